Source: an optimization exercise on an open RTL-to-GDS flow (aim: a short achievable clock period and few clock cycles). Production flows keep margins and buffers that such runs may drop. RTL that was checked went through simulation tests only; none was proved equivalent to the original. Runs are listed by start time; runs that overlapped did not see each other's results, and the first one shown may already differ from the original design. Some runs may be left out. An edit can pass the tests and still lose a function that they never use. No functional check of the RTL was part of runs 1 to 5. No activity file was given, so power comes from the tool's default toggle rates.

File: flow/config.mk
export PLATFORM = sky130hd
export DESIGN_NAME = riscvTop
export DESIGN_NICKNAME = riscvTop
export VERILOG_FILES = /design/flow/design.v
export SDC_FILE = /design/flow/constraint.sdc
export NUM_CORES = 4
export LEC_CHECK = 0
export ABC_CLOCK_PERIOD_IN_PS = 2500
export CAP_MARGIN = 20
export CORE_MARGIN = 2
export CORE_UTILIZATION = 40
export SETUP_SLACK_MARGIN = 4
export SLEW_MARGIN = 20
export TNS_END_PERCENT = 100
File: flow/design.v
`timescale 1ns/1ps
package riscvPkg;
   localparam int addrWidth = 12;
   localparam logic [6:0] opLui    = 7'b0110111;
   localparam logic [6:0] opJal    = 7'b1101111;
   localparam logic [6:0] opBranch = 7'b1100011;
   localparam logic [6:0] opLoad   = 7'b0000011;
   localparam logic [6:0] opStore  = 7'b0100011;
   localparam logic [6:0] opImm    = 7'b0010011;
   localparam logic [6:0] opReg    = 7'b0110011;
   localparam logic [6:0] opSystem = 7'b1110011;
   localparam logic [3:0] aluAdd   = 4'd0;
   localparam logic [3:0] aluSub   = 4'd1;
   localparam logic [3:0] aluAnd   = 4'd2;
   localparam logic [3:0] aluOr    = 4'd3;
   localparam logic [3:0] aluXor   = 4'd4;
   localparam logic [3:0] aluSlt   = 4'd5;
   localparam logic [3:0] aluSll   = 4'd6;
   localparam logic [3:0] aluSrl   = 4'd7;
   localparam logic [3:0] aluPassB = 4'd8;   
   localparam logic [1:0] rwAlu  = 2'd0;
   localparam logic [1:0] rwMem  = 2'd1;
   localparam logic [1:0] rwLink = 2'd2;
   localparam logic [1:0] fwdNone = 2'd0;
   localparam logic [1:0] fwdMem  = 2'd1;
   localparam logic [1:0] fwdWb   = 2'd2;
   localparam logic [31:0] nopInstr  = 32'h0000_0013;   
   localparam logic [31:0] haltInstr = 32'h0010_0073;   
   typedef union packed {
      struct packed {
         logic [6:0] funct7;
         logic [4:0] rs2;
         logic [4:0] rs1;
         logic [2:0] funct3;
         logic [4:0] rd;
         logic [6:0] opcode;
      } r;
      struct packed {
         logic [11:0] imm;
         logic [4:0]  rs1;
         logic [2:0]  funct3;
         logic [4:0]  rd;
         logic [6:0]  opcode;
      } i;
      struct packed {
         logic [6:0] immHi;
         logic [4:0] rs2;
         logic [4:0] rs1;
         logic [2:0] funct3;
         logic [4:0] immLo;
         logic [6:0] opcode;
      } s;
      struct packed {
         logic       imm12;
         logic [5:0] imm10_5;
         logic [4:0] rs2;
         logic [4:0] rs1;
         logic [2:0] funct3;
         logic [3:0] imm4_1;
         logic       imm11;
         logic [6:0] opcode;
      } b;
      struct packed {
         logic [19:0] imm;
         logic [4:0]  rd;
         logic [6:0]  opcode;
      } u;
      struct packed {
         logic       imm20;
         logic [9:0] imm10_1;
         logic       imm11;
         logic [7:0] imm19_12;
         logic [4:0] rd;
         logic [6:0] opcode;
      } j;
   } instrWord_u;
endpackage
`timescale 1ns/1ps
`timescale 1ns/1ps
`timescale 1ns/1ps
`timescale 1ns/1ps
`timescale 1ns/1ps
module riscvTop (
   input  logic                           CLK,
   input  logic                           RSTn,
   output logic                           iMemCsn,
   output logic [riscvPkg::addrWidth-1:0] iMemAddr,   
   input  logic [31:0]                    iMemData,
   output logic                           dMemCsn,
   output logic [riscvPkg::addrWidth-1:0] dMemAddr,   
   output logic [31:0]                    dMemDout,
   input  logic [31:0]                    dMemData,
   output logic                           dMemWen,
   output logic                           rfWe,
   output logic [4:0]                     rfRa1,
   output logic [4:0]                     rfRa2,
   output logic [4:0]                     rfWa,
   input  logic [31:0]                    rfRd1,
   input  logic [31:0]                    rfRd2,
   output logic [31:0]                    rfWd,
   output logic                           halt,
   output logic [31:0]                    numInst
);
   logic [9:0]  pc;
   logic        stop;
   logic        xValid, xWe, xLdWe, xLoad, xStore, xBr, xBne, xPred, xHalt, xSdW;
   logic [4:0]  xRd;
   logic [9:0]  xAlt;
   logic [31:0] xA, xB, xS;
   logic        fAm, fAw, fBm, fBw, fSm, fSw;
   logic        xSub, selAdd, selSll, selSlt, selXor, selSrl, selOr, selAnd;
   logic        mValid, mWe, mLoad, mStore, mHalt, mSdW;
   logic [4:0]  mRd;
   logic [31:0] mRes, mSd;
   logic        wWe;
   logic [4:0]  wRd;
   logic [31:0] wData;
   logic        haltR;
   logic [31:0] ins;
   logic [6:0]  op;
   logic [4:0]  rs1, rs2, rd;
   logic [2:0]  f3;
   logic        isLui, isJal, isBr, isLd, isSt, isImm, isReg, isSys, isRI;
   logic        useA, useB, useS, writes, predT, stall, goX, mis;
   logic [31:0] immI, immS, immU, bypA, bypB, opB;
   logic [9:0]  pc4, tB, tJ;
   assign ins   = iMemData;
   assign op    = ins[6:0];
   assign rs1   = ins[19:15];
   assign rs2   = ins[24:20];
   assign rd    = ins[11:7];
   assign f3    = ins[14:12];
   assign isLui = (op == riscvPkg::opLui);
   assign isJal = (op == riscvPkg::opJal);
   assign isBr  = (op == riscvPkg::opBranch);
   assign isLd  = (op == riscvPkg::opLoad);
   assign isSt  = (op == riscvPkg::opStore);
   assign isImm = (op == riscvPkg::opImm);
   assign isReg = (op == riscvPkg::opReg);
   assign isSys = (op == riscvPkg::opSystem);
   assign isRI  = isReg || isImm;
   assign useA   = !(isLui || isJal);
   assign useB   = isReg || isBr;
   assign useS   = isSt;
   assign writes = isReg || isImm || isLui || isJal || isLd;
   assign immI = {{20{ins[31]}}, ins[31:20]};
   assign immS = {{20{ins[31]}}, ins[31:25], ins[11:7]};
   assign immU = {ins[31:12], 12'd0};
   assign pc4 = pc + 10'd1;
   assign tB  = pc + {ins[7], ins[30:25], ins[11:9]};
   assign tJ  = pc + {ins[20], ins[30:22]};
   assign predT = isJal || (isBr && ins[31]);
   assign rfRa1 = rs1;
   assign rfRa2 = rs2;
   assign bypA = (wWe && wRd == rs1) ? wData : rfRd1;
   assign bypB = (wWe && wRd == rs2) ? wData : rfRd2;
   assign stall = xLdWe && ((useA && rs1 == xRd) || (useB && rs2 == xRd));
   assign goX   = !stop && !mis && !stall;
   always_comb begin
      if (useB)       opB = bypB;
      else if (isJal) opB = {20'd0, pc4, 2'b00};
      else if (isLui) opB = immU;
      else if (isSt)  opB = immS;
      else            opB = immI;
   end
   assign iMemCsn  = stop;
   assign iMemAddr = {pc, 2'b00};
   always_ff @(posedge CLK) begin
      if (RSTn) begin
         pc   <= 10'd0;
         stop <= 1'b0;
      end else begin
         if (mis)
            pc <= xAlt;
         else if (stall || stop)
            pc <= pc;
         else if (isJal)
            pc <= tJ;
         else if (isBr && ins[31])
            pc <= tB;
         else
            pc <= pc4;
         if (goX && isSys)
            stop <= 1'b1;
      end
   end
   always_ff @(posedge CLK) begin
      if (RSTn) begin
         xValid <= 1'b0;
         xWe    <= 1'b0;
         xLdWe  <= 1'b0;
         xLoad  <= 1'b0;
         xStore <= 1'b0;
         xBr    <= 1'b0;
         xHalt  <= 1'b0;
      end else begin
         xValid <= goX;
         xWe    <= goX && writes && rd != 5'd0;
         xLdWe  <= goX && isLd && rd != 5'd0;
         xLoad  <= goX && isLd;
         xStore <= goX && isSt;
         xBr    <= goX && isBr;
         xHalt  <= goX && isSys;
      end
      xRd    <= rd;
      xBne   <= f3[0];
      xPred  <= ins[31];
      xAlt   <= ins[31] ? pc4 : tB;
      xA     <= useA ? bypA : 32'd0;
      xB     <= opB;
      xS     <= bypB;
      fAm    <= useA && xWe && !xLoad && xRd == rs1;
      fAw    <= useA && mWe && mRd == rs1;
      fBm    <= useB && xWe && !xLoad && xRd == rs2;
      fBw    <= useB && mWe && mRd == rs2;
      fSm    <= useS && xWe && !xLoad && xRd == rs2;
      fSw    <= useS && mWe && mRd == rs2;
      xSdW   <= useS && xLdWe && xRd == rs2;
      xSub   <= (isReg && f3 == 3'b000 && ins[30]) || (isRI && f3 == 3'b010);
      selAdd <= !isRI || f3 == 3'b000;
      selSll <= isRI && f3 == 3'b001;
      selSlt <= isRI && f3 == 3'b010;
      selXor <= isRI && f3 == 3'b100;
      selSrl <= isRI && f3 == 3'b101;
      selOr  <= isRI && f3 == 3'b110;
      selAnd <= isRI && f3 == 3'b111;
   end
   logic [31:0] a, b, s, bx, sum, res;
   logic        lt, eq;
   assign a = fAm ? mRes : fAw ? wData : xA;
   assign b = fBm ? mRes : fBw ? wData : xB;
   assign s = fSm ? mRes : fSw ? wData : xS;
   assign bx  = xSub ? ~b : b;
   assign sum = a + bx + {31'd0, xSub};
   assign lt  = (a[31] ^ b[31]) ? a[31] : sum[31];
   assign eq  = (a == b);
   assign mis = xBr && ((eq ^ xBne) != xPred);
   assign res = ({32{selAdd}} & sum) |
                ({32{selSll}} & (a << b[4:0])) |
                {31'd0, selSlt & lt} |
                ({32{selXor}} & (a ^ b)) |
                ({32{selSrl}} & (a >> b[4:0])) |
                ({32{selOr}}  & (a | b)) |
                ({32{selAnd}} & (a & b));
   always_ff @(posedge CLK) begin
      if (RSTn) begin
         mValid <= 1'b0;
         mWe    <= 1'b0;
         mLoad  <= 1'b0;
         mStore <= 1'b0;
         mHalt  <= 1'b0;
      end else begin
         mValid <= xValid;
         mWe    <= xWe;
         mLoad  <= xLoad;
         mStore <= xStore;
         mHalt  <= xHalt;
      end
      mRd  <= xRd;
      mRes <= res;
      mSd  <= s;
      mSdW <= xSdW;
   end
   assign dMemCsn  = !(mLoad || mStore);
   assign dMemWen  = !mStore;
   assign dMemAddr = mRes[riscvPkg::addrWidth+1:2];
   assign dMemDout = mSdW ? wData : mSd;
   always_ff @(posedge CLK) begin
      if (RSTn) begin
         wWe     <= 1'b0;
         haltR   <= 1'b0;
         numInst <= 32'd0;
      end else begin
         wWe   <= mWe;
         haltR <= haltR || mHalt;
         if (mValid && !haltR)
            numInst <= numInst + 32'd1;   
      end
      wRd   <= mRd;
      wData <= mLoad ? dMemData : mRes;
   end
   assign rfWe = wWe;
   assign rfWa = wRd;
   assign rfWd = wData;
   assign halt = haltR;
endmodule
File: flow/run.sh
#!/bin/bash
# synth_recipe.tcl (not shown) runs the flow's synth.tcl, then flattens the netlist and writes it again
# the make line also repeats each setting of config.mk as NAME=value (left out here)
make -C /OpenROAD-flow-scripts/flow DESIGN_CONFIG=/design/flow/config.mk WORK_HOME=/design/flow/orfs CLKGATE_MAP_FILE= SYNTH_SCRIPT=/design/flow/synth_recipe.tcl finish
File: flow/constraint.sdc
create_clock -name core_clock -period 7.0 [get_ports {CLK}]
set_input_delay 1.4000 -clock core_clock [delete_from_list [all_inputs] [get_ports {CLK}]]
set_output_delay 1.4000 -clock core_clock [all_outputs]
set_load 0.01 [all_outputs]
==> flow_summary.toml, run 1 <==
[status]
outcome = "finished clean"

[synth]
synth-seq-cells = 292
avgSynthCellArea_sq_um = 8.48
synth-main-ff-cell = "dfxtp_1"
ys_async_sr_fraction_pct = 0
ys_seq_area_share_pct = 29.2
yosys.area.top_type = "dfxtp_1"
yosys_warnings = 1
synth_area_leaders = "dfxtp_1, mux2i_1, ha_1"
syn_area_sq_um = 20000
synth_top_area_share_pct = 29.2
netlist-cell-type-count = 88
synth_cells = 2356
synth_edf_count = 0
ys_top_cells_by_count = "dfxtp_1, mux2i_1, nand2_1, nor2_1, a21oi_1"
yosysMostFrequentCell = "dfxtp_1"

[run]
drv_cap = 0

[placed_design]
dp_hpwl_microns = 64200
gp_congestion = 1.04
dpl_cell_area_sq_um = 22900
portBuffers = 267

[setup_path]
crit_fanout = 6
crit_required_ps = 7450
critical_path_class = "flip-flop to flip-flop"
r2r_setup_slack_ps = 3430
critPathLaunchType = "flip-flop"
cp.arrival_ps = 4020
end_kind = "flip-flop"

[sta]
tightestPinTransition_ps = 1120
clock_skew_ps = 28.3
setup_viol = 0
slew_headroom_pct = 25.4
max_freq_ghz = 0.280
hold_viol = 0
slew_violations = 0
period_needed_ps = 3570
tns_ps = 0
fin_crit_sh_pct = 51.0
rsz0062_at_grt = "yes"

[layout]
area_growth_pct = 43.2
drive_gt1_share_pct = 29.6
nNetsFinal = 2991
stdcell_area_sq_um = 28600

[floorplan]
io_pins = 270
coreArea_sq_um = 49200
start_util_pct = 40.7
fp-row-count = 81
die_height_microns = 228
die_x_microns = 228
dieArea_sq_um = 51800

[routing]
wl_per_cell_microns = 27.2
drt-initial-drc-count = 2256
via_count = 20831
viasPerCell = 6.06
drc = 0
wl_microns = 93500
drt.antenna.violating_nets = 0
firstDrtPassIters = 9

[clock_network]
cts-buffers-inserted = 35
cts_max_path_buffers = 3
cts_tree = "built"
h-tree-depth = 2
clock_latency_ps = 570
clkSinkCount = 292
ctsHoldBuffers = 0
root_buffer = "clkbuf_16"
path_clk_slew_ps = 60

[pwr]
leakage_nw = 11.4
max-vdd-ir-drop_mv = 0.183
power_density_nw_per_um2 = 202

[global_routing]
grt_pass1_wl_microns = 133000
grt_pass1_vias = 20024
grt_util_all_layers_pct = 34.6
grt_start_max_net_pins = 65
grt-ovfl-total = 0
antenna_found_initial = 3

[hold_path]
hold_path.class = "flip-flop to flip-flop"
==> final cells by class <==
class / instances / area, sq um
fillers: 4273 / 20500
diodes: 3 / 7.51
multi-input cells: 1807 / 14800
clock buffers: 41 / 948
well taps: 664 / 831
clock inverters: 20 / 278
inverters: 89 / 358
repair buffers: 524 / 5410
flip-flops and latches: 292 / 6000
==> worst max-delay path, stage by stage (launching register included) <==
cell and delay, ps:
dfxtp_4 370, buf_12 140, buf_8 120, mux2i_1 210, nor2_1 80, a21oi_2 190
xnor2_1 220, ha_4 280, a21oi_2 320, a211oi_2 150, a211oi_2 400, o21a_4 250
o21bai_1 80, a21oi_1 180, xnor2_1 80, a221o_1 360
==> cells by family after synthesis <==
| group | Yosys count | share of synthesized area (%) |
|---|---|---|
| flip-flops | 292 | 29.2 |
| other | 1 | 0.0188 |
| AO/OA/AOI/OAI | 540 | 17.7 |
| AND/OR/NAND/NOR | 635 | 14.3 |
| XOR/XNOR | 136 | 6.03 |
| multiplexers | 379 | 19.7 |
| adder cells (fa/ha/maj) | 112 | 7.12 |
| buffers and inverters | 261 | 5.90 |
==> per-stage QoR <==
stage | utilization, % | hold slack (ps) | power (W) | instances | setup slack (ps)
after floorplan | - | 310 | 0.00275 | 2357 | 3720
after CTS | 55.0 | 326 | 0.00560 | 3346 | 3570
final | 58.2 | 326 | 0.00579 | 3440 | 3430
after detailed placement | 46.7 | 315 | 0.00340 | 3140 | 2290
after global placement | 46.7 | 310 | 0.00341 | 3140 | 2400
after global routing | 58.2 | 333 | 0.00595 | 3438 | 3360
==> placed cells by master, fill, tap and decap left out, types with 17 or more instances in the layout <==
master / netlist / routed
mux2i_1: 267 / 250
nand2_1: 249 / 239
dfxtp_1: 292 / 224
clkdlybuf4s50_1: 0 / 194
nor2_1: 195 / 182
buf_4: 34 / 182
o21ai_0: 127 / 107
a21oi_1: 145 / 94
ha_1: 109 / 82
buf_6: 4 / 79
inv_1: 84 / 74
xnor2_1: 77 / 66
mux2_2: 110 / 66
xor2_1: 58 / 54
a21oi_2: 1 / 46
mux2_4: 0 / 45
dfxtp_2: 0 / 41
clkbuf_16: 0 / 36
nand3_1: 33 / 31
o211ai_1: 31 / 31
buf_12: 0 / 29
dfxtp_4: 0 / 27
o2bb2ai_1: 21 / 21
o21a_1: 30 / 20
nand4_1: 19 / 19
nor3_1: 23 / 18
ha_4: 0 / 17
==> power by group <==
group / switching, W / leakage (nW) / internal [W]
combinational: 0.000857 / 8.31 / 0.000782
sequential: 0.000323 / 2.46 / 0.00184
clock: 0.000812 / 0.596 / 0.00117
==> per-layer routing <==
metal / GRT usage (%) / vias up / part of all wire, %
li1: - / 9187 / -
met3: 7.64 / 311 / 9.8
met5: 0 / - / 0.032
met1: 45.5 / 10091 / 41
met4: 14.5 / 4 / 5.2
met2: 54.6 / 1238 / 44
==> what timing repair did <==
action / 4_1_cts / 5_1_grt
endpoints found under the setup margin: 248 / 132
gates resized for setup: 660 / 209
cloned: 9 / 2
setup buffers: 136 / 89
pin swaps: 77 / 95
endpoints found under the hold margin: 0 / 0
==> sequential cells by signal, summed over array words and instances, names as in the netlist, 5 cells and up <==
name and cells:
pc 10, xAlt 10, wData 32, numInst 32, mRes 32, wRd 5
xS 32, xRd 5, mRd 5, xA 32, mSd 32, xB 32
==> worst paths after layout <==
kind / endpoint / depth (start not counted) / startpoint
worst min-delay path: mSdW / 0 / xSdW
worst min register to register: mSdW / 0 / xSdW
worst max register to register: mRes[24] / 15 / fBw
worst max-delay path: mRes[24] / 15 / fBw
==> inputs of run 2 (changes only) <==
--- a/flow/design.v
+++ b/flow/design.v
@@ -105,3 +105,6 @@
    logic        stop;
-   logic        xValid, xWe, xLdWe, xLoad, xStore, xBr, xBne, xPred, xHalt, xSdW;
+   logic [31:0] dIns;
+   logic [9:0]  dPc4, dAlt;
+   logic        dValid;
+   logic        xValid, xWe, xLdWe, xLoad, xStore, xBr, xBne, xPred, xHalt;
    logic [4:0]  xRd;
@@ -109,5 +112,5 @@
    logic [31:0] xA, xB, xS;
-   logic        fAm, fAw, fBm, fBw, fSm, fSw;
+   logic        xSdM;
    logic        xSub, selAdd, selSll, selSlt, selXor, selSrl, selOr, selAnd;
-   logic        mValid, mWe, mLoad, mStore, mHalt, mSdW;
+   logic        mValid, mWe, mLoad, mStore, mHalt;
    logic [4:0]  mRd;
@@ -118,2 +121,13 @@
    logic        haltR;
+   logic [31:0] fi;
+   logic        fJal, fPredBr;
+   logic [9:0]  pc4, tB, tJ;
+   assign fi      = iMemData;
+   assign fJal    = (fi[6:0] == riscvPkg::opJal);
+   assign fPredBr = (fi[6:0] == riscvPkg::opBranch) && fi[31];
+   assign pc4 = pc + 10'd1;
+   assign tB  = pc + {fi[7], fi[30:25], fi[11:9]};
+   assign tJ  = pc + {fi[20], fi[30:22]};
+   assign iMemCsn  = stop;
+   assign iMemAddr = {pc, 2'b00};
    logic [31:0] ins;
@@ -123,6 +137,7 @@
    logic        isLui, isJal, isBr, isLd, isSt, isImm, isReg, isSys, isRI;
-   logic        useA, useB, useS, writes, predT, stall, goX, mis;
-   logic [31:0] immI, immS, immU, bypA, bypB, opB;
-   logic [9:0]  pc4, tB, tJ;
-   assign ins   = iMemData;
+   logic        useA, useB, useS, writes, stall, goX, mis;
+   logic [31:0] immI, immS, immU, regA, regB, mVal, fwdA, fwdB, opB;
+   logic        xA1, xB1, mA1, mB1, wA1, wB1;
+   logic [31:0] res;
+   assign ins   = dIns;
    assign op    = ins[6:0];
@@ -148,15 +163,20 @@
    assign immU = {ins[31:12], 12'd0};
-   assign pc4 = pc + 10'd1;
-   assign tB  = pc + {ins[7], ins[30:25], ins[11:9]};
-   assign tJ  = pc + {ins[20], ins[30:22]};
-   assign predT = isJal || (isBr && ins[31]);
    assign rfRa1 = rs1;
    assign rfRa2 = rs2;
-   assign bypA = (wWe && wRd == rs1) ? wData : rfRd1;
-   assign bypB = (wWe && wRd == rs2) ? wData : rfRd2;
-   assign stall = xLdWe && ((useA && rs1 == xRd) || (useB && rs2 == xRd));
-   assign goX   = !stop && !mis && !stall;
+   assign xA1  = xWe && !xLoad && xRd == rs1;
+   assign xB1  = xWe && !xLoad && xRd == rs2;
+   assign mA1  = mWe && mRd == rs1;
+   assign mB1  = mWe && mRd == rs2;
+   assign wA1  = wWe && wRd == rs1;
+   assign wB1  = wWe && wRd == rs2;
+   assign mVal = mLoad ? dMemData : mRes;
+   assign regA = mA1 ? mVal : wA1 ? wData : rfRd1;
+   assign regB = mB1 ? mVal : wB1 ? wData : rfRd2;
+   assign fwdA = xA1 ? res : regA;
+   assign fwdB = xB1 ? res : regB;
+   assign stall = dValid && xLdWe && ((useA && rs1 == xRd) || (useB && rs2 == xRd));
+   assign goX   = dValid && !mis && !stall;
    always_comb begin
-      if (useB)       opB = bypB;
-      else if (isJal) opB = {20'd0, pc4, 2'b00};
+      if (useB)       opB = fwdB;
+      else if (isJal) opB = {20'd0, dPc4, 2'b00};
       else if (isLui) opB = immU;
@@ -165,21 +185,27 @@
    end
-   assign iMemCsn  = stop;
-   assign iMemAddr = {pc, 2'b00};
    always_ff @(posedge CLK) begin
       if (RSTn) begin
-         pc   <= 10'd0;
-         stop <= 1'b0;
+         pc     <= 10'd0;
+         stop   <= 1'b0;
+         dValid <= 1'b0;
       end else begin
-         if (mis)
-            pc <= xAlt;
-         else if (stall || stop)
-            pc <= pc;
-         else if (isJal)
-            pc <= tJ;
-         else if (isBr && ins[31])
-            pc <= tB;
-         else
-            pc <= pc4;
+         if (mis) begin
+            pc     <= xAlt;
+            dValid <= 1'b0;
+         end else if (!stall && !stop) begin
+            if (fJal)
+               pc <= tJ;
+            else if (fPredBr)
+               pc <= tB;
+            else
+               pc <= pc4;
+            dValid <= !(dValid && isSys);
+         end
          if (goX && isSys)
             stop <= 1'b1;
+      end
+      if (!stall) begin
+         dIns <= fi;
+         dPc4 <= pc4;
+         dAlt <= fi[31] ? pc4 : tB;
       end
@@ -207,13 +233,7 @@
       xPred  <= ins[31];
-      xAlt   <= ins[31] ? pc4 : tB;
-      xA     <= useA ? bypA : 32'd0;
+      xAlt   <= dAlt;
+      xA     <= useA ? fwdA : 32'd0;
       xB     <= opB;
-      xS     <= bypB;
-      fAm    <= useA && xWe && !xLoad && xRd == rs1;
-      fAw    <= useA && mWe && mRd == rs1;
-      fBm    <= useB && xWe && !xLoad && xRd == rs2;
-      fBw    <= useB && mWe && mRd == rs2;
-      fSm    <= useS && xWe && !xLoad && xRd == rs2;
-      fSw    <= useS && mWe && mRd == rs2;
-      xSdW   <= useS && xLdWe && xRd == rs2;
+      xS     <= fwdB;
+      xSdM   <= xLdWe && xRd == rs2;   
       xSub   <= (isReg && f3 == 3'b000 && ins[30]) || (isRI && f3 == 3'b010);
@@ -227,7 +247,6 @@
    end
-   logic [31:0] a, b, s, bx, sum, res;
+   logic [31:0] a, b, bx, sum;
    logic        lt, eq;
-   assign a = fAm ? mRes : fAw ? wData : xA;
-   assign b = fBm ? mRes : fBw ? wData : xB;
-   assign s = fSm ? mRes : fSw ? wData : xS;
+   assign a = xA;
+   assign b = xB;
    assign bx  = xSub ? ~b : b;
@@ -260,4 +279,3 @@
       mRes <= res;
-      mSd  <= s;
-      mSdW <= xSdW;
+      mSd  <= xSdM ? dMemData : xS;
    end
@@ -266,3 +284,3 @@
    assign dMemAddr = mRes[riscvPkg::addrWidth+1:2];
-   assign dMemDout = mSdW ? wData : mSd;
+   assign dMemDout = mSd;
    always_ff @(posedge CLK) begin
==> flow_summary.toml, run 2 <==
[status]
outcome = "finished clean"

[hold_path]
hp-start = "dAlt[1]"
holdPathEnd = "xAlt[1]"
hold_path.class = "flip-flop to flip-flop"
min_path_cells = 0

[sta]
max_freq_ghz = 0.311
setup_viol = 0
clock_skew_ps = 26.2
tns_ps = 0
period_needed_ps = 3210
tightestPinTransition_ps = 1140
slew_headroom_pct = 24.0
slew_violations = 0
hold_viol = 0
rsz0062_at_grt = "yes"
fin_crit_sh_pct = 45.9

[layout]
final_util_pct = 52.6
layout_common_cells = "clkdlybuf4s50_1, dfxtp_1, nand2_1, nor2_1, mux2i_1"
final_common_cell = "clkdlybuf4s50_1"
nNetsFinal = 2896
drive_gt1_share_pct = 21.2
area_growth_pct = 30.6

[synth]
synth_cells = 2399
yosysMostFrequentCell = "dfxtp_1"
ys_async_sr_fraction_pct = 0
avgSynthCellArea_sq_um = 9.03
syn_area_sq_um = 21700
netlist-cell-type-count = 89
ys_seq_area_share_pct = 33.7
synth_edf_count = 52
ys_top_cells_by_count = "dfxtp_1, nand2_1, nor2_1, o21ai_0, mux2i_1"
synth_top_area_share_pct = 26.4
synth-main-ff-cell = "dfxtp_1"
synth_area_leaders = "dfxtp_1, edfxtp_1, ha_1"
synth-seq-cells = 338
yosys_warnings = 1
yosys.area.top_type = "dfxtp_1"

[routing]
wl_microns = 96600
firstDrtPassIters = 6
drc = 0
viasPerCell = 6.13
via_count = 20724
wl_per_cell_microns = 28.6
drt-initial-drc-count = 2210
drt.antenna.violating_nets = 0

[setup_path]
r2r_setup_slack_ps = 3790
ff2ff_path_depth = 9
cpPeakStageDelay_ps = 640
crit_top_cell = "a21oi_2"
critical_path_class = "flip-flop to flip-flop"
timing.rr.start = "xA[17]"
cp.arrival_ps = 3660
crit_required_ps = 7450
worstPathCellList = "ha_2 > a21oi_2 > o21ai_1 > a21oi_2 > nor2_1 > a2111oi_4 > nand3_4 > a22o_1 > a221o_1"
end_kind = "flip-flop"
cp_slowest_cell = "dfxtp_1"
crit_fanout = 11
critPathLaunchType = "flip-flop"
rr_endpoint = "xB[22]"

[placed_design]
portBuffers = 267
gp_congestion = 1.02
dp_hpwl_microns = 70900

[floorplan]
die_x_microns = 237
io_pins = 270
start_util_pct = 40.3
fp-row-count = 85
dieArea_sq_um = 56000
die_height_microns = 237
coreArea_sq_um = 53700

[clock_network]
root_buffer = "clkbuf_16"
cts-buffers-inserted = 38
path_clk_slew_ps = 70
cts_max_path_buffers = 3
cts_tree = "built"
ctsHoldBuffers = 0
clkSinkCount = 338
clock_latency_ps = 570
h-tree-depth = 2

[global_routing]
grt-ovfl-total = 0
antenna_found_initial = 2
grt_start_max_net_pins = 65
grt_util_all_layers_pct = 33.2
grt_pass1_wl_microns = 139000
grt_pass1_vias = 20380

[pwr]
leakage_nw = 11.3
power_density_nw_per_um2 = 212
max-vdd-ir-drop_mv = 0.180
power_w = 0.00599

[run]
drv_cap = 0
[run 2: changes by cell type after synthesis, moves of 20 or more]
| cell | previous run | this run |
|---|---|---|
| a21o_1 | 15 | 35 |
| a21oi_1 | 145 | 111 |
| edfxtp_1 | 0 | 52 |
| inv_1 | 84 | 120 |
| mux2_2 | 110 | 82 |
| mux2i_1 | 267 | 135 |
| mux4_2 | 1 | 46 |
| nand2_1 | 249 | 222 |
| nor3_1 | 23 | 44 |
| o21a_1 | 30 | 7 |
| o21ai_0 | 127 | 157 |
| xnor2_1 | 77 | 46 |
| xor2_1 | 58 | 83 |
[run 2: stage by stage]
stage,cells,cell area (sq um),worst slack (ps),hold slack [ps]
CTS,3346,27300,3820,341
finish,3380,28300,3790,340
floorplan,2400,21900,1980,323
global placement,3218,24700,2720,324
global route,3380,28300,3740,342
detailed placement,3218,24700,2680,327
[run 2: worst max path at each step]
| stage | end | slack [ps] | start | cells after the start |
|---|---|---|---|---|
| after floorplan | pc[5] | 1980 | dIns[6] | 8 |
| after global placement | xS[28] | 2720 | xB[1] | 12 |
| after detailed placement | xS[28] | 2680 | xB[1] | 12 |
| after CTS | xS[29] | 3820 | xSub | 13 |
| after global routing | xS[29] | 3740 | xSub | 12 |
| final | xB[22] | 3790 | xA[17] | 9 |
[run 2: cells by family after synthesis]
kind of cell | count (synthesis) | share of synthesized area [%]
compound gates | 579 | 17.8
xor+xnor | 129 | 5.22
fa+ha+maj | 113 | 6.63
buf+inv | 300 | 6.08
flops | 338 | 33.7
mux | 274 | 16.5
other cells | 1 | 0.0173
simple gates | 665 | 14.0
[run 2: layout make-up]
type                       count  area (sq um)
fill                        4872         25400
antenna                        1          2.50
sequential                   338          7380
clock buffer                  54          1120
tap                          696           871
multi-input combinational   1763         14300
inverter                     124           478
clock inverter                16           158
timing repair buffer         388          3910
[run 2: repair_timing]
item                       in CTS  in global routing
resized for setup             189                161
setup buffers                  54                 31
setup endpoints to repair     179                112
pin swaps                      53                 66
gates cloned                    4                  2
[run 2: layer usage]
layer / vias to the layer above / share of wire (%) / GRT usage [%]
met4: 0 / 4.8 / 13.0
met3: 238 / 6.8 / 5.13
li1: 9206 / - / -
met2: 999 / 47 / 55.0
met5: - / 0 / 0
met1: 10281 / 42 / 43.4
[run 2: power by group]
group | total [W] | internal [W] | switching, W
sequential | 0.00232 | 0.00215 | 0.000178
clock | 0.00207 | 0.00121 | 0.000862
combinational | 0.00159 | 0.000735 | 0.000859
[run 2: worst max-delay path: cells and delay by family, from the launching register on]
| kind | cells | cell delay (ps) |
|---|---|---|
| DFF | 1 | 640 |
| adders and majority gates | 1 | 430 |
| and+or+nand+nor | 2 | 320 |
| AOI/OAI and AO/OA | 6 | 1680 |
==> inputs of run 3 (changes only) <==
--- a/flow/design.v
+++ b/flow/design.v
@@ -252,3 +252,23 @@
    assign bx  = xSub ? ~b : b;
-   assign sum = a + bx + {31'd0, xSub};
+   logic [5:0][31:0] gk;
+   logic [5:0][31:0] pk;
+   assign gk[0] = a & bx;
+   assign pk[0] = a ^ bx;
+   for (genvar l = 0; l < 5; l++) begin : ks
+      for (genvar i = 0; i < 32; i++) begin : kb
+         if (i >= (1 << l)) begin : op
+            assign gk[l+1][i] = gk[l][i] | (pk[l][i] & gk[l][i - (1 << l)]);
+            assign pk[l+1][i] = pk[l][i] & pk[l][i - (1 << l)];
+         end else begin : pass
+            assign gk[l+1][i] = gk[l][i];
+            assign pk[l+1][i] = pk[l][i];
+         end
+      end
+   end
+   logic [31:0] cin;
+   assign cin[0] = xSub;
+   for (genvar i = 1; i < 32; i++) begin : carry
+      assign cin[i] = gk[5][i-1] | (pk[5][i-1] & xSub);
+   end
+   assign sum = pk[0] ^ cin;
    assign lt  = (a[31] ^ b[31]) ? a[31] : sum[31];
==> flow_summary.toml, run 3 <==
[clock_network]
root_buffer = "clkbuf_16"
path_clk_slew_ps = 70
cts_max_path_buffers = 3
cts_tree = "built"
cts-buffers-inserted = 36
clkSinkCount = 338
h-tree-depth = 2
clock_latency_ps = 540
ctsHoldBuffers = 0

[status]
outcome = "finished clean"

[sta]
period_needed_ps = 3310
clock_skew_ps = 21.2
fin_hold_ws_ps = 337
tightestPinTransition_ps = 913
rsz0062_at_grt = "yes"
tns_ps = 0
hold_viol = 0
slew_headroom_pct = 39.1
fin_crit_sh_pct = 47.2
max_freq_ghz = 0.303
setup_viol = 0
slew_violations = 0

[routing]
drc = 0
wl_per_cell_microns = 28.2
firstDrtPassIters = 6
drt-initial-drc-count = 2182
drt.antenna.violating_nets = 0
viasPerCell = 6.16
wl_microns = 96300
via_count = 21016

[layout]
area_growth_pct = 36.3
nNetsFinal = 2931
drive_gt1_share_pct = 27.9
stdcell_area_sq_um = 29600
final_common_cell = "clkdlybuf4s50_1"
fill_cells = 4789
layout_common_cells = "clkdlybuf4s50_1, dfxtp_1, nor2_1, nand2_1, buf_4"
final_cells = 3410

[pwr]
power_density_nw_per_um2 = 204
power_w = 0.00603
max-vdd-ir-drop_mv = 0.189
leakage_nw = 11.8

[setup_path]
path_buf_inv = 2
critical_path_class = "flip-flop to flip-flop"
end_kind = "flip-flop"
crit_fanout = 8
crit_required_ps = 7410
cp.arrival_ps = 3710
critPathLaunchType = "flip-flop"
cpPeakStageDelay_ps = 410
critical_path.top_delay_family = "compound AO/OA/AOI/OAI gates"
cp_slowest_cell = "dfxtp_4"
worstPathCellList = "buf_12 > buf_16 > xor2_1 > ha_1 > nand4_1 > nor3_1 > o21ai_1 > and2_4 > a31oi_1 > o221ai_2 > a21o_1 > a221o_1"

[synth]
synth-main-ff-cell = "dfxtp_1"
yosysMostFrequentCell = "dfxtp_1"
syn_area_sq_um = 21700
synth-seq-cells = 338
synth_area_leaders = "dfxtp_1, edfxtp_1, ha_1"
synth_edf_count = 52
netlist-cell-type-count = 85
yosys_warnings = 1
yosys.area.top_type = "dfxtp_1"
ys_async_sr_fraction_pct = 0
ys_seq_area_share_pct = 33.6
avgSynthCellArea_sq_um = 9.21
synth_cells = 2358
ys_top_cells_by_count = "dfxtp_1, nor2_1, nand2_1, a21oi_1, o21ai_0"
synth_top_area_share_pct = 26.4

[placed_design]
numPlacedInstances = 3151
dpl_cell_area_sq_um = 24700
portBuffers = 267
dp_hpwl_microns = 67100
gp_congestion = 1.04

[floorplan]
dieArea_sq_um = 56200
coreArea_sq_um = 53700
io_pins = 270
fp-row-count = 85
start_util_pct = 40.4
die_height_microns = 237
die_x_microns = 237

[global_routing]
grt_start_max_net_pins = 71
grt-ovfl-total = 0
antenna_found_initial = 2
grt_pass1_vias = 20269
grt_util_all_layers_pct = 32.8
grt_pass1_wl_microns = 138000

[run]
drv_cap = 0

[hold_path]
hold_path.class = "flip-flop to flip-flop"
[run 3: layout make-up]
| cell class | count | area, sq um | share of cell area, % |
|---|---|---|---|
| clock buffers | 50 | 1010 | 3.42 |
| flip-flops and latches | 338 | 7390 | 25.0 |
| repair buffers | 486 | 4780 | 16.2 |
| multi-input cells | 1710 | 14900 | 50.4 |
| inverters | 115 | 442 | 1.49 |
| diodes | 1 | 2.50 | 0.00846 |
| clock inverters | 14 | 170 | 0.575 |
| well taps | 696 | 871 | 2.94 |
[run 3: path summary, 6_finish.rpt]
kind / slack, ps / cells after the start / end / start
worst max register to register: 3690 / 12 / xB[20] / xSub
worst min register to register: 340 / 0 / xAlt[0] / dAlt[0]
worst max-delay path: 3690 / 12 / xB[20] / xSub
worst min-delay path: 340 / 0 / xAlt[0] / dAlt[0]
[run 3: cells by family after synthesis]
group	after synthesis	share of synthesized area, %
buffers and inverters	314	6.46
other	1	0.0173
AO/OA/AOI/OAI	592	18.0
multiplexers	261	17.2
XOR/XNOR	127	5.12
AND/OR/NAND/NOR	611	13.0
flip-flops	338	33.6
adder cells (fa/ha/maj)	114	6.64
[run 3: timing repair]
action	CTS	global route
resized for setup	287	217
endpoints found under the setup margin	201	118
cloned	8	3
setup buffers	102	81
pin swaps	76	122
[run 3: per-layer routing]
layer	global-route usage [%]	routed length, microns	up-vias
met5	0	15	-
met2	51.5	42800	1154
met1	41.9	38300	10348
li1	-	-	9198
met4	18.4	6380	4
met3	7.18	8830	312
[run 3: stage by stage]
step	worst slack (ps)	utilization [%]
2_1_floorplan	3580	-
5_1_grt	3670	55.1
3_3_place_gp	2530	46.0
4_1_cts	3780	51.9
3_5_place_dp	2530	46.0
6_report	3690	55.1
[run 3: power breakdown]
part,internal [W],switching (W),leakage (nW)
sequential,0.00214,0.000184,2.97
clock,0.00113,0.000814,0.588
combinational,0.000842,0.000911,8.28
total,0.00412,0.00191,11.8
==> inputs of run 4 (changes only) <==
==> flow/flow/run.sh (new file) <==
#!/bin/bash
# The standard layout, with the resizer free to change a cell's footprint
# (sky130hd's platform default restricts sizing to same-footprint swaps).
set -euo pipefail
bash standard.sh MATCH_CELL_FOOTPRINT=0 finish > standard.log 2>&1
==> flow/standard.sh (new file) <==
#!/bin/bash
# synth_recipe.tcl (not shown) runs the flow's synth.tcl, then flattens the netlist and writes it again
# the make line also repeats each setting of config.mk as NAME=value (left out here)
make -C /OpenROAD-flow-scripts/flow DESIGN_CONFIG=/design/flow/config.mk WORK_HOME=/design/flow/orfs CLKGATE_MAP_FILE= SYNTH_SCRIPT=/design/flow/synth_recipe.tcl "${@:-finish}"
removed: flow/run.sh
==> flow_summary.toml, run 4 <==
[status]
outcome = "finished clean"

[clock_network]
clkSinkCount = 338
h-tree-depth = 2
path_clk_slew_ps = 60
clock_latency_ps = 530
cts-buffers-inserted = 36
cts_tree = "built"
root_buffer = "clkbuf_16"
cts_max_path_buffers = 3

[routing]
drc = 0
wl_microns = 93000
drt.antenna.violating_nets = 0
firstDrtPassIters = 5
drt-initial-drc-count = 2090
wl_per_cell_microns = 27.7
viasPerCell = 6.20
via_count = 20811

[floorplan]
die_height_microns = 237
fp-row-count = 85
io_pins = 270
coreArea_sq_um = 53700
dieArea_sq_um = 56200
start_util_pct = 40.4
die_x_microns = 237

[global_routing]
grt_pass1_vias = 20637
grt-ovfl-total = 0
grt_util_all_layers_pct = 32.0
grt_start_max_net_pins = 41
grt_pass1_wl_microns = 135000
antenna_found_initial = 2

[layout]
multi_input_area_sq_um = 14700
layout_common_cells = "clkdlybuf4s50_1, dfxtp_1, nor2_1, nand2_1, buf_4"
regArea_sq_um = 7400
nNetsFinal = 2875
area_growth_pct = 33.4
final_common_cell = "clkdlybuf4s50_1"
drive_gt1_share_pct = 24.7
fill_cells = 4715

[synth]
synth_top_area_share_pct = 26.4
netlist-cell-type-count = 85
ys_top_cells_by_count = "dfxtp_1, nor2_1, nand2_1, a21oi_1, o21ai_0"
ys_async_sr_fraction_pct = 0
synth-seq-cells = 338
yosysMostFrequentCell = "dfxtp_1"
yosys.area.top_type = "dfxtp_1"
syn_area_sq_um = 21700
synth_cells = 2358
synth_area_leaders = "dfxtp_1, edfxtp_1, ha_1"
synth_edf_count = 52
yosys_warnings = 1
synth-main-ff-cell = "dfxtp_1"
ys_seq_area_share_pct = 33.6
avgSynthCellArea_sq_um = 9.21

[sta]
clock_skew_ps = 13.7
finalWorstSetupSlack_ps = 3710
slew_violations = 0
period_needed_ps = 3290
rsz0062_at_grt = "yes"
setup_viol = 0
hold_viol = 0
slew_headroom_pct = 16.4
fin_crit_sh_pct = 47.0
tightestPinTransition_ps = 1250
tns_ps = 0
max_freq_ghz = 0.304

[placed_design]
portBuffers = 267
dp_slack_ps = 2770
gp_congestion = 1.07
dp_hpwl_microns = 65200

[pwr]
power_density_nw_per_um2 = 208
max-vdd-ir-drop_mv = 0.177
power_w = 0.00602
leakage_nw = 11.6

[setup_path]
critical_path.top_delay_family = "compound AO/OA/AOI/OAI gates"
cp.arrival_ps = 3700
crit_required_ps = 7410
crit_fanout = 6
path_buf_inv = 1
cp_slowest_cell = "or4_4"
cpPeakStageDelay_ps = 570
worstPathCellList = "clkbuf_16 > xor2_4 > ha_4 > a21o_1 > a31oi_2 > or3_1 > o211a_4 > o311a_1 > or4_4 > o2bb2ai_4 > a221o_1"
critical_path_class = "flip-flop to flip-flop"
critPathLaunchType = "flip-flop"
end_kind = "flip-flop"

[hold_path]
hold_path.class = "flip-flop to flip-flop"

[run]
drv_cap = 0
-- run 4: cell counts after synthesis --
No cell type changed its count.
-- run 4: final cells by class --
cell class	count	area share [%]
flip-flops and latches	338	25.5
repair buffers	429	14.8
inverters	115	1.51
diodes	1	0.00864
clock buffers	52	3.78
clock inverters	14	0.549
multi-input cells	1711	50.8
well taps	696	3.01
-- run 4: per-stage QoR --
step	std cells	hold WS [ps]	cell area (sq um)	utilization [%]
after floorplan	2359	323	22000	-
after global placement	3148	324	24700	45.9
after detailed placement	3148	329	24700	45.9
after CTS	3306	343	28000	52.1
after global routing	3356	344	29000	53.9
final	3356	342	29000	53.9
-- run 4: power breakdown --
group / total (W) / leakage [nW] / internal [W] / switching, W
clock network: 0.00201 / 0.622 / 0.00121 / 0.000806
registers: 0.00233 / 2.97 / 0.00214 / 0.000188
logic: 0.00168 / 7.99 / 0.000794 / 0.000882
-- run 4: final timing paths --
kind,from,endpoint,slack [ps],depth (start not counted)
max,xSub,xB[19],3710,11
min,dAlt[1],xAlt[1],340,0
max reg2reg,xSub,xB[19],3710,11
min reg2reg,dAlt[1],xAlt[1],340,0
-- run 4: cells by family (layout without fill, tap and decap cells) --
family | after synthesis | count (layout) | synth area share (%)
other | 1 | 3 | 0.0173
buffers and inverters | 314 | 610 | 6.46
multiplexers | 261 | 261 | 17.2
AND/OR/NAND/NOR | 611 | 613 | 13.0
flip-flops | 338 | 338 | 33.6
XOR/XNOR | 127 | 127 | 5.12
AO/OA/AOI/OAI | 592 | 594 | 18.0
adder cells (fa/ha/maj) | 114 | 114 | 6.64
-- run 4: per-layer routing --
layer | global-route usage, % | wire, microns
met5 | 0 | 0
met1 | 41.4 | 37500
met2 | 50.6 | 41900
met3 | 6.27 | 8320
met4 | 16.5 | 5320
-- run 4: worst reg2reg max path: cells and delay by family, from the launching register on --
| family | cells | cell delay [ps] |
|---|---|---|
| AND/OR/NAND/NOR | 2 | 900 |
| XOR/XNOR | 1 | 200 |
| adder cells (fa/ha/maj) | 1 | 310 |
| flip-flops | 1 | 390 |
| buffers and inverters | 1 | 190 |
| AO/OA/AOI/OAI | 6 | 1200 |
-- run 4: what timing repair did --
| action | in CTS | in global routing |
|---|---|---|
| hold buffers | 0 | 0 |
| endpoints found under the setup margin | 220 | 105 |
| pin swaps | 72 | 95 |
| cloned | 10 | 1 |
| gates resized for setup | 270 | 150 |
| setup buffers | 82 | 48 |
==> inputs of run 5 (changes only) <==
--- a/flow/design.v
+++ b/flow/design.v
@@ -113,3 +113,3 @@
    logic        xSdM;
-   logic        xSub, selAdd, selSll, selSlt, selXor, selSrl, selOr, selAnd;
+   logic        xSub, selSll, selXor, selSrl, selOr, selAnd;
    logic        mValid, mWe, mLoad, mStore, mHalt;
@@ -138,5 +138,6 @@
    logic        useA, useB, useS, writes, stall, goX, mis;
-   logic [31:0] immI, immS, immU, regA, regB, mVal, fwdA, fwdB, opB;
+   logic [31:0] immI, immS, immU, regA, regB, mVal, opB, nxA, nxB, nxS;
    logic        xA1, xB1, mA1, mB1, wA1, wB1;
-   logic [31:0] res;
+   logic [31:0] res, sum, resOther;
+   logic        lt, selAdd, selSlt;
    assign ins   = dIns;
@@ -174,4 +175,19 @@
    assign regB = mB1 ? mVal : wB1 ? wData : rfRd2;
-   assign fwdA = xA1 ? res : regA;
-   assign fwdB = xB1 ? res : regB;
+   logic        cSA, cLA, cOA, cSB, cLB, cOB, cSS, cLS, cOS;
+   logic [31:0] othA, othB, othS;
+   assign cSA = useA && xA1 && selAdd;
+   assign cLA = useA && xA1 && selSlt;
+   assign cOA = useA && xA1 && !selAdd && !selSlt;
+   assign othA = cOA ? resOther : (useA && !xA1) ? regA : 32'd0;
+   assign nxA = ({32{cSA}} & sum) | {31'd0, cLA & lt} | othA;
+   assign cSB = useB && xB1 && selAdd;
+   assign cLB = useB && xB1 && selSlt;
+   assign cOB = useB && xB1 && !selAdd && !selSlt;
+   assign othB = cOB ? resOther : useB ? (xB1 ? 32'd0 : regB) : opB;
+   assign nxB = ({32{cSB}} & sum) | {31'd0, cLB & lt} | othB;
+   assign cSS = xB1 && selAdd;
+   assign cLS = xB1 && selSlt;
+   assign cOS = xB1 && !selAdd && !selSlt;
+   assign othS = cOS ? resOther : xB1 ? 32'd0 : regB;
+   assign nxS = ({32{cSS}} & sum) | {31'd0, cLS & lt} | othS;
    assign stall = dValid && xLdWe && ((useA && rs1 == xRd) || (useB && rs2 == xRd));
@@ -179,4 +195,3 @@
    always_comb begin
-      if (useB)       opB = fwdB;
-      else if (isJal) opB = {20'd0, dPc4, 2'b00};
+      if (isJal)      opB = {20'd0, dPc4, 2'b00};
       else if (isLui) opB = immU;
@@ -234,5 +249,5 @@
       xAlt   <= dAlt;
-      xA     <= useA ? fwdA : 32'd0;
-      xB     <= opB;
-      xS     <= fwdB;
+      xA     <= nxA;
+      xB     <= nxB;
+      xS     <= nxS;
       xSdM   <= xLdWe && xRd == rs2;   
@@ -247,4 +262,4 @@
    end
-   logic [31:0] a, b, bx, sum;
-   logic        lt, eq;
+   logic [31:0] a, b, bx;
+   logic        eq;
    assign a = xA;
@@ -276,9 +291,8 @@
    assign mis = xBr && ((eq ^ xBne) != xPred);
-   assign res = ({32{selAdd}} & sum) |
-                ({32{selSll}} & (a << b[4:0])) |
-                {31'd0, selSlt & lt} |
-                ({32{selXor}} & (a ^ b)) |
-                ({32{selSrl}} & (a >> b[4:0])) |
-                ({32{selOr}}  & (a | b)) |
-                ({32{selAnd}} & (a & b));
+   assign resOther = ({32{selSll}} & (a << b[4:0])) |
+                     ({32{selXor}} & (a ^ b)) |
+                     ({32{selSrl}} & (a >> b[4:0])) |
+                     ({32{selOr}}  & (a | b)) |
+                     ({32{selAnd}} & (a & b));
+   assign res = selAdd ? sum : selSlt ? {31'd0, lt} : resOther;
    always_ff @(posedge CLK) begin
==> flow_summary.toml, run 5 <==
[synth]
synth-seq-cells = 338
netlist-cell-type-count = 81
ys_async_sr_fraction_pct = 0
yosys.area.top_type = "dfxtp_1"
synth_cells = 2375
ys_seq_area_share_pct = 34.0
synth_area_leaders = "dfxtp_1, edfxtp_1, ha_1"
synth-main-ff-cell = "dfxtp_1"
yosys_warnings = 1
yosysMostFrequentCell = "dfxtp_1"
synth_top_area_share_pct = 26.7
avgSynthCellArea_sq_um = 9.03
synth_edf_count = 52
ys_top_cells_by_count = "dfxtp_1, nand2_1, nor2_1, a21oi_1, o21ai_0"
syn_area_sq_um = 21500

[sta]
slew_headroom_pct = 30.5
slew_violations = 0
tns_ps = 0
max_freq_ghz = 0.315
rsz0062_at_grt = "yes"
clock_skew_ps = 30.6
hold_viol = 0
tightestPinTransition_ps = 1030
fin_crit_sh_pct = 45.3
period_needed_ps = 3170
setup_viol = 0

[setup_path]
critical_path_class = "flip-flop to flip-flop"
critPathLaunchType = "flip-flop"
end_kind = "flip-flop"
crit_fanout = 6
cp.arrival_ps = 3560
crit_required_ps = 7380

[clock_network]
ctsHoldBuffers = 0
root_buffer = "clkbuf_16"
cts-buffers-inserted = 39
cts_max_path_buffers = 3
path_clk_slew_ps = 70
h-tree-depth = 2
clkSinkCount = 338
cts_tree = "built"
clock_latency_ps = 580

[routing]
wl_microns = 95500
drt.antenna.violating_nets = 0
drt-initial-drc-count = 2170
firstDrtPassIters = 9
viasPerCell = 6.14
drc = 0
via_count = 20869
wl_per_cell_microns = 28.1

[floorplan]
die_x_microns = 236
dieArea_sq_um = 55500
fp-row-count = 84
io_pins = 270
die_height_microns = 236
start_util_pct = 40.7
coreArea_sq_um = 52800

[layout]
area_growth_pct = 33.9
final_util_pct = 54.5
diodes = 0
nNetsFinal = 2923
stdcell_area_sq_um = 28700
layout_common_cells = "dfxtp_1, clkdlybuf4s50_1, nand2_1, nor2_1, buf_4"
drive_gt1_share_pct = 23.7
fill_cells = 4796
final_common_cell = "dfxtp_1"

[placed_design]
gp_congestion = 0.982
dpl_cell_area_sq_um = 24500
portBuffers = 267
dp_hpwl_microns = 68400

[pwr]
leakage_nw = 11.5
max-vdd-ir-drop_mv = 0.140
power_density_nw_per_um2 = 210

[global_routing]
antenna_found_initial = 2
grt_pass1_wl_microns = 136000
grt_start_max_net_pins = 65
grt_pass1_vias = 20302
grt_util_all_layers_pct = 32.7
grt-ovfl-total = 0

[status]
outcome = "finished clean"

[run]
drv_cap = 0

[hold_path]
hold_path.class = "flip-flop to flip-flop"
-- run 5: changes by cell type in the layout (fill, tap and decap cells not counted), moves of 16 or more --
| cell | change |
|---|---|
| nand2_1 | +40 |
| a21o_1 | -33 |
| a22oi_1 | +16 |
| a21oi_1 | +22 |
| mux4_2 | -17 |
| mux2_2 | +19 |
-- run 5: final timing paths --
check / startpoint / end / slack (ps) / depth (start not counted)
setup reg to reg: dIns[20] / xB[8] / 3830 / 9
hold / removal: dAlt[9] / xAlt[9] / 340 / 0
hold reg to reg: dAlt[9] / xAlt[9] / 340 / 0
setup / recovery: dIns[20] / xB[8] / 3830 / 9
-- run 5: routing by layer --
| layer | global-route usage [%] | up-vias | share of wire, % | wire, microns |
|---|---|---|---|---|
| li1 | - | 9281 | - | - |
| met1 | 39.6 | 10234 | 38 | 36600 |
| met2 | 55.6 | 1094 | 48 | 45700 |
| met3 | 6.07 | 258 | 7.8 | 7460 |
| met4 | 16.6 | 2 | 6.0 | 5690 |
| met5 | 0 | - | 0.010 | 10 |
-- run 5: report_power, final --
group          internal, W  switching [W]  total, W
registers          0.00215       0.000175   0.00233
clock network      0.00126       0.000878   0.00214
logic             0.000747       0.000823   0.00157
total              0.00416        0.00188   0.00604
-- run 5: cell type report --
| cell class | count | area [sq um] | share of cell area (%) |
|---|---|---|---|
| Multi-Input combinational cell | 1758 | 14300 | 49.9 |
| Sequential cell | 338 | 7380 | 25.7 |
| Timing Repair Buffer | 435 | 4400 | 15.3 |
| Clock buffer | 53 | 1100 | 3.82 |
| Tap cell | 688 | 861 | 3.00 |
| Inverter | 108 | 424 | 1.48 |
| Clock inverter | 19 | 243 | 0.845 |
-- run 5: critical path, stage by stage, from the launching register on --
cell and delay [ps]:
edfxtp_1 510, buf_6 170, buf_6 110, xor2_2 170
nor4_2 150, and3_4 350, mux2i_4 290, a21oi_4 140
a222oi_1 830, o211ai_1 240
-- run 5: logic make-up after synthesis --
group,count (synthesis),share of synthesized area (%)
xor+xnor,145,5.98
fa+ha+maj,113,6.66
other cells,1,0.0175
compound gates,619,18.9
flops,338,34.0
simple gates,614,13.0
mux,264,15.8
buf+inv,281,5.74
-- run 5: through the flow --
| step | total power [W] | instances | hold WS (ps) | setup WS [ps] |
|---|---|---|---|---|
| 6_report | 0.00604 | 3399 | 342 | 3830 |
| 2_1_floorplan | 0.00308 | 2376 | 323 | 3880 |
| 3_5_place_dp | 0.00363 | 3192 | 328 | 2790 |
| 3_3_place_gp | 0.00363 | 3192 | 324 | 2820 |
| 5_1_grt | 0.00624 | 3399 | 352 | 3760 |
| 4_1_cts | 0.00590 | 3343 | 342 | 3830 |
-- run 5: repair_timing --
item,4_1_cts,5_1_grt
endpoints found under the hold margin,0,0
pin swaps,49,86
resized for setup,221,173
cloned,7,3
setup buffers,72,53
endpoints found under the setup margin,222,95
==> inputs of run 6 (changes only) <==
--- a/flow/design.v
+++ b/flow/design.v
@@ -105,11 +105,13 @@
    logic        stop;
-   logic [31:0] dIns;
-   logic [9:0]  dPc4, dAlt;
-   logic        dValid;
-   logic        xValid, xWe, xLdWe, xLoad, xStore, xBr, xBne, xPred, xHalt;
+   logic        dValid, dWe, dLoad, dStore, dBr, dJal, dSys, dUseA, dUseB;
+   logic        dSub, dAdd, dSlt, dSll, dXor, dSrl, dOr, dAnd, dBne, dPred;
+   logic [4:0]  dRs1, dRs2, dRd;
+   logic [31:0] dImm;
+   logic [9:0]  dAlt;
+   logic        d1x, d1m, d1w, d2x, d2m, d2w;
+   logic        xValid, xWe, xLdWe, xLoad, xStore, xBr, xBne, xPred, xHalt, xSdM;
+   logic        xSub, xAdd, xSlt, xSll, xXor, xSrl, xOr, xAnd;
    logic [4:0]  xRd;
    logic [9:0]  xAlt;
-   logic [31:0] xA, xB, xS;
-   logic        xSdM;
-   logic        xSub, selSll, selXor, selSrl, selOr, selAnd;
+   logic [31:0] xA, xB, xS;   
    logic        mValid, mWe, mLoad, mStore, mHalt;
@@ -121,81 +123,62 @@
    logic        haltR;
+   logic        stall, goX, mis;
    logic [31:0] fi;
-   logic        fJal, fPredBr;
-   logic [9:0]  pc4, tB, tJ;
-   assign fi      = iMemData;
-   assign fJal    = (fi[6:0] == riscvPkg::opJal);
-   assign fPredBr = (fi[6:0] == riscvPkg::opBranch) && fi[31];
-   assign pc4 = pc + 10'd1;
-   assign tB  = pc + {fi[7], fi[30:25], fi[11:9]};
-   assign tJ  = pc + {fi[20], fi[30:22]};
-   assign iMemCsn  = stop;
-   assign iMemAddr = {pc, 2'b00};
-   logic [31:0] ins;
    logic [6:0]  op;
-   logic [4:0]  rs1, rs2, rd;
+   logic [4:0]  fRs1, fRs2, fRd;
    logic [2:0]  f3;
-   logic        isLui, isJal, isBr, isLd, isSt, isImm, isReg, isSys, isRI;
-   logic        useA, useB, useS, writes, stall, goX, mis;
-   logic [31:0] immI, immS, immU, regA, regB, mVal, opB, nxA, nxB, nxS;
-   logic        xA1, xB1, mA1, mB1, wA1, wB1;
-   logic [31:0] res, sum, resOther;
-   logic        lt, selAdd, selSlt;
-   assign ins   = dIns;
-   assign op    = ins[6:0];
-   assign rs1   = ins[19:15];
-   assign rs2   = ins[24:20];
-   assign rd    = ins[11:7];
-   assign f3    = ins[14:12];
-   assign isLui = (op == riscvPkg::opLui);
-   assign isJal = (op == riscvPkg::opJal);
-   assign isBr  = (op == riscvPkg::opBranch);
-   assign isLd  = (op == riscvPkg::opLoad);
-   assign isSt  = (op == riscvPkg::opStore);
-   assign isImm = (op == riscvPkg::opImm);
-   assign isReg = (op == riscvPkg::opReg);
-   assign isSys = (op == riscvPkg::opSystem);
-   assign isRI  = isReg || isImm;
-   assign useA   = !(isLui || isJal);
-   assign useB   = isReg || isBr;
-   assign useS   = isSt;
-   assign writes = isReg || isImm || isLui || isJal || isLd;
-   assign immI = {{20{ins[31]}}, ins[31:20]};
-   assign immS = {{20{ins[31]}}, ins[31:25], ins[11:7]};
-   assign immU = {ins[31:12], 12'd0};
-   assign rfRa1 = rs1;
-   assign rfRa2 = rs2;
-   assign xA1  = xWe && !xLoad && xRd == rs1;
-   assign xB1  = xWe && !xLoad && xRd == rs2;
-   assign mA1  = mWe && mRd == rs1;
-   assign mB1  = mWe && mRd == rs2;
-   assign wA1  = wWe && wRd == rs1;
-   assign wB1  = wWe && wRd == rs2;
-   assign mVal = mLoad ? dMemData : mRes;
-   assign regA = mA1 ? mVal : wA1 ? wData : rfRd1;
-   assign regB = mB1 ? mVal : wB1 ? wData : rfRd2;
-   logic        cSA, cLA, cOA, cSB, cLB, cOB, cSS, cLS, cOS;
-   logic [31:0] othA, othB, othS;
-   assign cSA = useA && xA1 && selAdd;
-   assign cLA = useA && xA1 && selSlt;
-   assign cOA = useA && xA1 && !selAdd && !selSlt;
-   assign othA = cOA ? resOther : (useA && !xA1) ? regA : 32'd0;
-   assign nxA = ({32{cSA}} & sum) | {31'd0, cLA & lt} | othA;
-   assign cSB = useB && xB1 && selAdd;
-   assign cLB = useB && xB1 && selSlt;
-   assign cOB = useB && xB1 && !selAdd && !selSlt;
-   assign othB = cOB ? resOther : useB ? (xB1 ? 32'd0 : regB) : opB;
-   assign nxB = ({32{cSB}} & sum) | {31'd0, cLB & lt} | othB;
-   assign cSS = xB1 && selAdd;
-   assign cLS = xB1 && selSlt;
-   assign cOS = xB1 && !selAdd && !selSlt;
-   assign othS = cOS ? resOther : xB1 ? 32'd0 : regB;
-   assign nxS = ({32{cSS}} & sum) | {31'd0, cLS & lt} | othS;
-   assign stall = dValid && xLdWe && ((useA && rs1 == xRd) || (useB && rs2 == xRd));
-   assign goX   = dValid && !mis && !stall;
+   logic        fLui, fJal, fBr, fLd, fSt, fImm, fReg, fSys, fRI, fPredT;
+   logic        fUseA, fUseB, fWe;
+   logic [31:0] fImmV;
+   logic [9:0]  pc4, tB, tJ;
+   assign fi   = iMemData;
+   assign op   = fi[6:0];
+   assign fRs1 = fi[19:15];
+   assign fRs2 = fi[24:20];
+   assign fRd  = fi[11:7];
+   assign f3   = fi[14:12];
+   assign fLui = (op == riscvPkg::opLui);
+   assign fJal = (op == riscvPkg::opJal);
+   assign fBr  = (op == riscvPkg::opBranch);
+   assign fLd  = (op == riscvPkg::opLoad);
+   assign fSt  = (op == riscvPkg::opStore);
+   assign fImm = (op == riscvPkg::opImm);
+   assign fReg = (op == riscvPkg::opReg);
+   assign fSys = (op == riscvPkg::opSystem);
+   assign fRI  = fReg || fImm;
+   assign fUseA = !(fLui || fJal);
+   assign fUseB = fReg || fBr;
+   assign fWe   = (fRI || fLui || fJal || fLd) && fRd != 5'd0;
+   assign fPredT = fJal || (fBr && fi[31]);
    always_comb begin
-      if (isJal)      opB = {20'd0, dPc4, 2'b00};
-      else if (isLui) opB = immU;
-      else if (isSt)  opB = immS;
-      else            opB = immI;
+      if (fJal)      fImmV = {20'd0, pc4, 2'b00};   
+      else if (fLui) fImmV = {fi[31:12], 12'd0};
+      else if (fSt)  fImmV = {{20{fi[31]}}, fi[31:25], fi[11:7]};
+      else           fImmV = {{20{fi[31]}}, fi[31:20]};
    end
+   logic [9:0] offB, offJ;
+   assign offB = {fi[7], fi[30:25], fi[11:9]};
+   assign offJ = {fi[20], fi[30:22]};
+   assign pc4  = pc + 10'd1;
+   function automatic logic [9:0] add10(input logic [9:0] x, input logic [9:0] y);
+      logic [9:0] g, p, gg, pp;
+      g = x & y;
+      p = x ^ y;
+      for (int l = 0; l < 4; l++) begin
+         gg = g;
+         pp = p;
+         for (int i = 0; i < 10; i++) begin
+            if (i >= (1 << l)) begin
+               gg[i] = g[i] | (p[i] & g[i - (1 << l)]);
+               pp[i] = p[i] & p[i - (1 << l)];
+            end
+         end
+         g = gg;
+         p = pp;
+      end
+      add10 = (x ^ y) ^ {g[8:0], 1'b0};
+   endfunction
+   assign tB = add10(pc, offB);
+   assign tJ = add10(pc, offJ);
+   assign iMemCsn  = stop;
+   assign iMemAddr = {pc, 2'b00};
    always_ff @(posedge CLK) begin
@@ -212,3 +195,3 @@
                pc <= tJ;
-            else if (fPredBr)
+            else if (fBr && fi[31])
                pc <= tB;
@@ -216,5 +199,5 @@
                pc <= pc4;
-            dValid <= !(dValid && isSys);
+            dValid <= !(dValid && dSys);
          end
-         if (goX && isSys)
+         if (goX && dSys)
             stop <= 1'b1;
@@ -222,7 +205,75 @@
       if (!stall) begin
-         dIns <= fi;
-         dPc4 <= pc4;
-         dAlt <= fi[31] ? pc4 : tB;
+         dWe    <= fWe;
+         dLoad  <= fLd;
+         dStore <= fSt;
+         dBr    <= fBr;
+         dJal   <= fJal;
+         dSys   <= fSys;
+         dUseA  <= fUseA;
+         dUseB  <= fUseB;
+         dSub   <= (fReg && f3 == 3'b000 && fi[30]) || (fRI && f3 == 3'b010);
+         dAdd   <= !fRI || f3 == 3'b000;
+         dSlt   <= fRI && f3 == 3'b010;
+         dSll   <= fRI && f3 == 3'b001;
+         dXor   <= fRI && f3 == 3'b100;
+         dSrl   <= fRI && f3 == 3'b101;
+         dOr    <= fRI && f3 == 3'b110;
+         dAnd   <= fRI && f3 == 3'b111;
+         dBne   <= f3[0];
+         dPred  <= fi[31];
+         dRs1   <= fRs1;
+         dRs2   <= fRs2;
+         dRd    <= fRd;
+         dImm   <= fImmV;
+         dAlt   <= fi[31] ? pc4 : tB;
+         d1x    <= dValid && dWe && dRd == fRs1;
+         d1m    <= xWe && xRd == fRs1;
+         d1w    <= mWe && mRd == fRs1;
+         d2x    <= dValid && dWe && dRd == fRs2;
+         d2m    <= xWe && xRd == fRs2;
+         d2w    <= mWe && mRd == fRs2;
+      end else begin
+         d1x    <= 1'b0;
+         d1m    <= d1x;
+         d1w    <= d1m;
+         d2x    <= 1'b0;
+         d2m    <= d2x;
+         d2w    <= d2m;
       end
    end
+   assign rfRa1 = dRs1;
+   assign rfRa2 = dRs2;
+   assign stall = dValid && xLoad && ((dUseA && d1x) || (dUseB && d2x));
+   assign goX   = dValid && !mis && !stall;
+   logic [31:0] mVal, reg1, reg2;
+   assign mVal = mLoad ? dMemData : mRes;
+   assign reg1 = d1m ? mVal : d1w ? wData : rfRd1;
+   assign reg2 = d2m ? mVal : d2w ? wData : rfRd2;
+   logic [31:0] sum, pSum, cin, resOther, res;
+   logic        lt;
+   logic        cSA, cLA, cOA, cRA;
+   logic [31:0] nxA, othA;
+   assign cSA  = dUseA && d1x && xAdd;
+   assign cLA  = dUseA && d1x && xSlt;
+   assign cOA  = dUseA && d1x && !xAdd && !xSlt;
+   assign cRA  = dUseA && !d1x;
+   assign othA = ({32{cOA}} & resOther) | ({32{cRA}} & reg1) | {31'd0, cLA & lt};
+   assign nxA  = ({32{cSA}} & sum) | othA;
+   logic        cSB, cLB, cOB, cRB, cIB;
+   logic [31:0] nxB, othB;
+   assign cSB  = dUseB && d2x && xAdd;
+   assign cLB  = dUseB && d2x && xSlt;
+   assign cOB  = dUseB && d2x && !xAdd && !xSlt;
+   assign cRB  = dUseB && !d2x;
+   assign cIB  = !dUseB;
+   assign othB = (({32{cOB}} & resOther) | ({32{cRB}} & reg2) | ({32{cIB}} & dImm) |
+                  {31'd0, cLB & lt}) ^ {32{dSub}};
+   assign nxB  = cSB ? (pSum ^ {32{dSub}} ^ cin) : othB;
+   logic        cSS, cLS, cOS;
+   logic [31:0] nxS;
+   assign cSS = d2x && xAdd;
+   assign cLS = d2x && xSlt;
+   assign cOS = d2x && !xAdd && !xSlt;
+   assign nxS = ({32{cSS}} & sum) | ({32{cOS}} & resOther) | ({32{!d2x}} & reg2) |
+                {31'd0, cLS & lt};
    always_ff @(posedge CLK) begin
@@ -238,35 +289,34 @@
          xValid <= goX;
-         xWe    <= goX && writes && rd != 5'd0;
-         xLdWe  <= goX && isLd && rd != 5'd0;
-         xLoad  <= goX && isLd;
-         xStore <= goX && isSt;
-         xBr    <= goX && isBr;
-         xHalt  <= goX && isSys;
-      end
-      xRd    <= rd;
-      xBne   <= f3[0];
-      xPred  <= ins[31];
-      xAlt   <= dAlt;
-      xA     <= nxA;
-      xB     <= nxB;
-      xS     <= nxS;
-      xSdM   <= xLdWe && xRd == rs2;   
-      xSub   <= (isReg && f3 == 3'b000 && ins[30]) || (isRI && f3 == 3'b010);
-      selAdd <= !isRI || f3 == 3'b000;
-      selSll <= isRI && f3 == 3'b001;
-      selSlt <= isRI && f3 == 3'b010;
-      selXor <= isRI && f3 == 3'b100;
-      selSrl <= isRI && f3 == 3'b101;
-      selOr  <= isRI && f3 == 3'b110;
-      selAnd <= isRI && f3 == 3'b111;
+         xWe    <= goX && dWe;
+         xLdWe  <= goX && dLoad && dWe;
+         xLoad  <= goX && dLoad;
+         xStore <= goX && dStore;
+         xBr    <= goX && dBr;
+         xHalt  <= goX && dSys;
+      end
+      xRd   <= dRd;
+      xBne  <= dBne;
+      xPred <= dPred;
+      xAlt  <= dAlt;
+      xSub  <= dSub;
+      xAdd  <= dAdd;
+      xSlt  <= dSlt;
+      xSll  <= dSll;
+      xXor  <= dXor;
+      xSrl  <= dSrl;
+      xOr   <= dOr;
+      xAnd  <= dAnd;
+      xA    <= nxA;
+      xB    <= nxB;
+      xS    <= nxS;
+      xSdM  <= dStore && d2x && xLoad;   
    end
-   logic [31:0] a, b, bx;
+   logic [31:0] a, b;
    logic        eq;
    assign a = xA;
-   assign b = xB;
-   assign bx  = xSub ? ~b : b;
+   assign b = xB;   
    logic [5:0][31:0] gk;
    logic [5:0][31:0] pk;
-   assign gk[0] = a & bx;
-   assign pk[0] = a ^ bx;
+   assign gk[0] = a & b;
+   assign pk[0] = a ^ b;
    for (genvar l = 0; l < 5; l++) begin : ks
@@ -282,3 +332,2 @@
    end
-   logic [31:0] cin;
    assign cin[0] = xSub;
@@ -287,12 +336,13 @@
    end
-   assign sum = pk[0] ^ cin;
-   assign lt  = (a[31] ^ b[31]) ? a[31] : sum[31];
+   assign pSum = pk[0];
+   assign sum  = pSum ^ cin;
+   assign lt  = (a[31] == b[31]) ? a[31] : sum[31];
    assign eq  = (a == b);
    assign mis = xBr && ((eq ^ xBne) != xPred);
-   assign resOther = ({32{selSll}} & (a << b[4:0])) |
-                     ({32{selXor}} & (a ^ b)) |
-                     ({32{selSrl}} & (a >> b[4:0])) |
-                     ({32{selOr}}  & (a | b)) |
-                     ({32{selAnd}} & (a & b));
-   assign res = selAdd ? sum : selSlt ? {31'd0, lt} : resOther;
+   assign resOther = ({32{xSll}} & (a << b[4:0])) |
+                     ({32{xXor}} & (a ^ b)) |
+                     ({32{xSrl}} & (a >> b[4:0])) |
+                     ({32{xOr}}  & (a | b)) |
+                     ({32{xAnd}} & (a & b));
+   assign res = xAdd ? sum : xSlt ? {31'd0, lt} : resOther;
    always_ff @(posedge CLK) begin
@@ -331,3 +381,3 @@
       wRd   <= mRd;
-      wData <= mLoad ? dMemData : mRes;
+      wData <= mVal;
    end
--- a/flow/config.mk
+++ b/flow/config.mk
@@ -7,3 +7,2 @@
 export LEC_CHECK = 0
-export ABC_CLOCK_PERIOD_IN_PS = 2500
 export CAP_MARGIN = 20
@@ -11,3 +10,3 @@
 export CORE_UTILIZATION = 40
-export SETUP_SLACK_MARGIN = 4
+export SETUP_SLACK_MARGIN = 5
 export SLEW_MARGIN = 20
==> flow_summary.toml, run 6 <==
[status]
outcome = "finished clean"

[pwr]
seqPwrFrac_pct = 34.9
p_sw_w = 0.00237
p_comb_share_pct = 32.3
p_int_w = 0.00478
swShare_pct = 33.2
pwr-share-clk_pct = 32.7
leakage_nw = 14.2
max-vdd-ir-drop_mv = 0.175
power_density_nw_per_um2 = 199
power_w = 0.00715

[global_routing]
grt_util_all_layers_pct = 37.8
antenna_found_initial = 3
grt_start_max_net_pins = 68
grt-ovfl-total = 0
grt_pass1_wl_microns = 164000
grt_pass1_vias = 23495

[synth]
synthAdderAreaFrac_pct = 4.66
synth_comb_area_leader = "compound AO/OA/AOI/OAI gates"
netlist-cell-type-count = 87
ys_seq_area_share_pct = 35.4
yosys.area.top_type = "dfxtp_1"
ys_async_sr_fraction_pct = 0
yosys_warnings = 1
synth_top_area_share_pct = 25.6
yosys.area_share.simple_pct = 12.8
synth_area_leaders = "dfxtp_1, edfxtp_1, mux4_2"
synthXorXnorAreaFrac_pct = 5.04
synth-main-ff-cell = "dfxtp_1"
avgSynthCellArea_sq_um = 9.18
ys_top_cells_by_count = "dfxtp_1, nor2_1, nand2_1, a21oi_1, clkbuf_1"
synth_edf_count = 74
synth.area.mux_share_pct = 16.2
yosysMostFrequentCell = "dfxtp_1"
synth_cells = 2477
synth-seq-cells = 365
synth-compound-area-share_pct = 19.7
syn_area_sq_um = 22700

[floorplan]
dieArea_sq_um = 58800
io_pins = 270
fp-row-count = 87
coreArea_sq_um = 56300
die_height_microns = 242
die_x_microns = 242
start_util_pct = 40.4

[clock_network]
clkSinkCount = 365
cts_max_path_buffers = 3
h-tree-depth = 2
path_clk_slew_ps = 70
cts_tree = "built"
ctsHoldBuffers = 0
root_buffer = "clkbuf_16"
clock_latency_ps = 600
cts-buffers-inserted = 42

[sta]
slew_headroom_pct = 40.9
tns_ps = 0
slew_violations = 0
fin_crit_sh_pct = 43.4
setup_viol = 0
fin_hold_ws_ps = 327
rsz0062_at_grt = "yes"
hold_viol = 0
tightestPinTransition_ps = 873
period_needed_ps = 3040
clock_skew_ps = 33.4
max_freq_ghz = 0.329

[setup_path]
crit_required_ps = 7480
r2r_setup_slack_ps = 3960
cp.arrival_ps = 3520
critical_path_class = "flip-flop to flip-flop"
end_kind = "flip-flop"
crit_fanout = 10
ff2ff_path_depth = 8
critPathLaunchType = "flip-flop"

[run]
drv_cap = 0

[routing]
via_count = 24053
drt.antenna.violating_nets = 0
viasPerCell = 6.23
drt-initial-drc-count = 2872
wl_per_cell_microns = 30.5
wl_microns = 118000
firstDrtPassIters = 5
drc = 0

[placed_design]
portBuffers = 267
gp_congestion = 1.06
dp_hpwl_microns = 75600

[layout]
final_common_cell = "buf_4"
drive_gt1_share_pct = 48.5
area_growth_pct = 58.1
nNetsFinal = 3280
layout_common_cells = "buf_4, buf_6, nor2_1, nand2_1, dfxtp_1"
fill_cells = 4545

[hold_path]
hold_path.class = "flip-flop to flip-flop"
min_path_cells = 0
## run 6: cell count changes in the layout (fill, tap and decap cells not counted), moves of 63 or more
cell	change
nand2_1	-63
dfxtp_2	+68
clkdlybuf4s50_1	-141
dfxtp_1	-107
buf_6	+181
buf_4	+195
## run 6: cells by family (layout without fill, tap and decap cells)
| group | after synthesis | count (layout) |
|---|---|---|
| other | 1 | 6 |
| buffers and inverters | 335 | 956 |
| and+or+nand+nor | 635 | 637 |
| muxes | 266 | 266 |
| xor gates and xnor gates | 131 | 131 |
| AOI/OAI and AO/OA | 661 | 661 |
| DFF | 365 | 365 |
| adders and majority gates | 83 | 83 |
## run 6: stage by stage
step | util [%] | cells | instance area (sq um) | setup WS, ps
2_1_floorplan | - | 2478 | 23600 | 3920
5_1_grt | 63.9 | 3857 | 35900 | 4010
4_1_cts | 59.9 | 3737 | 33700 | 4120
6_report | 63.9 | 3861 | 36000 | 3960
3_5_place_dp | 46.9 | 3348 | 26400 | 2830
3_3_place_gp | 46.9 | 3347 | 26400 | 2810
## run 6: metal layers
layer	track usage (%)	vias up	part of all wire, %
met5	0	-	0
met4	24.5	0	8.2
met3	7.53	457	9.0
met2	62.0	1499	46
met1	45.2	11891	37
li1	-	10206	-
## run 6: final cells by class
type,instances,area (sq um),share of cell area [%]
multi-input cells,1780,17000,47.4
flip-flops and latches,365,8390,23.3
repair buffers,740,7510,20.9
clock buffers,48,1080,3.01
well taps,756,946,2.63
inverters,133,574,1.60
clock inverters,30,362,1.01
repair inverters,5,46.3,0.129
diodes,4,10.0,0.0278
## run 6: final timing paths
| check | endpoint | startpoint |
|---|---|---|
| hold / removal | xXor | dXor |
| setup reg to reg | xB[0] | xSrl |
| hold reg to reg | xXor | dXor |
| setup / recovery | xB[0] | xSrl |
## run 6: critical path: stages, from the launching register on
cell and delay, ps:
dfxtp_1 550, nand2_1 600, nor2_2 720, nand2_1 120, o311ai_1 250, o21ai_1 170
o211a_1 160, o31ai_2 70, xor2_1 270
## run 6: repair_timing
action / 4_1_cts / 5_1_grt
gates resized for setup: 1371 / 248
setup endpoints to repair: 430 / 414
cloned: 23 / 8
setup buffers: 288 / 112
pin swaps: 196 / 151
## run 6: power by group through the flow
stage          logic, W  clock network [W]  registers [W]
2_1_floorplan  0.000874                  0        0.00249
3_3_place_gp    0.00146                  0        0.00253
3_5_place_dp    0.00146                  0        0.00254
4_1_cts         0.00205            0.00236        0.00249
5_1_grt         0.00238            0.00245        0.00251
6_report        0.00231            0.00234        0.00250
Testbench counts for the RTL of run 6, summed over its fixed seeds: cycles 43,355.
==> inputs of run 7 (changes only) <==
--- a/flow/design.v
+++ b/flow/design.v
@@ -80,2 +80,121 @@
 `timescale 1ns/1ps
+module pgCell (
+   input  logic a,
+   input  logic b,
+   output logic g,
+   output logic p
+);
+   assign g = a & b;
+   assign p = a ^ b;
+endmodule
+module g0Cell (
+   input  logic a,
+   input  logic b,
+   input  logic ci,
+   output logic g
+);
+   assign g = (a & b) | ((a | b) & ci);
+endmodule
+module pfxCell (
+   input  logic g,
+   input  logic p,
+   input  logic gl,
+   input  logic pl,
+   output logic go,
+   output logic po
+);
+   assign go = g | (p & gl);
+   assign po = p & pl;
+endmodule
+module pfxG (
+   input  logic g,
+   input  logic p,
+   input  logic gl,
+   output logic go
+);
+   assign go = g | (p & gl);
+endmodule
+module ksAdd32 (
+   input  logic [31:0] a,
+   input  logic [31:0] b,
+   input  logic        ci,
+   output logic [31:0] p,
+   output logic [31:0] c,
+   output logic [31:0] s
+);
+   logic [5:0][31:0] gk;
+   logic [5:0][31:0] pk;
+   logic [31:0]      g0;
+   for (genvar i = 0; i < 32; i++) begin : pg
+      pgCell uPg (.a(a[i]), .b(b[i]), .g(g0[i]), .p(pk[0][i]));
+   end
+   g0Cell uG0 (.a(a[0]), .b(b[0]), .ci(ci), .g(gk[0][0]));
+   assign gk[0][31:1] = g0[31:1];
+   for (genvar l = 0; l < 5; l++) begin : ks
+      for (genvar i = 0; i < 32; i++) begin : kb
+         if (i >= (1 << l)) begin : op
+            if (i >= (2 << l)) begin : gp
+               pfxCell uP (.g(gk[l][i]), .p(pk[l][i]), .gl(gk[l][i - (1 << l)]),
+                           .pl(pk[l][i - (1 << l)]), .go(gk[l+1][i]), .po(pk[l+1][i]));
+            end else begin : gonly
+               pfxG uP (.g(gk[l][i]), .p(pk[l][i]), .gl(gk[l][i - (1 << l)]),
+                        .go(gk[l+1][i]));
+               assign pk[l+1][i] = 1'b0;
+            end
+         end else begin : pass
+            assign gk[l+1][i] = gk[l][i];
+            assign pk[l+1][i] = pk[l][i];
+         end
+      end
+   end
+   assign c = {gk[5][30:0], ci};
+   assign p = pk[0];
+   assign s = p ^ c;
+endmodule
+module lateOr32 (
+   input  logic [31:0] sel,
+   input  logic [31:0] late,
+   input  logic [31:0] other,
+   output logic [31:0] y
+);
+   assign y = (sel & late) | other;
+endmodule
+module lateXor32 (
+   input  logic [31:0] sel,
+   input  logic [31:0] pp,
+   input  logic [31:0] c,
+   input  logic [31:0] other,
+   output logic [31:0] y
+);
+   assign y = (sel & (pp ^ c)) | (~sel & other);
+endmodule
+module ksAdd10 (
+   input  logic [9:0] x,
+   input  logic [9:0] y,
+   output logic [9:0] s
+);
+   logic [4:0][9:0] gk;
+   logic [4:0][9:0] pk;
+   for (genvar i = 0; i < 10; i++) begin : pg
+      pgCell uPg (.a(x[i]), .b(y[i]), .g(gk[0][i]), .p(pk[0][i]));
+   end
+   for (genvar l = 0; l < 4; l++) begin : ks
+      for (genvar i = 0; i < 10; i++) begin : kb
+         if (i >= (1 << l)) begin : op
+            if (i >= (2 << l)) begin : gp
+               pfxCell uP (.g(gk[l][i]), .p(pk[l][i]), .gl(gk[l][i - (1 << l)]),
+                           .pl(pk[l][i - (1 << l)]), .go(gk[l+1][i]), .po(pk[l+1][i]));
+            end else begin : gonly
+               pfxG uP (.g(gk[l][i]), .p(pk[l][i]), .gl(gk[l][i - (1 << l)]),
+                        .go(gk[l+1][i]));
+               assign pk[l+1][i] = 1'b0;
+            end
+         end else begin : pass
+            assign gk[l+1][i] = gk[l][i];
+            assign pk[l+1][i] = pk[l][i];
+         end
+      end
+   end
+   assign s = pk[0] ^ {gk[4][8:0], 1'b0};
+endmodule
 `timescale 1ns/1ps
@@ -111,3 +230,3 @@
    logic        d1x, d1m, d1w, d2x, d2m, d2w;
-   logic        xValid, xWe, xLdWe, xLoad, xStore, xBr, xBne, xPred, xHalt, xSdM;
+   logic        xValid, xWe, xLdWe, xLoad, xStore, xBr, xBne, xPred, xHalt, xSdM, xLate;
    logic        xSub, xAdd, xSlt, xSll, xXor, xSrl, xOr, xAnd;
@@ -161,22 +280,4 @@
    assign pc4  = pc + 10'd1;
-   function automatic logic [9:0] add10(input logic [9:0] x, input logic [9:0] y);
-      logic [9:0] g, p, gg, pp;
-      g = x & y;
-      p = x ^ y;
-      for (int l = 0; l < 4; l++) begin
-         gg = g;
-         pp = p;
-         for (int i = 0; i < 10; i++) begin
-            if (i >= (1 << l)) begin
-               gg[i] = g[i] | (p[i] & g[i - (1 << l)]);
-               pp[i] = p[i] & p[i - (1 << l)];
-            end
-         end
-         g = gg;
-         p = pp;
-      end
-      add10 = (x ^ y) ^ {g[8:0], 1'b0};
-   endfunction
-   assign tB = add10(pc, offB);
-   assign tJ = add10(pc, offJ);
+   ksAdd10 uTB (.x(pc), .y(offB), .s(tB));
+   ksAdd10 uTJ (.x(pc), .y(offJ), .s(tJ));
    assign iMemCsn  = stop;
@@ -245,3 +346,3 @@
    assign rfRa2 = dRs2;
-   assign stall = dValid && xLoad && ((dUseA && d1x) || (dUseB && d2x));
+   assign stall = dValid && xLate && ((dUseA && d1x) || (dUseB && d2x));
    assign goX   = dValid && !mis && !stall;
@@ -251,3 +352,3 @@
    assign reg2 = d2m ? mVal : d2w ? wData : rfRd2;
-   logic [31:0] sum, pSum, cin, resOther, res;
+   logic [31:0] sum, pSum, cin, resOther, resShift, res;
    logic        lt;
@@ -259,4 +360,4 @@
    assign cRA  = dUseA && !d1x;
-   assign othA = ({32{cOA}} & resOther) | ({32{cRA}} & reg1) | {31'd0, cLA & lt};
-   assign nxA  = ({32{cSA}} & sum) | othA;
+   assign othA = ({32{cOA}} & resOther) | ({32{cRA}} & reg1) | {31'd0, cSA & sum[0]};
+   lateOr32 uFwdA (.sel({{31{cSA}}, cLA}), .late({sum[31:1], lt}), .other(othA), .y(nxA));
    logic        cSB, cLB, cOB, cRB, cIB;
@@ -269,4 +370,7 @@
    assign othB = (({32{cOB}} & resOther) | ({32{cRB}} & reg2) | ({32{cIB}} & dImm) |
-                  {31'd0, cLB & lt}) ^ {32{dSub}};
-   assign nxB  = cSB ? (pSum ^ {32{dSub}} ^ cin) : othB;
+                  {31'd0, cSB & sum[0]}) ^ {32{dSub}};
+   logic [31:0] pSubB;
+   assign pSubB = pSum ^ {32{dSub}};
+   lateXor32 uFwdB (.sel({{31{cSB}}, cLB}), .pp({pSubB[31:1], dSub}), .c({cin[31:1], lt}),
+                    .other(othB), .y(nxB));
    logic        cSS, cLS, cOS;
@@ -276,4 +380,5 @@
    assign cOS = d2x && !xAdd && !xSlt;
-   assign nxS = ({32{cSS}} & sum) | ({32{cOS}} & resOther) | ({32{!d2x}} & reg2) |
-                {31'd0, cLS & lt};
+   logic [31:0] othS;
+   assign othS = ({32{cOS}} & resOther) | ({32{!d2x}} & reg2) | {31'd0, cSS & sum[0]};
+   lateOr32 uFwdS (.sel({{31{cSS}}, cLS}), .late({sum[31:1], lt}), .other(othS), .y(nxS));
    always_ff @(posedge CLK) begin
@@ -287,2 +392,3 @@
          xHalt  <= 1'b0;
+         xLate  <= 1'b0;
       end else begin
@@ -295,2 +401,3 @@
          xHalt  <= goX && dSys;
+         xLate  <= goX && (dLoad || dSll || dSrl);
       end
@@ -311,3 +418,3 @@
       xS    <= nxS;
-      xSdM  <= dStore && d2x && xLoad;   
+      xSdM  <= dStore && d2x && xLate;   
    end
@@ -317,32 +424,14 @@
    assign b = xB;   
-   logic [5:0][31:0] gk;
-   logic [5:0][31:0] pk;
-   assign gk[0] = a & b;
-   assign pk[0] = a ^ b;
-   for (genvar l = 0; l < 5; l++) begin : ks
-      for (genvar i = 0; i < 32; i++) begin : kb
-         if (i >= (1 << l)) begin : op
-            assign gk[l+1][i] = gk[l][i] | (pk[l][i] & gk[l][i - (1 << l)]);
-            assign pk[l+1][i] = pk[l][i] & pk[l][i - (1 << l)];
-         end else begin : pass
-            assign gk[l+1][i] = gk[l][i];
-            assign pk[l+1][i] = pk[l][i];
-         end
-      end
-   end
-   assign cin[0] = xSub;
-   for (genvar i = 1; i < 32; i++) begin : carry
-      assign cin[i] = gk[5][i-1] | (pk[5][i-1] & xSub);
-   end
-   assign pSum = pk[0];
-   assign sum  = pSum ^ cin;
-   assign lt  = (a[31] == b[31]) ? a[31] : sum[31];
+   ksAdd32 uAdd (.a(a), .b(b), .ci(xSub), .p(pSum), .c(cin), .s(sum));
+   assign lt  = pSum[31] ? !cin[31] : a[31];
    assign eq  = (a == b);
    assign mis = xBr && ((eq ^ xBne) != xPred);
-   assign resOther = ({32{xSll}} & (a << b[4:0])) |
-                     ({32{xXor}} & (a ^ b)) |
-                     ({32{xSrl}} & (a >> b[4:0])) |
+   assign resOther = ({32{xXor}} & (a ^ b)) |
                      ({32{xOr}}  & (a | b)) |
                      ({32{xAnd}} & (a & b));
-   assign res = xAdd ? sum : xSlt ? {31'd0, lt} : resOther;
+   assign resShift = ({32{xSll}} & (a << b[4:0])) |
+                     ({32{xSrl}} & (a >> b[4:0]));
+   logic [31:0] othR;
+   assign othR = resOther | resShift | {31'd0, xAdd & sum[0]};
+   lateOr32 uRes (.sel({{31{xAdd}}, xSlt}), .late({sum[31:1], lt}), .other(othR), .y(res));
    always_ff @(posedge CLK) begin
@@ -363,3 +452,3 @@
       mRes <= res;
-      mSd  <= xSdM ? dMemData : xS;
+      mSd  <= xSdM ? mVal : xS;
    end
==> flow/run.sh (new file) <==
#!/bin/bash
# synth_recipe.tcl (not shown) runs the flow's synth.tcl, then flattens the netlist and writes it again
# the make line also repeats each setting of config.mk as NAME=value (left out here)
make -C /OpenROAD-flow-scripts/flow DESIGN_CONFIG=/design/flow/config.mk WORK_HOME=/design/flow/orfs CLKGATE_MAP_FILE= SYNTH_SCRIPT=/design/flow/synth_recipe.tcl finish
--- a/flow/config.mk
+++ b/flow/config.mk
@@ -12,2 +12,4 @@
 export SLEW_MARGIN = 20
+export SYNTH_HIERARCHICAL = 1
+export SYNTH_MINIMUM_KEEP_SIZE = 0
 export TNS_END_PERCENT = 100
removed: flow/flow/run.sh
removed: flow/standard.sh
==> flow_summary.toml, run 7 <==
[routing]
drt.antenna.violating_nets = 0
wl_met3_microns = 9100
drc = 0
wl_per_cell_microns = 29.0
viasPerCell = 5.98
via_count = 24453
top_layer_used = "met4"
wl_microns = 119000
wl_met2_microns = 56100
drt-met1-wl_microns = 43500
firstDrtPassIters = 8
drt-initial-drc-count = 2292

[floorplan]
die_height_microns = 252
start_util_pct = 40.5
dieArea_sq_um = 63300
io_pins = 270
die_x_microns = 252
coreArea_sq_um = 60500
fp-row-count = 90

[global_routing]
grt_util_all_layers_pct = 35.5
grt_pass1_wl_microns = 165000
grt-ovfl-total = 0
antenna_found_initial = 2
grt_start_max_net_pins = 65
grt_pass1_vias = 24306

[sta]
fin_crit_sh_pct = 37.8
clock_skew_ps = 47.2
rsz0062_at_grt = "yes"
period_needed_ps = 2650
tns_ps = 0
hold_viol = 0
slew_violations = 0
finalWorstSetupSlack_ps = 4350
setup_viol = 0
max_freq_ghz = 0.378
tightestPinTransition_ps = 1210
slew_headroom_pct = 18.7

[placed_design]
dp_hpwl_microns = 78100
gp_congestion = 0.975
portBuffers = 267
numPlacedInstances = 3539
dpl_cell_area_sq_um = 28600
dp_slack_ps = 2900

[run]
drv_cap = 0

[layout]
stdcell_area_sq_um = 38800
regArea_sq_um = 8510
nNetsFinal = 3521
multi_input_area_sq_um = 19400
final_cells = 4092
fill_cells = 4771
area_growth_pct = 58.5
drive_gt1_share_pct = 48.5
final_common_cell = "buf_4"
layout_common_cells = "buf_4, a21o_1, nor2_1, buf_6, inv_1"

[setup_path]
crit_fanout = 6
crit_required_ps = 7460
critical_path_class = "flip-flop to flip-flop"
end_kind = "flip-flop"
cp.arrival_ps = 3100
critPathLaunchType = "flip-flop"

[clock_network]
cts_max_path_buffers = 3
cts_tree = "built"
h-tree-depth = 2
clkSinkCount = 366
clock_latency_ps = 610
path_clk_slew_ps = 60
root_buffer = "clkbuf_16"
cts-buffers-inserted = 43

[pwr]
max-vdd-ir-drop_mv = 0.185
power_w = 0.00739
leakage_nw = 17.1
power_density_nw_per_um2 = 190

[synth]
syn_area_sq_um = 24500
yosys_warnings = 7
avgSynthCellArea_sq_um = 9.21
synth_cells = 2661

[hold_path]
hold_path.class = "flip-flop to flip-flop"

[status]
outcome = "finished clean"
## run 7: per-layer routing
metal  vias to the layer above  track usage (%)
li1                      10703                -
met1                     12088             41.7
met2                      1290             59.4
met3                       372             6.07
met4                         0             24.5
met5                         -                0
## run 7: critical path, cell delays in order, from the launching register on
cell	delay (ps)
dfxtp_4	380
buf_8	150
buf_12	110
buf_16	120
buf_12	110
mux4_2	520
mux2_4	320
a32oi_4	340
nand4_1	210
a21o_1	240
## run 7: power by group
group	internal (W)	switching, W
Combinational	0.00132	0.00128
Clock	0.00129	0.000971
Sequential	0.00235	0.000186
## run 7: final cells by class
type | instances | share of cell area (%)
Clock buffer | 58 | 3.09
Sequential cell | 366 | 21.9
Clock inverter | 21 | 0.496
Antenna cell | 4 | 0.0258
Inverter | 153 | 1.62
Tap cell | 782 | 2.52
Timing Repair Buffer | 779 | 20.3
Multi-Input combinational cell | 1929 | 50.1
## run 7: worst paths after layout
check | slack (ps) | to | cells past startpoint | from
worst max register to register | 4350 | mRes[27] | 9 | xB[0]
worst min-delay path | 320 | xAdd | 0 | dAdd
worst min register to register | 320 | xAdd | 0 | dAdd
worst max-delay path | 4350 | mRes[27] | 9 | xB[0]
## run 7: repair_timing
action / 4_1_cts / 5_1_grt
cloned: 20 / 4
hold buffers: 0 / 0
resized for setup: 1585 / 371
endpoints found under the setup margin: 437 / 339
setup buffers: 307 / 139
pin swaps: 210 / 246
## run 7: through the flow
stage,utilization (%),hold WS (ps)
after global routing,64.2,339
after floorplan,-,323
after detailed placement,47.4,328
after global placement,47.3,324
final,64.2,316
after CTS,60.0,323
Testbench counts for the RTL of run 7, summed over its fixed seeds: cycles 43,748.
==> inputs of run 8 (changes only) <==
--- a/flow/design.v
+++ b/flow/design.v
@@ -80,2 +80,14 @@
 `timescale 1ns/1ps
+module invCell (input logic a, output logic y);
+   assign y = ~a;
+endmodule
+module nor2Cell (input logic a, input logic b, output logic y);
+   assign y = ~(a | b);
+endmodule
+module nand2Cell (input logic a, input logic b, output logic y);
+   assign y = ~(a & b);
+endmodule
+module mux2Cell (input logic s, input logic a0, input logic a1, output logic y);
+   assign y = s ? a1 : a0;
+endmodule
 module pgCell (
@@ -97,3 +109,3 @@
 endmodule
-module pfxCell (
+module pfxN (
    input  logic g,
@@ -102,9 +114,9 @@
    input  logic pl,
-   output logic go,
-   output logic po
+   output logic gn,
+   output logic pn
 );
-   assign go = g | (p & gl);
-   assign po = p & pl;
+   assign gn = ~(g | (p & gl));
+   assign pn = ~(p & pl);
 endmodule
-module pfxG (
+module pfxNG (
    input  logic g,
@@ -112,5 +124,63 @@
    input  logic gl,
-   output logic go
+   output logic gn
+);
+   assign gn = ~(g | (p & gl));
+endmodule
+module pfxP (
+   input  logic gn,
+   input  logic pn,
+   input  logic gln,
+   input  logic pln,
+   output logic g,
+   output logic p
+);
+   assign g = ~(gn & (pn | gln));
+   assign p = ~(pn | pln);
+endmodule
+module pfxPG (
+   input  logic gn,
+   input  logic pn,
+   input  logic gln,
+   output logic g
+);
+   assign g = ~(gn & (pn | gln));
+endmodule
+module ksNet #(parameter int N = 32, parameter int L = 5) (
+   input  logic [N-1:0] g0,
+   input  logic [N-1:0] p0,
+   output logic [N-1:0] go
 );
-   assign go = g | (p & gl);
+   logic [L:0][N-1:0] gk;
+   logic [L:0][N-1:0] pk;
+   assign gk[0] = g0;
+   assign pk[0] = p0;
+   for (genvar l = 0; l < L; l++) begin : lv
+      for (genvar i = 0; i < N; i++) begin : b
+         if (i >= (1 << l)) begin : op
+            if (l % 2 == 0) begin : n
+               if (i >= (2 << l)) begin : gp
+                  pfxN u (.g(gk[l][i]), .p(pk[l][i]), .gl(gk[l][i - (1 << l)]),
+                          .pl(pk[l][i - (1 << l)]), .gn(gk[l+1][i]), .pn(pk[l+1][i]));
+               end else begin : go1
+                  pfxNG u (.g(gk[l][i]), .p(pk[l][i]), .gl(gk[l][i - (1 << l)]),
+                           .gn(gk[l+1][i]));
+                  assign pk[l+1][i] = 1'b1;
+               end
+            end else begin : t
+               if (i >= (2 << l)) begin : gp
+                  pfxP u (.gn(gk[l][i]), .pn(pk[l][i]), .gln(gk[l][i - (1 << l)]),
+                          .pln(pk[l][i - (1 << l)]), .g(gk[l+1][i]), .p(pk[l+1][i]));
+               end else begin : go1
+                  pfxPG u (.gn(gk[l][i]), .pn(pk[l][i]), .gln(gk[l][i - (1 << l)]),
+                           .g(gk[l+1][i]));
+                  assign pk[l+1][i] = 1'b0;
+               end
+            end
+         end else begin : pass
+            invCell u (.a(gk[l][i]), .y(gk[l+1][i]));
+            assign pk[l+1][i] = (l % 2 == 0);
+         end
+      end
+   end
+   assign go = gk[L];
 endmodule
@@ -121,33 +191,26 @@
    output logic [31:0] p,
-   output logic [31:0] c,
+   output logic [31:0] cn,
    output logic [31:0] s
 );
-   logic [5:0][31:0] gk;
-   logic [5:0][31:0] pk;
-   logic [31:0]      g0;
+   logic [31:0] g0, gl, gn;
    for (genvar i = 0; i < 32; i++) begin : pg
-      pgCell uPg (.a(a[i]), .b(b[i]), .g(g0[i]), .p(pk[0][i]));
+      pgCell u (.a(a[i]), .b(b[i]), .g(g0[i]), .p(p[i]));
    end
-   g0Cell uG0 (.a(a[0]), .b(b[0]), .ci(ci), .g(gk[0][0]));
-   assign gk[0][31:1] = g0[31:1];
-   for (genvar l = 0; l < 5; l++) begin : ks
-      for (genvar i = 0; i < 32; i++) begin : kb
-         if (i >= (1 << l)) begin : op
-            if (i >= (2 << l)) begin : gp
-               pfxCell uP (.g(gk[l][i]), .p(pk[l][i]), .gl(gk[l][i - (1 << l)]),
-                           .pl(pk[l][i - (1 << l)]), .go(gk[l+1][i]), .po(pk[l+1][i]));
-            end else begin : gonly
-               pfxG uP (.g(gk[l][i]), .p(pk[l][i]), .gl(gk[l][i - (1 << l)]),
-                        .go(gk[l+1][i]));
-               assign pk[l+1][i] = 1'b0;
-            end
-         end else begin : pass
-            assign gk[l+1][i] = gk[l][i];
-            assign pk[l+1][i] = pk[l][i];
-         end
-      end
+   g0Cell uG0 (.a(a[0]), .b(b[0]), .ci(ci), .g(gl[0]));
+   assign gl[31:1] = g0[31:1];
+   ksNet #(.N(32), .L(5)) uNet (.g0(gl), .p0(p), .go(gn));   
+   assign cn = {gn[30:0], ~ci};
+   assign s  = p ^ ~cn;
+endmodule
+module ksAdd10 (
+   input  logic [9:0] x,
+   input  logic [9:0] y,
+   output logic [9:0] s
+);
+   logic [9:0] g0, p0, g;
+   for (genvar i = 0; i < 10; i++) begin : pg
+      pgCell u (.a(x[i]), .b(y[i]), .g(g0[i]), .p(p0[i]));
    end
-   assign c = {gk[5][30:0], ci};
-   assign p = pk[0];
-   assign s = p ^ c;
+   ksNet #(.N(10), .L(4)) uNet (.g0(g0), .p0(p0), .go(g));   
+   assign s = p0 ^ {g[8:0], 1'b0};
 endmodule
@@ -164,3 +227,3 @@
    input  logic [31:0] pp,
-   input  logic [31:0] c,
+   input  logic [31:0] cn,
    input  logic [31:0] other,
@@ -168,28 +231,51 @@
 );
-   assign y = (sel & (pp ^ c)) | (~sel & other);
+   assign y = (sel & ~(pp ^ cn)) | (~sel & other);
 endmodule
-module ksAdd10 (
-   input  logic [9:0] x,
-   input  logic [9:0] y,
-   output logic [9:0] s
+module zero32 (
+   input  logic [31:0] x,
+   output logic        z
 );
-   logic [4:0][9:0] gk;
-   logic [4:0][9:0] pk;
-   for (genvar i = 0; i < 10; i++) begin : pg
-      pgCell uPg (.a(x[i]), .b(y[i]), .g(gk[0][i]), .p(pk[0][i]));
+   logic [15:0] l1;
+   logic [7:0]  l2;
+   logic [3:0]  l3;
+   logic [1:0]  l4;
+   for (genvar i = 0; i < 16; i++) begin : a
+      nor2Cell u (.a(x[2*i]), .b(x[2*i+1]), .y(l1[i]));
    end
-   for (genvar l = 0; l < 4; l++) begin : ks
-      for (genvar i = 0; i < 10; i++) begin : kb
-         if (i >= (1 << l)) begin : op
-            if (i >= (2 << l)) begin : gp
-               pfxCell uP (.g(gk[l][i]), .p(pk[l][i]), .gl(gk[l][i - (1 << l)]),
-                           .pl(pk[l][i - (1 << l)]), .go(gk[l+1][i]), .po(pk[l+1][i]));
-            end else begin : gonly
-               pfxG uP (.g(gk[l][i]), .p(pk[l][i]), .gl(gk[l][i - (1 << l)]),
-                        .go(gk[l+1][i]));
-               assign pk[l+1][i] = 1'b0;
-            end
-         end else begin : pass
-            assign gk[l+1][i] = gk[l][i];
-            assign pk[l+1][i] = pk[l][i];
+   for (genvar i = 0; i < 8; i++) begin : b
+      nand2Cell u (.a(l1[2*i]), .b(l1[2*i+1]), .y(l2[i]));
+   end
+   for (genvar i = 0; i < 4; i++) begin : c
+      nor2Cell u (.a(l2[2*i]), .b(l2[2*i+1]), .y(l3[i]));
+   end
+   for (genvar i = 0; i < 2; i++) begin : d
+      nand2Cell u (.a(l3[2*i]), .b(l3[2*i+1]), .y(l4[i]));
+   end
+   nor2Cell uE (.a(l4[0]), .b(l4[1]), .y(z));
+endmodule
+module pcMux (
+   input  logic       sel,
+   input  logic [9:0] alt,
+   input  logic       sJ,
+   input  logic [9:0] tJ,
+   input  logic       sB,
+   input  logic [9:0] tB,
+   input  logic [9:0] other,
+   output logic [9:0] y
+);
+   assign y = sel ? alt : (({10{sJ}} & tJ) | ({10{sB}} & tB) | other);
+endmodule
+module shr32 (
+   input  logic [31:0] x,
+   input  logic [4:0]  n,
+   output logic [31:0] y
+);
+   logic [5:0][31:0] t;
+   assign t[0] = x;
+   for (genvar l = 0; l < 5; l++) begin : lv
+      for (genvar i = 0; i < 32; i++) begin : b
+         if (i + (1 << l) < 32) begin : m
+            mux2Cell u (.s(n[l]), .a0(t[l][i]), .a1(t[l][i + (1 << l)]), .y(t[l+1][i]));
+         end else begin : z
+            assign t[l+1][i] = t[l][i] & !n[l];
          end
@@ -197,3 +283,3 @@
    end
-   assign s = pk[0] ^ {gk[4][8:0], 1'b0};
+   assign y = t[5];
 endmodule
@@ -231,3 +317,3 @@
    logic        xValid, xWe, xLdWe, xLoad, xStore, xBr, xBne, xPred, xHalt, xSdM, xLate;
-   logic        xSub, xAdd, xSlt, xSll, xXor, xSrl, xOr, xAnd;
+   logic        xSub, xAdd, xSlt, xSll, xXor, xSrl, xOr, xAnd, xMisEq, xMisNe;
    logic [4:0]  xRd;
@@ -235,3 +321,4 @@
    logic [31:0] xA, xB, xS;   
-   logic        mValid, mWe, mLoad, mStore, mHalt;
+   logic        mValid, mWe, mLoad, mStore, mHalt, mCsn, mWen;
+   logic        mSelRes, mSelR8, mSelR16, mSelR24, mSelL8, mSelL16, mSelL24;
    logic [4:0]  mRd;
@@ -257,10 +344,10 @@
    assign f3   = fi[14:12];
-   assign fLui = (op == riscvPkg::opLui);
-   assign fJal = (op == riscvPkg::opJal);
-   assign fBr  = (op == riscvPkg::opBranch);
-   assign fLd  = (op == riscvPkg::opLoad);
-   assign fSt  = (op == riscvPkg::opStore);
-   assign fImm = (op == riscvPkg::opImm);
-   assign fReg = (op == riscvPkg::opReg);
-   assign fSys = (op == riscvPkg::opSystem);
+   assign fLui = !op[6] && op[2];
+   assign fJal = op[6] && op[2];
+   assign fBr  = op[6] && !op[4] && !op[2];
+   assign fLd  = !op[6] && !op[5] && !op[4];
+   assign fSt  = !op[6] && op[5] && !op[4];
+   assign fImm = !op[6] && !op[5] && op[4];
+   assign fReg = !op[6] && op[5] && op[4] && !op[2];
+   assign fSys = op[6] && op[4];
    assign fRI  = fReg || fImm;
@@ -284,5 +371,15 @@
    assign iMemAddr = {pc, 2'b00};
+   logic       hold, pJ, pB, misR;
+   logic [9:0] pcOth, altR, pcNext;
+   assign hold  = stall || stop;
+   assign pJ    = !hold && fJal;
+   assign pB    = !hold && !fJal && fBr && fi[31];
+   assign pcOth = hold ? pc : (!fJal && !(fBr && fi[31])) ? pc4 : 10'd0;
+   assign misR  = mis || RSTn;
+   assign altR  = RSTn ? 10'd0 : xAlt;
+   pcMux uPc (.sel(misR), .alt(altR), .sJ(pJ), .tJ(tJ), .sB(pB), .tB(tB), .other(pcOth),
+              .y(pcNext));
    always_ff @(posedge CLK) begin
+      pc <= pcNext;
       if (RSTn) begin
-         pc     <= 10'd0;
          stop   <= 1'b0;
@@ -290,14 +387,6 @@
       end else begin
-         if (mis) begin
-            pc     <= xAlt;
+         if (mis)
             dValid <= 1'b0;
-         end else if (!stall && !stop) begin
-            if (fJal)
-               pc <= tJ;
-            else if (fBr && fi[31])
-               pc <= tB;
-            else
-               pc <= pc4;
+         else if (!stall && !stop)
             dValid <= !(dValid && dSys);
-         end
          if (goX && dSys)
@@ -349,6 +438,9 @@
    logic [31:0] mVal, reg1, reg2;
-   assign mVal = mLoad ? dMemData : mRes;
+   assign mVal = ({32{mLoad}} & dMemData) | ({32{mSelRes}} & mRes) |
+                 ({32{mSelR8}} & (mRes >> 8)) | ({32{mSelR16}} & (mRes >> 16)) |
+                 ({32{mSelR24}} & (mRes >> 24)) | ({32{mSelL8}} & (mRes << 8)) |
+                 ({32{mSelL16}} & (mRes << 16)) | ({32{mSelL24}} & (mRes << 24));
    assign reg1 = d1m ? mVal : d1w ? wData : rfRd1;
    assign reg2 = d2m ? mVal : d2w ? wData : rfRd2;
-   logic [31:0] sum, pSum, cin, resOther, resShift, res;
+   logic [31:0] sum, pSum, cinN, resOther, resShift, res;
    logic        lt;
@@ -373,3 +465,3 @@
    assign pSubB = pSum ^ {32{dSub}};
-   lateXor32 uFwdB (.sel({{31{cSB}}, cLB}), .pp({pSubB[31:1], dSub}), .c({cin[31:1], lt}),
+   lateXor32 uFwdB (.sel({{31{cSB}}, cLB}), .pp({pSubB[31:1], dSub}), .cn({cinN[31:1], !lt}),
                     .other(othB), .y(nxB));
@@ -383,22 +475,15 @@
    lateOr32 uFwdS (.sel({{31{cSS}}, cLS}), .late({sum[31:1], lt}), .other(othS), .y(nxS));
+   logic go0;
+   assign go0 = !RSTn && dValid && !stall;
    always_ff @(posedge CLK) begin
-      if (RSTn) begin
-         xValid <= 1'b0;
-         xWe    <= 1'b0;
-         xLdWe  <= 1'b0;
-         xLoad  <= 1'b0;
-         xStore <= 1'b0;
-         xBr    <= 1'b0;
-         xHalt  <= 1'b0;
-         xLate  <= 1'b0;
-      end else begin
-         xValid <= goX;
-         xWe    <= goX && dWe;
-         xLdWe  <= goX && dLoad && dWe;
-         xLoad  <= goX && dLoad;
-         xStore <= goX && dStore;
-         xBr    <= goX && dBr;
-         xHalt  <= goX && dSys;
-         xLate  <= goX && (dLoad || dSll || dSrl);
-      end
+      xValid <= !mis && go0;
+      xWe    <= !mis && go0 && dWe;
+      xLdWe  <= !mis && go0 && dLoad && dWe;
+      xLoad  <= !mis && go0 && dLoad;
+      xStore <= !mis && go0 && dStore;
+      xBr    <= !mis && go0 && dBr;
+      xMisEq <= !mis && go0 && dBr && (dBne == dPred);
+      xMisNe <= !mis && go0 && dBr && (dBne != dPred);
+      xHalt  <= !mis && go0 && dSys;
+      xLate  <= !mis && go0 && (dLoad || dSll || dSrl);
       xRd   <= dRd;
@@ -424,6 +509,6 @@
    assign b = xB;   
-   ksAdd32 uAdd (.a(a), .b(b), .ci(xSub), .p(pSum), .c(cin), .s(sum));
-   assign lt  = pSum[31] ? !cin[31] : a[31];
-   assign eq  = (a == b);
-   assign mis = xBr && ((eq ^ xBne) != xPred);
+   ksAdd32 uAdd (.a(a), .b(b), .ci(xSub), .p(pSum), .cn(cinN), .s(sum));
+   assign lt  = pSum[31] ? cinN[31] : a[31];
+   zero32 uEq (.x(pSum), .z(eq));
+   mux2Cell uMis (.s(eq), .a0(xMisNe), .a1(xMisEq), .y(mis));
    assign resOther = ({32{xXor}} & (a ^ b)) |
@@ -431,4 +516,6 @@
                      ({32{xAnd}} & (a & b));
-   assign resShift = ({32{xSll}} & (a << b[4:0])) |
-                     ({32{xSrl}} & (a >> b[4:0]));
+   logic [31:0] sllF, srlF;
+   assign sllF = a << b[2:0];
+   assign srlF = a >> b[2:0];
+   assign resShift = ({32{xSll}} & sllF) | ({32{xSrl}} & srlF);
    logic [31:0] othR;
@@ -442,2 +529,11 @@
          mStore <= 1'b0;
+         mCsn   <= 1'b1;
+         mSelRes <= 1'b1;
+         mSelR8  <= 1'b0;
+         mSelR16 <= 1'b0;
+         mSelR24 <= 1'b0;
+         mSelL8  <= 1'b0;
+         mSelL16 <= 1'b0;
+         mSelL24 <= 1'b0;
+         mWen   <= 1'b1;
          mHalt  <= 1'b0;
@@ -448,2 +544,11 @@
          mStore <= xStore;
+         mCsn   <= !(xLoad || xStore);
+         mSelRes <= !xLoad && !((xSll || xSrl) && b[4:3] != 2'd0);
+         mSelR8  <= xSrl && b[4:3] == 2'd1;
+         mSelR16 <= xSrl && b[4:3] == 2'd2;
+         mSelR24 <= xSrl && b[4:3] == 2'd3;
+         mSelL8  <= xSll && b[4:3] == 2'd1;
+         mSelL16 <= xSll && b[4:3] == 2'd2;
+         mSelL24 <= xSll && b[4:3] == 2'd3;
+         mWen   <= !xStore;
          mHalt  <= xHalt;
@@ -454,4 +559,4 @@
    end
-   assign dMemCsn  = !(mLoad || mStore);
-   assign dMemWen  = !mStore;
+   assign dMemCsn  = mCsn;
+   assign dMemWen  = mWen;
    assign dMemAddr = mRes[riscvPkg::addrWidth+1:2];
==> flow_summary.toml, run 8 <==
[pwr]
p_comb_share_pct = 45.7
seqPwrFrac_pct = 29.2
power_density_nw_per_um2 = 270
p_sw_w = 0.00358
swShare_pct = 36.4
p_int_w = 0.00625
pwr-share-clk_pct = 25.1
leakage_nw = 15.1
max-vdd-ir-drop_mv = 0.214

[hold_path]
hold_path.class = "flip-flop to flip-flop"
hp-start = "dSlt"

[sta]
clock_skew_ps = 37.4
rsz0062_at_grt = "yes"
slew_headroom_pct = 30.8
period_needed_ps = 2570
tightestPinTransition_ps = 1040
fin_crit_sh_pct = 36.7
tns_ps = 0
slew_violations = 0
hold_viol = 0
finalWorstSetupSlack_ps = 4430
max_freq_ghz = 0.389
setup_viol = 0

[synth]
syn_area_sq_um = 24000
avgSynthCellArea_sq_um = 9.12
synth_cells = 2634
yosys_warnings = 7

[setup_path]
crit_fanout = 2
critical_path_class = "input pin to flip-flop"
crit_start = "dMemData[12]"
cp.arrival_ps = 3060
critPathLaunchType = "input pin"
path_buf_inv = 1
cpPeakStageDelay_ps = 390
end_kind = "flip-flop"
worstPathCellList = "buf_6 > a222oi_1 > nand2_2 > a21oi_4 > o221ai_2 > xor2_1 > mux2_4"
crit_required_ps = 7490
critical_path.top_delay_family = "compound AO/OA/AOI/OAI gates"
cp_slowest_cell = "a222oi_1"
timing.rr.start = "xA[16]"

[clock_network]
h-tree-depth = 2
cts_tree = "built"
root_buffer = "clkbuf_16"
clkSinkCount = 373
path_clk_slew_ps = 70
clock_latency_ps = 610
cts-buffers-inserted = 43
cts_max_path_buffers = 3

[global_routing]
grt_util_all_layers_pct = 33.4
grt-ovfl-total = 0
grt_start_max_net_pins = 76
grt_pass1_wl_microns = 156000
grt_pass1_vias = 23165
antenna_found_initial = 7

[placed_design]
dp_hpwl_microns = 72600
gp_congestion = 0.962
dp_slack_ps = 2970
portBuffers = 264

[floorplan]
dieArea_sq_um = 62000
coreArea_sq_um = 59200
io_pins = 270
die_height_microns = 249
die_x_microns = 249
start_util_pct = 40.5
fp-row-count = 89

[run]
drv_cap = 0

[routing]
firstDrtPassIters = 11
via_count = 23860
viasPerCell = 5.99
drt.antenna.violating_nets = 0
wl_microns = 108000
drt-initial-drc-count = 2358
wl_per_cell_microns = 27.1
drc = 0

[layout]
fill_cells = 4795
drive_gt1_share_pct = 49.0
area_growth_pct = 51.8
final_common_cell = "buf_4"
nNetsFinal = 3425
layout_common_cells = "buf_4, buf_6, nor2_1, nand2_1, inv_1"

[status]
outcome = "finished clean"
[run 8: per-stage QoR]
step / cell area, sq um / utilization, % / hold WS, ps / instances / power [W]
6_report: 36500 / 61.5 / 323 / 3986 / 0.00983
5_1_grt: 36500 / 61.5 / 348 / 3985 / 0.0102
4_1_cts: 34700 / 58.6 / 335 / 3888 / 0.00936
3_5_place_dp: 27600 / 46.7 / 327 / 3493 / 0.00571
3_3_place_gp: 27600 / 46.7 / 324 / 3493 / 0.00569
2_1_floorplan: 25100 / - / 323 / 2635 / 0.00476
[run 8: path summary, 6_finish.rpt]
| path | end | slack, ps | cells after the start |
|---|---|---|---|
| worst min register to register | xSlt | 320 | 0 |
| worst max register to register | xStore | 4530 | 11 |
| worst min-delay path | xSlt | 320 | 0 |
| worst max-delay path | xB[12] | 4430 | 7 |
[run 8: repair_timing]
action,4_1_cts,5_1_grt
hold buffers,0,0
setup buffers,305,93
setup endpoints to repair,454,389
cloned,11,2
pin swaps,302,176
gates resized for setup,1687,237
[run 8: power by group through the flow]
| stage | logic [W] | clock network (W) | registers [W] |
|---|---|---|---|
| 2_1_floorplan | 0.00192 | 0 | 0.00285 |
| 3_3_place_gp | 0.00273 | 0 | 0.00296 |
| 3_5_place_dp | 0.00275 | 0 | 0.00297 |
| 4_1_cts | 0.00402 | 0.00248 | 0.00286 |
| 5_1_grt | 0.00469 | 0.00257 | 0.00289 |
| 6_report | 0.00449 | 0.00246 | 0.00287 |
[run 8: final cells by class]
class | count | area [sq um] | area share, %
Tap cell | 773 | 967 | 2.65
Multi-Input combinational cell | 1893 | 17600 | 48.4
Timing Repair inverter | 1 | 8.76 | 0.0240
Timing Repair Buffer | 697 | 6960 | 19.1
Clock inverter | 22 | 294 | 0.807
Sequential cell | 373 | 8640 | 23.7
Clock buffer | 57 | 1230 | 3.38
Antenna cell | 3 | 7.51 | 0.0206
Inverter | 167 | 717 | 1.97
[run 8: routing by layer]
layer	share of wire [%]	track usage [%]	wire, microns	up-vias
li1	-	-	-	10514
met1	39	42.6	42100	11695
met2	46	54.2	50000	1395
met3	9.8	7.70	10600	254
met4	4.8	13.9	5140	2
met5	0.013	0	14	-
Testbench counts for the RTL of run 8, summed over its fixed seeds: cycles 43,748.
==> inputs of run 9 (changes only) <==
--- a/flow/design.v
+++ b/flow/design.v
@@ -256,4 +256,2 @@
 module pcMux (
-   input  logic       sel,
-   input  logic [9:0] alt,
    input  logic       sJ,
@@ -265,3 +263,18 @@
 );
-   assign y = sel ? alt : (({10{sJ}} & tJ) | ({10{sB}} & tB) | other);
+   assign y = ({10{sJ}} & tJ) | ({10{sB}} & tB) | other;
+endmodule
+module opSel32 (
+   input  logic [9:0]  s,
+   input  logic [31:0] dMem,
+   input  logic [31:0] mRes,
+   input  logic [31:0] wData,
+   input  logic [31:0] rf,
+   input  logic [31:0] extra,
+   output logic [31:0] y
+);
+   assign y = ({32{s[0]}} & dMem) | ({32{s[1]}} & mRes) |
+              ({32{s[2]}} & (mRes >> 8)) | ({32{s[3]}} & (mRes >> 16)) |
+              ({32{s[4]}} & (mRes >> 24)) | ({32{s[5]}} & (mRes << 8)) |
+              ({32{s[6]}} & (mRes << 16)) | ({32{s[7]}} & (mRes << 24)) |
+              ({32{s[8]}} & wData) | ({32{s[9]}} & rf) | extra;
 endmodule
@@ -285,2 +298,25 @@
 endmodule
+module andnCell (input logic a, input logic b, output logic y);
+   assign y = a & ~b;
+endmodule
+module mux2x10 (input logic s, input logic [9:0] a0, input logic [9:0] a1, output logic [9:0] y);
+   for (genvar i = 0; i < 10; i++) begin : b
+      mux2Cell u (.s(s), .a0(a0[i]), .a1(a1[i]), .y(y[i]));
+   end
+endmodule
+module mux2x5 (input logic s, input logic [4:0] a0, input logic [4:0] a1, output logic [4:0] y);
+   for (genvar i = 0; i < 5; i++) begin : b
+      mux2Cell u (.s(s), .a0(a0[i]), .a1(a1[i]), .y(y[i]));
+   end
+endmodule
+module pcMux5 (
+   input  logic       sJ,
+   input  logic [4:0] tJ,
+   input  logic       sB,
+   input  logic [4:0] tB,
+   input  logic [4:0] other,
+   output logic [4:0] y
+);
+   assign y = ({5{sJ}} & tJ) | ({5{sB}} & tB) | other;
+endmodule
 `timescale 1ns/1ps
@@ -325,2 +361,3 @@
    logic [31:0] mRes, mSd;
+   logic [riscvPkg::addrWidth-1:0] mAddr;
    logic        wWe;
@@ -356,3 +393,15 @@
    assign fWe   = (fRI || fLui || fJal || fLd) && fRd != 5'd0;
-   assign fPredT = fJal || (fBr && fi[31]);
+   logic [1:0] bht [0:31];
+   logic [1:0] dCnt, xCnt, mCnt;
+   logic       fTake, rstR, dRedir, dTake;
+   logic [4:0] dIdx, xIdx, mIdx;
+   logic [9:0] dPc1;
+   logic [4:0] bIdx;   
+   logic       mBrR, mTaken;
+   logic       seqRdR, curR, srcSeq, srcHold, fBhtT;
+   assign fBhtT  = (srcSeq && seqRdR) || (srcHold && curR);
+   assign fTake  = fi[31] || (!rstR && fBhtT);
+   assign dTake  = dBr && !dPred && !rstR && dCnt[1];
+   assign dRedir = dTake && dValid && !stall;
+   assign fPredT = fJal || (fBr && fTake);
    always_comb begin
@@ -374,16 +423,28 @@
    assign hold  = stall || stop;
-   assign pJ    = !hold && fJal;
-   assign pB    = !hold && !fJal && fBr && fi[31];
-   assign pcOth = hold ? pc : (!fJal && !(fBr && fi[31])) ? pc4 : 10'd0;
-   assign misR  = mis || RSTn;
+   assign pJ    = !hold && !dRedir && fJal;
+   assign pB    = !hold && !dRedir && !fJal && fBr && fTake;
+   assign pcOth = dRedir ? dAlt : hold ? pc : (!fJal && !(fBr && fTake)) ? pc4 : 10'd0;
+   logic misEqR, misNeR;
+   assign misEqR = xMisEq || RSTn;
+   assign misNeR = xMisNe || RSTn;
+   mux2Cell uMisR (.s(eq), .a0(misNeR), .a1(misEqR), .y(misR));
    assign altR  = RSTn ? 10'd0 : xAlt;
-   pcMux uPc (.sel(misR), .alt(altR), .sJ(pJ), .tJ(tJ), .sB(pB), .tB(tB), .other(pcOth),
-              .y(pcNext));
+   logic       sJ, sB;
+   logic [9:0] pcRest;
+   andnCell uSJ (.a(pJ), .b(misR), .y(sJ));
+   andnCell uSB (.a(pB), .b(misR), .y(sB));
+   mux2x10 uRest (.s(misR), .a0(pcOth), .a1(altR), .y(pcRest));
+   pcMux uPc (.sJ(sJ), .tJ(tJ), .sB(sB), .tB(tB), .other(pcRest), .y(pcNext));
+   logic [4:0] bNext;
+   pcMux5 uPcB (.sJ(sJ), .tJ(tJ[4:0]), .sB(sB), .tB(tB[4:0]), .other(pcRest[4:0]), .y(bNext));
+   logic stopSet, stopN;
+   andnCell uStopS (.a(dValid && dSys && !stall), .b(mis), .y(stopSet));
+   andnCell uStopN (.a(stop || stopSet), .b(RSTn), .y(stopN));
    always_ff @(posedge CLK) begin
-      pc <= pcNext;
+      pc   <= pcNext;
+      stop <= stopN;
       if (RSTn) begin
-         stop   <= 1'b0;
          dValid <= 1'b0;
       end else begin
-         if (mis)
+         if (mis || dRedir)
             dValid <= 1'b0;
@@ -391,4 +452,2 @@
             dValid <= !(dValid && dSys);
-         if (goX && dSys)
-            stop <= 1'b1;
       end
@@ -412,8 +471,9 @@
          dBne   <= f3[0];
-         dPred  <= fi[31];
-         dRs1   <= fRs1;
-         dRs2   <= fRs2;
+         dPred  <= fTake;
+         dIdx   <= bIdx;
+         dPc1   <= pc4;
+         dCnt   <= bht[bIdx];
          dRd    <= fRd;
          dImm   <= fImmV;
-         dAlt   <= fi[31] ? pc4 : tB;
+         dAlt   <= fTake ? pc4 : tB;
          d1x    <= dValid && dWe && dRd == fRs1;
@@ -433,2 +493,9 @@
    end
+   logic [4:0] nRs1, nRs2;
+   mux2x5 uRs1 (.s(stall), .a0(fRs1), .a1(dRs1), .y(nRs1));
+   mux2x5 uRs2 (.s(stall), .a0(fRs2), .a1(dRs2), .y(nRs2));
+   always_ff @(posedge CLK) begin
+      dRs1 <= nRs1;
+      dRs2 <= nRs2;
+   end
    assign rfRa1 = dRs1;
@@ -437,3 +504,3 @@
    assign goX   = dValid && !mis && !stall;
-   logic [31:0] mVal, reg1, reg2;
+   logic [31:0] mVal;
    assign mVal = ({32{mLoad}} & dMemData) | ({32{mSelRes}} & mRes) |
@@ -442,4 +509,6 @@
                  ({32{mSelL16}} & (mRes << 16)) | ({32{mSelL24}} & (mRes << 24));
-   assign reg1 = d1m ? mVal : d1w ? wData : rfRd1;
-   assign reg2 = d2m ? mVal : d2w ? wData : rfRd2;
+   function automatic logic [9:0] srcSel(input logic r, input logic m, input logic w);
+      srcSel = {r && !m && !w, r && !m && w, {8{r && m}} &
+                {mSelL24, mSelL16, mSelL8, mSelR24, mSelR16, mSelR8, mSelRes, mLoad}};
+   endfunction
    logic [31:0] sum, pSum, cinN, resOther, resShift, res;
@@ -452,3 +521,5 @@
    assign cRA  = dUseA && !d1x;
-   assign othA = ({32{cOA}} & resOther) | ({32{cRA}} & reg1) | {31'd0, cSA & sum[0]};
+   opSel32 uSelA (.s(srcSel(cRA, d1m, d1w)), .dMem(dMemData), .mRes(mRes), .wData(wData),
+                  .rf(rfRd1), .extra(({32{cOA}} & resOther) | {31'd0, cSA & sum[0]}),
+                  .y(othA));
    lateOr32 uFwdA (.sel({{31{cSA}}, cLA}), .late({sum[31:1], lt}), .other(othA), .y(nxA));
@@ -461,4 +532,8 @@
    assign cIB  = !dUseB;
-   assign othB = (({32{cOB}} & resOther) | ({32{cRB}} & reg2) | ({32{cIB}} & dImm) |
-                  {31'd0, cSB & sum[0]}) ^ {32{dSub}};
+   logic [31:0] othB0;
+   opSel32 uSelB (.s(srcSel(cRB, d2m, d2w)), .dMem(dMemData), .mRes(mRes), .wData(wData),
+                  .rf(rfRd2), .extra(({32{cOB}} & resOther) | ({32{cIB}} & dImm) |
+                                     {31'd0, cSB & sum[0]}),
+                  .y(othB0));
+   assign othB = othB0 ^ {32{dSub}};
    logic [31:0] pSubB;
@@ -473,3 +548,5 @@
    logic [31:0] othS;
-   assign othS = ({32{cOS}} & resOther) | ({32{!d2x}} & reg2) | {31'd0, cSS & sum[0]};
+   opSel32 uSelS (.s(srcSel(!d2x, d2m, d2w)), .dMem(dMemData), .mRes(mRes), .wData(wData),
+                  .rf(rfRd2), .extra(({32{cOS}} & resOther) | {31'd0, cSS & sum[0]}),
+                  .y(othS));
    lateOr32 uFwdS (.sel({{31{cSS}}, cLS}), .late({sum[31:1], lt}), .other(othS), .y(nxS));
@@ -477,17 +554,30 @@
    assign go0 = !RSTn && dValid && !stall;
+   logic kValid, kWe, kLdWe, kLoad, kStore, kBr, kMisEq, kMisNe, kHalt, kLate;
+   andnCell uK0 (.a(go0), .b(mis), .y(kValid));
+   andnCell uK1 (.a(go0 && dWe), .b(mis), .y(kWe));
+   andnCell uK2 (.a(go0 && dLoad && dWe), .b(mis), .y(kLdWe));
+   andnCell uK3 (.a(go0 && dLoad), .b(mis), .y(kLoad));
+   andnCell uK4 (.a(go0 && dStore), .b(mis), .y(kStore));
+   andnCell uK5 (.a(go0 && dBr), .b(mis), .y(kBr));
+   andnCell uK6 (.a(go0 && dBr && (dBne == (dPred || dTake))), .b(mis), .y(kMisEq));
+   andnCell uK7 (.a(go0 && dBr && (dBne != (dPred || dTake))), .b(mis), .y(kMisNe));
+   andnCell uK8 (.a(go0 && dSys), .b(mis), .y(kHalt));
+   andnCell uK9 (.a(go0 && (dLoad || dSll || dSrl)), .b(mis), .y(kLate));
    always_ff @(posedge CLK) begin
-      xValid <= !mis && go0;
-      xWe    <= !mis && go0 && dWe;
-      xLdWe  <= !mis && go0 && dLoad && dWe;
-      xLoad  <= !mis && go0 && dLoad;
-      xStore <= !mis && go0 && dStore;
-      xBr    <= !mis && go0 && dBr;
-      xMisEq <= !mis && go0 && dBr && (dBne == dPred);
-      xMisNe <= !mis && go0 && dBr && (dBne != dPred);
-      xHalt  <= !mis && go0 && dSys;
-      xLate  <= !mis && go0 && (dLoad || dSll || dSrl);
+      xValid <= kValid;
+      xWe    <= kWe;
+      xLdWe  <= kLdWe;
+      xLoad  <= kLoad;
+      xStore <= kStore;
+      xBr    <= kBr;
+      xMisEq <= kMisEq;
+      xMisNe <= kMisNe;
+      xHalt  <= kHalt;
+      xLate  <= kLate;
       xRd   <= dRd;
       xBne  <= dBne;
-      xPred <= dPred;
-      xAlt  <= dAlt;
+      xPred <= dPred || dTake;
+      xIdx  <= dIdx;
+      xCnt  <= dCnt;
+      xAlt  <= dTake ? dPc1 : dAlt;
       xSub  <= dSub;
@@ -557,7 +647,36 @@
       mRes <= res;
+      mAddr <= {riscvPkg::addrWidth{xLoad || xStore}} & sum[riscvPkg::addrWidth+1:2];
       mSd  <= xSdM ? mVal : xS;
    end
+   always_ff @(posedge CLK) begin
+      rstR <= RSTn;
+      bIdx <= bNext;
+      seqRdR  <= bht[bIdx + 5'd1][1];
+      curR    <= fBhtT;
+      srcSeq  <= !misR && !dRedir && !hold && !(fJal || (fBr && fTake));
+      srcHold <= !misR && !dRedir && hold;
+   end
+   always_ff @(posedge CLK) begin
+      if (RSTn)
+         mBrR <= 1'b0;
+      else
+         mBrR <= xBr;
+      if (rstR) begin
+         for (int i = 0; i < 32; i++)
+            bht[i] <= 2'b01;
+      end else if (mBrR) begin
+         if (mTaken && mCnt != 2'b11)
+            bht[mIdx] <= mCnt + 2'b01;
+         else if (!mTaken && mCnt != 2'b00)
+            bht[mIdx] <= mCnt - 2'b01;
+         else
+            bht[mIdx] <= mCnt;
+      end
+      mIdx   <= xIdx;
+      mCnt   <= xCnt;
+      mTaken <= xPred ^ mis;
+   end
    assign dMemCsn  = mCsn;
    assign dMemWen  = mWen;
-   assign dMemAddr = mRes[riscvPkg::addrWidth+1:2];
+   assign dMemAddr = mAddr;
    assign dMemDout = mSd;
==> flow_summary.toml, run 9 <==
[placed_design]
numPlacedInstances = 4556
dp_hpwl_microns = 90700
gp_congestion = 0.977
dpl_cell_area_sq_um = 36200
portBuffers = 264

[sta]
setup_viol = 0
period_needed_ps = 2700
clock_skew_ps = 31.1
tns_ps = 0
slew_violations = 0
tightestPinTransition_ps = 1370
slew_headroom_pct = 8.34
fin_crit_sh_pct = 38.6
max_freq_ghz = 0.370
rsz0062_at_grt = "yes"
hold_viol = 0

[run]
drv_cap = 0

[layout]
layout_common_cells = "buf_4, buf_6, nor2_1, nand2_1, dfxtp_1"
regMostFlops = "bht"
area_growth_pct = 54.9
fill_cells = 6133
largest_reg_flops = 64
final_util_pct = 62.4
nNetsFinal = 4399
drive_gt1_share_pct = 52.1
final_common_cell = "buf_4"
stdcell_area_sq_um = 50100
final_cells = 5262

[setup_path]
cp.arrival_ps = 3280
critPathLaunchType = "flip-flop"
critical_path_class = "flip-flop to flip-flop"
cpPeakStageDelay_ps = 840
worstPathCellList = "buf_6 > buf_12 > buf_12 > buf_16 > nor2b_2 > a21oi_1 > o211ai_1 > and3_1 > o21ai_2 > a21o_1"
crit_top_cell = "buf_12"
end_kind = "flip-flop"
crit_required_ps = 7580
crit_fanout = 8
cp_slowest_cell = "o211ai_1"

[floorplan]
fp-row-count = 104
start_util_pct = 40.3
coreArea_sq_um = 80300
dieArea_sq_um = 83100
die_x_microns = 288
io_pins = 270
die_height_microns = 288

[clock_network]
root_buffer = "clkbuf_16"
h-tree-depth = 2
path_clk_slew_ps = 60
clkSinkCount = 494
cts-buffers-inserted = 58
cts_tree = "built"
cts_max_path_buffers = 3
ctsHoldBuffers = 0
clock_latency_ps = 690

[synth]
syn_area_sq_um = 32300
avgSynthCellArea_sq_um = 9.41
synth_cells = 3436
yosys_warnings = 7

[pwr]
seqPwrFrac_pct = 30.8
pwr-share-clk_pct = 24.8
p_comb_share_pct = 44.4
p_sw_w = 0.00506
power_density_nw_per_um2 = 254
swShare_pct = 39.9
max-vdd-ir-drop_mv = 0.256
leakage_nw = 20.4
p_int_w = 0.00763

[routing]
wl_microns = 165000
drt.antenna.violating_nets = 0
drt-initial-drc-count = 5274
viasPerCell = 6.58
wl_per_cell_microns = 31.3
firstDrtPassIters = 12
drc = 0
via_count = 34631

[global_routing]
grt_util_all_layers_pct = 35.7
grt-ovfl-total = 0
antenna_found_initial = 13
grt_start_max_net_pins = 82
grt_pass1_vias = 32351
grt_pass1_wl_microns = 217000

[status]
outcome = "finished clean"

[hold_path]
hold_path.class = "flip-flop to flip-flop"
==> run 9: power by group through the flow <==
stage,clock [W],combinational (W),sequential (W)
final,0.00314,0.00564,0.00391
after global routing,0.00329,0.00578,0.00393
after CTS,0.00316,0.00473,0.00386
after detailed placement,0,0.00345,0.00402
after global placement,0,0.00343,0.00402
after floorplan,0,0.00218,0.00394
==> run 9: timing repair <==
item	CTS	global route
pin swaps	287	295
setup endpoints to repair	493	449
cloned	37	21
setup buffers	390	145
resized for setup	1836	545
==> run 9: area by class of cell <==
cell class	count	area [sq um]	share of cell area, %
antenna	5	12.5	0.0250
inverter	154	664	1.33
tap	1060	1330	2.65
clock inverter	33	359	0.717
timing repair buffer	915	9720	19.4
multi-input combinational	2523	24500	49.0
sequential	494	11800	23.7
timing repair inverter	3	23.8	0.0475
clock buffer	75	1600	3.19
==> run 9: final timing paths <==
check / startpoint / end / slack, ps / depth (start not counted)
max: xB[1] / mRes[13] / 4300 / 10
min: xIdx[4] / mIdx[4] / 330 / 0
max reg2reg: xB[1] / mRes[13] / 4300 / 10
min reg2reg: xIdx[4] / mIdx[4] / 330 / 0
==> run 9: critical path: cells and delay by family (launching register included) <==
family | cells | cell delay (ps)
flip-flops | 1 | 400
AND/OR/NAND/NOR | 2 | 530
AO/OA/AOI/OAI | 4 | 1170
buffers and inverters | 4 | 480
==> run 9: per-layer routing <==
| metal | track usage (%) | vias to the layer above | share of wire (%) | wire length, microns |
|---|---|---|---|---|
| met1 | 41.6 | 16585 | 34 | 55500 |
| met2 | 53.5 | 2783 | 42 | 69300 |
| met5 | 3.47 | - | 0.49 | 799 |
| met3 | 13.5 | 1108 | 14 | 23100 |
| li1 | - | 14127 | - | - |
| met4 | 25.5 | 28 | 9.6 | 15800 |
==> run 9: metrics by stage <==
step / total power, W / setup slack [ps] / hold slack, ps
after CTS: 0.0118 / 4420 / 326
after floorplan: 0.00611 / 4020 / 310
after global placement: 0.00745 / 2880 / 311
after detailed placement: 0.00748 / 2750 / 312
final: 0.0127 / 4300 / 325
after global routing: 0.0130 / 4300 / 333
Testbench counts for the RTL of run 9, summed over its fixed seeds: cycles 42,309.
==> inputs of run 10 (changes only) <==
--- a/flow/design.v
+++ b/flow/design.v
@@ -402,3 +402,5 @@
    assign fBhtT  = (srcSeq && seqRdR) || (srcHold && curR);
-   assign fTake  = fi[31] || (!rstR && fBhtT);
+   logic fSame;
+   assign fSame  = fRs1 == fRs2;
+   assign fTake  = fSame ? !f3[0] : (fi[31] || (!rstR && fBhtT));
    assign dTake  = dBr && !dPred && !rstR && dCnt[1];
==> flow_summary.toml, run 10 <==
[status]
outcome = "finished clean"

[clock_network]
cts_max_path_buffers = 3
ctsHoldBuffers = 0
path_clk_slew_ps = 60
cts_tree = "built"
root_buffer = "clkbuf_16"
clkSinkCount = 494
h-tree-depth = 2
cts-buffers-inserted = 57
clock_latency_ps = 670

[sta]
slew_headroom_pct = 11.1
hold_viol = 0
fin_crit_sh_pct = 40.0
clock_skew_ps = 29.7
slew_violations = 0
rsz0062_at_grt = "yes"
tightestPinTransition_ps = 1330
max_freq_ghz = 0.357
period_needed_ps = 2800
fin_hold_ws_ps = 326
finalWorstSetupSlack_ps = 4200
setup_viol = 0
tns_ps = 0

[placed_design]
portBuffers = 264
dp_hpwl_microns = 96200
gp_congestion = 1.00
dp_slack_ps = 2700

[floorplan]
dieArea_sq_um = 82800
start_util_pct = 40.2
die_x_microns = 288
fp-row-count = 104
die_height_microns = 288
coreArea_sq_um = 80200
io_pins = 270

[layout]
regMostFlops = "bht"
nNetsFinal = 4364
layout_common_cells = "buf_4, buf_6, nand2_1, nor2_1, dfxtp_1"
final_common_cell = "buf_4"
fill_cells = 6431
drive_gt1_share_pct = 49.0
largest_reg_flops = 64
area_growth_pct = 50.8

[setup_path]
cp.arrival_ps = 3350
end_kind = "flip-flop"
crit_fanout = 10
critical_path_class = "flip-flop to flip-flop"
critPathLaunchType = "flip-flop"
crit_required_ps = 7550

[routing]
viasPerCell = 6.41
drt.antenna.violating_nets = 0
via_count = 33513
firstDrtPassIters = 10
drc = 0
drt-initial-drc-count = 4880
wl_per_cell_microns = 30.6
wl_microns = 160000

[global_routing]
grt_util_all_layers_pct = 36.1
grt_pass1_wl_microns = 219000
grt_pass1_vias = 32106
grt_start_max_net_pins = 65
antenna_found_initial = 14
grt-ovfl-total = 0

[synth]
synth_cells = 3467
avgSynthCellArea_sq_um = 9.29
syn_area_sq_um = 32200
yosys_warnings = 7

[run]
drv_cap = 0

[pwr]
leakage_nw = 19.8
power_density_nw_per_um2 = 252
power_w = 0.0122
max-vdd-ir-drop_mv = 0.176

[hold_path]
hold_path.class = "flip-flop to flip-flop"
==> run 10: cell count changes in the layout (fill, tap and decap cells not counted), moves of 24 or more <==
| cell | delta |
|---|---|
| nand2_1 | +47 |
| inv_2 | -24 |
| a21oi_2 | +25 |
| buf_4 | -26 |
| a21oi_4 | -25 |
| a221oi_2 | -26 |
==> run 10: timing repair <==
item,4_1_cts,5_1_grt
setup buffers,382,112
pin swaps,255,166
gates cloned,28,8
setup endpoints to repair,601,492
gates resized for setup,2017,333
==> run 10: where the power goes <==
part,total [W],switching [W],internal [W]
clock,0.00326,0.00135,0.00191
combinational,0.00510,0.00295,0.00216
sequential,0.00389,0.000445,0.00344
total,0.0122,0.00474,0.00750
==> run 10: routing by layer <==
layer / vias to the layer above / share of wire, % / global-route usage, %
met5: - / 0.080 / 0
met4: 16 / 9.6 / 26.7
met3: 921 / 13 / 12.1
met1: 15987 / 35 / 42.3
met2: 2556 / 42 / 55.1
li1: 14033 / - / -
==> run 10: area by class of cell <==
cell class / instances / area [sq um] / area share, %
Antenna cell: 7 / 17.5 / 0.0361
Clock buffer: 76 / 1590 / 3.27
Clock inverter: 32 / 448 / 0.922
Inverter: 140 / 649 / 1.34
Multi-Input combinational cell: 2565 / 23700 / 48.9
Sequential cell: 494 / 11800 / 24.3
Tap cell: 1060 / 1330 / 2.73
Timing Repair Buffer: 854 / 8950 / 18.4
Timing Repair inverter: 2 / 20.0 / 0.0412
==> run 10: worst max-delay path: stages, from the launching register on <==
cell	delay, ps
edfxtp_1	440
buf_12	180
buf_6	110
buf_8	120
and3_4	190
buf_12	180
a221oi_4	620
nand3_2	240
xor2_4	270
mux2_4	310
==> run 10: path summary, 6_finish.rpt <==
check,start,endpoint,slack [ps],depth (start not counted)
setup / recovery,dUseB,xB[12],4200,9
hold / removal,xIdx[4],mIdx[4],330,0
setup reg to reg,dUseB,xB[12],4200,9
hold reg to reg,xIdx[4],mIdx[4],330,0
==> run 10: stage by stage <==
stage,instances,util [%],area [sq um]
final,5230,60.6,48600
after global routing,5227,60.6,48600
after CTS,5103,57.5,46100
after detailed placement,4585,44.3,35500
after global placement,4585,44.3,35500
after floorplan,3468,-,32700
Testbench counts for the RTL of run 10, summed over its fixed seeds: cycles 42,083.
==> inputs of run 11 (changes only) <==
--- a/flow/design.v
+++ b/flow/design.v
@@ -321,2 +321,20 @@
 endmodule
+module shr32f (
+   input  logic [31:0] x,
+   input  logic [2:0]  n,
+   output logic [31:0] y
+);
+   logic [3:0][31:0] t;
+   assign t[0] = x;
+   for (genvar l = 0; l < 3; l++) begin : lv
+      for (genvar i = 0; i < 32; i++) begin : b
+         if (i + (1 << l) < 32) begin : m
+            mux2Cell u (.s(n[l]), .a0(t[l][i]), .a1(t[l][i + (1 << l)]), .y(t[l+1][i]));
+         end else begin : z
+            andnCell u (.a(t[l][i]), .b(n[l]), .y(t[l+1][i]));
+         end
+      end
+   end
+   assign y = t[3];
+endmodule
 `timescale 1ns/1ps
@@ -402,5 +420,3 @@
    assign fBhtT  = (srcSeq && seqRdR) || (srcHold && curR);
-   logic fSame;
-   assign fSame  = fRs1 == fRs2;
-   assign fTake  = fSame ? !f3[0] : (fi[31] || (!rstR && fBhtT));
+   assign fTake  = fi[31] || (!rstR && fBhtT);
    assign dTake  = dBr && !dPred && !rstR && dCnt[1];
@@ -609,4 +625,9 @@
    logic [31:0] sllF, srlF;
-   assign sllF = a << b[2:0];
-   assign srlF = a >> b[2:0];
+   logic [31:0] aRev, sllRev;
+   for (genvar i = 0; i < 32; i++) begin : rev
+      assign aRev[i] = a[31 - i];
+      assign sllF[i] = sllRev[31 - i];
+   end
+   shr32f uSrl (.x(a), .n(b[2:0]), .y(srlF));
+   shr32f uSll (.x(aRev), .n(b[2:0]), .y(sllRev));
    assign resShift = ({32{xSll}} & sllF) | ({32{xSrl}} & srlF);
==> flow_summary.toml, run 11 <==
[setup_path]
timing.rr.start = "xA[13]"
r2r_setup_slack_ps = 4400
crit_fanout = 7
crit_start = "xA[13]"
end_kind = "flip-flop"
critical_path_class = "flip-flop to flip-flop"
critPathLaunchType = "flip-flop"
ff2ff_path_depth = 9
cp.arrival_ps = 3120
rr_endpoint = "pc[2]"
crit_required_ps = 7520

[routing]
drc = 0
firstDrtPassIters = 12
drt-initial-drc-count = 4249
drt.antenna.violating_nets = 0
via_count = 33196
wl_per_cell_microns = 29.7
viasPerCell = 6.29
wl_microns = 157000

[global_routing]
antenna_found_initial = 12
grt_pass1_vias = 31968
grt_pass1_wl_microns = 214000
grt_start_max_net_pins = 65
grt_util_all_layers_pct = 33.6
grt-ovfl-total = 0

[sta]
tns_ps = 0
max_freq_ghz = 0.384
period_needed_ps = 2600
slew_violations = 0
fin_crit_sh_pct = 37.2
slew_headroom_pct = 11.5
setup_viol = 0
tightestPinTransition_ps = 1330
hold_viol = 0
rsz0062_at_grt = "yes"
clock_skew_ps = 41.8

[floorplan]
start_util_pct = 40.4
fp-row-count = 106
die_height_microns = 295
dieArea_sq_um = 86900
io_pins = 270
coreArea_sq_um = 83700
die_x_microns = 295

[clock_network]
ctsHoldBuffers = 0
clkSinkCount = 494
cts_tree = "built"
root_buffer = "clkbuf_16"
path_clk_slew_ps = 60
cts_max_path_buffers = 3
clock_latency_ps = 650
h-tree-depth = 2
cts-buffers-inserted = 55

[synth]
synth_cells = 3445
avgSynthCellArea_sq_um = 9.82
syn_area_sq_um = 33800
yosys_warnings = 7

[pwr]
power_density_nw_per_um2 = 249
leakage_nw = 21.0
max-vdd-ir-drop_mv = 0.292

[placed_design]
gp_congestion = 0.939
dpl_cell_area_sq_um = 37500
dp_hpwl_microns = 91200
portBuffers = 264

[layout]
drive_gt1_share_pct = 55.6
stdcell_area_sq_um = 50600
regArea_sq_um = 11900
final_common_cell = "buf_4"
largest_reg_flops = 64
regMostFlops = "bht"
layout_common_cells = "buf_4, mux2_4, buf_6, nor2_1, nand2_1"
fill_cells = 6537
area_growth_pct = 49.6
nNetsFinal = 4340
multi_input_area_sq_um = 25400

[run]
drv_cap = 0

[hold_path]
min_path_cells = 0
hp-start = "xIdx[2]"
hold_path.class = "flip-flop to flip-flop"
holdPathEnd = "mIdx[2]"

[status]
outcome = "finished clean"
run 11: layer usage:
layer	wire length, microns	vias to the layer above	track usage, %
met2	68200	2325	51.8
li1	-	13876	-
met5	507	-	2.10
met1	55300	16127	38.4
met3	19100	848	12.8
met4	13700	20	22.4
run 11: per-stage QoR:
| stage | instances | setup WS [ps] | hold slack [ps] | util, % | total power [W] |
|---|---|---|---|---|---|
| final | 5275 | 4400 | 327 | 60.5 | 0.0126 |
| after global routing | 5270 | 4370 | 333 | 60.5 | 0.0129 |
| after CTS | 5151 | 4450 | 328 | 57.4 | 0.0120 |
| after detailed placement | 4602 | 2520 | 312 | 44.9 | 0.00767 |
| after global placement | 4602 | 2600 | 310 | 44.9 | 0.00764 |
| after floorplan | 3446 | 4020 | 310 | - | 0.00644 |
run 11: report_power, final:
group / switching (W) / internal, W / leakage, nW
Clock: 0.00129 / 0.00175 / 0.909
Combinational: 0.00306 / 0.00257 / 15.7
Sequential: 0.000504 / 0.00343 / 4.44
Total: 0.00485 / 0.00774 / 21.0
run 11: area by class of cell:
cell class	instances	area share (%)
antenna	6	0.0297
clock buffer	84	3.20
clock inverter	17	0.507
inverter	146	1.37
multi-input combinational	2506	50.3
sequential	494	23.5
tap	1134	2.80
timing repair buffer	887	18.3
timing repair inverter	1	0.0148
run 11: worst max path at each step:
stage                     slack (ps)          end
final                           4400        pc[2]
after global routing            4370      bIdx[3]
after CTS                       4450  iMemAddr[3]
after detailed placement        2520      bIdx[2]
after global placement          2600      bIdx[2]
after floorplan                 4020      bIdx[1]
run 11: repair_timing:
| item | CTS | global route |
|---|---|---|
| endpoints found under the setup margin | 497 | 490 |
| cloned | 39 | 9 |
| pin swaps | 300 | 217 |
| hold endpoints to repair | 0 | 0 |
| setup buffers | 409 | 109 |
| resized for setup | 1995 | 341 |
run 11: critical path, stage by stage, from the launching register on:
cell     delay [ps]
dfxtp_4         390
ha_4            230
nor2_1          220
nand2_2         120
nor2_4          140
nand2_2          90
nor2_4          230
mux2_4          440
mux2_4          340
a221o_1         260
Testbench counts for the RTL of run 11, summed over its fixed seeds: cycles 42,309.
==> inputs of run 12 (changes only) <==
==> flow/flow/run.sh (new file) <==
#!/bin/bash
# The standard layout, with the resizer free to change a cell's footprint
# (sky130hd's platform default restricts sizing to same-footprint swaps).
set -euo pipefail
bash standard.sh MATCH_CELL_FOOTPRINT=0 finish > standard.log 2>&1
==> flow/standard.sh (new file) <==
#!/bin/bash
# synth_recipe.tcl (not shown) runs the flow's synth.tcl, then flattens the netlist and writes it again
# the make line also repeats each setting of config.mk as NAME=value (left out here)
make -C /OpenROAD-flow-scripts/flow DESIGN_CONFIG=/design/flow/config.mk WORK_HOME=/design/flow/orfs CLKGATE_MAP_FILE= SYNTH_SCRIPT=/design/flow/synth_recipe.tcl "${@:-finish}"
removed: flow/run.sh
==> flow_summary.toml, run 12 <==
[status]
outcome = "finished clean"

[layout]
drive_gt1_share_pct = 53.3
nNetsFinal = 4280
regMostFlops = "bht"
final_common_cell = "buf_4"
layout_common_cells = "buf_4, mux2_4, buf_6, nor2_1, nand2_1"
area_growth_pct = 45.8
final_cells = 5219
fill_cells = 6726
final_util_pct = 58.9
largest_reg_flops = 64

[setup_path]
critical_path_depth = 1
path_buf_inv = 1
end_kind = "output port"
worstPathCellList = "buf_6"
critical_path.top_delay_family = "flip-flops"
critical_path_class = "flip-flop to output port"
critPathLaunchType = "flip-flop"
crit_required_ps = 5600
cp.arrival_ps = 1160
cp_slowest_cell = "dfxtp_4"
cpPeakStageDelay_ps = 390
crit_fanout = 3
ff2ff_path_depth = 9

[floorplan]
io_pins = 270
die_x_microns = 295
die_height_microns = 295
start_util_pct = 40.4
dieArea_sq_um = 86900
fp-row-count = 106
coreArea_sq_um = 83700

[placed_design]
dp_slack_ps = 2880
numPlacedInstances = 4602
gp_congestion = 0.959
portBuffers = 264
dp_hpwl_microns = 91000

[pwr]
max-vdd-ir-drop_mv = 0.215
power_w = 0.0125
power_density_nw_per_um2 = 254
p_int_w = 0.00768
seqPwrFrac_pct = 31.4
swShare_pct = 38.6
p_sw_w = 0.00483
leakage_nw = 20.8
pwr-share-clk_pct = 24.9
p_comb_share_pct = 43.7

[synth]
avgSynthCellArea_sq_um = 9.82
syn_area_sq_um = 33800
yosys_warnings = 7
synth_cells = 3445

[sta]
max_freq_ghz = 0.391
tightestPinTransition_ps = 1240
tns_ps = 0
clock_skew_ps = 41.8
setup_viol = 0
hold_viol = 0
fin_crit_sh_pct = 36.5
period_needed_ps = 2560
slew_headroom_pct = 17.3
finalWorstSetupSlack_ps = 4440
slew_violations = 0
rsz0062_at_grt = "yes"

[clock_network]
h-tree-depth = 2
cts_max_path_buffers = 3
root_buffer = "clkbuf_16"
cts_tree = "built"
path_clk_slew_ps = 70
clock_latency_ps = 660
cts-buffers-inserted = 55
clkSinkCount = 494

[global_routing]
grt_pass1_vias = 31416
grt-ovfl-total = 0
grt_start_max_net_pins = 65
grt_util_all_layers_pct = 32.9
antenna_found_initial = 12
grt_pass1_wl_microns = 211000

[routing]
drc = 0
wl_microns = 152000
firstDrtPassIters = 13
viasPerCell = 6.25
wl_per_cell_microns = 29.2
via_count = 32641
drt-initial-drc-count = 4330
drt.antenna.violating_nets = 0

[hold_path]
min_path_cells = 0
hold_path.class = "flip-flop to flip-flop"

[run]
drv_cap = 0
==> run 12: repair_timing <==
action	4_1_cts	5_1_grt
gates resized for setup	1658	316
cloned	39	10
setup buffers	359	98
endpoints found under the setup margin	491	470
hold buffers	0	0
pin swaps	231	197
==> run 12: cell type report <==
class,count,area (sq um),area share [%]
Antenna cell,9,22.5,0.0457
Clock inverter,35,415,0.842
Inverter,146,683,1.39
Sequential cell,494,11900,24.0
Tap cell,1134,1420,2.88
Clock buffer,67,1490,3.03
Timing Repair inverter,1,7.51,0.0152
Multi-Input combinational cell,2509,24900,50.5
Timing Repair Buffer,824,8510,17.3
==> run 12: path summary, 6_finish.rpt <==
| path | to | slack, ps | start |
|---|---|---|---|
| setup / recovery | iMemAddr[3] | 4440 | pc[1] |
| setup reg to reg | pc[3] | 4450 | xB[30] |
| hold / removal | mIdx[0] | 320 | xIdx[0] |
| hold reg to reg | mIdx[0] | 320 | xIdx[0] |
==> run 12: power by group through the flow <==
stage                     sequential [W]  clock (W)  combinational, W
after global placement           0.00403          0           0.00361
final                            0.00393    0.00312           0.00547
after CTS                        0.00388    0.00313           0.00490
after floorplan                  0.00396          0           0.00248
after detailed placement         0.00403          0           0.00363
after global routing             0.00394    0.00325           0.00563
==> run 12: metal layers <==
layer	track usage, %	routed length [microns]	vias to the layer above	share of wire, %
li1	-	-	13786	-
met1	38.9	55500	15928	36
met2	50.9	66900	2164	44
met3	11.0	17300	759	11
met4	21.6	12700	4	8.3
met5	0	27	-	0.018
==> run 12: per-stage QoR <==
| stage | area [sq um] | hold WS, ps |
|---|---|---|
| after CTS | 47000 | 323 |
| after global routing | 49300 | 327 |
| after global placement | 37500 | 310 |
| after floorplan | 35100 | 310 |
| after detailed placement | 37600 | 312 |
| final | 49300 | 322 |
==> inputs of run 13 (changes only) <==
--- a/flow/design.v
+++ b/flow/design.v
@@ -313,9 +313,9 @@
    input  logic       sJ,
-   input  logic [4:0] tJ,
+   input  logic [5:0] tJ,
    input  logic       sB,
-   input  logic [4:0] tB,
-   input  logic [4:0] other,
-   output logic [4:0] y
+   input  logic [5:0] tB,
+   input  logic [5:0] other,
+   output logic [5:0] y
 );
-   assign y = ({5{sJ}} & tJ) | ({5{sB}} & tB) | other;
+   assign y = ({6{sJ}} & tJ) | ({6{sB}} & tB) | other;
 endmodule
@@ -411,8 +411,8 @@
    assign fWe   = (fRI || fLui || fJal || fLd) && fRd != 5'd0;
-   logic [1:0] bht [0:31];
+   logic [1:0] bht [0:63];
    logic [1:0] dCnt, xCnt, mCnt;
    logic       fTake, rstR, dRedir, dTake;
-   logic [4:0] dIdx, xIdx, mIdx;
+   logic [5:0] dIdx, xIdx, mIdx;
    logic [9:0] dPc1;
-   logic [4:0] bIdx;   
+   logic [5:0] bIdx;   
    logic       mBrR, mTaken;
@@ -420,3 +420,5 @@
    assign fBhtT  = (srcSeq && seqRdR) || (srcHold && curR);
-   assign fTake  = fi[31] || (!rstR && fBhtT);
+   logic fSame;
+   assign fSame  = fRs1 == fRs2;
+   assign fTake  = fSame ? !f3[0] : (fi[31] || (!rstR && fBhtT));
    assign dTake  = dBr && !dPred && !rstR && dCnt[1];
@@ -455,4 +457,4 @@
    pcMux uPc (.sJ(sJ), .tJ(tJ), .sB(sB), .tB(tB), .other(pcRest), .y(pcNext));
-   logic [4:0] bNext;
-   pcMux5 uPcB (.sJ(sJ), .tJ(tJ[4:0]), .sB(sB), .tB(tB[4:0]), .other(pcRest[4:0]), .y(bNext));
+   logic [5:0] bNext;
+   pcMux5 uPcB (.sJ(sJ), .tJ(tJ[5:0]), .sB(sB), .tB(tB[5:0]), .other(pcRest[5:0]), .y(bNext));
    logic stopSet, stopN;
@@ -626,3 +628,3 @@
    logic [31:0] aRev, sllRev;
-   for (genvar i = 0; i < 32; i++) begin : rev
+   for (genvar i = 0; i < 64; i++) begin : rev
       assign aRev[i] = a[31 - i];
@@ -676,3 +678,3 @@
       bIdx <= bNext;
-      seqRdR  <= bht[bIdx + 5'd1][1];
+      seqRdR  <= bht[bIdx + 6'd1][1];
       curR    <= fBhtT;
@@ -687,3 +689,3 @@
       if (rstR) begin
-         for (int i = 0; i < 32; i++)
+         for (int i = 0; i < 64; i++)
             bht[i] <= 2'b01;
==> flow_summary.toml, run 13 <==
[clock_network]
cts_max_path_buffers = 3
clock_latency_ps = 650
root_buffer = "clkbuf_16"
cts_tree = "built"
path_clk_slew_ps = 60
cts-buffers-inserted = 68
ctsHoldBuffers = 0
clkSinkCount = 562
h-tree-depth = 3

[layout]
diodes = 0
final_util_pct = 58.7
area_growth_pct = 46.2
regMostFlops = "bht"
drive_gt1_share_pct = 52.7
final_common_cell = "buf_4"
layout_common_cells = "buf_4, mux2_4, buf_6, nand2_1, nor2_1"
largest_reg_flops = 128
nNetsFinal = 4673

[routing]
firstDrtPassIters = 13
drt.antenna.violating_nets = 0
viasPerCell = 6.28
drc = 0
drt-initial-drc-count = 4901
wl_microns = 167000
wl_per_cell_microns = 29.1
via_count = 36008

[floorplan]
io_pins = 270
dieArea_sq_um = 95800
coreArea_sq_um = 92900
start_util_pct = 40.2
die_height_microns = 310
die_x_microns = 310
fp-row-count = 112

[sta]
fin_crit_sh_pct = 40.8
slew_headroom_pct = 6.88
setup_viol = 0
tightestPinTransition_ps = 1390
slew_violations = 0
max_freq_ghz = 0.350
clock_skew_ps = 22.9
tns_ps = 0
rsz0062_at_grt = "yes"
period_needed_ps = 2860
hold_viol = 0

[global_routing]
grt_pass1_wl_microns = 227000
grt-ovfl-total = 0
grt_start_max_net_pins = 65
antenna_found_initial = 8
grt_pass1_vias = 33791
grt_util_all_layers_pct = 32.3

[pwr]
power_density_nw_per_um2 = 260
max-vdd-ir-drop_mv = 0.248
leakage_nw = 22.8

[placed_design]
portBuffers = 264
dp_hpwl_microns = 96500
gp_congestion = 0.960

[setup_path]
timing.rr.start = "xA[12]"
cp_slowest_cell = "mux2_4"
crit_start = "iMemData[23]"
path_buf_inv = 4
end_kind = "flip-flop"
crit_fanout = 7
cp.arrival_ps = 3390
cpPeakStageDelay_ps = 280
critical_path_class = "input pin to flip-flop"
critPathLaunchType = "input pin"
worstPathCellList = "buf_6 > buf_6 > xor2_2 > nor2_2 > a221o_1 > a211oi_4 > buf_12 > buf_12 > a221oi_2 > nor2_1 > mux2_4 > a221o_1"
crit_required_ps = 7530
critical_path.top_delay_family = "compound AO/OA/AOI/OAI gates"

[synth]
synth_cells = 3759
avgSynthCellArea_sq_um = 9.93
syn_area_sq_um = 37300
yosys_warnings = 199

[run]
drv_cap = 0

[hold_path]
hold_path.class = "flip-flop to flip-flop"
hp-start = "dAdd"

[status]
outcome = "finished clean"
run 13: cell type report:
type	instances	area, sq um
well taps	1254	1570
fillers	7376	38300
clock inverters	28	342
multi-input cells	2725	26500
flip-flops and latches	562	13900
repair buffers	928	9700
clock buffers	97	1970
inverters	139	659
run 13: what timing repair did:
item                                    in CTS  in global routing
setup buffers                              384                154
pin swaps                                  245                178
endpoints found under the setup margin     738                655
gates cloned                                38                 19
gates resized for setup                   1791                322
run 13: routing by layer:
metal	track usage, %	share of wire [%]	routed length (microns)	vias to the layer above
li1	-	-	-	15114
met1	38.5	36	60800	17487
met2	49.5	43	72500	2574
met3	9.83	11	18900	821
met4	22.7	8.7	14500	12
met5	0.303	0.038	64	-
run 13: worst paths after layout:
path	endpoint	slack (ps)	depth (start not counted)
hold reg to reg	xAdd	320	0
setup / recovery	pc[6]	4140	12
hold / removal	xAdd	320	0
setup reg to reg	pc[2]	4370	10
run 13: power breakdown:
group	internal (W)	leakage [nW]	switching (W)
Combinational	0.00267	16.6	0.00343
Sequential	0.00390	5.03	0.000488
Clock	0.00215	1.12	0.00154
Total	0.00872	22.8	0.00545
run 13: metrics by stage:
step	area [sq um]	power [W]	hold WS, ps	worst slack, ps	cells
2_1_floorplan	38600	0.00732	310	3790	3760
3_3_place_gp	41000	0.00863	312	2430	5013
3_5_place_dp	41000	0.00867	312	2400	5013
4_1_cts	51600	0.0135	320	4170	5560
5_1_grt	54600	0.0145	331	4060	5733
6_report	54600	0.0142	323	4140	5733
Testbench counts for the RTL of run 13, summed over its fixed seeds: cycles 42,011.

## static timing again, ports no longer ideal
The flow's constraints put no driver on any port. The routed layouts listed below were extracted and timed again, unchanged, in two steps.
Step 1 (the two cells are an assumption about what drives the block):
set clk [get_ports {CLK}]
set_driving_cell -lib_cell sky130_fd_sc_hd__clkbuf_16 $clk
set_driving_cell -lib_cell sky130_fd_sc_hd__buf_2 [delete_from_list [all_inputs] $clk]
Step 2 moves the port delays by t, midway between the first and last clock arrival at a register: inputs arrive t later, outputs are due t later. That takes back most of the time a late clock gives input paths.
a / b / c = ideal / step 1 / step 2; a / b = the first two.
run | shift t [ns] | setup WS [ns] | hold WS [ns] | slew at the worst register clock pin (ns) | pins driven straight from the clock port
run 1 | 0.617 | 3.430 / 3.430 / 3.120 | 0.326 / 0.326 / 0.326 | 0.07 / 0.07 | 1
run 2 | 0.617 | 3.789 / 3.789 / 3.497 | 0.340 / 0.340 / 0.340 | 0.07 / 0.07 | 1
run 3 | 0.585 | 3.695 / 3.695 / 3.458 | 0.337 / 0.337 / 0.337 | 0.07 / 0.07 | 1
run 4 | 0.585 | 3.707 / 3.707 / 3.376 | 0.342 / 0.342 / 0.342 | 0.07 / 0.07 | 1
run 5 | 0.627 | 3.826 / 3.826 / 3.297 | 0.342 / 0.342 / 0.342 | 0.07 / 0.07 | 1
run 6 | 0.651 | 3.961 / 3.961 / 3.454 | 0.327 / 0.327 / 0.327 | 0.07 / 0.07 | 1
run 7 | 0.650 | 4.353 / 4.353 / 3.757 | 0.316 / 0.316 / 0.316 | 0.07 / 0.07 | 1
run 8 | 0.656 | 4.431 / 4.440 / 3.806 | 0.323 / 0.323 / 0.323 | 0.07 / 0.07 | 1
run 9 | 0.740 | 4.298 / 4.298 / 3.815 | 0.325 / 0.325 / 0.325 | 0.07 / 0.07 | 1
run 10 | 0.732 | 4.200 / 4.200 / 3.654 | 0.326 / 0.326 / 0.326 | 0.07 / 0.07 | 1
run 11 | 0.701 | 4.399 / 4.399 / 3.874 | 0.327 / 0.327 / 0.327 | 0.07 / 0.07 | 1
run 12 | 0.710 | 4.443 / 4.375 / 3.868 | 0.322 / 0.322 / 0.322 | 0.07 / 0.07 | 1
run 13 | 0.706 | 4.143 / 4.179 / 3.473 | 0.323 / 0.323 / 0.323 | 0.07 / 0.07 | 1
After both steps every run listed still meets setup and hold. The setup slack of run 13, which loses most, moves by +0.036 ns with the drivers and by -0.670 ns with both steps.
